From an optimization exercise on the open Yosys and OpenROAD flow, aimed at small area and a short achievable clock period; shortcuts taken in it are not production practice. RTL that was checked went through simulation tests only; none was proved equivalent to the original. Runs are listed by start time; runs that overlapped did not see each other's results, and the first one shown may already differ from the original design. The series may have gaps, and a smaller design here may also do less where the tests do not look. Function not checked in runs 1 to 5, 7, 8 and 10 to 13: the RTL went through the layout flow alone. Power figures rest on the tool's default switching activity, not on a simulated workload.

==> flow/run.sh <==
#!/bin/bash
# synth_recipe.tcl (not shown) runs the flow's synth.tcl, then flattens the netlist and writes it again
# the make line also repeats each setting of config.mk as NAME=value (left out here)
make -C /OpenROAD-flow-scripts/flow DESIGN_CONFIG=/design/flow/config.mk WORK_HOME=/design/flow/orfs CLKGATE_MAP_FILE= SYNTH_SCRIPT=/design/flow/synth_recipe.tcl finish
==> flow/config.mk <==
export PLATFORM = sky130hd
export DESIGN_NAME = exec_core
export DESIGN_NICKNAME = exec_core
export VERILOG_FILES = /design/flow/design.v
export SDC_FILE = /design/flow/constraint.sdc
export NUM_CORES = 4
export LEC_CHECK = 0
export CAP_MARGIN = 20
export CORE_MARGIN = 2
export CORE_UTILIZATION = 40
export SLEW_MARGIN = 20
==> flow/constraint.sdc <==
create_clock -name core_clock -period 9.0 [get_ports {clk}]
set_input_delay 1.8000 -clock core_clock [delete_from_list [all_inputs] [get_ports {clk}]]
set_output_delay 1.8000 -clock core_clock [all_outputs]
set_load 0.01 [all_outputs]
==> flow/design.v <==
package exec_pkg;
	localparam int data_w     = 32;	 
	localparam int reg_addr_w = 5;	 
	localparam int num_regs   = 32;
	localparam int imm_w      = 16;	 
	localparam logic [5:0] op_rtype = 6'h00;	 
	localparam logic [5:0] op_addiu = 6'h09;
	localparam logic [5:0] op_slti  = 6'h0a;
	localparam logic [5:0] op_andi  = 6'h0c;
	localparam logic [5:0] op_ori   = 6'h0d;
	localparam logic [5:0] op_xori  = 6'h0e;
	localparam logic [5:0] op_lui   = 6'h0f;
	localparam logic [5:0] fn_sll  = 6'h00;
	localparam logic [5:0] fn_srl  = 6'h02;
	localparam logic [5:0] fn_addu = 6'h21;
	localparam logic [5:0] fn_subu = 6'h23;
	localparam logic [5:0] fn_and  = 6'h24;
	localparam logic [5:0] fn_or   = 6'h25;
	localparam logic [5:0] fn_xor  = 6'h26;
	localparam logic [5:0] fn_slt  = 6'h2a;
	typedef struct packed {
		logic sub;	 
		logic imm;	 
		logic sext;	 
		logic r_sum;	 
		logic r_slt;	 
		logic r_and;
		logic r_or;
		logic r_xor;
		logic r_sll;
		logic r_srl;
		logic r_lui;
	} ctrl_t;
endpackage
`timescale 1ns/1ps
module reg_file (
	input  logic                            clk,
	input  logic                            rst_n,
	input  logic                            rd_en,	 
	input  logic [exec_pkg::reg_addr_w-1:0] rd_addr,
	output logic [exec_pkg::data_w-1:0]     rd_data,
	input  logic                            wr_en,
	input  logic [exec_pkg::reg_addr_w-1:0] wr_addr,
	input  logic [exec_pkg::data_w-1:0]     wr_data
);
	logic [exec_pkg::data_w-1:0] regs [1:exec_pkg::num_regs-1];
	logic [exec_pkg::data_w-1:0] wd;
	assign wd = rst_n ? wr_data : '0;
	always_ff @(posedge clk) begin
		for (int i = 1; i < exec_pkg::num_regs; i++) begin
			if (!rst_n || (wr_en && wr_addr == i)) begin
				regs[i] <= wd;
			end
		end
	end
	always_comb begin
		rd_data = '0;
		for (int i = 1; i < exec_pkg::num_regs; i++) begin
			if (rd_en && rd_addr == i) rd_data = regs[i];
		end
	end
endmodule
`timescale 1ns/1ps
module alu_unit (
	input  exec_pkg::ctrl_t               c,
	input  logic [exec_pkg::data_w-1:0]   a,	 
	input  logic [exec_pkg::data_w-1:0]   rt,	 
	input  logic [exec_pkg::imm_w-1:0]    imm,
	output logic [exec_pkg::data_w-1:0]   result
);
	logic [exec_pkg::data_w-1:0] b;
	logic [exec_pkg::data_w-1:0] bx;
	logic [exec_pkg::data_w-1:0] sum;
	logic [exec_pkg::data_w-1:0] shl;
	logic [exec_pkg::data_w-1:0] shr;
	logic [4:0]                  shamt;
	logic                        lt;
	assign b  = c.imm ? {{16{c.sext & imm[15]}}, imm} : rt;
	assign bx = b ^ {exec_pkg::data_w{c.sub}};
	assign sum = a + bx + {31'b0, c.sub};	 
	assign lt  = (a[31] ^ b[31]) ? a[31] : sum[31];
	assign shamt = imm[10:6];
	assign shl = a << shamt;
	assign shr = a >> shamt;	 
	always_comb begin
		result = '0;
		if (c.r_sum) result |= sum;
		if (c.r_and) result |= a & b;
		if (c.r_or)  result |= a | b;
		if (c.r_xor) result |= a ^ b;
		if (c.r_slt) result[0] |= lt;
		if (c.r_sll) result |= shl;
		if (c.r_srl) result |= shr;
		if (c.r_lui) result |= {imm, 16'h0000};
	end
endmodule
`timescale 1ns/1ps
module dump_counter (
	input  logic                            clk,
	input  logic                            rst_n,
	input  logic                            dump_next,	 
	output logic [exec_pkg::reg_addr_w-1:0] count,
	output logic [exec_pkg::reg_addr_w-1:0] count_nxt,	 
	output logic                            dump_last	 
);
	assign count_nxt = count + 1'b1;
	always_ff @(posedge clk) begin
		if (!rst_n) begin
			count <= '0;
		end else if (dump_next) begin
			count <= count_nxt;	 
		end
	end
	assign dump_last  = (count == '1);
endmodule
`timescale 1ns/1ps
module exec_ctrl (
	input  logic                            clk,
	input  logic                            rst_n,
	input  logic                            instr_valid,	 
	input  logic [exec_pkg::data_w-1:0]     instr,
	input  logic                            dump_start,	 
	input  logic [exec_pkg::reg_addr_w-1:0] dump_count_nxt,
	input  logic                            dump_last,
	output logic                            rf_rd_en,
	output logic [exec_pkg::reg_addr_w-1:0] rf_rd_addr,
	output logic                            rf_wr_en,
	output logic [exec_pkg::reg_addr_w-1:0] rf_wr_addr,
	output exec_pkg::ctrl_t                 ctrl,
	output logic [exec_pkg::imm_w-1:0]      imm,
	output logic                            busy,
	output logic                            illegal,
	output logic                            dump_valid
);
	logic [5:0]                      opcode;
	logic [5:0]                      funct;
	logic [exec_pkg::reg_addr_w-1:0] rs;
	logic [exec_pkg::reg_addr_w-1:0] rt;
	logic [exec_pkg::reg_addr_w-1:0] rd;
	logic                            idle;
	logic                            accept;
	logic                            legal;
	logic                            is_shift;
	logic [exec_pkg::reg_addr_w-1:0] dest;
	exec_pkg::ctrl_t                 dec;
	logic                            exec_q;
	logic                            dump_q;
	logic                            illegal_q;
	logic                            we_q;
	logic [exec_pkg::reg_addr_w-1:0] rt_q;
	logic [exec_pkg::reg_addr_w-1:0] dest_q;
	exec_pkg::ctrl_t                 ctrl_q;
	logic [exec_pkg::imm_w-1:0]      imm_q;
	assign opcode = instr[31:26];
	assign rs     = instr[25:21];
	assign rt     = instr[20:16];
	assign rd     = instr[15:11];
	assign funct  = instr[5:0];
	assign idle   = !exec_q && !dump_q;
	assign accept = idle && instr_valid;
	always_comb begin
		dec      = '0;
		legal    = 1'b1;
		is_shift = 1'b0;
		dest     = rt;	 
		case (opcode)
			exec_pkg::op_rtype: begin
				dest = rd;
				case (funct)
					exec_pkg::fn_addu: dec.r_sum = 1'b1;
					exec_pkg::fn_subu: begin
						dec.r_sum = 1'b1;
						dec.sub   = 1'b1;
					end
					exec_pkg::fn_and:  dec.r_and = 1'b1;
					exec_pkg::fn_or:   dec.r_or  = 1'b1;
					exec_pkg::fn_xor:  dec.r_xor = 1'b1;
					exec_pkg::fn_slt: begin
						dec.r_slt = 1'b1;
						dec.sub   = 1'b1;
					end
					exec_pkg::fn_sll: begin
						dec.r_sll = 1'b1;
						is_shift  = 1'b1;
					end
					exec_pkg::fn_srl: begin
						dec.r_srl = 1'b1;
						is_shift  = 1'b1;
					end
					default: legal = 1'b0;	 
				endcase
			end
			exec_pkg::op_addiu: begin
				dec.r_sum = 1'b1;
				dec.imm   = 1'b1;
				dec.sext  = 1'b1;
			end
			exec_pkg::op_slti: begin
				dec.r_slt = 1'b1;
				dec.sub   = 1'b1;
				dec.imm   = 1'b1;
				dec.sext  = 1'b1;
			end
			exec_pkg::op_andi: begin
				dec.r_and = 1'b1;
				dec.imm   = 1'b1;
			end
			exec_pkg::op_ori: begin
				dec.r_or  = 1'b1;
				dec.imm   = 1'b1;
			end
			exec_pkg::op_xori: begin
				dec.r_xor = 1'b1;
				dec.imm   = 1'b1;
			end
			exec_pkg::op_lui:  dec.r_lui = 1'b1;
			default:           legal = 1'b0;
		endcase
	end
	always_ff @(posedge clk) begin
		if (!rst_n) begin
			exec_q    <= 1'b0;
			dump_q    <= 1'b0;
			illegal_q <= 1'b0;
			we_q      <= 1'b0;
		end else begin
			exec_q    <= accept;
			dump_q    <= (idle && !instr_valid && dump_start) || (dump_q && !dump_last);
			illegal_q <= accept && !legal;
			we_q      <= accept && legal && (dest != '0);
		end
	end
	always_ff @(posedge clk) begin
		rt_q   <= rt;
		dest_q <= dest;
		ctrl_q <= dec;
		imm_q  <= instr[exec_pkg::imm_w-1:0];
	end
	always_comb begin
		if (dump_q)      rf_rd_addr = dump_count_nxt;
		else if (exec_q) rf_rd_addr = rt_q;
		else if (is_shift) rf_rd_addr = rt;
		else             rf_rd_addr = rs;
	end
	assign rf_rd_en   = !idle || instr_valid;
	assign rf_wr_en   = we_q;
	assign rf_wr_addr = dest_q;
	assign ctrl       = ctrl_q;
	assign imm        = imm_q;
	assign illegal    = illegal_q;
	assign busy       = exec_q || dump_q;
	assign dump_valid = dump_q;
endmodule
`timescale 1ns/1ps
module exec_core (
	input  logic                            clk,
	input  logic                            rst_n,
	input  logic                            instr_valid,
	input  logic [exec_pkg::data_w-1:0]     instr,
	input  logic                            dump_start,
	output logic                            busy,
	output logic                            illegal,	 
	output logic                            dump_valid,
	output logic [exec_pkg::reg_addr_w-1:0] dump_addr,
	output logic [exec_pkg::data_w-1:0]     dump_data
);
	exec_pkg::ctrl_t                 ctrl;
	logic [exec_pkg::imm_w-1:0]      imm;
	logic [exec_pkg::data_w-1:0]     alu_result;
	logic [exec_pkg::reg_addr_w-1:0] dump_count_nxt;
	logic                            dump_last;
	logic                            rf_rd_en;
	logic [exec_pkg::reg_addr_w-1:0] rf_rd_addr;
	logic [exec_pkg::data_w-1:0]     rf_rd_data;
	logic                            rf_wr_en;
	logic [exec_pkg::reg_addr_w-1:0] rf_wr_addr;
	logic [exec_pkg::data_w-1:0]     opa;
	exec_ctrl u_ctrl (
		.clk            (clk),
		.rst_n          (rst_n),
		.instr_valid    (instr_valid),
		.instr          (instr),
		.dump_start     (dump_start),
		.dump_count_nxt (dump_count_nxt),
		.dump_last      (dump_last),
		.rf_rd_en       (rf_rd_en),
		.rf_rd_addr     (rf_rd_addr),
		.rf_wr_en       (rf_wr_en),
		.rf_wr_addr     (rf_wr_addr),
		.ctrl           (ctrl),
		.imm            (imm),
		.busy           (busy),
		.illegal        (illegal),
		.dump_valid     (dump_valid)
	);
	dump_counter u_dump_cnt (
		.clk        (clk),
		.rst_n      (rst_n),
		.dump_next  (dump_valid),
		.count      (dump_addr),
		.count_nxt  (dump_count_nxt),
		.dump_last  (dump_last)
	);
	reg_file u_rf (
		.clk     (clk),
		.rst_n   (rst_n),
		.rd_en   (rf_rd_en),
		.rd_addr (rf_rd_addr),
		.rd_data (rf_rd_data),
		.wr_en   (rf_wr_en),
		.wr_addr (rf_wr_addr),
		.wr_data (alu_result)
	);
	always_ff @(posedge clk) begin
		opa <= rf_rd_data;
	end
	alu_unit u_alu (
		.c      (ctrl),
		.a      (opa),
		.rt     (rf_rd_data),
		.imm    (imm),
		.result (alu_result)
	);
	assign dump_data = opa;
endmodule
==> summary.txt, run 1 <==
- Status: no timing/DRC/antenna violations
- Worst r2r dst: u_rf.regs[22][17]
- Clock Pin Slew Worst Setup and Hold Paths: around 0.060 ns
- Max VDD drop: about 0.00016 V
- Avg Cell Area, Syn: between 10 and 15 µm²
- Tot GR Track Use: ~28%
- GPL Wtd Cong: about 0.97
- Clk network pwr share: between 30% and 40%
- HP Start: u_dump_cnt.count[4]
- Worst reg-to-reg setup slack: between 1 and 1.5 ns
- Mapped Area: between 40,000 and 50,000 µm²
- DR pass1 iterations: 7
- MaxCap Viol Count: 0
- Fraction of layout cells with a size suffix above 1: a little under a quarter
- Post-Syn Instances: roughly 3.6k
- Net Sw Power: 0.00407 W
- Reg area: about 31,000 µm²
- Full die area: 121,000 µm²
- Avg Vias per Cell: approximately 6
- Initial DRC count: 4,284
- PnR Total Power: 0.0135 W
- Synth Register Bits: between 1k and 1.5k
- R2r startpoint: u_ctrl.exec_q
- Seq pwr share: about 45%
- Root buffer cell: clkbuf_16
- Max-slew violation count: 0
- Combinational Power Share: around 23%
- Crit path max-delay family: compound AO/OA/AOI/OAI gates
- N_diodes: 0
- Chip Width: ~350 µm
- HPWL Detailed: about 120 mm
- Post-synthesis sequential area ratio: 66.6%
- CTS Buf Count: 108
- Initial antenna violation count: 4
- # clock sinks: 1,070
- Fmax: approximately 110 MHz
- Post-synth EDFFs: 992
- Fin crit period: just under 9 ns
- WS Path Type: input pin to register
- Fillers: ~10k
- Post-synth ARST share: 0%
- Least-Margin Pin Slew: roughly 1 ns
- Starting density of the core: 40.4%
- Pleak: ~22 nW
- Startpoint types: input pin
- Final Cycle Share: 97.3%
- WHS Path Cells: 2
- Clock buffer depth: 3
- Routed via count: 35.0k
- Unique masters post-synth: between 90 and 100
- Total global routing overflow: 0
- Vias in the first global route: around 34k
- Count of buffer and inverter cells on the critical path: 8
- Power Dens Cells: ~230 nW/µm²
- Area leader, netlist: edfxtp_1
- Post-synth top area share: between 60% and 70%
- CP arrival: 9.18 ns
- Synth area leaders: edfxtp_1, dfxtp_1, ha_1, nand2_1, o21ai_0
- Row cnt: around 130
- Endpoint class of the critical path: register
- Nets: approximately 4.3k
- Largest stage delay on the critical path: 0.66 ns
- Clock latency (worst-skew pair): ~0.7 ns
- Hold EP: u_dump_cnt.count[4]
- Syn nets: between 3k and 4k
- Avg WL per Cell: about 30 µm
- YS warnings: 6
- Worst Hold Class: register to register
- P&R area growth vs syn: 23.7%
- Antenna Nets Post-Route: 0
- R2R cell count: 33
- PortBufs: 75
- Area of the multi-input gates: roughly 15,000 µm²
- Final Hold Slack: a little over 0.5 ns
- Stages on the worst setup path: 34
- Die Span Y: ~350 µm
- CP max stage cell: or4_4
- Core area: ~120,000 µm²
- Largest net degree at the start of global routing: 72
- Top cell by count, worst path: buf_4
- CTS H-tree depth: 3
- First-pass GRT wire length: about 250 mm
- Slew headroom: between 30% and 40%
- CP Max Fanout: 31
- Wirelength, routed: 174 mm
- Main synth FF type: edfxtp_1
- # DRC: 0
- IO Count: 76
- Final hold violations: 0
- Final Setup Violations: 0
- Sw Ratio: between 30% and 40%
- Worst Path Required: around 9.4 ns
- CTS tree: done
- P_int: about 0.0094 W
- Final Skew: 0.0541 ns
-- final cells by class --
type                    count  area share, %
repair buffers            684           9.96
clock inverters            69           1.07
clock buffers             131           4.81
multi-input cells        2174           26.3
inverters                 119          0.767
well taps                1524           3.27
flip-flops and latches   1070           53.8
-- cell families (layout without fill, tap and decap cells) --
family	Yosys count	in the layout	share of synthesized area (%)
XOR/XNOR	64	64	1.19
AND/OR/NAND/NOR	825	826	8.23
buffers and inverters	317	1003	2.72
adder cells (fa/ha/maj)	105	105	2.81
AO/OA/AOI/OAI	1052	1052	15.5
flip-flops	1070	1070	66.6
multiplexers	127	127	3.01
-- how the worst max path moves through the flow --
stage | start | slack (ns) | endpoint
after floorplan | instr[0] | 0.02 | u_rf.regs[10][26]
after global placement | instr[0] | -1.09 | u_rf.regs[17][22]
after detailed placement | instr[0] | -1.09 | u_rf.regs[18][22]
after CTS | instr[0] | 0.08 | u_rf.regs[6][30]
after global routing | instr[5] | -0.03 | u_rf.regs[6][30]
final | instr[5] | 0.24 | u_rf.regs[6][30]
-- worst min-delay path, stage by stage, from the launching register on --
cell     delay [ns]
dfxtp_1        0.34
nand2_1        0.06
a21oi_1        0.06
-- what timing repair did --
action                     CTS  global route
setup endpoints to repair   93           341
pin swaps                    1            20
hold buffers                 0             0
resized for setup            8            37
setup buffers                2            11
gates cloned                 0             1
-- cells in the mapped netlist (25+ instances only) --
cell,instances
edfxtp_1,992
nand2_1,316
o21ai_0,227
nor2_1,201
a21oi_1,168
a22oi_1,148
clkbuf_1,128
inv_1,115
ha_1,104
mux2i_1,91
nand3_1,81
a221oi_1,78
dfxtp_1,78
a22o_1,50
o22ai_1,49
nand4_1,46
xnor2_1,46
a31oi_1,39
nor3_1,37
buf_2,36
a211oi_1,32
buf_1,27
mux2_2,27
a221o_1,25
o211ai_1,25
o21ai_1,25
-- power groups by stage --
stage / logic [W] / registers, W / clock network (W)
2_1_floorplan: 0.00143 / 0.00599 / 0
4_1_cts: 0.00300 / 0.00599 / 0.00443
6_report: 0.00309 / 0.00600 / 0.00440
5_1_grt: 0.00329 / 0.00601 / 0.00462
3_3_place_gp: 0.00296 / 0.00608 / 0
3_5_place_dp: 0.00298 / 0.00609 / 0
-- per-stage QoR --
step | worst slack [ns] | cell area (µm²) | util, % | instances | setup TNS [ns]
after detailed placement | -1.09 | 54500 | 46.8 | 5557 | -269.82
after global routing | -0.0336 | 58300 | 50.0 | 5771 | -0.762
after global placement | -1.09 | 54500 | 46.8 | 5557 | -369.97
after CTS | 0.0826 | 58000 | 49.8 | 5759 | 0
final | 0.243 | 58300 | 50.0 | 5771 | 0
after floorplan | 0.0205 | 47100 | - | 3560 | 0
-- state kept, by name, indices dropped and copies added, names as in the netlist --
register and count:
u_dump_cnt.count 5, u_ctrl.ctrl_q 11, u_ctrl.dump_q 1, u_ctrl.we_q 1, u_ctrl.dest_q 5, u_ctrl.rt_q 5
u_ctrl.imm_q 16, u_rf.regs 992, u_ctrl.illegal_q 1, opa 32, u_ctrl.exec_q 1
-- routing by layer --
| metal | GRT usage, % | part of all wire [%] | vias to the layer above |
|---|---|---|---|
| met5 | 0 | 0.018 | - |
| met4 | 12.5 | 5.1 | 6 |
| met3 | 4.47 | 8.3 | 359 |
| met2 | 46.4 | 47 | 1742 |
| met1 | 37.0 | 40 | 17700 |
| li1 | - | - | 15200 |
-- placed cells by master, fill, tap and decap left out, types with 16 or more instances in the layout --
master / instances
a211oi_1: 31
a21o_1: 17
a21oi_1: 164
a221o_1: 25
a221oi_1: 72
a222oi_1: 22
a22o_1: 50
a22oi_1: 147
a31oi_1: 30
buf_12: 38
buf_4: 570
clkbuf_1: 21
clkbuf_16: 108
clkdlybuf4s50_1: 74
clkinv_1: 25
clkinv_2: 21
dfxtp_1: 76
edfxtp_1: 992
ha_1: 104
inv_1: 114
mux2_2: 27
mux2i_1: 90
nand2_1: 314
nand2b_1: 21
nand3_1: 80
nand4_1: 46
nor2_1: 184
nor2b_1: 16
nor3_1: 24
nor4_1: 20
o211ai_1: 25
o21ai_0: 189
o21ai_1: 29
o21ai_4: 32
o221ai_1: 20
o22ai_1: 47
or3_1: 18
xnor2_1: 46
xor2_1: 18
==> run 2, diff against run 1 <==
--- a/flow/design.v
+++ b/flow/design.v
@@ -21,13 +21,11 @@
 	typedef struct packed {
-		logic sub;	 
-		logic imm;	 
-		logic sext;	 
-		logic r_sum;	 
-		logic r_slt;	 
-		logic r_and;
-		logic r_or;
-		logic r_xor;
-		logic r_sll;
-		logic r_srl;
-		logic r_lui;
+		logic       sub;	 
+		logic       r_sum;	 
+		logic       r_slt;	 
+		logic       r_and;
+		logic       r_or;
+		logic       r_xor;
+		logic       r_sh;	 
+		logic       left;	 
+		logic       lui;	 
 	} ctrl_t;
@@ -40,2 +38,3 @@
 	input  logic [exec_pkg::reg_addr_w-1:0] rd_addr,
+	input  logic [exec_pkg::data_w-1:0]     rd_or,	 
 	output logic [exec_pkg::data_w-1:0]     rd_data,
@@ -45,10 +44,19 @@
 );
-	logic [exec_pkg::data_w-1:0] regs [1:exec_pkg::num_regs-1];
-	logic [exec_pkg::data_w-1:0] wd;
+	logic [exec_pkg::data_w-1:0]   regs [1:exec_pkg::num_regs-1];
+	logic [exec_pkg::data_w-1:0]   wd;
+	logic [exec_pkg::num_regs-1:1] rd_sel;
+	logic [exec_pkg::num_regs-1:1] wr_sel;
+	logic [exec_pkg::num_regs-1:1] hold;
 	assign wd = rst_n ? wr_data : '0;
+	always_comb begin
+		for (int i = 1; i < exec_pkg::num_regs; i++) begin
+			wr_sel[i] = !rst_n || (wr_en && wr_addr == i);
+			hold[i]   = rst_n && !(wr_en && wr_addr == i);
+			rd_sel[i] = rd_en && rd_addr == i;
+		end
+	end
 	always_ff @(posedge clk) begin
 		for (int i = 1; i < exec_pkg::num_regs; i++) begin
-			if (!rst_n || (wr_en && wr_addr == i)) begin
-				regs[i] <= wd;
-			end
+			regs[i] <= (regs[i] & {exec_pkg::data_w{hold[i]}}) |
+				(wd & {exec_pkg::data_w{wr_sel[i]}});
 		end
@@ -56,5 +64,5 @@
 	always_comb begin
-		rd_data = '0;
+		rd_data = rd_or;
 		for (int i = 1; i < exec_pkg::num_regs; i++) begin
-			if (rd_en && rd_addr == i) rd_data = regs[i];
+			rd_data |= regs[i] & {exec_pkg::data_w{rd_sel[i]}};
 		end
@@ -65,21 +73,58 @@
 	input  exec_pkg::ctrl_t               c,
+	input  logic [4:0]                    shamt,
 	input  logic [exec_pkg::data_w-1:0]   a,	 
-	input  logic [exec_pkg::data_w-1:0]   rt,	 
-	input  logic [exec_pkg::imm_w-1:0]    imm,
+	input  logic [exec_pkg::data_w-1:0]   b,	 
 	output logic [exec_pkg::data_w-1:0]   result
 );
-	logic [exec_pkg::data_w-1:0] b;
-	logic [exec_pkg::data_w-1:0] bx;
-	logic [exec_pkg::data_w-1:0] sum;
-	logic [exec_pkg::data_w-1:0] shl;
-	logic [exec_pkg::data_w-1:0] shr;
-	logic [4:0]                  shamt;
-	logic                        lt;
-	assign b  = c.imm ? {{16{c.sext & imm[15]}}, imm} : rt;
-	assign bx = b ^ {exec_pkg::data_w{c.sub}};
-	assign sum = a + bx + {31'b0, c.sub};	 
-	assign lt  = (a[31] ^ b[31]) ? a[31] : sum[31];
-	assign shamt = imm[10:6];
-	assign shl = a << shamt;
-	assign shr = a >> shamt;	 
+	localparam int n = exec_pkg::data_w;
+	logic [n-1:0] bx;
+	logic [n-1:0] p;
+	logic [n-1:0] g;
+	logic [n-1:0] gp;	 
+	logic [n-1:0] pp;	 
+	logic [n-1:0] sum;
+	logic [n-1:0] rot;
+	logic [n-1:0] mask;
+	logic [4:0]   amt;
+	logic [4:0]   ramt;
+	logic         lt;
+	assign bx = b ^ {n{c.sub}};
+	assign p  = a ^ bx;
+	assign g  = a & bx;
+	always_comb begin
+		gp = g;
+		pp = p;
+		gp[0] = g[0] | (p[0] & c.sub);	 
+		for (int k = 0; k < 5; k++) begin
+			for (int i = 0; i < n; i++) begin
+				if ((i + 1) % (2 << k) == 0) begin
+					gp[i] = gp[i] | (pp[i] & gp[i - (1 << k)]);
+					pp[i] = pp[i] & pp[i - (1 << k)];
+				end
+			end
+		end
+		for (int k = 3; k >= 0; k--) begin
+			for (int i = 0; i < n; i++) begin
+				if ((i + 1) % (2 << k) == (1 << k) && i >= (2 << k)) begin
+					gp[i] = gp[i] | (pp[i] & gp[i - (1 << k)]);
+					pp[i] = pp[i] & pp[i - (1 << k)];
+				end
+			end
+		end
+	end
+	assign sum = p ^ {gp[n-2:0], c.sub};	 
+	assign lt  = (a[n-1] ^ b[n-1]) ? a[n-1] : sum[n-1];
+	assign amt  = c.lui ? 5'd16 : shamt;
+	assign ramt = c.left ? amt : 5'd0 - amt;
+	always_comb begin
+		rot = b;
+		for (int k = 0; k < 5; k++) begin
+			if (ramt[k]) rot = (rot << (1 << k)) | (rot >> (n - (1 << k)));
+		end
+	end
+	always_comb begin
+		for (int i = 0; i < n; i++) begin
+			mask[i] = c.left ? (i >= amt) : (n - 1 - i >= amt);
+		end
+	end
 	always_comb begin
@@ -87,9 +132,7 @@
 		if (c.r_sum) result |= sum;
-		if (c.r_and) result |= a & b;
-		if (c.r_or)  result |= a | b;
-		if (c.r_xor) result |= a ^ b;
+		if (c.r_and) result |= g;
+		if (c.r_or)  result |= p | g;
+		if (c.r_xor) result |= p;
 		if (c.r_slt) result[0] |= lt;
-		if (c.r_sll) result |= shl;
-		if (c.r_srl) result |= shr;
-		if (c.r_lui) result |= {imm, 16'h0000};
+		if (c.r_sh)  result |= rot & mask;
 	end
@@ -128,4 +171,8 @@
 	output logic [exec_pkg::reg_addr_w-1:0] rf_wr_addr,
+	output logic                            opa_en,	 
+	output logic                            fwd,	 
+	output logic                            imm_en,	 
+	output logic [exec_pkg::data_w-1:0]     imm_ext,
 	output exec_pkg::ctrl_t                 ctrl,
-	output logic [exec_pkg::imm_w-1:0]      imm,
+	output logic [4:0]                      shamt,
 	output logic                            busy,
@@ -142,3 +189,4 @@
 	logic                            legal;
-	logic                            is_shift;
+	logic                            rtype;
+	logic                            sext;
 	logic [exec_pkg::reg_addr_w-1:0] dest;
@@ -148,7 +196,9 @@
 	logic                            illegal_q;
-	logic                            we_q;
+	logic                            we_q;	 
+	logic                            wr_q;	 
 	logic [exec_pkg::reg_addr_w-1:0] rt_q;
-	logic [exec_pkg::reg_addr_w-1:0] dest_q;
-	exec_pkg::ctrl_t                 ctrl_q;
 	logic [exec_pkg::imm_w-1:0]      imm_q;
+	logic                            rtype_q;
+	logic                            sext_q;
+	exec_pkg::ctrl_t                 ctrl_q;
 	assign opcode = instr[31:26];
@@ -161,9 +211,9 @@
 	always_comb begin
-		dec      = '0;
-		legal    = 1'b1;
-		is_shift = 1'b0;
-		dest     = rt;	 
+		dec   = '0;
+		legal = 1'b1;
+		rtype = 1'b0;
+		sext  = 1'b0;
 		case (opcode)
 			exec_pkg::op_rtype: begin
-				dest = rd;
+				rtype = 1'b1;
 				case (funct)
@@ -182,9 +232,6 @@
 					exec_pkg::fn_sll: begin
-						dec.r_sll = 1'b1;
-						is_shift  = 1'b1;
-					end
-					exec_pkg::fn_srl: begin
-						dec.r_srl = 1'b1;
-						is_shift  = 1'b1;
+						dec.r_sh = 1'b1;
+						dec.left = 1'b1;
 					end
+					exec_pkg::fn_srl:  dec.r_sh = 1'b1;
 					default: legal = 1'b0;	 
@@ -194,4 +241,3 @@
 				dec.r_sum = 1'b1;
-				dec.imm   = 1'b1;
-				dec.sext  = 1'b1;
+				sext      = 1'b1;
 			end
@@ -200,21 +246,16 @@
 				dec.sub   = 1'b1;
-				dec.imm   = 1'b1;
-				dec.sext  = 1'b1;
-			end
-			exec_pkg::op_andi: begin
-				dec.r_and = 1'b1;
-				dec.imm   = 1'b1;
+				sext      = 1'b1;
 			end
-			exec_pkg::op_ori: begin
-				dec.r_or  = 1'b1;
-				dec.imm   = 1'b1;
+			exec_pkg::op_andi: dec.r_and = 1'b1;	 
+			exec_pkg::op_ori:  dec.r_or  = 1'b1;
+			exec_pkg::op_xori: dec.r_xor = 1'b1;
+			exec_pkg::op_lui: begin	 
+				dec.r_sh = 1'b1;
+				dec.left = 1'b1;
+				dec.lui  = 1'b1;
 			end
-			exec_pkg::op_xori: begin
-				dec.r_xor = 1'b1;
-				dec.imm   = 1'b1;
-			end
-			exec_pkg::op_lui:  dec.r_lui = 1'b1;
-			default:           legal = 1'b0;
+			default: legal = 1'b0;
 		endcase
 	end
+	assign dest = rtype ? rd : rt;	 
 	always_ff @(posedge clk) begin
@@ -225,2 +266,3 @@
 			we_q      <= 1'b0;
+			wr_q      <= 1'b0;
 		end else begin
@@ -230,2 +272,3 @@
 			we_q      <= accept && legal && (dest != '0);
+			wr_q      <= we_q;
 		end
@@ -233,18 +276,24 @@
 	always_ff @(posedge clk) begin
-		rt_q   <= rt;
-		dest_q <= dest;
-		ctrl_q <= dec;
-		imm_q  <= instr[exec_pkg::imm_w-1:0];
+		if (idle) begin
+			rt_q    <= rt;
+			imm_q   <= instr[exec_pkg::imm_w-1:0];
+			rtype_q <= rtype;
+			sext_q  <= sext;
+			ctrl_q  <= dec;
+		end
 	end
 	always_comb begin
-		if (dump_q)      rf_rd_addr = dump_count_nxt;
+		if (dump_q)      rf_rd_addr = dump_count_nxt;	 
 		else if (exec_q) rf_rd_addr = rt_q;
-		else if (is_shift) rf_rd_addr = rt;
 		else             rf_rd_addr = rs;
 	end
-	assign rf_rd_en   = !idle || instr_valid;
-	assign rf_wr_en   = we_q;
-	assign rf_wr_addr = dest_q;
+	assign rf_rd_en = dump_q || (exec_q && rtype_q) || accept;
+	assign opa_en  = !exec_q;
+	assign fwd     = wr_q && instr_valid && (rs == rf_wr_addr);
+	assign imm_en  = exec_q && !rtype_q;
+	assign imm_ext = {{16{sext_q & imm_q[15]}}, imm_q};
+	assign rf_wr_en   = wr_q;
+	assign rf_wr_addr = rtype_q ? imm_q[15:11] : rt_q;
 	assign ctrl       = ctrl_q;
-	assign imm        = imm_q;
+	assign shamt      = imm_q[10:6];
 	assign illegal    = illegal_q;
@@ -267,3 +316,2 @@
 	exec_pkg::ctrl_t                 ctrl;
-	logic [exec_pkg::imm_w-1:0]      imm;
 	logic [exec_pkg::data_w-1:0]     alu_result;
@@ -271,2 +319,7 @@
 	logic                            dump_last;
+	logic                            opa_en;
+	logic                            fwd;
+	logic                            imm_en;
+	logic [exec_pkg::data_w-1:0]     imm_ext;
+	logic [4:0]                      shamt;
 	logic                            rf_rd_en;
@@ -277,2 +330,3 @@
 	logic [exec_pkg::data_w-1:0]     opa;
+	logic [exec_pkg::data_w-1:0]     opb;
 	exec_ctrl u_ctrl (
@@ -289,4 +343,8 @@
 		.rf_wr_addr     (rf_wr_addr),
+		.opa_en         (opa_en),
+		.fwd            (fwd),
+		.imm_en         (imm_en),
+		.imm_ext        (imm_ext),
 		.ctrl           (ctrl),
-		.imm            (imm),
+		.shamt          (shamt),
 		.busy           (busy),
@@ -308,2 +366,3 @@
 		.rd_addr (rf_rd_addr),
+		.rd_or   (imm_ext & {exec_pkg::data_w{imm_en}}),	 
 		.rd_data (rf_rd_data),
@@ -314,3 +373,4 @@
 	always_ff @(posedge clk) begin
-		opa <= rf_rd_data;
+		if (opa_en) opa <= fwd ? alu_result : rf_rd_data;
+		opb <= rf_rd_data;
 	end
@@ -318,5 +378,5 @@
 		.c      (ctrl),
+		.shamt  (shamt),
 		.a      (opa),
-		.rt     (rf_rd_data),
-		.imm    (imm),
+		.b      (opb),
 		.result (alu_result)
==> run 2 against run 1 <==
Against the previous run: count of clock-buffer cells in the layout up 10; worst hold slack worse by 0.059 ns; power up 24%; clock power up 5.9%; via count down 2.0%; worst setup slack better by 2.4 ns; synthesized cell count down 5.1%.
==> summary.txt, run 2 <==
- Status: no timing/DRC/antenna violations
- Post-synth top cells: edfxtp_1, nand2_1, a22oi_1, o21ai_0, mux2i_1
- Post-CTS setup buffers: 0 (-2)
- IO Count: 76 (unchanged)
- MaxCap Viol Count: 0 (unchanged)
- Post-synth EDFFs: 1,056 (+6.5%)
- Top layer in use: met4
- Final Util: 46.3% (-3.7 points)
- Tot GR Track Use: 29.8% (+1.6 points)
- Top cell by count, worst path: buf_4
- Final Hold Slack: 0.445 ns (-0.0590 ns)
- CP max stage cell: a2111oi_1
- Post-DP Area: 51,800 µm² (-4.9%)
- GPL Wtd Cong: 0.947 (-2.1%)
- Metal-1 WL: 70.0 mm (+1.2%)
- Initial DRC count: 6,129 (+43%)
- Commonest non-fill, non-tap cell in the layout: edfxtp_1
- Max VDD drop: 0.000157 V (-2.0%)
- Avg Cell Area, Syn: 14.3 µm² (+8.4%)
- Clock Pin Slew Worst Setup and Hold Paths: 0.06 ns (about the same)
- Cells along the critical path: clkdlybuf4s50_1 > mux2i_1 > o21a_2 > buf_4 > nor4_4 > buf_4 > buf_4 > a222oi_1 > nor2_1 > a2111oi_1 > nand4_1 > mux2_2
- Nets: 3,598 (-16%)
- Post-Syn Instances: 3,378 (-5.1%)
- CTS Buf Count: 110 (+1.9%)
- YS warnings: 6 (unchanged)
- Area of the multi-input gates: 15,200 µm² (-0.83%)
- Final Setup Violations: 0 (unchanged)
- Pleak: 19.5 nW (-11%)
- # clock sinks: 1,098 (+2.6%)
- Power Dens Cells: 301 nW/µm² (+30%)
- Min setup slack post-route: 2.68 ns (+2.44 ns)
- Clock latency (worst-skew pair): 0.73 ns (about the same)
- Core area: 120,000 µm² (+3.0%)
- Full die area: 124,000 µm² (+2.8%)
- Post-synth top area share: 65.4% (+2.2 points)
- Row cnt: 127 (+1.6%)
- Post-synth ARST share: 0% (unchanged)
- Post-CTS sizing: 0 (-8)
- First-pass GRT wire length: 261 mm (+5.9%)
- Fraction of layout cells with a size suffix above 1: 14.0% (-8.7 points)
- RSZ-0062 raised after global routing: false
- Reg area: 32,600 µm² (+3.8%)
- Initial antenna violation count: 8 (+4)
- Mapped Area: 48,500 µm² (+2.9%)
- Least-Margin Pin Slew: 1.24 ns (+0.230 ns)
- Root buffer cell: clkbuf_16
- CTS tree: done
- Post-synthesis sequential area ratio: 67.2% (+0.62 points)
- Chip Width: 352 µm (+1.4%)
- Final Cycle Share: 70.2% (-27 points)
- Clock buffer depth: 3 (unchanged)
- Largest stage delay on the critical path: 0.85 ns (+0.19 ns)
- Wirelength, routed: 190 mm (+9.2%)
- DR pass1 iterations: 9 (+2)
- Final Skew: 0.0649 ns (+0.0108 ns)
- Largest net degree at the start of global routing: 82 (+14%)
- Fin area: 55,500 µm² (-4.7%)
- Synth area leaders: edfxtp_1, mux2i_1, a22oi_1, ha_1, o21ai_0
- Fin crit period: 6.32 ns (-2.44 ns)
- CTS Hold Bufs: 0 (unchanged)
- Avg Vias per Cell: 6.62 (+9.0%)
- Syn nets: 3,500 (-5.4%)
- Routed via count: 34.3k (-2.0%)
- P&R area growth vs syn: 14.6%
- Fillers: 10.4k (+3.7%)
- Setup TNS: 0 ns (unchanged)
- Worst Hold Class: register to register
- CP arrival: 6.75 ns (-2.43 ns)
- Final hold violations: 0 (unchanged)
- Endpoint class of the critical path: register
- Synth Register Bits: 1,098 (+2.6%)
- Die Span Y: 352 µm (+1.4%)
- Antenna Nets Post-Route: 0 (unchanged)
- Dpl ws: 2.01 ns (+3.10 ns)
- Vias in the first global route: 32.2k (-5.2%)
- Avg WL per Cell: 36.7 µm (+22%)
- Main synth FF type: edfxtp_1
- HPWL Detailed: 113 mm (-5.9%)
- Unique masters post-synth: 96 (-1.0%)
- Worst Path Required: 9.43 ns (about the same)
- Slew headroom: 16.7% (-16 points)
- WS Path Type: input pin to register
- WL met2: 83.8 mm (+2.5%)
- Max-slew violation count: 0 (unchanged)
- Fmax: 158 MHz (+39%)
- Total global routing overflow: 0 (unchanged)
- CTS H-tree depth: 3 (unchanged)
- CP Max Fanout: 39 (+26%)
- Startpoint types: input pin
- Most frequent cell after synthesis: edfxtp_1
- Wire length on met3: 25.5 mm (+77%)
- PortBufs: 75 (unchanged)
- # DRC: 0 (unchanged)
- Starting density of the core: 40.4% (about the same)
- Area leader, netlist: edfxtp_1
- Commonest cells after routing, fill and taps aside: edfxtp_1, nand2_1, a22oi_1
-- run 2: path summary, 6_finish.rpt --
path / from / to / slack [ns] / cells after the start
worst min register to register: u_ctrl.we_q / u_ctrl.wr_q / 0.45 / 1
worst max register to register: u_ctrl.ctrl_q[8] / register / 2.70 / 19
worst min-delay path: u_ctrl.we_q / u_ctrl.wr_q / 0.45 / 1
worst max-delay path: instr[22] / opa[21] / 2.68 / 12
-- run 2: metrics by stage --
step | instances | total power [W]
floorplan | 3378 | 0.0100
global placement | 4973 | 0.0119
detailed placement | 4974 | 0.0120
CTS | 5180 | 0.0166
global route | 5183 | 0.0172
finish | 5186 | 0.0167
-- run 2: report_power, final --
group          internal, W  switching, W  leakage (nW)  total [W]
clock              0.00264       0.00202          1.76    0.00466
combinational      0.00131       0.00287          6.56    0.00418
sequential         0.00728      0.000604          11.2    0.00788
-- run 2: cell families (layout without fill, tap and decap cells) --
family | Yosys count | in the layout | share of synthesized area, %
compound gates | 912 | 912 | 13.5
simple gates | 653 | 653 | 6.59
other cells | 0 | 4 | 0
xor+xnor | 60 | 60 | 1.12
mux | 259 | 259 | 6.41
buf+inv | 310 | 502 | 2.75
fa+ha+maj | 86 | 86 | 2.47
flops | 1098 | 1098 | 67.2
-- run 2: layout make-up --
type                       instances  share of cell area, %
timing repair buffer             207                   3.21
multi-input combinational       1970                   27.4
inverter                          89                  0.601
clock buffer                     141                   5.24
tap                             1612                   3.63
clock inverter                    65                   1.31
sequential                      1098                   58.6
antenna                            4                 0.0180
-- run 2: worst max-delay path: cells and delay by family --
family | cells | cell delay (ns)
compound gates | 3 | 1.56
buf+inv | 4 | 1.61
mux | 2 | 0.96
simple gates | 3 | 0.75
-- run 2: layer usage --
metal | vias up | GRT usage, %
met5 | - | 0
met3 | 524 | 7.97
met4 | 0 | 14.5
met2 | 2807 | 44.9
met1 | 17300 | 40.0
li1 | 13700 | -
==> run 3, diff against run 2 <==
--- a/flow/config.mk
+++ b/flow/config.mk
@@ -7,5 +7,5 @@
 export LEC_CHECK = 0
-export CAP_MARGIN = 20
+export CAP_MARGIN = 0
 export CORE_MARGIN = 2
-export CORE_UTILIZATION = 40
-export SLEW_MARGIN = 20
+export CORE_UTILIZATION = 60
+export SLEW_MARGIN = 0
==> run 3 against run 2 <==
Against the previous run: clock skew fell by 0.0052 ns; critical path depth rose by 7; first-iteration DRC count rose by 7.5%; sequential share of layout area rose by 1.1 points; via count rose by 1.6%; power fell by 2.0%; clock power fell by 5.8%; largest cell class unchanged.
==> summary.txt, run 3 <==
- Dpl cells: 4,407 (-11%)
- Die Span Y: 288 µm (-18%)
- GPL Wtd Cong: 1.02 (+7.2%)
- HPWL Detailed: 105 mm (-6.5%)
- Power Dens Cells: 301 nW/µm² (about the same)
- Syn nets: 3,500 (unchanged)
- Worst Hold Class: register to register
- Synth area leaders: edfxtp_1, mux2i_1, a22oi_1, ha_1, o21ai_0
- Max VDD drop: 0.000199 V (+27%)
- Commonest non-fill, non-tap cell in the layout: edfxtp_1
- Post-synth EDFFs: 1,056 (unchanged)
- Post-synthesis sequential area ratio: 67.2% (unchanged)
- CTS H-tree depth: 3 (unchanged)
- Area of the multi-input gates: 15,200 µm² (-0.26%)
- Commonest cells after routing, fill and taps aside: edfxtp_1, nand2_1, a22oi_1
- Core area: 80,300 µm² (-33%)
- MaxCap Viol Count: 0 (unchanged)
- Startpoint types: register
- Routed via count: 34.9k (+1.6%)
- Post-CTS sizing: 0 (unchanged)
- Nets: 3,581 (-0.47%)
- Antenna Nets Post-Route: 0 (unchanged)
- Max-slew violation count: 0 (unchanged)
- Final Setup Violations: 0 (unchanged)
- YS warnings: 6 (unchanged)
- Fin crit period: 6.92 ns (+0.606 ns)
- Endpoint class of the critical path: register
- HP Start: u_ctrl.we_q
- Avg Vias per Cell: 7.57 (+14%)
- Root buffer cell: clkbuf_16
- Fin area: 54,500 µm² (-1.9%)
- Metal-1 WL: 61.6 mm (-12%)
- IO Count: 76 (unchanged)
- Post-DP Area: 51,000 µm² (-1.5%)
- Least-Margin Pin Slew: 1.47 ns (+0.229 ns)
- Clock buffer depth: 3 (unchanged)
- Most frequent cell after synthesis: edfxtp_1
- Final hold violations: 0 (unchanged)
- Mapped Area: 48,500 µm² (unchanged)
- Setup TNS: 0 ns (unchanged)
- Worst Path Required: 9.32 ns (-0.11 ns)
- Unique masters post-synth: 96 (unchanged)
- Slew headroom: 1.90% (-15 points)
- # DRC: 0 (unchanged)
- Avg Cell Area, Syn: 14.3 µm² (unchanged)
- Top layer in use: met5
- WS Path Type: register to register
- Post-synth ARST share: 0% (unchanged)
- Largest net degree at the start of global routing: 95 (+16%)
- WL met2: 78.1 mm (-6.8%)
- Post-synth top area share: 65.4% (unchanged)
- Clock latency (worst-skew pair): 0.73 ns (about the same)
- Final Skew: 0.0597 ns (-0.00522 ns)
- Fmax: 144 MHz (-8.7%)
- Main synth FF type: edfxtp_1
- Fraction of layout cells with a size suffix above 1: 12.9% (-1.1 points)
- R2R cell count: 19 (unchanged)
- First-pass GRT wire length: 251 mm (-3.8%)
- Avg WL per Cell: 39.6 µm (+8.0%)
- Pleak: 19.3 nW (-1.2%)
- RSZ-0062 raised after global routing: false
- Full die area: 83,000 µm² (-33%)
- WHS Path Cells: 1 (unchanged)
- Worst Setup SP: u_ctrl.ctrl_q[8]
- PortBufs: 75 (unchanged)
- Row cnt: 104 (-18%)
- Final Cycle Share: 76.9% (+6.7 points)
- CP Max Fanout: 31 (-21%)
- Final Util: 67.9% (+22 points)
- Tot GR Track Use: 43.9% (+14 points)
- Final Hold Slack: 0.440 ns (-0.00549 ns)
- Wirelength, routed: 182 mm (-4.0%)
- Reg area: 32,600 µm² (about the same)
- Total global routing overflow: 0 (unchanged)
- Status: no timing/DRC/antenna violations
- CTS tree: done
- R2r startpoint: u_ctrl.ctrl_q[8]
- Vias in the first global route: 32.8k (+1.8%)
- Fillers: 5,558 (-47%)
- Fin cells: 4,606 (-11%)
- CP arrival: 7.24 ns (+0.49 ns)
- Post-synth top cells: edfxtp_1, nand2_1, a22oi_1, o21ai_0, mux2i_1
- Initial antenna violation count: 15 (+7)
- Chip Width: 288 µm (-18%)
- DR pass1 iterations: 9 (unchanged)
- Synth Register Bits: 1,098 (unchanged)
- Clock Pin Slew Worst Setup and Hold Paths: 0.06 ns (about the same)
- Wire length on met3: 30.5 mm (+20%)
- CTS Hold Bufs: 0 (unchanged)
- Initial DRC count: 6,586 (+7.5%)
- Post-Syn Instances: 3,378 (unchanged)
- Post-CTS setup buffers: 0 (unchanged)
- Area leader, netlist: edfxtp_1
- # clock sinks: 1,098 (unchanged)
- Starting density of the core: 60.4% (+20 points)
- CTS Buf Count: 110 (unchanged)
- P&R area growth vs syn: 12.5%
run 3: metrics by stage:
stage                     power (W)  worst slack (ns)
after global placement       0.0118              1.81
after detailed placement     0.0119              2.10
after CTS                    0.0162              2.14
after global routing         0.0169              1.75
after floorplan              0.0100              3.09
final                        0.0164              2.08
run 3: power breakdown:
part           total [W]  switching, W  internal, W
combinational    0.00414       0.00283      0.00130
sequential       0.00787      0.000584      0.00729
clock            0.00439       0.00195      0.00243
total             0.0164       0.00537       0.0110
run 3: final timing paths:
check / slack (ns) / end
min reg2reg: 0.44 / u_ctrl.wr_q
min: 0.44 / u_ctrl.wr_q
max reg2reg: 2.08 / register
max: 2.08 / register
run 3: layer usage:
metal  track usage [%]  vias to the layer above
li1                  -                    13600
met1              59.1                    17200
met2              63.2                     3360
met3              15.0                      668
met4              24.2                       18
met5                 0                        -
run 3: final cells by class:
| cell class | count | share of cell area [%] |
|---|---|---|
| diodes | 6 | 0.0276 |
| repair buffers | 190 | 3.05 |
| inverters | 89 | 0.613 |
| multi-input cells | 1970 | 27.8 |
| clock buffers | 146 | 5.37 |
| clock inverters | 47 | 0.918 |
| flip-flops and latches | 1098 | 59.7 |
| well taps | 1060 | 2.43 |
run 3: cells by family (layout without fill, tap and decap cells):
logic type | after synthesis | after routing | share of synthesized area [%]
compound gates | 912 | 912 | 13.5
xor+xnor | 60 | 60 | 1.12
fa+ha+maj | 86 | 86 | 2.47
buf+inv | 310 | 472 | 2.75
flops | 1098 | 1098 | 67.2
mux | 259 | 259 | 6.41
other cells | 0 | 6 | 0
simple gates | 653 | 653 | 6.59
run 3: critical path, stage by stage, from the launching register on:
cell and delay (ns):
edfxtp_1 0.64, buf_4 0.50, xor2_1 0.33, inv_1 0.09, ha_1 0.32, a211oi_1 0.32
nor3_1 0.14, o311a_1 0.35, or3b_2 0.53, o31a_1 0.31, a31o_2 0.28, a21boi_0 0.35
o21ai_0 0.21, fa_1 0.44, xor2_1 0.24, nor2_1 0.06, o21ai_0 0.22, a221o_1 0.22
a31oi_1 0.06, nor2b_2 0.91
==> run 4, diff against run 3 <==
--- a/flow/config.mk
+++ b/flow/config.mk
@@ -10,2 +10,3 @@
 export CORE_UTILIZATION = 60
+export SETUP_SLACK_MARGIN = 3
 export SLEW_MARGIN = 0
==> run 4 against run 3 <==
Against the previous run: highest routed layer unchanged; sequential share of layout area fell by 0.11 points; global-route usage rose by 0.084 points; count of clock-buffer cells in the layout did not move; critical path type is now input pin to register; sequential power barely moved.
==> summary.txt, run 4 <==
- Status: no timing/DRC/antenna violations
- # DRC: 0 (unchanged)
- Fin area: 54,600 µm² (+0.19%)
- Post-Syn Instances: 3,378 (unchanged)
- Final Util: 68.0% (+0.13 points)
- Power Dens Cells: 301 nW/µm² (about the same)
- Startpoint types: input pin
- Routed via count: 35.0k (+0.44%)
- Syn nets: 3,500 (unchanged)
- P&R area growth vs syn: 12.7%
- Cells along the critical path: clkdlybuf4s50_1 > nor2_1 > o21a_1 > buf_4 > nor4_2 > buf_4 > a222oi_1 > nor2_1 > a2111oi_2 > nand4_1 > mux2_2
- Max VDD drop: 0.000199 V (about the same)
- Core area: 80,300 µm² (unchanged)
- CTS tree: done
- Chip Width: 288 µm (unchanged)
- CTS H-tree depth: 3 (unchanged)
- Starting density of the core: 60.4% (unchanged)
- PortBufs: 75 (unchanged)
- Slew headroom: 4.18% (+2.3 points)
- HPWL Detailed: 105 mm (unchanged)
- Unique masters post-synth: 96 (unchanged)
- Clock buffer depth: 3 (unchanged)
- DR pass1 iterations: 8 (-1)
- Clock latency (worst-skew pair): 0.73 ns (about the same)
- Antenna Nets Post-Route: 0 (unchanged)
- Largest net degree at the start of global routing: 95 (unchanged)
- Clock Pin Slew Worst Setup and Hold Paths: 0.06 ns (about the same)
- Fin crit period: 5.87 ns (-1.05 ns)
- CP Max Fanout: 44 (+42%)
- Avg Vias per Cell: 7.60 (+0.36%)
- Worst Hold Class: register to register
- First-pass GRT wire length: 252 mm (+0.21%)
- Endpoint class of the critical path: register
- Row cnt: 104 (unchanged)
- Vias in the first global route: 32.8k (-0.012%)
- Wirelength, routed: 183 mm (+0.30%)
- CP arrival: 6.30 ns (-0.94 ns)
- Commonest non-fill, non-tap cell in the layout: edfxtp_1
- Least-Margin Pin Slew: 1.43 ns (-0.0341 ns)
- Area leader, netlist: edfxtp_1
- YS warnings: 6 (unchanged)
- Avg WL per Cell: 39.7 µm (+0.21%)
- Die Span Y: 288 µm (unchanged)
- Nets: 3,584 (+0.084%)
- Root buffer cell: clkbuf_16
- WS Path Type: input pin to register
- Synth Register Bits: 1,098 (unchanged)
- Post-synth ARST share: 0% (unchanged)
- Count of buffer and inverter cells on the critical path: 3 (+1)
- Total global routing overflow: 0 (unchanged)
- Full die area: 83,000 µm² (unchanged)
- Final hold violations: 0 (unchanged)
- Main synth FF type: edfxtp_1
- Avg Cell Area, Syn: 14.3 µm² (unchanged)
- Initial antenna violation count: 14 (-1)
- Post-synth top area share: 65.4% (unchanged)
- Final Skew: 0.0545 ns (-0.00519 ns)
- MaxCap Viol Count: 0 (unchanged)
- Post-DP Area: 51,000 µm² (unchanged)
- Worst Path Required: 9.43 ns (+0.11 ns)
- IO Count: 76 (unchanged)
- RSZ-0062 raised after global routing: false
- # clock sinks: 1,098 (unchanged)
- CTS Buf Count: 110 (unchanged)
- Initial DRC count: 6,474 (-1.7%)
- Most frequent cell after synthesis: edfxtp_1
- GPL Wtd Cong: 1.02 (unchanged)
- Fillers: 5,546 (-0.22%)
- Max-slew violation count: 0 (unchanged)
- Post-synth top cells: edfxtp_1, nand2_1, a22oi_1, o21ai_0, mux2i_1
- Crit path max-delay family: buffers and inverters
- Pleak: 19.3 nW (+0.23%)
- Synth area leaders: edfxtp_1, mux2i_1, a22oi_1, ha_1, o21ai_0
- PnR Total Power: 0.0164 W (+0.26%)
- CP max stage cell: a2111oi_2
- Tot GR Track Use: 44.0% (+0.084 points)
- Final Setup Violations: 0 (unchanged)
- Mapped Area: 48,500 µm² (unchanged)
- Fraction of layout cells with a size suffix above 1: 13.3% (+0.38 points)
- Post-synth EDFFs: 1,056 (unchanged)
- CTS Hold Bufs: 0 (unchanged)
- Final Cycle Share: 65.2% (-12 points)
- Fmax: 170 MHz (+18%)
- Post-synthesis sequential area ratio: 67.2% (unchanged)
- Commonest cells after routing, fill and taps aside: edfxtp_1, nand2_1, a22oi_1
- Largest stage delay on the critical path: 0.63 ns (-0.28 ns)
- Setup TNS: 0 ns (unchanged)
[run 4: cell count changes in the layout (fill, tap and decap cells not counted), moves of 2 or more]
cell / delta
nor2b_4: +3
nor2b_2: -2
and2_2: +7
and2_1: -7
[run 4: stage by stage]
step	std cells	hold slack, ns	setup slack, ns
2_1_floorplan	3378	0.412	3.09
3_3_place_gp	4407	0.429	1.81
3_5_place_dp	4407	0.434	2.10
4_1_cts	4602	0.444	3.05
5_1_grt	4603	0.452	3.03
6_report	4610	0.440	3.13
[run 4: logic make-up after synthesis]
kind of cell / synth area share (%)
mux: 6.41
flops: 67.2
xor+xnor: 1.12
fa+ha+maj: 2.47
buf+inv: 2.75
compound gates: 13.5
simple gates: 6.59
[run 4: path summary, 6_finish.rpt]
kind	start	to	slack (ns)	depth (start not counted)
max	instr_valid	opa[21]	3.13	11
min	u_ctrl.we_q	u_ctrl.wr_q	0.44	1
max reg2reg	u_ctrl.ctrl_q[8]	register	3.23	19
min reg2reg	u_ctrl.we_q	u_ctrl.wr_q	0.44	1
[run 4: metal layers]
layer | global-route usage (%) | share of wire, % | wire (µm)
met1 | 59.6 | 34 | 62400
met2 | 63.1 | 42 | 77700
met3 | 14.8 | 17 | 30300
met4 | 24.2 | 6.8 | 12400
met5 | 0 | 0.054 | 99
[run 4: repair_timing]
item | CTS | global route
gates resized for setup | 9 | 11
setup endpoints to repair | 249 | 221
gates cloned | 1 | 0
setup buffers | 1 | 1
[run 4: report_power, final]
part           switching [W]  internal, W
Clock                0.00195      0.00243
Combinational        0.00286      0.00132
Sequential          0.000583      0.00728
Total                0.00540       0.0110
[run 4: cell type report]
| cell class | count | area, µm² | area share (%) |
|---|---|---|---|
| diodes | 7 | 17.5 | 0.0321 |
| clock buffers | 146 | 2930 | 5.36 |
| clock inverters | 47 | 500 | 0.917 |
| inverters | 89 | 334 | 0.612 |
| multi-input cells | 1971 | 15200 | 27.9 |
| flip-flops and latches | 1098 | 32600 | 59.6 |
| well taps | 1060 | 1330 | 2.43 |
| repair buffers | 192 | 1700 | 3.11 |
==> run 5, diff against run 4 <==
--- a/flow/design.v
+++ b/flow/design.v
@@ -29,3 +29,3 @@
 		logic       left;	 
-		logic       lui;	 
+		logic [4:0] ramt;	 
 	} ctrl_t;
@@ -36,4 +36,3 @@
 	input  logic                            rst_n,
-	input  logic                            rd_en,	 
-	input  logic [exec_pkg::reg_addr_w-1:0] rd_addr,
+	input  logic [exec_pkg::num_regs-1:1]   rd_sel,	 
 	input  logic [exec_pkg::data_w-1:0]     rd_or,	 
@@ -46,17 +45,6 @@
 	logic [exec_pkg::data_w-1:0]   wd;
-	logic [exec_pkg::num_regs-1:1] rd_sel;
-	logic [exec_pkg::num_regs-1:1] wr_sel;
-	logic [exec_pkg::num_regs-1:1] hold;
 	assign wd = rst_n ? wr_data : '0;
-	always_comb begin
-		for (int i = 1; i < exec_pkg::num_regs; i++) begin
-			wr_sel[i] = !rst_n || (wr_en && wr_addr == i);
-			hold[i]   = rst_n && !(wr_en && wr_addr == i);
-			rd_sel[i] = rd_en && rd_addr == i;
-		end
-	end
 	always_ff @(posedge clk) begin
 		for (int i = 1; i < exec_pkg::num_regs; i++) begin
-			regs[i] <= (regs[i] & {exec_pkg::data_w{hold[i]}}) |
-				(wd & {exec_pkg::data_w{wr_sel[i]}});
+			if (!rst_n || (wr_en && wr_addr == i)) regs[i] <= wd;
 		end
@@ -73,3 +61,2 @@
 	input  exec_pkg::ctrl_t               c,
-	input  logic [4:0]                    shamt,
 	input  logic [exec_pkg::data_w-1:0]   a,	 
@@ -79,3 +66,2 @@
 	localparam int n = exec_pkg::data_w;
-	logic [n-1:0] bx;
 	logic [n-1:0] p;
@@ -87,8 +73,5 @@
 	logic [n-1:0] mask;
-	logic [4:0]   amt;
-	logic [4:0]   ramt;
 	logic         lt;
-	assign bx = b ^ {n{c.sub}};
-	assign p  = a ^ bx;
-	assign g  = a & bx;
+	assign p  = a ^ b;
+	assign g  = a & b;
 	always_comb begin
@@ -98,15 +81,5 @@
 		for (int k = 0; k < 5; k++) begin
-			for (int i = 0; i < n; i++) begin
-				if ((i + 1) % (2 << k) == 0) begin
-					gp[i] = gp[i] | (pp[i] & gp[i - (1 << k)]);
-					pp[i] = pp[i] & pp[i - (1 << k)];
-				end
-			end
-		end
-		for (int k = 3; k >= 0; k--) begin
-			for (int i = 0; i < n; i++) begin
-				if ((i + 1) % (2 << k) == (1 << k) && i >= (2 << k)) begin
-					gp[i] = gp[i] | (pp[i] & gp[i - (1 << k)]);
-					pp[i] = pp[i] & pp[i - (1 << k)];
-				end
+			for (int i = n - 1; i >= (1 << k); i--) begin
+				gp[i] = gp[i] | (pp[i] & gp[i - (1 << k)]);
+				pp[i] = pp[i] & pp[i - (1 << k)];
 			end
@@ -115,5 +88,3 @@
 	assign sum = p ^ {gp[n-2:0], c.sub};	 
-	assign lt  = (a[n-1] ^ b[n-1]) ? a[n-1] : sum[n-1];
-	assign amt  = c.lui ? 5'd16 : shamt;
-	assign ramt = c.left ? amt : 5'd0 - amt;
+	assign lt  = (a[n-1] ^ b[n-1]) ? sum[n-1] : a[n-1];
 	always_comb begin
@@ -121,3 +92,3 @@
 		for (int k = 0; k < 5; k++) begin
-			if (ramt[k]) rot = (rot << (1 << k)) | (rot >> (n - (1 << k)));
+			if (c.ramt[k]) rot = (rot << (1 << k)) | (rot >> (n - (1 << k)));
 		end
@@ -126,3 +97,3 @@
 		for (int i = 0; i < n; i++) begin
-			mask[i] = c.left ? (i >= amt) : (n - 1 - i >= amt);
+			mask[i] = c.left ? (i >= c.ramt) : (c.ramt == '0 || i < c.ramt);
 		end
@@ -167,4 +138,3 @@
 	input  logic                            dump_last,
-	output logic                            rf_rd_en,
-	output logic [exec_pkg::reg_addr_w-1:0] rf_rd_addr,
+	output logic [exec_pkg::num_regs-1:1]   rf_rd_sel,
 	output logic                            rf_wr_en,
@@ -173,2 +143,3 @@
 	output logic                            fwd,	 
+	output logic                            sub_i,	 
 	output logic                            imm_en,	 
@@ -176,3 +147,3 @@
 	output exec_pkg::ctrl_t                 ctrl,
-	output logic [4:0]                      shamt,
+	output logic                            dump_first,	 
 	output logic                            busy,
@@ -193,7 +164,13 @@
 	exec_pkg::ctrl_t                 dec;
-	logic                            exec_q;
+	logic                            dump_nxt;
+	logic                            exec_q;	 
+	logic                            post_q;	 
 	logic                            dump_q;
+	logic                            busy_q;	 
+	logic                            dfirst_q;	 
 	logic                            illegal_q;
-	logic                            we_q;	 
+	logic                            we_e;	 
+	logic                            we_i;	 
 	logic                            wr_q;	 
+	logic [exec_pkg::reg_addr_w-1:0] rs_q;
 	logic [exec_pkg::reg_addr_w-1:0] rt_q;
@@ -203,2 +180,4 @@
 	exec_pkg::ctrl_t                 ctrl_q;
+	logic [exec_pkg::reg_addr_w-1:0] dest2_q;
+	exec_pkg::ctrl_t                 ctrl2_q;
 	assign opcode = instr[31:26];
@@ -234,4 +213,8 @@
 						dec.left = 1'b1;
+						dec.ramt = instr[10:6];
+					end
+					exec_pkg::fn_srl: begin
+						dec.r_sh = 1'b1;
+						dec.ramt = 5'd0 - instr[10:6];
 					end
-					exec_pkg::fn_srl:  dec.r_sh = 1'b1;
 					default: legal = 1'b0;	 
@@ -252,5 +235,5 @@
 			exec_pkg::op_lui: begin	 
-				dec.r_sh = 1'b1;
-				dec.left = 1'b1;
-				dec.lui  = 1'b1;
+				dec.r_sh  = 1'b1;
+				dec.left  = 1'b1;
+				dec.ramt  = 5'd16;
 			end
@@ -260,2 +243,3 @@
 	assign dest = rtype ? rd : rt;	 
+	assign dump_nxt = (idle && !instr_valid && dump_start) || (dump_q && !dump_last);
 	always_ff @(posedge clk) begin
@@ -263,5 +247,9 @@
 			exec_q    <= 1'b0;
+			post_q    <= 1'b0;
 			dump_q    <= 1'b0;
+			busy_q    <= 1'b0;
+			dfirst_q  <= 1'b0;
 			illegal_q <= 1'b0;
-			we_q      <= 1'b0;
+			we_e      <= 1'b0;
+			we_i      <= 1'b0;
 			wr_q      <= 1'b0;
@@ -269,6 +257,10 @@
 			exec_q    <= accept;
-			dump_q    <= (idle && !instr_valid && dump_start) || (dump_q && !dump_last);
+			post_q    <= exec_q;
+			dump_q    <= dump_nxt;
+			busy_q    <= accept || dump_nxt;
+			dfirst_q  <= idle && !instr_valid && dump_start;
 			illegal_q <= accept && !legal;
-			we_q      <= accept && legal && (dest != '0);
-			wr_q      <= we_q;
+			we_e      <= accept && legal && (dest != '0);
+			we_i      <= we_e;
+			wr_q      <= we_i;
 		end
@@ -277,2 +269,3 @@
 		if (idle) begin
+			rs_q    <= rs;
 			rt_q    <= rt;
@@ -284,18 +277,30 @@
 	end
+	always_ff @(posedge clk) begin
+		dest2_q <= rtype_q ? imm_q[15:11] : rt_q;
+		ctrl2_q <= ctrl_q;
+	end
+	logic [exec_pkg::reg_addr_w-1:0] rd_addr;
+	logic                            rd_en;
+	always_comb begin
+		if (dump_q)      rd_addr = dump_count_nxt;
+		else if (exec_q) rd_addr = rs_q;
+		else             rd_addr = rt_q;
+	end
+	assign rd_en = dump_q || exec_q || (post_q && rtype_q);
+	assign fwd   = rd_en && wr_q && (rd_addr == dest2_q);
 	always_comb begin
-		if (dump_q)      rf_rd_addr = dump_count_nxt;	 
-		else if (exec_q) rf_rd_addr = rt_q;
-		else             rf_rd_addr = rs;
-	end
-	assign rf_rd_en = dump_q || (exec_q && rtype_q) || accept;
-	assign opa_en  = !exec_q;
-	assign fwd     = wr_q && instr_valid && (rs == rf_wr_addr);
-	assign imm_en  = exec_q && !rtype_q;
+		for (int i = 1; i < exec_pkg::num_regs; i++) begin
+			rf_rd_sel[i] = rd_en && (rd_addr == i);
+		end
+	end
+	assign opa_en  = !post_q;	 
+	assign sub_i   = ctrl_q.sub;	 
+	assign imm_en  = post_q && !rtype_q;
 	assign imm_ext = {{16{sext_q & imm_q[15]}}, imm_q};
 	assign rf_wr_en   = wr_q;
-	assign rf_wr_addr = rtype_q ? imm_q[15:11] : rt_q;
-	assign ctrl       = ctrl_q;
-	assign shamt      = imm_q[10:6];
+	assign rf_wr_addr = dest2_q;
+	assign ctrl       = ctrl2_q;
+	assign dump_first = dfirst_q;
 	assign illegal    = illegal_q;
-	assign busy       = exec_q || dump_q;
+	assign busy       = busy_q;
 	assign dump_valid = dump_q;
@@ -321,8 +326,9 @@
 	logic                            fwd;
+	logic                            sub_i;
+	logic                            dump_first;
 	logic                            imm_en;
 	logic [exec_pkg::data_w-1:0]     imm_ext;
-	logic [4:0]                      shamt;
-	logic                            rf_rd_en;
-	logic [exec_pkg::reg_addr_w-1:0] rf_rd_addr;
+	logic [exec_pkg::num_regs-1:1]   rf_rd_sel;
 	logic [exec_pkg::data_w-1:0]     rf_rd_data;
+	logic [exec_pkg::data_w-1:0]     rd_or;
 	logic                            rf_wr_en;
@@ -339,4 +345,3 @@
 		.dump_last      (dump_last),
-		.rf_rd_en       (rf_rd_en),
-		.rf_rd_addr     (rf_rd_addr),
+		.rf_rd_sel      (rf_rd_sel),
 		.rf_wr_en       (rf_wr_en),
@@ -345,2 +350,3 @@
 		.fwd            (fwd),
+		.sub_i          (sub_i),
 		.imm_en         (imm_en),
@@ -348,3 +354,3 @@
 		.ctrl           (ctrl),
-		.shamt          (shamt),
+		.dump_first     (dump_first),
 		.busy           (busy),
@@ -364,5 +370,4 @@
 		.rst_n   (rst_n),
-		.rd_en   (rf_rd_en),
-		.rd_addr (rf_rd_addr),
-		.rd_or   (imm_ext & {exec_pkg::data_w{imm_en}}),	 
+		.rd_sel  (rf_rd_sel),
+		.rd_or   (rd_or),
 		.rd_data (rf_rd_data),
@@ -372,5 +377,6 @@
 	);
+	assign rd_or = imm_ext & {exec_pkg::data_w{imm_en}};
 	always_ff @(posedge clk) begin
 		if (opa_en) opa <= fwd ? alu_result : rf_rd_data;
-		opb <= rf_rd_data;
+		opb <= rf_rd_data ^ {exec_pkg::data_w{sub_i}};	 
 	end
@@ -378,3 +384,2 @@
 		.c      (ctrl),
-		.shamt  (shamt),
 		.a      (opa),
@@ -383,3 +388,3 @@
 	);
-	assign dump_data = opa;
+	assign dump_data = dump_first ? '0 : opa;
 endmodule
--- a/flow/config.mk
+++ b/flow/config.mk
@@ -9,4 +9,7 @@
 export CORE_MARGIN = 2
-export CORE_UTILIZATION = 60
-export SETUP_SLACK_MARGIN = 3
+export CORE_UTILIZATION = 45
+export CTS_BUF_LIST = sky130_fd_sc_hd__clkbuf_4
+export CTS_CLUSTER_DIAMETER = 40
+export CTS_CLUSTER_SIZE = 8
+export SETUP_SLACK_MARGIN = 5
 export SLEW_MARGIN = 0
==> run 5 against run 4 <==
Against the previous run: synthesized cell count up 4.3%; maximum frequency up 48%; worst hold slack worse by 0.094 ns; sequential power up 3%; critical endpoint is now opa[20]; die area up 35%; critical path type is now register to register; routed wire length up 1.9%; final cell count up 12%; still clean; largest power group unchanged; highest routed layer unchanged; via count up 0.91%.
==> summary.txt, run 5 <==
- Status: no timing/DRC/antenna violations
- Clock buffer depth: 3 (unchanged)
- Cells along the critical path: buf_12 > clkinvlp_4 > buf_4 > mux2_4 > o211ai_1 > buf_6 > buf_8 > nor2_1 > o2bb2ai_1 > nor4_2 > nand3_2 > mux2_2
- CP Max Fanout: 19 (-57%)
- P&R area growth vs syn: 12.0%
- IO Count: 76 (unchanged)
- Clock Pin Slew Worst Setup and Hold Paths: 0.09 ns (+0.03 ns)
- Avg WL per Cell: 36.1 µm (-9.1%)
- HP Start: u_ctrl.ctrl_q[2]
- Fin area: 55,100 µm² (+0.91%)
- Root buffer cell: clkbuf_4
- Starting density of the core: 45.3% (-15 points)
- Clk network pwr share: 19.6% (-7.1 points)
- Mapped Area: 49,200 µm² (+1.5%)
- GR Layer Usage met3: 7.57% (-7.2 points)
- Post-synth ARST share: 0% (unchanged)
- GPL Wtd Cong: 0.942 (-7.3%)
- Fillers: 9,211 (+66%)
- Wirelength, routed: 186 mm (+1.9%)
- MaxCap Viol Count: 0 (unchanged)
- # DRC: 0 (unchanged)
- Commonest cells after routing, fill and taps aside: edfxtp_1, nand2_1, clkbuf_4
- Largest regs: u_rf.regs x992, opa x32, opb x32
- Final Cycle Share: 44.1% (-21 points)
- Met2 usage: 49.7% (-13 points)
- YS warnings: 6 (unchanged)
- R2r startpoint: u_ctrl.dump_q
- First-pass GRT wire length: 257 mm (+2.2%)
- Vias in the first global route: 32.8k (+0.16%)
- Initial antenna violation count: 5 (-9)
- Post-synth top cells: edfxtp_1, nand2_1, a21oi_1, nand3_1, nor2_1
- RSZ-0062 raised after global routing: true
- CTS H-tree depth: 4 (+1)
- Net Sw Power: 0.00548 W (+1.5%)
- Avg Cell Area, Syn: 14.0 µm² (-2.7%)
- Count of buffer and inverter cells on the critical path: 5 (+2)
- Max-slew violation count: 0 (unchanged)
- WS Path Type: register to register
- Chip Width: 335 µm (+16%)
- Tot GR Track Use: 32.7% (-11 points)
- Die Span Y: 335 µm (+16%)
- DR pass1 iterations: 8 (unchanged)
- Top Usage Layer GRT: met2
- WHS Path Cells: 0 (-1)
- Biggest register: u_rf.regs
- Pleak: 19.1 nW (-0.93%)
- Setup TNS: 0 ns (unchanged)
- Avg Vias per Cell: 6.83 (-10%)
- Post-synthesis sequential area ratio: 67.6% (+0.46 points)
- # clock sinks: 1,129 (+2.8%)
- Syn nets: 3,627 (+3.6%)
- PortBufs: 75 (unchanged)
- Fin crit period: 3.97 ns (-1.90 ns)
- Endpoint class of the critical path: register
- Worst reg-to-reg setup slack: 5.03 ns (+1.80 ns)
- Synth area leaders: edfxtp_1, dfxtp_1, mux2i_1, a22oi_1, mux4_2
- Fraction of layout cells with a size suffix above 1: 17.5% (+4.2 points)
- Worst r2r dst: opa[20]
- Worst Hold Class: register to register
- Commonest non-fill, non-tap cell in the layout: edfxtp_1
- Post-synth EDFFs: 1,065 (+0.85%)
- CP max stage cell: nor4_2
- Final Skew: 0.0820 ns (+0.0275 ns)
- Largest net degree at the start of global routing: 103 (+8.4%)
- Clock latency (worst-skew pair): 1.13 ns (+0.40 ns)
- Main synth FF type: edfxtp_1
- Seq pwr share: 51.3% (+3.5 points)
- R2R cell count: 12 (-7)
- Worst Path Required: 9.82 ns (+0.39 ns)
- Area leader, netlist: edfxtp_1
- Combinational Power Share: 29.0% (+3.5 points)
- Slew headroom: 15.5% (+11 points)
- Total global routing overflow: 0 (unchanged)
- Full die area: 112,000 µm² (+35%)
- Most frequent cell after synthesis: edfxtp_1
- Core area: 109,000 µm² (+35%)
- Initial DRC count: 5,636 (-13%)
- Antenna Nets Post-Route: 0 (unchanged)
- Power Dens Cells: 285 nW/µm² (-5.4%)
- CTS Buf Count: 172 (+56%)
- Startpoint types: register
- Final Hold Slack: 0.346 ns (-0.0941 ns)
- CTS tree: done
- Fmax: 252 MHz (+48%)
- Synth Register Bits: 1,129 (+2.8%)
- CP arrival: 4.79 ns (-1.51 ns)
- Max reg flops: slightly below 1k
- Sw Ratio: 34.9% (+2.1 points)
- Row cnt: 121 (+16%)
- PnR Total Power: 0.0157 W (-4.5%)
- Met1 usage: 44.6% (-15 points)
- Crit path max-delay family: simple AND/OR/NAND/NOR gates
- Max VDD drop: 0.000134 V (-33%)
- Routed via count: 35.3k (+0.91%)
- Hold EP: u_ctrl.ctrl2_q[2]
- Unique masters post-synth: 93 (-3.1%)
- P_int: 0.0102 W (-7.5%)
- Final hold violations: 0 (unchanged)
- Final Util: 50.8% (-17 points)
- Post-DP Area: 52,100 µm² (+2.1%)
- HPWL Detailed: 103 mm (-1.9%)
- Least-Margin Pin Slew: 1.27 ns (-0.166 ns)
- Final Setup Violations: 0 (unchanged)
- Post-synth top area share: 65.0% (-0.41 points)
- Largest stage delay on the critical path: 0.48 ns (-0.15 ns)
- Nets: 3,785 (+5.6%)
- Post-Syn Instances: 3,522 (+4.3%)
## run 5: per-stage QoR
| stage | cells | setup slack (ns) |
|---|---|---|
| final | 5171 | 5.03 |
| after global placement | 4887 | 3.66 |
| after floorplan | 3522 | 5.07 |
| after global routing | 5170 | 4.95 |
| after CTS | 5151 | 4.67 |
| after detailed placement | 4887 | 3.54 |
## run 5: worst max path at each step
stage	start	to	slack (ns)	cells after the start
finish	u_ctrl.dump_q	opa[20]	5.03	12
detailed placement	u_ctrl.dump_q	opa[19]	3.54	12
floorplan	rst_n	u_rf.regs[2][0]	5.07	3
global route	u_ctrl.exec_q	opa[19]	4.95	13
global placement	u_ctrl.dump_q	opa[19]	3.66	12
CTS	u_ctrl.dfirst_q	dump_data[6]	4.67	3
## run 5: what timing repair did
action                     CTS  global route
resized for setup          146            81
setup buffers               12            14
setup endpoints to repair  730           708
pin swaps                   12            12
hold buffers                 0             0
cloned                       4             3
## run 5: cell type report
type                    instances  area, µm²  share of cell area [%]
diodes                          3       7.51                  0.0136
multi-input cells            2059      15500                    28.2
clock inverters                37        358                   0.650
clock buffers                 211       1580                    2.88
well taps                    1414       1770                    3.21
repair buffers                222       2190                    3.98
inverters                      96        368                   0.668
flip-flops and latches       1129      33300                    60.4
## run 5: cells by family (layout without fill, tap and decap cells)
| family | after synthesis | count (layout) | synth area share [%] |
|---|---|---|---|
| other | 0 | 3 | 0 |
| multiplexers | 211 | 211 | 5.53 |
| buffers and inverters | 338 | 566 | 2.92 |
| AND/OR/NAND/NOR | 781 | 783 | 7.71 |
| AO/OA/AOI/OAI | 928 | 930 | 13.2 |
| flip-flops | 1129 | 1129 | 67.6 |
| XOR/XNOR | 66 | 66 | 1.18 |
| adder cells (fa/ha/maj) | 69 | 69 | 1.79 |
## run 5: per-layer routing
layer / wire length (µm) / vias up
li1: - / 14300
met1: 69700 / 17800
met2: 83700 / 2745
met3: 23800 / 469
met4: 9180 / 4
met5: 64 / -
## run 5: power by group through the flow
stage          registers (W)  clock network [W]  logic [W]
2_1_floorplan        0.00795                  0    0.00249
3_3_place_gp         0.00812                  0    0.00415
3_5_place_dp         0.00815                  0    0.00416
4_1_cts              0.00803            0.00311    0.00431
5_1_grt              0.00815            0.00331    0.00477
6_report             0.00806            0.00308    0.00455
==> run 6, diff against run 5 <==
--- a/flow/design.v
+++ b/flow/design.v
@@ -136,2 +136,3 @@
 	input  logic                            dump_start,	 
+	input  logic [exec_pkg::reg_addr_w-1:0] dump_count,
 	input  logic [exec_pkg::reg_addr_w-1:0] dump_count_nxt,
@@ -169,3 +170,2 @@
 	logic                            busy_q;	 
-	logic                            dfirst_q;	 
 	logic                            illegal_q;
@@ -250,3 +250,2 @@
 			busy_q    <= 1'b0;
-			dfirst_q  <= 1'b0;
 			illegal_q <= 1'b0;
@@ -260,3 +259,2 @@
 			busy_q    <= accept || dump_nxt;
-			dfirst_q  <= idle && !instr_valid && dump_start;
 			illegal_q <= accept && !legal;
@@ -302,3 +300,3 @@
 	assign ctrl       = ctrl2_q;
-	assign dump_first = dfirst_q;
+	assign dump_first = (dump_count == '0);
 	assign illegal    = illegal_q;
@@ -343,2 +341,3 @@
 		.dump_start     (dump_start),
+		.dump_count     (dump_addr),
 		.dump_count_nxt (dump_count_nxt),
--- a/flow/config.mk
+++ b/flow/config.mk
@@ -10,5 +10,2 @@
 export CORE_UTILIZATION = 45
-export CTS_BUF_LIST = sky130_fd_sc_hd__clkbuf_4
-export CTS_CLUSTER_DIAMETER = 40
-export CTS_CLUSTER_SIZE = 8
 export SETUP_SLACK_MARGIN = 5
==> run 6 against run 5 <==
Against the previous run: count of clock-buffer cells in the layout shrank 73; sequential share of layout area is 3.2 points lower; worst setup slack worse by 0.17 ns; critical endpoint is now opa[26].
==> summary.txt, run 6 <==
- # clock sinks: 1,128 (-0.089%)
- # DRC: 0 (unchanged)
- Antenna Nets Post-Route: 0 (unchanged)
- Slew headroom: 22.7% (+7.2 points)
- Max-slew violation count: 0 (unchanged)
- Final Skew: 0.0359 ns (-0.0461 ns)
- Worst Path Required: 9.47 ns (-0.35 ns)
- Startpoint types: register
- Max VDD drop: 0.000199 V (+48%)
- CP max stage cell: or4_4
- Fin cells: 5,108 (-1.2%)
- Main synth FF type: edfxtp_1
- Post-synth top area share: 65.9% (+0.85 points)
- CTS Hold Bufs: 0 (unchanged)
- First-pass GRT wire length: 263 mm (+2.3%)
- YS warnings: 6 (unchanged)
- Power Dens Cells: 284 nW/µm² (-0.38%)
- CP arrival: 4.61 ns (-0.18 ns)
- Vias in the first global route: 32.8k (+0.046%)
- Commonest cells after routing, fill and taps aside: edfxtp_1, nand2_1, buf_4
- Dpl cells: 4,744 (-2.9%)
- Syn nets: 3,470 (-4.3%)
- Synth Register Bits: 1,128 (-0.089%)
- WS Path Type: register to register
- Post-Syn Instances: 3,364 (-4.5%)
- CTS H-tree depth: 3 (-1)
- Most frequent cell after synthesis: edfxtp_1
- Final Setup Violations: 0 (unchanged)
- Routed via count: 35.4k (+0.048%)
- IO Count: 76 (unchanged)
- PnR Total Power: 0.0165 W (+5.2%)
- PortBufs: 75 (unchanged)
- Final hold violations: 0 (unchanged)
- MaxCap Viol Count: 0 (unchanged)
- Fin crit period: 4.14 ns (+0.174 ns)
- CTS Buf Count: 111 (-35%)
- Die Span Y: 332 µm (-0.64%)
- Worst reg-to-reg setup slack: 4.86 ns (-0.17 ns)
- Commonest non-fill, non-tap cell in the layout: edfxtp_1
- Area leader, netlist: edfxtp_1
- Starting density of the core: 45.3% (about the same)
- HPWL Detailed: 110 mm (+6.4%)
- Avg WL per Cell: 38.8 µm (+7.7%)
- R2R cell count: 13 (+1)
- GPL Wtd Cong: 0.930 (-1.2%)
- WHS Path Cells: 0 (unchanged)
- Cells along the critical path: buf_6 > ha_4 > and3_4 > ha_4 > or2b_4 > buf_4 > o211a_1 > nand3_4 > nor2_1 > o2bb2ai_1 > or4_4 > or4_4 > mux2_4
- Dpl ws: 3.45 ns (-0.0979 ns)
- Total global routing overflow: 0 (unchanged)
- P&R area growth vs syn: 19.9%
- Clock latency (worst-skew pair): 0.72 ns (-0.41 ns)
- Avg Vias per Cell: 6.92 (+1.3%)
- Final Hold Slack: 0.341 ns (-0.00488 ns)
- Root buffer cell: clkbuf_16
- Row cnt: 120 (-0.83%)
- CP Max Fanout: 6 (-13)
- Post-synth ARST share: 0% (unchanged)
- Tot GR Track Use: 33.9% (+1.2 points)
- Fmax: 242 MHz (-4.2%)
- DR pass1 iterations: 8 (unchanged)
- RSZ-0062 raised after global routing: true
- Pleak: 20.7 nW (+8.1%)
- Biggest register: u_rf.regs
- Min setup slack post-route: 4.86 ns (-0.174 ns)
- Post-synthesis sequential area ratio: 68.5% (+0.85 points)
- CTS tree: done
- Largest regs: u_rf.regs x992, opa x32, opb x32
- Clock Pin Slew Worst Setup and Hold Paths: 0.08 ns (about the same)
- Wirelength, routed: 198 mm (+6.4%)
- Setup TNS: 0 ns (unchanged)
- Worst r2r dst: opa[26]
- Largest stage delay on the critical path: 0.63 ns (+0.15 ns)
- HP Start: u_ctrl.ctrl_q[6]
- Initial DRC count: 6,114 (+8.5%)
- Avg Cell Area, Syn: 14.4 µm² (+3.3%)
- R2r startpoint: u_dump_cnt.count[1]
- Worst Hold Class: register to register
- Clock buffer depth: 3 (unchanged)
- Least-Margin Pin Slew: 1.16 ns (-0.109 ns)
- Core area: 107,000 µm² (-1.4%)
- Post-synth top cells: edfxtp_1, nand2_1, a22oi_1, nor2_1, a21oi_1
- Endpoint class of the critical path: register
- Nets: 3,709 (-2.0%)
- Synth area leaders: edfxtp_1, dfxtp_1, a22oi_1, mux4_2, a222oi_1
- Hold EP: u_ctrl.ctrl2_q[6]
- Status: no timing/DRC/antenna violations
- Unique masters post-synth: 95 (+2.2%)
- Initial antenna violation count: 7 (+2)
- Post-synth EDFFs: 1,065 (unchanged)
- Final Cycle Share: 46.0% (+1.9 points)
- Max reg flops: 992 (unchanged)
- Chip Width: 332 µm (-0.64%)
- Mapped Area: 48,500 µm² (-1.3%)
- Fraction of layout cells with a size suffix above 1: 21.5% (+4.0 points)
- Full die area: 111,000 µm² (-1.3%)
- Largest net degree at the start of global routing: 87 (-16%)
run 6: cell types whose count changed after synthesis, moves of 20 or more:
cell and change:
nand3_1 -90, a21oi_1 -53, a222oi_1 +46, buf_2 -41
o21ai_0 -37, clkbuf_1 +32, mux2i_1 -30, nand2_1 -24
a32oi_1 -20
run 6: logic make-up (layout without fill, tap and decap cells):
family	count (synthesis)	in the layout	synth area share [%]
AOI/OAI and AO/OA	879	879	13.4
xor gates and xnor gates	57	57	1.03
adders and majority gates	70	70	1.84
buffers and inverters	318	646	2.66
DFF	1128	1128	68.5
muxes	188	188	5.18
other	0	7	0
and+or+nand+nor	724	730	7.41
run 6: per-stage QoR:
step	instance area, µm²	util (%)
after floorplan	48500	-
final	58200	54.3
after global routing	58200	54.3
after global placement	51700	48.3
after CTS	57000	53.2
after detailed placement	51700	48.3
run 6: metal layers:
layer	routed length, µm	track usage, %	vias to the layer above
li1	-	-	14000
met1	70700	44.4	17900
met2	90200	53.0	2920
met3	25400	7.58	562
met4	12000	17.6	4
met5	31	0	-
run 6: worst max-delay path: cells and delay by family, from the launching register on:
| family | cells | cell delay, ns |
|---|---|---|
| adders and majority gates | 2 | 0.38 |
| buffers and inverters | 2 | 0.27 |
| and+or+nand+nor | 6 | 2.08 |
| AOI/OAI and AO/OA | 2 | 0.51 |
| muxes | 1 | 0.29 |
| DFF | 1 | 0.36 |
run 6: cell type report:
cell class	instances	area, µm²
diodes	7	17.5
multi-input cells	1924	15500
clock buffers	138	2930
repair buffers	338	3580
well taps	1403	1760
fillers	8579	48900
inverters	100	385
flip-flops and latches	1128	33300
clock inverters	70	731
run 6: how the worst max path moves through the flow:
stage                         from               end  slack, ns  cells past startpoint
4_1_cts        u_dump_cnt.count[0]     dump_data[13]       4.77                     10
3_3_place_gp         u_ctrl.exec_q           opa[15]       3.14                     10
6_report       u_dump_cnt.count[1]           opa[26]       4.86                     13
3_5_place_dp         u_ctrl.dump_q            opa[7]       3.45                     10
5_1_grt        u_dump_cnt.count[1]     dump_data[11]       4.84                     10
2_1_floorplan                rst_n  u_rf.regs[16][0]       5.05                      3
run 6: power breakdown:
group          switching (W)  leakage (nW)  total (W)  internal (W)
logic                0.00273          7.39    0.00397       0.00125
registers           0.000478          11.5    0.00780       0.00732
clock network        0.00203          1.80    0.00474       0.00271
total                0.00523          20.7     0.0165        0.0113
run 6: timing repair:
item                                    CTS  global route
endpoints found under the setup margin  781           833
pin swaps                                26            51
gates resized for setup                 287           152
gates cloned                             10            17
setup buffers                            69            53
==> run 7, diff against run 6 <==
--- a/flow/design.v
+++ b/flow/design.v
@@ -44,7 +44,5 @@
 	logic [exec_pkg::data_w-1:0]   regs [1:exec_pkg::num_regs-1];
-	logic [exec_pkg::data_w-1:0]   wd;
-	assign wd = rst_n ? wr_data : '0;
 	always_ff @(posedge clk) begin
 		for (int i = 1; i < exec_pkg::num_regs; i++) begin
-			if (!rst_n || (wr_en && wr_addr == i)) regs[i] <= wd;
+			if (!rst_n || (wr_en && wr_addr == i)) regs[i] <= wr_data;
 		end
@@ -61,2 +59,3 @@
 	input  exec_pkg::ctrl_t               c,
+	input  logic                          en,	 
 	input  logic [exec_pkg::data_w-1:0]   a,	 
@@ -102,8 +101,10 @@
 		result = '0;
-		if (c.r_sum) result |= sum;
-		if (c.r_and) result |= g;
-		if (c.r_or)  result |= p | g;
-		if (c.r_xor) result |= p;
-		if (c.r_slt) result[0] |= lt;
-		if (c.r_sh)  result |= rot & mask;
+		if (en) begin
+			if (c.r_sum) result |= sum;
+			if (c.r_and) result |= g;
+			if (c.r_or)  result |= p | g;
+			if (c.r_xor) result |= p;
+			if (c.r_slt) result[0] |= lt;
+			if (c.r_sh)  result |= rot & mask;
+		end
 	end
@@ -116,6 +117,4 @@
 	output logic [exec_pkg::reg_addr_w-1:0] count,
-	output logic [exec_pkg::reg_addr_w-1:0] count_nxt,	 
 	output logic                            dump_last	 
 );
-	assign count_nxt = count + 1'b1;
 	always_ff @(posedge clk) begin
@@ -124,3 +123,3 @@
 		end else if (dump_next) begin
-			count <= count_nxt;	 
+			count <= count + 1'b1;	 
 		end
@@ -136,4 +135,2 @@
 	input  logic                            dump_start,	 
-	input  logic [exec_pkg::reg_addr_w-1:0] dump_count,
-	input  logic [exec_pkg::reg_addr_w-1:0] dump_count_nxt,
 	input  logic                            dump_last,
@@ -170,2 +167,3 @@
 	logic                            busy_q;	 
+	logic                            dfirst_q;	 
 	logic                            illegal_q;
@@ -174,2 +172,7 @@
 	logic                            wr_q;	 
+	logic [exec_pkg::num_regs-1:1]   rsel_q;	 
+	logic [exec_pkg::num_regs-1:1]   rsel_nxt;
+	logic                            fwd_q;	 
+	logic                            fwd_nxt;
+	logic                            dump_go;
 	logic [exec_pkg::reg_addr_w-1:0] rs_q;
@@ -250,2 +253,3 @@
 			busy_q    <= 1'b0;
+			dfirst_q  <= 1'b0;
 			illegal_q <= 1'b0;
@@ -259,2 +263,3 @@
 			busy_q    <= accept || dump_nxt;
+			dfirst_q  <= idle && !instr_valid && dump_start;
 			illegal_q <= accept && !legal;
@@ -276,19 +281,29 @@
 	always_ff @(posedge clk) begin
-		dest2_q <= rtype_q ? imm_q[15:11] : rt_q;
+		dest2_q <= dest1;
 		ctrl2_q <= ctrl_q;
 	end
-	logic [exec_pkg::reg_addr_w-1:0] rd_addr;
-	logic                            rd_en;
-	always_comb begin
-		if (dump_q)      rd_addr = dump_count_nxt;
-		else if (exec_q) rd_addr = rs_q;
-		else             rd_addr = rt_q;
-	end
-	assign rd_en = dump_q || exec_q || (post_q && rtype_q);
-	assign fwd   = rd_en && wr_q && (rd_addr == dest2_q);
+	logic [exec_pkg::reg_addr_w-1:0] dest1;
+	assign dump_go = idle && !instr_valid && dump_start;
+	assign dest1   = rtype_q ? imm_q[15:11] : rt_q;
 	always_comb begin
+		rsel_nxt = '0;
 		for (int i = 1; i < exec_pkg::num_regs; i++) begin
-			rf_rd_sel[i] = rd_en && (rd_addr == i);
+			if (accept) rsel_nxt[i] = (rs == i);
+			else if (exec_q) rsel_nxt[i] = rtype_q && (rt_q == i);
+			else if (dump_go) rsel_nxt[i] = (i == 1);
+		end
+		if (dump_q) rsel_nxt = rsel_q << 1;	 
+	end
+	assign fwd_nxt = we_i && (accept ? (rs == dest1) : (dump_go && dest1 == 5'd1));
+	always_ff @(posedge clk) begin
+		if (!rst_n) begin
+			rsel_q <= '0;
+			fwd_q  <= 1'b0;
+		end else begin
+			rsel_q <= rsel_nxt;
+			fwd_q  <= fwd_nxt;
 		end
 	end
+	assign rf_rd_sel = rsel_q;
+	assign fwd       = fwd_q;
 	assign opa_en  = !post_q;	 
@@ -300,3 +315,3 @@
 	assign ctrl       = ctrl2_q;
-	assign dump_first = (dump_count == '0);
+	assign dump_first = dfirst_q;
 	assign illegal    = illegal_q;
@@ -320,3 +335,2 @@
 	logic [exec_pkg::data_w-1:0]     alu_result;
-	logic [exec_pkg::reg_addr_w-1:0] dump_count_nxt;
 	logic                            dump_last;
@@ -341,4 +355,2 @@
 		.dump_start     (dump_start),
-		.dump_count     (dump_addr),
-		.dump_count_nxt (dump_count_nxt),
 		.dump_last      (dump_last),
@@ -363,3 +375,2 @@
 		.count      (dump_addr),
-		.count_nxt  (dump_count_nxt),
 		.dump_last  (dump_last)
@@ -383,2 +394,3 @@
 		.c      (ctrl),
+		.en     (rst_n),	 
 		.a      (opa),
--- a/flow/config.mk
+++ b/flow/config.mk
@@ -10,2 +10,5 @@
 export CORE_UTILIZATION = 45
+export CTS_BUF_LIST = sky130_fd_sc_hd__clkbuf_4
+export CTS_CLUSTER_DIAMETER = 40
+export CTS_CLUSTER_SIZE = 8
 export SETUP_SLACK_MARGIN = 5
==> run 7 against run 6 <==
Against the previous run: maximum frequency up 1.4%; synthesized cell count shrank 3.2%; via count is 4.9% lower; sequential share of layout area rose by 6.3 points; routed wire length is 4.7% lower; worst setup slack better by 0.057 ns; final cell count down 4.1%; die area fell by 1.5%; utilization decreased by 3.8 points; register-to-register slack better by 0.06 ns; combinational power shrank 49%; highest routed layer unchanged.
==> summary.txt, run 7 <==
- Dpl cells: 4,618 (-2.7%)
- Slew headroom: 13.7% (-8.9 points)
- Tot GR Track Use: 34.2% (+0.34 points)
- YS warnings: 6 (unchanged)
- Least-Margin Pin Slew: 1.28 ns (+0.127 ns)
- RSZ-0062 raised after global routing: true
- P&R area growth vs syn: 11.4%
- Endpoint class of the critical path: register
- Main synth FF type: edfxtp_1
- Worst Path Required: 9.77 ns (+0.30 ns)
- Largest regs: u_rf.regs x992, opa x32, opb x32
- # DRC: 0 (unchanged)
- PnR Total Power: 0.0124 W (-25%)
- Power Dens Cells: 233 nW/µm² (-18%)
- Fillers: 8,851 (+3.2%)
- Avg Vias per Cell: 6.86 (-0.87%)
- Cells along the critical path: inv_1 > ha_1 > o21ai_0 > a22oi_1 > nand4_1 > or4_1 > o221a_2 > o21a_1 > o21ai_1 > a21oi_1
- Max-slew violation count: 0 (unchanged)
- Synth area leaders: edfxtp_1, dfxtp_1, a22oi_1, a221oi_1, a22o_1
- Status: no timing/DRC/antenna violations
- Worst Hold Class: register to register
- DR pass1 iterations: 8 (unchanged)
- CP max stage cell: o21ai_1
- Clock buffer depth: 3 (unchanged)
- Fin area: 53,200 µm² (-8.5%)
- Biggest register: u_rf.regs
- Final Cycle Share: 45.4% (-0.63 points)
- CP Max Fanout: 9 (+3)
- CTS H-tree depth: 4 (+1)
- CP Capture Point: opa[0]
- Worst Setup SP: opb[11]
- Synth Register Bits: 1,156 (+2.5%)
- Crit path max-delay family: compound AO/OA/AOI/OAI gates
- Post-DP Area: 50,600 µm² (-2.0%)
- Startpoint types: register
- Most frequent cell after synthesis: edfxtp_1
- Fraction of layout cells with a size suffix above 1: 17.2% (-4.3 points)
- WS Path Type: register to register
- Post-synthesis sequential area ratio: 70.6% (+2.2 points)
- Count of buffer and inverter cells on the critical path: 1 (-1)
- Wirelength, routed: 189 mm (-4.7%)
- Post-Syn Instances: 3,258 (-3.2%)
- Stages on the worst setup path: 10 (-3)
- Final Util: 50.6% (-3.8 points)
- Max VDD drop: 0.000134 V (-33%)
- IO Count: 76 (unchanged)
- Pleak: 18.8 nW (-9.1%)
- Routed via count: 33.6k (-4.9%)
- Die Span Y: 330 µm (-0.77%)
- Nets: 3,535 (-4.7%)
- Chip Width: 330 µm (-0.77%)
- Largest stage delay on the critical path: 0.58 ns (-0.05 ns)
- Clock latency (worst-skew pair): 1.22 ns (+0.50 ns)
- GPL Wtd Cong: 0.968 (+4.0%)
- Setup TNS: 0 ns (unchanged)
- Largest net degree at the start of global routing: 56 (-36%)
- # clock sinks: 1,156 (+2.5%)
- Fmax: 245 MHz (+1.4%)
- Total global routing overflow: 0 (unchanged)
- Vias in the first global route: 31.8k (-3.0%)
- Final Setup Violations: 0 (unchanged)
- CTS Buf Count: 174 (+57%)
- Commonest cells after routing, fill and taps aside: edfxtp_1, a22oi_1, clkbuf_4
- Fin crit period: 4.08 ns (-0.0569 ns)
- Unique masters post-synth: 83 (-13%)
- Post-synth top area share: 66.6% (+0.73 points)
- Max reg flops: 992 (unchanged)
- PortBufs: 75 (unchanged)
- Area leader, netlist: edfxtp_1
- First-pass GRT wire length: 255 mm (-3.0%)
- Final Skew: 0.105 ns (+0.0687 ns)
- Worst reg-to-reg setup slack: 4.92 ns (+0.06 ns)
- Post-synth ARST share: 0% (unchanged)
- Post-synth EDFFs: 1,060 (-0.47%)
- Row cnt: 119 (-0.83%)
- Core area: 105,000 µm² (-1.7%)
- Root buffer cell: clkbuf_4
- HPWL Detailed: 110 mm (-0.18%)
- Avg Cell Area, Syn: 14.7 µm² (+1.6%)
- Antenna Nets Post-Route: 0 (unchanged)
- Worst r2r dst: opa[0]
- Starting density of the core: 45.4% (+0.051 points)
- Syn nets: 3,363 (-3.1%)
- Clock Pin Slew Worst Setup and Hold Paths: 0.09 ns (about the same)
- MaxCap Viol Count: 0 (unchanged)
- Initial antenna violation count: 14 (+7)
- Commonest non-fill, non-tap cell in the layout: edfxtp_1
- Full die area: 109,000 µm² (-1.5%)
- Post-synth top cells: edfxtp_1, a22oi_1, nand2_1, nor2_1, clkbuf_1
- CTS tree: done
- Avg WL per Cell: 38.6 µm (-0.71%)
- CTS Hold Bufs: 0 (unchanged)
- Mapped Area: 47,800 µm² (-1.6%)
- R2r startpoint: opb[11]
- Fin cells: 4,901 (-4.1%)
- CP arrival: 4.85 ns (+0.24 ns)
- R2R cell count: 10 (-3)
- Initial DRC count: 5,212 (-15%)
- Final hold violations: 0 (unchanged)
[run 7: kinds of logic after synthesis]
group,share of synthesized area (%)
DFF,70.6
AOI/OAI and AO/OA,13.6
muxes,4.04
xor gates and xnor gates,0.990
buffers and inverters,2.57
and+or+nand+nor,6.36
adders and majority gates,1.84
[run 7: where the power goes]
group,internal (W),switching [W],total [W]
Clock,0.00127,0.00183,0.00311
Sequential,0.00691,0.000349,0.00726
Combinational,0.000576,0.00147,0.00204
[run 7: worst min-delay path by stage]
stage | end | slack [ns] | startpoint | cells past startpoint
detailed placement | u_ctrl.ctrl2_q[9] | 0.33 | u_ctrl.ctrl_q[9] | 0
floorplan | u_ctrl.ctrl2_q[0] | 0.32 | u_ctrl.ctrl_q[0] | 0
CTS | u_ctrl.ctrl2_q[9] | 0.35 | u_ctrl.ctrl_q[9] | 0
finish | u_ctrl.ctrl2_q[7] | 0.35 | u_ctrl.ctrl_q[7] | 0
global placement | u_ctrl.ctrl2_q[5] | 0.33 | u_ctrl.ctrl_q[5] | 0
global route | u_ctrl.ctrl2_q[9] | 0.36 | u_ctrl.ctrl_q[9] | 0
[run 7: metrics by stage]
step / worst slack (ns) / hold slack [ns]
floorplan: 4.92 / 0.323
global placement: 4.25 / 0.332
detailed placement: 4.24 / 0.328
CTS: 4.59 / 0.348
global route: 4.88 / 0.359
finish: 4.92 / 0.345
[run 7: final cells by class]
| type | instances | area, µm² | share of cell area (%) |
|---|---|---|---|
| inverter | 99 | 375 | 0.705 |
| timing repair inverter | 1 | 5.00 | 0.00940 |
| multi-input combinational | 1802 | 13600 | 25.5 |
| timing repair buffer | 196 | 1780 | 3.35 |
| tap | 1391 | 1740 | 3.27 |
| clock buffer | 206 | 1550 | 2.90 |
| sequential | 1156 | 33800 | 63.5 |
| antenna | 17 | 42.5 | 0.0799 |
| clock inverter | 33 | 378 | 0.710 |
[run 7: what timing repair did]
| action | 4_1_cts | 5_1_grt |
|---|---|---|
| setup buffers | 14 | 4 |
| setup endpoints to repair | 512 | 321 |
| cloned | 5 | 4 |
| pin swaps | 5 | 6 |
| gates resized for setup | 115 | 59 |
[run 7: layer usage]
layer  up-vias  global-route usage [%]  share of wire [%]
met4        10                    13.9                4.8
met1     17200                    46.8                 38
met5         -                       0              0.085
met3       444                    8.34                 12
met2      2531                    52.7                 45
li1      13500                       -                  -
==> run 8, diff against run 7 <==
--- a/flow/design.v
+++ b/flow/design.v
@@ -80,5 +80,7 @@
 		for (int k = 0; k < 5; k++) begin
-			for (int i = n - 1; i >= (1 << k); i--) begin
-				gp[i] = gp[i] | (pp[i] & gp[i - (1 << k)]);
-				pp[i] = pp[i] & pp[i - (1 << k)];
+			for (int i = 0; i < n; i++) begin
+				if (i & (1 << k)) begin
+					gp[i] = gp[i] | (pp[i] & gp[((i >> k) << k) - 1]);
+					pp[i] = pp[i] & pp[((i >> k) << k) - 1];
+				end
 			end
@@ -167,3 +169,2 @@
 	logic                            busy_q;	 
-	logic                            dfirst_q;	 
 	logic                            illegal_q;
@@ -253,3 +254,2 @@
 			busy_q    <= 1'b0;
-			dfirst_q  <= 1'b0;
 			illegal_q <= 1'b0;
@@ -263,3 +263,2 @@
 			busy_q    <= accept || dump_nxt;
-			dfirst_q  <= idle && !instr_valid && dump_start;
 			illegal_q <= accept && !legal;
@@ -315,3 +314,3 @@
 	assign ctrl       = ctrl2_q;
-	assign dump_first = dfirst_q;
+	assign dump_first = dump_go;
 	assign illegal    = illegal_q;
@@ -348,3 +347,5 @@
 	logic [exec_pkg::data_w-1:0]     opa;
+	logic [exec_pkg::data_w-1:0]     opa_d;
 	logic [exec_pkg::data_w-1:0]     opb;
+	logic [exec_pkg::data_w-1:0]     dump_word;
 	exec_ctrl u_ctrl (
@@ -388,4 +389,6 @@
 	assign rd_or = imm_ext & {exec_pkg::data_w{imm_en}};
+	assign opa_d = fwd ? alu_result : rf_rd_data;
 	always_ff @(posedge clk) begin
-		if (opa_en) opa <= fwd ? alu_result : rf_rd_data;
+		if (opa_en) opa <= opa_d;
+		dump_word <= dump_first ? '0 : opa_d;	 
 		opb <= rf_rd_data ^ {exec_pkg::data_w{sub_i}};	 
@@ -399,3 +402,3 @@
 	);
-	assign dump_data = dump_first ? '0 : opa;
+	assign dump_data = dump_word;
 endmodule
--- a/flow/config.mk
+++ b/flow/config.mk
@@ -7,3 +7,3 @@
 export LEC_CHECK = 0
-export CAP_MARGIN = 0
+export CAP_MARGIN = 10
 export CORE_MARGIN = 2
@@ -14,2 +14,2 @@
 export SETUP_SLACK_MARGIN = 5
-export SLEW_MARGIN = 0
+export SLEW_MARGIN = 10
==> run 8 against run 7 <==
Against the previous run: still clean; clock skew down 0.019 ns; critical path depth shrank 1; sequential share of layout area increased by 0.37 points; utilization down 0.060 points; via count is essentially flat; maximum frequency increased by 3.0%; combinational power fell by 4%; synthesized cell count shrank 2.0%; worst setup slack improved by 0.12 ns; power rose by 2.3%; routed wire length is 5.2% lower.
==> summary.txt, run 8 <==
- Post-synth top area share: 65.9% (-0.70 points)
- Area leader, netlist: edfxtp_1
- Hold EP: u_ctrl.ctrl2_q[4]
- Tot GR Track Use: 31.8% (-2.4 points)
- Worst Hold Class: register to register
- Fillers: 8,777 (-0.84%)
- First-pass GRT wire length: 245 mm (-4.1%)
- Starting density of the core: 45.2% (-0.16 points)
- # DRC: 0 (unchanged)
- Full die area: 110,000 µm² (+1.0%)
- Total global routing overflow: 0 (unchanged)
- CTS H-tree depth: 4 (unchanged)
- Synth area leaders: edfxtp_1, dfxtp_1, a22oi_1, a221oi_1, a22o_1
- Main synth FF type: edfxtp_1
- WS Path Type: register to register
- Seq pwr share: 58.6% (about the same)
- Row cnt: 120 (+0.84%)
- DR pass1 iterations: 8 (unchanged)
- Least-Margin Pin Slew: 1.22 ns (-0.0651 ns)
- Post-synthesis sequential area ratio: 71.2% (+0.55 points)
- RSZ-0062 raised after global routing: true
- Final Cycle Share: 44.0% (-1.3 points)
- # clock sinks: 1,187 (+2.7%)
- Die Span Y: 332 µm (+0.52%)
- R2r startpoint: u_ctrl.ctrl2_q[0]
- Net Sw Power: 0.00359 W (-1.6%)
- Clk network pwr share: 26.0% (+1.0 points)
- Worst r2r dst: u_rf.regs[20][4]
- Final Setup Violations: 0 (unchanged)
- Unique masters post-synth: 74 (-11%)
- CP Max Fanout: 38 (+29)
- Syn nets: 3,301 (-1.8%)
- Wirelength, routed: 179 mm (-5.2%)
- Avg Cell Area, Syn: 15.1 µm² (+3.1%)
- Slew headroom: 18.5% (+4.8 points)
- Routed via count: 33.6k (-0.042%)
- Worst Path Required: 9.73 ns (-0.04 ns)
- Sw Ratio: 28.3% (-1.1 points)
- Initial DRC count: 5,807 (+11%)
- Fmax: 252 MHz (+3.0%)
- CP arrival: 4.70 ns (-0.15 ns)
- Combinational Power Share: 15.5% (-1.0 points)
- WHS Path Cells: 0 (unchanged)
- Initial antenna violation count: 10 (-4)
- PortBufs: 75 (unchanged)
- MaxCap Viol Count: 0 (unchanged)
- Dpl ws: 4.34 ns (+0.100 ns)
- Max VDD drop: 0.000145 V (+8.2%)
- Biggest register: u_rf.regs
- Status: no timing/DRC/antenna violations
- Fin crit period: 3.96 ns (-0.120 ns)
- Clock buffer depth: 3 (unchanged)
- Setup TNS: 0 ns (unchanged)
- P&R area growth vs syn: 11.7%
- Worst reg-to-reg setup slack: 5.04 ns (+0.12 ns)
- Clock Pin Slew Worst Setup and Hold Paths: 0.09 ns (about the same)
- CTS Hold Bufs: 0 (unchanged)
- Endpoint class of the critical path: register
- Chip Width: 332 µm (+0.52%)
- Max-slew violation count: 0 (unchanged)
- Post-Syn Instances: 3,192 (-2.0%)
- Final Hold Slack: 0.346 ns (+0.000360 ns)
- GPL Wtd Cong: 0.976 (+0.85%)
- Most frequent cell after synthesis: edfxtp_1
- R2R cell count: 9 (-1)
- Post-synth EDFFs: 1,060 (unchanged)
- Final hold violations: 0 (unchanged)
- Avg Vias per Cell: 6.89 (+0.45%)
- Post-synth top cells: edfxtp_1, a22oi_1, nand2_1, clkbuf_1, dfxtp_1
- HP Start: u_ctrl.ctrl_q[4]
- Max reg flops: 992 (unchanged)
- Mapped Area: 48,300 µm² (+1.1%)
- Fraction of layout cells with a size suffix above 1: 17.4% (+0.24 points)
- CTS Buf Count: 180 (+3.4%)
- Commonest cells after routing, fill and taps aside: edfxtp_1, a22oi_1, clkbuf_4
- Avg WL per Cell: 36.7 µm (-4.7%)
- Vias in the first global route: 31.6k (-0.86%)
- Startpoint types: register
- Clock latency (worst-skew pair): 1.15 ns (-0.07 ns)
- Nets: 3,490 (-1.3%)
- Final Util: 50.5% (-0.060 points)
- Min setup slack post-route: 5.04 ns (+0.120 ns)
- Power Dens Cells: 235 nW/µm² (+0.98%)
- HPWL Detailed: 100 mm (-8.7%)
- Root buffer cell: clkbuf_4
- Final Skew: 0.0858 ns (-0.0188 ns)
- Commonest non-fill, non-tap cell in the layout: edfxtp_1
- Antenna Nets Post-Route: 0 (unchanged)
- IO Count: 76 (unchanged)
- YS warnings: 6 (unchanged)
- Post-synth ARST share: 0% (unchanged)
- PnR Total Power: 0.0127 W (+2.3%)
- Synth Register Bits: 1,187 (+2.7%)
- Core area: 107,000 µm² (+1.4%)
- P_int: 0.00910 W (+3.9%)
- Pleak: 19.0 nW (+0.88%)
- Largest net degree at the start of global routing: 68 (+21%)
- CTS tree: done
run 8: kinds of logic (layout without fill, tap and decap cells):
kind of cell,Yosys count,in the layout,synth area share [%]
AOI/OAI and AO/OA,856,858,13.2
xor gates and xnor gates,58,58,1.05
adders and majority gates,73,73,1.98
buffers and inverters,292,565,2.34
DFF,1187,1187,71.2
muxes,155,155,4.45
other,0,6,0
and+or+nand+nor,571,572,5.79
run 8: final cells by class:
type	instances	area, µm²	share of cell area, %
Timing Repair inverter	9	67.6	0.125
Antenna cell	6	15.0	0.0278
Clock buffer	230	1730	3.20
Sequential cell	1187	34400	63.9
Timing Repair Buffer	182	1660	3.08
Clock inverter	39	423	0.784
Tap cell	1403	1760	3.25
Multi-Input combinational cell	1716	13400	24.9
Inverter	105	424	0.786
run 8: worst max-delay path by stage:
| stage | startpoint | end | slack [ns] | cells after the start |
|---|---|---|---|---|
| final | u_ctrl.ctrl2_q[0] | u_rf.regs[20][4] | 5.04 | 9 |
| after global routing | opa[0] | u_rf.regs[18][15] | 4.99 | 11 |
| after CTS | opb[8] | u_rf.regs[14][22] | 4.91 | 10 |
| after detailed placement | opb[0] | u_rf.regs[29][0] | 4.34 | 11 |
| after global placement | opb[0] | u_rf.regs[20][17] | 4.42 | 14 |
| after floorplan | opa[0] | u_rf.regs[10][28] | 5.03 | 11 |
run 8: power by group through the flow:
stage	Sequential [W]	Clock, W	Combinational, W
final	0.00743	0.00329	0.00196
after global routing	0.00749	0.00355	0.00207
after CTS	0.00742	0.00334	0.00186
after detailed placement	0.00755	0	0.00179
after global placement	0.00750	0	0.00176
after floorplan	0.00742	0	0.00105
run 8: critical path: stages, from the launching register on:
cell             delay, ns
dfxtp_2               0.33
buf_6                 0.34
mux4_2                0.62
mux2_2                0.30
mux2i_1               0.42
mux2_2                0.26
a2111oi_1             0.05
clkdlybuf4s18_2       0.31
o21ai_2               0.41
clkinvlp_4            0.44
run 8: metrics by stage:
step / instance area (µm²) / std cells
2_1_floorplan: 48300 / 3192
3_3_place_gp: 51200 / 4580
3_5_place_dp: 51200 / 4581
4_1_cts: 53700 / 4861
5_1_grt: 53900 / 4874
6_report: 53900 / 4877
run 8: repair_timing:
item | CTS | global route
pin swaps | 1 | 5
setup buffers | 2 | 5
resized for setup | 52 | 30
gates cloned | 9 | 5
setup endpoints to repair | 605 | 522
run 8: per-layer routing:
metal  up-vias  GRT usage, %  wire [µm]
met1     17100          44.4      67900
met3       490          7.38      23600
met2      2698          48.1      79500
li1      13300             -          -
met4        12          13.5       8010
met5         -             0         86
==> run 9, diff against run 8 <==
--- a/flow/design.v
+++ b/flow/design.v
@@ -169,2 +169,3 @@
 	logic                            busy_q;	 
+	logic                            dfirst_q;	 
 	logic                            illegal_q;
@@ -254,2 +255,3 @@
 			busy_q    <= 1'b0;
+			dfirst_q  <= 1'b0;
 			illegal_q <= 1'b0;
@@ -263,2 +265,3 @@
 			busy_q    <= accept || dump_nxt;
+			dfirst_q  <= idle && !instr_valid && dump_start;
 			illegal_q <= accept && !legal;
@@ -314,3 +317,3 @@
 	assign ctrl       = ctrl2_q;
-	assign dump_first = dump_go;
+	assign dump_first = dfirst_q;
 	assign illegal    = illegal_q;
@@ -347,5 +350,3 @@
 	logic [exec_pkg::data_w-1:0]     opa;
-	logic [exec_pkg::data_w-1:0]     opa_d;
 	logic [exec_pkg::data_w-1:0]     opb;
-	logic [exec_pkg::data_w-1:0]     dump_word;
 	exec_ctrl u_ctrl (
@@ -389,6 +390,4 @@
 	assign rd_or = imm_ext & {exec_pkg::data_w{imm_en}};
-	assign opa_d = fwd ? alu_result : rf_rd_data;
 	always_ff @(posedge clk) begin
-		if (opa_en) opa <= opa_d;
-		dump_word <= dump_first ? '0 : opa_d;	 
+		if (opa_en) opa <= fwd ? alu_result : rf_rd_data;
 		opb <= rf_rd_data ^ {exec_pkg::data_w{sub_i}};	 
@@ -402,3 +401,3 @@
 	);
-	assign dump_data = dump_word;
+	assign dump_data = dump_first ? '0 : opa;
 endmodule
--- a/flow/config.mk
+++ b/flow/config.mk
@@ -7,3 +7,3 @@
 export LEC_CHECK = 0
-export CAP_MARGIN = 10
+export CAP_MARGIN = 0
 export CORE_MARGIN = 2
@@ -14,2 +14,2 @@
 export SETUP_SLACK_MARGIN = 5
-export SLEW_MARGIN = 10
+export SLEW_MARGIN = 0
==> run 9 against run 8 <==
Against the previous run: still clean; maximum frequency decreased by 0.50%; power decreased by 2.7%; count of clock-buffer cells in the layout decreased by 13; via count decreased by 2.4%; routed wire length increased by 1.8%; worst setup slack got worse by 0.020 ns; critical path type is now register to output port.
==> summary.txt, run 9 <==
- Row cnt: 118 (-1.7%)
- CP arrival: 2.18 ns (-2.52 ns)
- Fraction of layout cells with a size suffix above 1: 17.0% (-0.39 points)
- Post-synth ARST share: 0% (unchanged)
- RSZ-0062 raised after global routing: true
- Top Usage Layer GRT: met2
- DR pass1 iterations: 6 (-2)
- HPWL Detailed: 100 mm (-0.18%)
- HP Start: u_ctrl.ctrl_q[3]
- Routed via count: 32.8k (-2.4%)
- Max reg flops: 992 (unchanged)
- Largest stage delay on the critical path: 0.40 ns (-0.22 ns)
- Power Dens Cells: 234 nW/µm² (-0.36%)
- Dpl cells: 4,465 (-2.5%)
- Crit path max-delay family: buffers and inverters
- Least-Margin Pin Slew: 1.34 ns (+0.122 ns)
- Dpl ws: 4.56 ns (+0.215 ns)
- Syn nets: 3,208 (-2.8%)
- Fin cells: 4,731 (-3.0%)
- CTS Buf Count: 172 (-4.4%)
- Largest net degree at the start of global routing: 52 (-24%)
- Post-synth top cells: edfxtp_1, a22oi_1, nand2_1, nor2_1, clkbuf_1
- WHS Path Cells: 0 (unchanged)
- Avg Vias per Cell: 6.94 (+0.66%)
- Clock Pin Slew Worst Setup and Hold Paths: 0.09 ns (about the same)
- Count of buffer and inverter cells on the critical path: 3 (unchanged)
- PnR Total Power: 0.0123 W (-2.7%)
- Startpoint types: register
- Commonest cells after routing, fill and taps aside: edfxtp_1, a22oi_1, clkbuf_4
- Nets: 3,381 (-3.1%)
- Status: no timing/DRC/antenna violations
- Synth Register Bits: 1,156 (-2.6%)
- PortBufs: 75 (unchanged)
- Chip Width: 328 µm (-1.1%)
- Avg Cell Area, Syn: 15.2 µm² (+0.74%)
- Pleak: 18.6 nW (-2.0%)
- Die Span Y: 328 µm (-1.1%)
- YS warnings: 6 (unchanged)
- Setup TNS: 0 ns (unchanged)
- CP max stage cell: dfxtp_4
- Min setup slack post-route: 5.02 ns (-0.0198 ns)
- Initial antenna violation count: 4 (-6)
- First-pass GRT wire length: 246 mm (+0.24%)
- Post-synthesis sequential area ratio: 71.5% (+0.29 points)
- Clock latency (worst-skew pair): 1.16 ns (about the same)
- GPL Wtd Cong: 1.02 (+5.0%)
- Endpoint class of the critical path: output port
- Stages on the worst setup path: 4 (-5)
- Largest regs: u_rf.regs x992, opa x32, opb x32
- GR Layer Usage met3: 9.76% (+2.4 points)
- Final Skew: 0.0990 ns (+0.0132 ns)
- Post-synth EDFFs: 1,060 (unchanged)
- Met1 usage: 45.4% (+1.0 points)
- # DRC: 0 (unchanged)
- Post-DP Area: 50,100 µm² (-2.1%)
- Fin crit period: 3.98 ns (+0.0198 ns)
- IO Count: 76 (unchanged)
- Biggest register: u_rf.regs
- Worst Setup SP: u_ctrl.dfirst_q
- Max-slew violation count: 0 (unchanged)
- Combinational Power Share: 15.4% (about the same)
- # clock sinks: 1,156 (-2.6%)
- CTS tree: done
- Post-Syn Instances: 3,099 (-2.9%)
- R2r startpoint: opb[0]
- Final hold violations: 0 (unchanged)
- Vias in the first global route: 30.6k (-2.9%)
- Worst Hold Class: register to register
- Post-synth top area share: 67.4% (+1.5 points)
- Tot GR Track Use: 33.2% (+1.4 points)
- R2R cell count: 13 (+4)
- Mapped Area: 47,200 µm² (-2.2%)
- Antenna Nets Post-Route: 0 (unchanged)
- Wirelength, routed: 182 mm (+1.8%)
- Commonest non-fill, non-tap cell in the layout: edfxtp_1
- CP Max Fanout: 7 (-82%)
- Slew headroom: 10.6% (-8.0 points)
- Synth area leaders: edfxtp_1, dfxtp_1, a22oi_1, a221oi_1, a22o_1
- Clk network pwr share: 25.9% (about the same)
- MaxCap Viol Count: 0 (unchanged)
- Net Sw Power: 0.00350 W (-2.5%)
- Most frequent cell after synthesis: edfxtp_1
- Full die area: 108,000 µm² (-2.2%)
- P&R area growth vs syn: 11.5%
- CTS H-tree depth: 4 (unchanged)
- Clock buffer depth: 3 (unchanged)
- Unique masters post-synth: 75 (+1.4%)
- Core area: 104,000 µm² (-2.8%)
- Final Cycle Share: 44.3% (+0.22 points)
- Final Setup Violations: 0 (unchanged)
- WS Path Type: register to output port
- Avg WL per Cell: 38.6 µm (+5.0%)
- Cells along the critical path: buf_12 > buf_4 > nor2_4 > clkdlybuf4s15_2
- Sw Ratio: 28.4% (+0.077 points)
- Total global routing overflow: 0 (unchanged)
- Max VDD drop: 0.000122 V (-15%)
- P_int: 0.00884 W (-2.8%)
- Area leader, netlist: edfxtp_1
- Fin area: 52,700 µm² (-2.4%)
- Worst Path Required: 7.20 ns (-2.53 ns)
- Fmax: 251 MHz (-0.50%)
- Starting density of the core: 45.5% (+0.27 points)
- Met2 usage: 49.1% (+0.97 points)
- Seq pwr share: 58.7% (about the same)
- Root buffer cell: clkbuf_4
- Initial DRC count: 5,644 (-2.8%)
- Main synth FF type: edfxtp_1
run 9: cell families after synthesis:
family / Yosys count / synth area share [%]
muxes: 142 / 4.14
DFF: 1156 / 71.5
AOI/OAI and AO/OA: 827 / 13.1
buffers and inverters: 276 / 2.29
and+or+nand+nor: 560 / 5.77
xor gates and xnor gates: 65 / 1.21
adders and majority gates: 73 / 2.03
run 9: path summary, 6_finish.rpt:
kind / end / slack (ns)
worst max-delay path: dump_data[5] / 5.02
worst min-delay path: u_ctrl.ctrl2_q[3] / 0.33
worst max register to register: u_rf.regs[26][23] / 5.10
worst min register to register: u_ctrl.ctrl2_q[3] / 0.33
run 9: final cells by class:
cell class / instances / area (µm²)
clock inverters: 32 / 399
fillers: 8610 / 51100
repair buffers: 176 / 1600
well taps: 1380 / 1730
diodes: 4 / 10.0
flip-flops and latches: 1156 / 33800
inverters: 96 / 368
multi-input cells: 1670 / 13100
clock buffers: 217 / 1630
run 9: repair_timing:
action | CTS | global route
pin swaps | 8 | 10
gates resized for setup | 136 | 39
setup buffers | 3 | 4
hold buffers | 0 | 0
setup endpoints to repair | 251 | 368
gates cloned | 2 | 4
run 9: per-layer routing:
layer	routed length, µm	share of wire [%]	vias to the layer above
met5	27	0.015	-
met2	79600	44	2688
met4	9230	5.1	4
met1	67800	37	16800
li1	-	-	12900
met3	25800	14	451
run 9: power by group through the flow:
stage          Combinational (W)  Clock (W)  Sequential (W)
2_1_floorplan            0.00103          0         0.00723
3_3_place_gp             0.00174          0         0.00731
3_5_place_dp             0.00177          0         0.00735
4_1_cts                  0.00179    0.00322         0.00723
5_1_grt                  0.00200    0.00344         0.00730
6_report                 0.00190    0.00320         0.00725
run 9: stage by stage:
step	hold WS, ns	utilization [%]
2_1_floorplan	0.323	-
3_3_place_gp	0.324	48.3
3_5_place_dp	0.330	48.3
4_1_cts	0.325	50.5
5_1_grt	0.336	50.7
6_report	0.326	50.7
==> run 10, diff against run 9 <==
--- a/flow/design.v
+++ b/flow/design.v
@@ -59,3 +59,2 @@
 	input  exec_pkg::ctrl_t               c,
-	input  logic                          en,	 
 	input  logic [exec_pkg::data_w-1:0]   a,	 
@@ -103,10 +102,8 @@
 		result = '0;
-		if (en) begin
-			if (c.r_sum) result |= sum;
-			if (c.r_and) result |= g;
-			if (c.r_or)  result |= p | g;
-			if (c.r_xor) result |= p;
-			if (c.r_slt) result[0] |= lt;
-			if (c.r_sh)  result |= rot & mask;
-		end
+		if (c.r_sum) result |= sum;
+		if (c.r_and) result |= g;
+		if (c.r_or)  result |= p | g;
+		if (c.r_xor) result |= p;
+		if (c.r_slt) result[0] |= lt;
+		if (c.r_sh)  result |= rot & mask;
 	end
@@ -142,3 +139,5 @@
 	output logic                            opa_en,	 
-	output logic                            fwd,	 
+	output logic                            opa_fix,	 
+	output logic                            fwd_dump,	 
+	output logic                            fwd_rd,	 
 	output logic                            sub_i,	 
@@ -169,3 +168,2 @@
 	logic                            busy_q;	 
-	logic                            dfirst_q;	 
 	logic                            illegal_q;
@@ -174,6 +172,13 @@
 	logic                            wr_q;	 
+	logic                            wr3_q;	 
+	logic [exec_pkg::reg_addr_w-1:0] dest3_q;
+	logic                            fixa_q;	 
+	logic                            fixw_q;	 
+	logic                            fwdd_q;	 
+	logic                            fwd3_q;	 
 	logic [exec_pkg::num_regs-1:1]   rsel_q;	 
 	logic [exec_pkg::num_regs-1:1]   rsel_nxt;
-	logic                            fwd_q;	 
-	logic                            fwd_nxt;
+	logic                            fixa_nxt;
+	logic                            fwdd_nxt;
+	logic                            fwd3_nxt;
 	logic                            dump_go;
@@ -255,3 +260,2 @@
 			busy_q    <= 1'b0;
-			dfirst_q  <= 1'b0;
 			illegal_q <= 1'b0;
@@ -260,2 +264,3 @@
 			wr_q      <= 1'b0;
+			wr3_q     <= 1'b0;
 		end else begin
@@ -265,3 +270,2 @@
 			busy_q    <= accept || dump_nxt;
-			dfirst_q  <= idle && !instr_valid && dump_start;
 			illegal_q <= accept && !legal;
@@ -270,2 +274,3 @@
 			wr_q      <= we_i;
+			wr3_q     <= wr_q;
 		end
@@ -285,2 +290,3 @@
 		ctrl2_q <= ctrl_q;
+		dest3_q <= dest2_q;
 	end
@@ -298,3 +304,5 @@
 	end
-	assign fwd_nxt = we_i && (accept ? (rs == dest1) : (dump_go && dest1 == 5'd1));
+	assign fixa_nxt = we_i && accept && (rs == dest1);
+	assign fwdd_nxt = we_i && dump_go && (dest1 == 5'd1);
+	assign fwd3_nxt = wr_q && rsel_nxt[dest2_q];
 	always_ff @(posedge clk) begin
@@ -302,11 +310,19 @@
 			rsel_q <= '0;
-			fwd_q  <= 1'b0;
+			fixa_q <= 1'b0;
+			fixw_q <= 1'b0;
+			fwdd_q <= 1'b0;
+			fwd3_q <= 1'b0;
 		end else begin
 			rsel_q <= rsel_nxt;
-			fwd_q  <= fwd_nxt;
+			fixa_q <= fixa_nxt;
+			fixw_q <= fixa_q;
+			fwdd_q <= fwdd_nxt;
+			fwd3_q <= fwd3_nxt;
 		end
 	end
-	assign rf_rd_sel = rsel_q;
-	assign fwd       = fwd_q;
-	assign opa_en  = !post_q;	 
+	assign rf_rd_sel = fwd3_q ? '0 : rsel_q;
+	assign fwd_rd    = fwd3_q;
+	assign fwd_dump  = fwdd_q;
+	assign opa_fix   = fixw_q;
+	assign opa_en  = !post_q || fixw_q;	 
 	assign sub_i   = ctrl_q.sub;	 
@@ -314,6 +330,6 @@
 	assign imm_ext = {{16{sext_q & imm_q[15]}}, imm_q};
-	assign rf_wr_en   = wr_q;
-	assign rf_wr_addr = dest2_q;
+	assign rf_wr_en   = wr3_q;
+	assign rf_wr_addr = dest3_q;
 	assign ctrl       = ctrl2_q;
-	assign dump_first = dfirst_q;
+	assign dump_first = dump_go;
 	assign illegal    = illegal_q;
@@ -339,3 +355,6 @@
 	logic                            opa_en;
-	logic                            fwd;
+	logic                            opa_fix;
+	logic                            fwd_dump;
+	logic                            fwd_rd;
+	logic [exec_pkg::data_w-1:0]     res_q;	 
 	logic                            sub_i;
@@ -351,2 +370,3 @@
 	logic [exec_pkg::data_w-1:0]     opb;
+	logic [exec_pkg::data_w-1:0]     dump_word;
 	exec_ctrl u_ctrl (
@@ -362,3 +382,5 @@
 		.opa_en         (opa_en),
-		.fwd            (fwd),
+		.opa_fix        (opa_fix),
+		.fwd_dump       (fwd_dump),
+		.fwd_rd         (fwd_rd),
 		.sub_i          (sub_i),
@@ -387,8 +409,13 @@
 		.wr_addr (rf_wr_addr),
-		.wr_data (alu_result)
+		.wr_data (res_q & {exec_pkg::data_w{rst_n}})	 
 	);
-	assign rd_or = imm_ext & {exec_pkg::data_w{imm_en}};
+	assign rd_or = (imm_ext & {exec_pkg::data_w{imm_en}}) |
+		(res_q & {exec_pkg::data_w{fwd_rd}});
 	always_ff @(posedge clk) begin
-		if (opa_en) opa <= fwd ? alu_result : rf_rd_data;
-		opb <= rf_rd_data ^ {exec_pkg::data_w{sub_i}};	 
+		if (opa_en) opa <= opa_fix ? res_q : rf_rd_data;
+		if (dump_first)    dump_word <= '0;	 
+		else if (fwd_dump) dump_word <= alu_result;
+		else               dump_word <= rf_rd_data;
+		opb   <= rf_rd_data ^ {exec_pkg::data_w{sub_i}};	 
+		res_q <= alu_result;
 	end
@@ -396,3 +423,2 @@
 		.c      (ctrl),
-		.en     (rst_n),	 
 		.a      (opa),
@@ -401,3 +427,3 @@
 	);
-	assign dump_data = dump_first ? '0 : opa;
+	assign dump_data = dump_word;
 endmodule
--- a/flow/config.mk
+++ b/flow/config.mk
@@ -7,3 +7,3 @@
 export LEC_CHECK = 0
-export CAP_MARGIN = 0
+export CAP_MARGIN = 10
 export CORE_MARGIN = 2
@@ -14,2 +14,2 @@
 export SETUP_SLACK_MARGIN = 5
-export SLEW_MARGIN = 0
+export SLEW_MARGIN = 10
==> run 10 against run 9 <==
Against the previous run: sequential power is 15% higher; power is 24% higher; routed wire length is 0.53% lower; synthesized cell count is 11% higher; highest routed layer unchanged; critical path type is now register to register; die area is 6.3% higher; first-iteration DRC count is 4.8% lower; clock skew is 0.0036 ns higher; register-to-register slack worse by 0.07 ns; count of clock-buffer cells in the layout is 7 higher; combinational power is 85% higher; utilization is 0.32 points lower; sequential share of layout area is 1.1 points lower.
==> summary.txt, run 10 <==
- Routed via count: 33.9k (+3.4%)
- Power Dens Cells: 275 nW/µm² (+17%)
- Most frequent cell after synthesis: edfxtp_1
- RSZ-0062 raised after global routing: false
- CTS H-tree depth: 4 (unchanged)
- Chip Width: 338 µm (+3.1%)
- Fin crit period: 3.97 ns (-0.0176 ns)
- Clock Pin Slew Worst Setup and Hold Paths: 0.09 ns (about the same)
- Avg WL per Cell: 35.1 µm (-9.1%)
- Nets: 3,703 (+9.5%)
- Tot GR Track Use: 31.1% (-2.1 points)
- Vias in the first global route: 32.2k (+5.1%)
- Fraction of layout cells with a size suffix above 1: 14.8% (-2.2 points)
- Area of the multi-input gates: 14,500 µm² (+11%)
- Core area: 111,000 µm² (+6.6%)
- Worst Path Required: 9.90 ns (+2.70 ns)
- CTS tree: done
- Max VDD drop: 0.000121 V (-1.1%)
- CTS Buf Count: 192 (+12%)
- PortBufs: 75 (unchanged)
- Commonest non-fill, non-tap cell in the layout: edfxtp_1
- Largest net degree at the start of global routing: 64 (+23%)
- Die Span Y: 338 µm (+3.1%)
- Fin cells: 5,177 (+9.4%)
- Full die area: 114,000 µm² (+6.3%)
- Endpoint class of the critical path: register
- Post-synth top cells: edfxtp_1, a22oi_1, dfxtp_1, clkbuf_1, nand2_1
- P_int: 0.0103 W (+17%)
- Pleak: 19.9 nW (+7.2%)
- CP arrival: 4.86 ns (+2.68 ns)
- Net Sw Power: 0.00501 W (+43%)
- MaxCap Viol Count: 0 (unchanged)
- First-pass GRT wire length: 252 mm (+2.6%)
- IO Count: 76 (unchanged)
- Post-DP Area: 53,400 µm² (+6.6%)
- Dpl cells: 4,883 (+9.4%)
- Initial antenna violation count: 8 (+4)
- Final Cycle Share: 44.1% (-0.20 points)
- Post-synth EDFFs: 1,060 (unchanged)
- Initial DRC count: 5,374 (-4.8%)
- CP Max Fanout: 33 (+26)
- Mapped Area: 50,300 µm² (+6.4%)
- Worst Hold Class: register to register
- Clock buffer depth: 3 (unchanged)
- Synth Register Bits: 1,228 (+6.2%)
- HPWL Detailed: 106 mm (+6.4%)
- Max-slew violation count: 0 (unchanged)
- Fin area: 55,800 µm² (+6.0%)
- Unique masters post-synth: 87 (+16%)
- Least-Margin Pin Slew: 1.34 ns (+0.00123 ns)
- Setup TNS: 0 ns (unchanged)
- Max reg flops: 992 (unchanged)
- Syn nets: 3,538 (+10%)
- Avg Cell Area, Syn: 14.7 µm² (-3.8%)
- Post-Syn Instances: 3,428 (+11%)
- Startpoint types: register
- Final Setup Violations: 0 (unchanged)
- Slew headroom: 10.5% (-0.082 points)
- Starting density of the core: 45.4% (-0.089 points)
- Sw Ratio: 32.6% (+4.3 points)
- Main synth FF type: edfxtp_1
- Combinational Power Share: 22.9% (+7.5 points)
- Area leader, netlist: edfxtp_1
- YS warnings: 6 (unchanged)
- Seq pwr share: 54.4% (-4.3 points)
- Root buffer cell: clkbuf_4
- Avg Vias per Cell: 6.56 (-5.5%)
- Post-synth ARST share: 0% (unchanged)
- WS Path Type: register to register
- Post-synth top area share: 63.3% (-4.1 points)
- Row cnt: 122 (+3.4%)
- Reg area: 35,200 µm² (+4.1%)
- Final Skew: 0.103 ns (+0.00358 ns)
- Synth area leaders: edfxtp_1, dfxtp_1, a22oi_1, a221oi_1, a22o_1
- # DRC: 0 (unchanged)
- Final Util: 50.4% (-0.32 points)
- Commonest cells after routing, fill and taps aside: edfxtp_1, a22oi_1, clkbuf_4
- Total global routing overflow: 0 (unchanged)
- Final hold violations: 0 (unchanged)
- Wirelength, routed: 182 mm (-0.53%)
- Fillers: 9,400 (+9.2%)
- P&R area growth vs syn: 11.0%
- Fmax: 252 MHz (+0.44%)
- Biggest register: u_rf.regs
- # clock sinks: 1,228 (+6.2%)
- Antenna Nets Post-Route: 0 (unchanged)
- Clock latency (worst-skew pair): 1.19 ns (+0.03 ns)
- GPL Wtd Cong: 0.911 (-11%)
- Status: no timing/DRC/antenna violations
- DR pass1 iterations: 6 (unchanged)
- Post-synthesis sequential area ratio: 70.0% (-1.4 points)
- Clk network pwr share: 22.7% (-3.2 points)
run 10: repair_timing:
item	4_1_cts	5_1_grt
gates resized for setup	16	0
hold buffers	0	0
endpoints found under the setup margin	78	0
setup buffers	3	0
run 10: worst paths after layout:
path,cells after the start,slack [ns],to,startpoint
max reg2reg,10,5.03,opa[29],u_ctrl.fwd3_q
min reg2reg,0,0.34,u_ctrl.ctrl2_q[6],u_ctrl.ctrl_q[6]
max,10,5.03,opa[29],u_ctrl.fwd3_q
min,0,0.34,u_ctrl.ctrl2_q[6],u_ctrl.ctrl_q[6]
run 10: kinds of logic (layout without fill, tap and decap cells):
family                   after synthesis  count (layout)  synth area share (%)
adder cells (fa/ha/maj)               74              74                  1.93
multiplexers                         162             162                  4.09
AND/OR/NAND/NOR                      700             700                  7.20
flip-flops                          1228            1228                  70.0
other                                  0              12                     0
XOR/XNOR                              68              68                  1.19
AO/OA/AOI/OAI                        891             891                  13.2
buffers and inverters                305             554                  2.32
run 10: metal layers:
| layer | GRT usage, % | part of all wire [%] | up-vias |
|---|---|---|---|
| met1 | 42.2 | 39 | 17300 |
| met4 | 13.5 | 4.3 | 6 |
| met5 | 0 | 0.019 | - |
| li1 | - | - | 14000 |
| met2 | 48.6 | 46 | 2261 |
| met3 | 6.60 | 11 | 379 |
run 10: area by class of cell:
cell class	instances	share of cell area, %
Inverter	95	0.639
Antenna cell	12	0.0538
Tap cell	1488	3.34
Multi-Input combinational cell	1895	26.0
Clock inverter	54	1.01
Clock buffer	224	3.01
Sequential cell	1228	63.1
Timing Repair Buffer	181	2.81
run 10: power groups by stage:
stage	clock (W)	sequential, W	combinational [W]
2_1_floorplan	0	0.00813	0.00215
3_3_place_gp	0	0.00842	0.00340
3_5_place_dp	0	0.00844	0.00343
4_1_cts	0.00351	0.00832	0.00345
5_1_grt	0.00375	0.00843	0.00376
6_report	0.00348	0.00835	0.00352
run 10: worst max-delay path: stages (launching register included):
cell and delay (ns):
dfxtp_4 0.43, buf_8 0.39, nor2b_4 0.06, buf_4 0.23, buf_4 0.35, a22o_1 0.27
a221oi_1 0.24, nand4_1 0.13, nor3_1 0.61, nand4_1 0.49, mux2_2 0.42
run 10: per-stage QoR:
| stage | power [W] | setup slack [ns] | hold WS [ns] |
|---|---|---|---|
| after floorplan | 0.0103 | 5.01 | 0.323 |
| after global placement | 0.0118 | 4.32 | 0.326 |
| after detailed placement | 0.0119 | 4.32 | 0.327 |
| after CTS | 0.0153 | 5.01 | 0.348 |
| after global routing | 0.0159 | 5.01 | 0.360 |
| final | 0.0153 | 5.03 | 0.344 |
==> run 11, diff against run 10 <==
==> flow/flow/run.sh (new file) <==
#!/bin/bash
set -euo pipefail
export SETUP_SLACK_MARGIN=6.0
bash standard.sh > standard.log 2>&1
==> flow/standard.sh (new file) <==
#!/bin/bash
# synth_recipe.tcl (not shown) runs the flow's synth.tcl, then flattens the netlist and writes it again
# the make line also repeats each setting of config.mk as NAME=value (left out here)
make -C /OpenROAD-flow-scripts/flow DESIGN_CONFIG=/design/flow/config.mk WORK_HOME=/design/flow/orfs CLKGATE_MAP_FILE= SYNTH_SCRIPT=/design/flow/synth_recipe.tcl "${@:-finish}"
--- a/flow/config.mk
+++ b/flow/config.mk
@@ -13,3 +13,2 @@
 export CTS_CLUSTER_SIZE = 8
-export SETUP_SLACK_MARGIN = 5
 export SLEW_MARGIN = 10
removed: flow/run.sh
==> run 11 against run 10 <==
Against the previous run: design area rose by 5.4%; non-clock buffer count up 152; utilization rose by 2.7 points; sequential share of layout area fell by 3.1 points; largest power group unchanged.
==> summary.txt, run 11 <==
- Status: no timing/DRC/antenna violations
- Biggest register: u_rf.regs
- Fraction of layout cells with a size suffix above 1: 25.0% (+10 points)
- Total global routing overflow: 0 (unchanged)
- Post-synth EDFFs: 1,060 (unchanged)
- Setup TNS: 0 ns (unchanged)
- Max VDD drop: 0.0000983 V (-19%)
- Post-synth ARST share: 0% (unchanged)
- Area of the multi-input gates: 15,700 µm² (+8.3%)
- Row cnt: 122 (unchanged)
- Min setup slack post-route: 5.50 ns (+0.467 ns)
- Root buffer cell: clkbuf_4
- GPL Wtd Cong: 0.931 (+2.3%)
- CTS H-tree depth: 4 (unchanged)
- Unique masters post-synth: 87 (unchanged)
- Starting density of the core: 45.4% (unchanged)
- Final hold violations: 0 (unchanged)
- Worst Hold Class: register to register
- YS warnings: 6 (unchanged)
- Post-synth top cells: edfxtp_1, a22oi_1, dfxtp_1, clkbuf_1, nand2_1
- Antenna Nets Post-Route: 0 (unchanged)
- Final Setup Violations: 0 (unchanged)
- Core area: 111,000 µm² (unchanged)
- Die Span Y: 338 µm (unchanged)
- Slew headroom: 12.6% (+2.2 points)
- Net Sw Power: 0.00528 W (+5.4%)
- HP Start: u_ctrl.ctrl_q[5]
- Mapped Area: 50,300 µm² (unchanged)
- Routed via count: 34.7k (+2.2%)
- Avg WL per Cell: 35.2 µm (+0.35%)
- Fmax: 286 MHz (+13%)
- Post-synth top area share: 63.3% (unchanged)
- Final Skew: 0.0945 ns (-0.00805 ns)
- Max reg flops: 992 (unchanged)
- Seq pwr share: 52.5% (-1.9 points)
- Chip Width: 338 µm (unchanged)
- Dpl ws: 4.17 ns (-0.148 ns)
- Clock latency (worst-skew pair): 1.16 ns (-0.03 ns)
- Power Dens Cells: 271 nW/µm² (-1.3%)
- Post-Syn Instances: 3,428 (unchanged)
- CTS tree: done
- CP arrival: 4.49 ns (-0.37 ns)
- Area leader, netlist: edfxtp_1
- Dpl cells: 4,875 (-0.16%)
- R2r startpoint: opa[0]
- Wirelength, routed: 187 mm (+3.0%)
- Tot GR Track Use: 31.6% (+0.41 points)
- Main synth FF type: edfxtp_1
- Worst Path Required: 9.99 ns (+0.09 ns)
- Vias in the first global route: 33.1k (+2.7%)
- P&R area growth vs syn: 17.0%
- Post-synthesis sequential area ratio: 70.0% (unchanged)
- Reg area: 35,300 µm² (+0.21%)
- CP Max Fanout: 3 (-91%)
- Clk network pwr share: 20.8% (-1.9 points)
- Avg Vias per Cell: 6.53 (-0.37%)
- Commonest non-fill, non-tap cell in the layout: edfxtp_1
- WS Path Type: register to register
- Fillers: 9,167 (-2.5%)
- DR pass1 iterations: 9 (+3)
- Full die area: 114,000 µm² (unchanged)
- Fin crit period: 3.50 ns (-0.467 ns)
- Syn nets: 3,538 (unchanged)
- Synth area leaders: edfxtp_1, dfxtp_1, a22oi_1, a221oi_1, a22o_1
- # DRC: 0 (unchanged)
- P_int: 0.0107 W (+3.3%)
- PnR Total Power: 0.0160 W (+4.0%)
- Commonest cells after routing, fill and taps aside: edfxtp_1, a22oi_1, clkbuf_4
- Pleak: 21.2 nW (+6.6%)
- PortBufs: 75 (unchanged)
- Combinational Power Share: 26.8% (+3.9 points)
- Most frequent cell after synthesis: edfxtp_1
- MaxCap Viol Count: 0 (unchanged)
- Worst Setup SP: opa[0]
- Avg Cell Area, Syn: 14.7 µm² (unchanged)
- IO Count: 76 (unchanged)
- Fin cells: 5,312 (+2.6%)
- Largest net degree at the start of global routing: 70 (+9.4%)
- Endpoint class of the critical path: register
- First-pass GRT wire length: 256 mm (+1.5%)
- Startpoint types: register
- HPWL Detailed: 106 mm (-0.66%)
- Synth Register Bits: 1,228 (unchanged)
- Initial DRC count: 5,181 (-3.6%)
- Final Cycle Share: 38.9% (-5.2 points)
- # clock sinks: 1,228 (unchanged)
- Initial antenna violation count: 6 (-2)
- Least-Margin Pin Slew: 1.31 ns (-0.0325 ns)
- CTS Buf Count: 187 (-2.6%)
- Max-slew violation count: 0 (unchanged)
- Clock Pin Slew Worst Setup and Hold Paths: 0.09 ns (about the same)
- Nets: 3,852 (+4.0%)
- Sw Ratio: 33.1% (+0.44 points)
- Clock buffer depth: 3 (unchanged)
- RSZ-0062 raised after global routing: true
-- run 11: cell counts after synthesis --
No cell type changed its count.
-- run 11: power by group through the flow --
stage	Clock [W]	Sequential, W	Combinational [W]
final	0.00331	0.00837	0.00427
after floorplan	0	0.00811	0.00219
after global routing	0.00358	0.00845	0.00453
after global placement	0	0.00841	0.00341
after detailed placement	0	0.00843	0.00343
after CTS	0.00336	0.00832	0.00385
-- run 11: cell families after synthesis --
logic type / synth area share [%]
DFF: 70.0
xor gates and xnor gates: 1.19
AOI/OAI and AO/OA: 13.2
and+or+nand+nor: 7.20
buffers and inverters: 2.32
adders and majority gates: 1.93
muxes: 4.09
-- run 11: layout make-up --
| class | count | share of cell area (%) |
|---|---|---|
| flip-flops and latches | 1228 | 60.0 |
| multi-input cells | 1896 | 26.7 |
| repair buffers | 333 | 5.92 |
| well taps | 1488 | 3.17 |
| clock buffers | 224 | 2.86 |
| clock inverters | 43 | 0.670 |
| inverters | 95 | 0.628 |
| diodes | 4 | 0.0170 |
| repair inverters | 1 | 0.0128 |
-- run 11: what timing repair did --
item / CTS / global route
gates cloned: 5 / 7
gates resized for setup: 436 / 197
setup buffers: 100 / 54
pin swaps: 81 / 89
hold buffers: 0 / 0
endpoints found under the setup margin: 790 / 243
-- run 11: routing by layer --
metal,vias to the layer above,global-route usage [%],share of wire [%]
met3,469,6.56,11
met4,2,14.5,5.2
met2,2329,49.7,46
met1,17600,42.1,38
met5,-,0,0.0086
li1,14300,-,-
-- run 11: final timing paths --
path	endpoint	slack, ns	depth (start not counted)
max	dump_word[16]	5.50	14
min	u_ctrl.ctrl2_q[5]	0.34	0
max reg2reg	dump_word[16]	5.50	14
min reg2reg	u_ctrl.ctrl2_q[5]	0.34	0
-- run 11: worst max-delay path: stages, from the launching register on --
cell	delay (ns)
edfxtp_1	0.46
fa_2	0.41
inv_4	0.11
fa_2	0.25
nor2b_4	0.05
o31a_1	0.27
o21ba_4	0.24
o211ai_1	0.17
buf_4	0.16
nand2_4	0.06
fa_2	0.54
a22oi_2	0.07
o2111ai_2	0.10
nor2_1	0.09
nor3_2	0.36
-- run 11: metrics by stage --
step	instance area [µm²]	hold WS, ns	util, %
2_1_floorplan	50700	0.323	-
3_3_place_gp	53400	0.324	48.3
3_5_place_dp	53400	0.328	48.3
4_1_cts	57400	0.338	51.8
5_1_grt	58800	0.359	53.1
6_report	58800	0.339	53.1
==> run 12, diff against run 11 <==
--- a/flow/config.mk
+++ b/flow/config.mk
@@ -10,5 +10,2 @@
 export CORE_UTILIZATION = 45
-export CTS_BUF_LIST = sky130_fd_sc_hd__clkbuf_4
-export CTS_CLUSTER_DIAMETER = 40
-export CTS_CLUSTER_SIZE = 8
 export SLEW_MARGIN = 10
==> run 12 against run 11 <==
Against the previous run: still clean; sequential power is essentially flat; die area is the same; worst hold slack is essentially flat; first-iteration DRC count shrank 2.9%; maximum frequency grew 4.7%; power grew 9.4%; largest power group unchanged; highest routed layer unchanged.
==> summary.txt, run 12 <==
- Status: no timing/DRC/antenna violations
- Routed via count: 34.3k (-1.3%)
- First-pass GRT wire length: 255 mm (-0.40%)
- Fillers: 8,854 (-3.4%)
- Post-synth EDFFs: 1,060 (unchanged)
- Wirelength, routed: 185 mm (-1.3%)
- Seq pwr share: 48.0% (-4.5 points)
- Initial antenna violation count: 2 (-4)
- Row cnt: 122 (unchanged)
- Final Hold Slack: 0.339 ns (+0.000336 ns)
- Min setup slack post-route: 5.66 ns (+0.156 ns)
- HP Start: u_ctrl.ctrl_q[8]
- Commonest non-fill, non-tap cell in the layout: edfxtp_1
- Max-slew violation count: 0 (unchanged)
- Clk network pwr share: 28.7% (+7.9 points)
- Final Skew: 0.0422 ns (-0.0523 ns)
- Mapped Area: 50,300 µm² (unchanged)
- # DRC: 0 (unchanged)
- Initial DRC count: 5,033 (-2.9%)
- Commonest cells after routing, fill and taps aside: edfxtp_1, a22oi_1, buf_4
- Nets: 3,791 (-1.6%)
- Biggest register: u_rf.regs
- Startpoint types: register
- Power Dens Cells: 289 nW/µm² (+6.4%)
- IO Count: 76 (unchanged)
- Fin crit period: 3.34 ns (-0.156 ns)
- Clock Pin Slew Worst Setup and Hold Paths: 0.06 ns (-0.03 ns)
- Area leader, netlist: edfxtp_1
- Largest net degree at the start of global routing: 70 (unchanged)
- Total global routing overflow: 0 (unchanged)
- P_int: 0.0120 W (+12%)
- Unique masters post-synth: 87 (unchanged)
- Hold EP: u_ctrl.ctrl2_q[8]
- Combinational Power Share: 23.3% (-3.5 points)
- Top layer in use: met5
- WS Path Type: register to register
- Least-Margin Pin Slew: 1.33 ns (+0.0159 ns)
- Setup TNS: 0 ns (unchanged)
- Dpl ws: 4.17 ns (unchanged)
- Core area: 111,000 µm² (unchanged)
- Top cell by count, worst path: fa_2
- Avg WL per Cell: 35.0 µm (-0.60%)
- Cells along the critical path: fa_2 > inv_4 > fa_2 > nor2b_2 > o31a_1 > o21ba_4 > o211ai_1 > buf_4 > nand2_2 > fa_2 > a22oi_2 > o2111ai_2 > nor2_1 > nor3_2
- CP Max Fanout: 2 (-1)
- Post-synth ARST share: 0% (unchanged)
- YS warnings: 6 (unchanged)
- Post-synth top cells: edfxtp_1, a22oi_1, dfxtp_1, clkbuf_1, nand2_1
- P&R area growth vs syn: 20.4%
- Area of the multi-input gates: 15,500 µm² (-1.1%)
- Wire length on met3: 19.8 mm (-4.5%)
- Final Setup Violations: 0 (unchanged)
- Pleak: 22.0 nW (+3.4%)
- CTS Hold Bufs: 0 (unchanged)
- Avg Cell Area, Syn: 14.7 µm² (unchanged)
- Synth Register Bits: 1,228 (unchanged)
- Synth area leaders: edfxtp_1, dfxtp_1, a22oi_1, a221oi_1, a22o_1
- Max VDD drop: 0.000190 V (+93%)
- R2R cell count: 14 (unchanged)
- CTS Buf Count: 121 (-35%)
- Worst Hold Class: register to register
- Worst Path Required: 9.59 ns (-0.40 ns)
- CTS tree: done
- Final hold violations: 0 (unchanged)
- Max reg flops: 992 (unchanged)
- Avg Vias per Cell: 6.49 (-0.60%)
- Post-synth top area share: 63.3% (unchanged)
- Most frequent cell after synthesis: edfxtp_1
- Reg area: 35,300 µm² (about the same)
- PortBufs: 75 (unchanged)
- Clock buffer depth: 3 (unchanged)
- HPWL Detailed: 106 mm (unchanged)
- Count of buffer and inverter cells on the critical path: 2 (unchanged)
- Chip Width: 338 µm (unchanged)
- Endpoint class of the critical path: register
- Crit path max-delay family: adder cells
- Post-synthesis sequential area ratio: 70.0% (unchanged)
- GPL Wtd Cong: 0.931 (unchanged)
- Die Span Y: 338 µm (unchanged)
- WL met2: 85.4 mm (-0.66%)
- Syn nets: 3,538 (unchanged)
- WHS Path Cells: 0 (unchanged)
- Slew headroom: 11.6% (-1.1 points)
- R2r startpoint: opa[0]
- Starting density of the core: 45.4% (unchanged)
- Sw Ratio: 31.2% (-1.9 points)
- Antenna Nets Post-Route: 0 (unchanged)
- CP arrival: 3.93 ns (-0.56 ns)
- Full die area: 114,000 µm² (unchanged)
- Worst r2r dst: dump_word[16]
- Post-Syn Instances: 3,428 (unchanged)
- DR pass1 iterations: 7 (-2)
- Final Cycle Share: 37.1% (-1.7 points)
- Main synth FF type: edfxtp_1
- Clock latency (worst-skew pair): 0.74 ns (-0.42 ns)
- N_diodes: 0 (-4)
- CP max stage cell: fa_2
- Fmax: 299 MHz (+4.7%)
- MaxCap Viol Count: 0 (unchanged)
- CTS H-tree depth: 3 (-1)
- Tot GR Track Use: 31.3% (-0.22 points)
- Vias in the first global route: 32.5k (-1.6%)
- Root buffer cell: clkbuf_16
- # clock sinks: 1,228 (unchanged)
- Net Sw Power: 0.00544 W (+3.2%)
- RSZ-0062 raised after global routing: true
- Largest stage delay on the critical path: 0.55 ns (about the same)
- Fraction of layout cells with a size suffix above 1: 22.7% (-2.3 points)
- Metal-1 WL: 69.9 mm (-0.94%)
- Worst reg-to-reg setup slack: 5.66 ns (+0.16 ns)
run 12: cells by family after synthesis:
group	after synthesis	synth area share [%]
XOR/XNOR	68	1.19
adder cells (fa/ha/maj)	74	1.93
flip-flops	1228	70.0
multiplexers	162	4.09
AND/OR/NAND/NOR	700	7.20
buffers and inverters	305	2.32
AO/OA/AOI/OAI	891	13.2
run 12: worst max path at each step:
| stage | to | slack, ns | startpoint | cells past startpoint |
|---|---|---|---|---|
| 3_3_place_gp | u_ctrl.fwd3_q | 4.21 | instr_valid | 9 |
| 4_1_cts | dump_word[17] | 5.65 | opa[0] | 15 |
| 6_report | dump_word[16] | 5.66 | opa[0] | 14 |
| 2_1_floorplan | u_ctrl.fwd3_q | 5.65 | instr[25] | 8 |
| 3_5_place_dp | u_ctrl.fwd3_q | 4.17 | instr_valid | 9 |
| 5_1_grt | dump_word[17] | 5.57 | opa[0] | 15 |
run 12: layer usage:
| metal | GRT usage, % | vias to the layer above |
|---|---|---|
| met4 | 14.4 | 2 |
| met5 | 0 | - |
| met3 | 5.97 | 439 |
| li1 | - | 14200 |
| met1 | 42.2 | 17400 |
| met2 | 49.3 | 2256 |
run 12: timing repair:
item | 4_1_cts | 5_1_grt
gates cloned | 6 | 3
pin swaps | 86 | 74
resized for setup | 468 | 140
setup endpoints to repair | 1523 | 159
setup buffers | 109 | 53
run 12: worst register-to-register path: stages (launching register included):
cell,delay [ns]
edfxtp_1,0.43
fa_2,0.39
inv_4,0.11
fa_2,0.22
nor2b_2,0.05
o31a_1,0.26
o21ba_4,0.25
o211ai_1,0.17
buf_4,0.15
nand2_2,0.06
fa_2,0.55
a22oi_2,0.07
o2111ai_2,0.12
nor2_1,0.09
nor3_2,0.29
run 12: cell type report:
type,count,share of cell area [%]
flip-flops and latches,1228,58.3
multi-input cells,1896,25.7
repair buffers,338,5.82
clock buffers,154,5.45
well taps,1488,3.08
clock inverters,77,1.04
inverters,95,0.610
repair inverters,1,0.0124
run 12: per-stage QoR:
step	std cells	instance area (µm²)	util [%]	total power, W
2_1_floorplan	3428	50700	-	0.0103
3_3_place_gp	4875	53400	48.3	0.0118
3_5_place_dp	4875	53400	48.3	0.0119
4_1_cts	5221	59400	53.6	0.0172
5_1_grt	5277	60500	54.7	0.0180
6_report	5277	60500	54.7	0.0175
run 12: power by group through the flow:
stage / Combinational [W] / Sequential (W) / Clock (W)
finish: 0.00407 / 0.00838 / 0.00501
global route: 0.00433 / 0.00845 / 0.00526
CTS: 0.00381 / 0.00834 / 0.00503
detailed placement: 0.00343 / 0.00843 / 0
global placement: 0.00341 / 0.00841 / 0
floorplan: 0.00219 / 0.00811 / 0
==> run 13, diff against run 12 <==
--- a/flow/design.v
+++ b/flow/design.v
@@ -134,2 +134,3 @@
 	input  logic                            dump_start,	 
+	input  logic [exec_pkg::reg_addr_w-1:0] dump_count,
 	input  logic                            dump_last,
@@ -177,2 +178,3 @@
 	logic                            fwdd_q;	 
+	logic                            fwdw_q;	 
 	logic                            fwd3_q;	 
@@ -295,2 +297,4 @@
 	assign dest1   = rtype_q ? imm_q[15:11] : rt_q;
+	logic [exec_pkg::reg_addr_w-1:0] dump_ahead;
+	assign dump_ahead = dump_count + 5'd2;
 	always_comb begin
@@ -301,4 +305,5 @@
 			else if (dump_go) rsel_nxt[i] = (i == 1);
+			else if (dump_q) rsel_nxt[i] = !dump_last && (dump_ahead == i);
+			if (wr_q && dest2_q == i) rsel_nxt[i] = 1'b0;
 		end
-		if (dump_q) rsel_nxt = rsel_q << 1;	 
 	end
@@ -306,3 +311,11 @@
 	assign fwdd_nxt = we_i && dump_go && (dest1 == 5'd1);
-	assign fwd3_nxt = wr_q && rsel_nxt[dest2_q];
+	always_comb begin
+		fwd3_nxt = 1'b0;
+		if (wr_q) begin
+			if (accept) fwd3_nxt = (rs == dest2_q);
+			else if (exec_q) fwd3_nxt = rtype_q && (rt_q == dest2_q);
+			else if (dump_go) fwd3_nxt = (dest2_q == 5'd1);
+			else if (dump_q) fwd3_nxt = !dump_last && (dump_ahead == dest2_q);
+		end
+	end
 	always_ff @(posedge clk) begin
@@ -313,2 +326,3 @@
 			fwdd_q <= 1'b0;
+			fwdw_q <= 1'b0;
 			fwd3_q <= 1'b0;
@@ -319,2 +333,3 @@
 			fwdd_q <= fwdd_nxt;
+			fwdw_q <= fwdd_q;
 			fwd3_q <= fwd3_nxt;
@@ -322,5 +337,5 @@
 	end
-	assign rf_rd_sel = fwd3_q ? '0 : rsel_q;
+	assign rf_rd_sel = rsel_q;
 	assign fwd_rd    = fwd3_q;
-	assign fwd_dump  = fwdd_q;
+	assign fwd_dump  = fwdw_q;
 	assign opa_fix   = fixw_q;
@@ -377,2 +392,3 @@
 		.dump_start     (dump_start),
+		.dump_count     (dump_addr),
 		.dump_last      (dump_last),
@@ -415,5 +431,3 @@
 		if (opa_en) opa <= opa_fix ? res_q : rf_rd_data;
-		if (dump_first)    dump_word <= '0;	 
-		else if (fwd_dump) dump_word <= alu_result;
-		else               dump_word <= rf_rd_data;
+		dump_word <= dump_first ? '0 : rf_rd_data;	 
 		opb   <= rf_rd_data ^ {exec_pkg::data_w{sub_i}};	 
@@ -427,3 +441,3 @@
 	);
-	assign dump_data = dump_word;
+	assign dump_data = fwd_dump ? res_q : dump_word;
 endmodule
==> run 13 against run 12 <==
Against the previous run: still clean; count of clock-buffer cells in the layout rose by 22; first-iteration DRC count is 3.4% higher; combinational power fell by 52%; utilization down 2.2 points; routed wire length is 6.3% lower; maximum frequency fell by 8.8%; sequential share of layout area rose by 2.7 points; largest power group unchanged.
==> summary.txt, run 13 <==
- Synth Register Bits: 1,229 (+0.081%)
- Post-synth EDFFs: 1,060 (unchanged)
- # DRC: 0 (unchanged)
- HP Start: u_ctrl.ctrl_q[3]
- Routed via count: 33.3k (-2.7%)
- Worst Hold Class: register to register
- Initial antenna violation count: 8 (+6)
- Fin cells: 5,105 (-3.3%)
- Initial DRC count: 5,202 (+3.4%)
- Post-synthesis sequential area ratio: 70.5% (+0.51 points)
- Fraction of layout cells with a size suffix above 1: 16.8% (-5.9 points)
- Fin crit period: 3.67 ns (+0.324 ns)
- Pleak: 20.7 nW (-5.9%)
- Power Dens Cells: 259 nW/µm² (-10%)
- CTS Buf Count: 130 (+7.4%)
- Clock latency (worst-skew pair): 0.75 ns (about the same)
- Main synth FF type: edfxtp_1
- Nets: 3,630 (-4.2%)
- Largest net degree at the start of global routing: 75 (+7.1%)
- Mapped Area: 49,900 µm² (-0.66%)
- RSZ-0062 raised after global routing: true
- Final Hold Slack: 0.341 ns (+0.00203 ns)
- Commonest non-fill, non-tap cell in the layout: edfxtp_1
- Root buffer cell: clkbuf_16
- # clock sinks: 1,229 (+0.081%)
- CTS tree: done
- Antenna Nets Post-Route: 0 (unchanged)
- Final hold violations: 0 (unchanged)
- Total global routing overflow: 0 (unchanged)
- Die Span Y: 337 µm (-0.33%)
- Post-DP Area: 52,900 µm² (-0.97%)
- WS Path Type: register to output port
- Starting density of the core: 45.2% (-0.18 points)
- Slew headroom: 16.7% (+5.1 points)
- Avg WL per Cell: 33.9 µm (-3.1%)
- Post-Syn Instances: 3,372 (-1.6%)
- Max VDD drop: 0.000145 V (-24%)
- CP Capture Point: dump_data[29]
- DR pass1 iterations: 9 (+2)
- Final Setup Violations: 0 (unchanged)
- Wirelength, routed: 173 mm (-6.3%)
- Max reg flops: 992 (unchanged)
- Worst r2r dst: opa[2]
- Fin area: 57,900 µm² (-4.4%)
- MaxCap Viol Count: 0 (unchanged)
- Post-synth ARST share: 0% (unchanged)
- Avg Vias per Cell: 6.53 (+0.57%)
- Fillers: 9,108 (+2.9%)
- PortBufs: 75 (unchanged)
- Worst Path Required: 7.20 ns (-2.39 ns)
- P&R area growth vs syn: 15.9%
- Least-Margin Pin Slew: 1.25 ns (-0.0767 ns)
- Final Skew: 0.0309 ns (-0.0113 ns)
- Endpoint class of the critical path: output port
- CTS H-tree depth: 4 (+1)
- Area leader, netlist: edfxtp_1
- CTS Hold Bufs: 0 (unchanged)
- Status: no timing/DRC/antenna violations
- Dpl cells: 4,833 (-0.86%)
- Worst reg-to-reg setup slack: 5.95 ns (+0.29 ns)
- Synth area leaders: edfxtp_1, dfxtp_1, a22oi_1, ha_1, mux2_2
- First-pass GRT wire length: 240 mm (-5.7%)
- Post-synth top cells: edfxtp_1, a22oi_1, nand2_1, clkbuf_1, dfxtp_1
- HPWL Detailed: 98.9 mm (-6.4%)
- Syn nets: 3,485 (-1.5%)
- Fmax: 273 MHz (-8.8%)
- Tot GR Track Use: 30.2% (-1.1 points)
- CP arrival: 1.87 ns (-2.06 ns)
- Commonest cells after routing, fill and taps aside: edfxtp_1, a22oi_1, nand2_1
- R2R cell count: 8 (-6)
- YS warnings: 6 (unchanged)
- Unique masters post-synth: 83 (-4.6%)
- Clock buffer depth: 3 (unchanged)
- Core area: 110,000 µm² (-0.28%)
- Most frequent cell after synthesis: edfxtp_1
- Chip Width: 337 µm (-0.33%)
- Row cnt: 122 (unchanged)
- Final Cycle Share: 40.7% (+3.6 points)
- GPL Wtd Cong: 0.921 (-1.1%)
- Worst Setup SP: u_ctrl.fwdw_q
- IO Count: 76 (unchanged)
- Vias in the first global route: 31.6k (-3.0%)
- Post-synth top area share: 63.8% (+0.42 points)
- Avg Cell Area, Syn: 14.8 µm² (+0.99%)
- Full die area: 114,000 µm² (-0.65%)
- R2r startpoint: u_ctrl.rsel_q[24]
- Max-slew violation count: 0 (unchanged)
- WHS Path Cells: 0 (unchanged)
- Clock Pin Slew Worst Setup and Hold Paths: 0.06 ns (about the same)
- Setup TNS: 0 ns (unchanged)
- Startpoint types: register
- Biggest register: u_rf.regs
- CP Max Fanout: 8 (+6)
## run 13: cell types whose count changed in the layout (fill, tap and decap cells not counted), moves of 18 or more
cell / delta
nand3_1: -38
nand4_1: +31
o21a_1: -18
o21ai_0: +18
buf_12: -27
clkinv_2: -20
and2_1: +19
nand2_1: +39
nor2b_4: -33
mux2_4: +29
buf_4: -62
a221oi_2: -25
a22oi_1: +47
mux2i_1: -48
## run 13: cell type report
type | instances | area, µm² | share of cell area [%]
diodes | 3 | 7.51 | 0.0130
clock buffers | 176 | 3510 | 6.06
clock inverters | 53 | 458 | 0.791
inverters | 87 | 328 | 0.566
multi-input cells | 1855 | 14400 | 24.8
flip-flops and latches | 1229 | 35300 | 61.0
well taps | 1488 | 1860 | 3.22
repair buffers | 214 | 2030 | 3.51
## run 13: layer usage
layer | wire length, µm | share of wire, % | track usage, % | up-vias
met5 | 0 | 0 | 0 | -
met1 | 66200 | 38 | 40.7 | 17000
met2 | 80700 | 47 | 47.9 | 2156
met4 | 7790 | 4.5 | 12.7 | 0
li1 | - | - | - | 13700
met3 | 18200 | 11 | 5.93 | 405
## run 13: where the power goes
| group | internal [W] | switching (W) | total [W] |
|---|---|---|---|
| combinational | 0.000638 | 0.00131 | 0.00195 |
| clock | 0.00289 | 0.00221 | 0.00509 |
| sequential | 0.00738 | 0.000555 | 0.00793 |
## run 13: repair_timing
item | in CTS | in global routing
hold endpoints to repair | 0 | 0
setup buffers | 25 | 12
pin swaps | 17 | 24
gates cloned | 2 | 0
resized for setup | 302 | 36
setup endpoints to repair | 1621 | 169
## run 13: critical path, stage by stage, from the launching register on
cell and delay, ns:
dfxtp_4 0.37, buf_12 0.14, buf_16 0.18, mux2_4 0.32, buf_6 0.12
## run 13: stage by stage
step                setup WS [ns]  power, W  util (%)
global route                 5.30    0.0154      52.4
detailed placement           4.26   0.00983      48.0
global placement             4.28   0.00980      48.0
floorplan                    5.98   0.00886         -
CTS                          5.28    0.0149      52.2
finish                       5.33    0.0150      52.4
## run 13: cell families (layout without fill, tap and decap cells)
family	after synthesis	in the layout	synth area share (%)
xor+xnor	84	84	1.47
flops	1229	1229	70.5
fa+ha+maj	77	77	2.02
other cells	0	3	0
compound gates	877	877	12.9
simple gates	674	674	6.84
buf+inv	288	530	2.25
mux	143	143	3.96
## run 13: how the worst min path moves through the flow
stage / to / slack [ns]
4_1_cts: u_ctrl.ctrl2_q[6] / 0.34
3_5_place_dp: u_ctrl.ctrl2_q[3] / 0.33
5_1_grt: u_ctrl.ctrl2_q[4] / 0.35
6_report: u_ctrl.ctrl2_q[3] / 0.34
3_3_place_gp: u_ctrl.ctrl2_q[9] / 0.32
2_1_floorplan: u_ctrl.ctrl2_q[0] / 0.32
==> run 14, diff against run 13 <==
--- a/flow/design.v
+++ b/flow/design.v
@@ -178,3 +178,2 @@
 	logic                            fwdd_q;	 
-	logic                            fwdw_q;	 
 	logic                            fwd3_q;	 
@@ -326,3 +325,2 @@
 			fwdd_q <= 1'b0;
-			fwdw_q <= 1'b0;
 			fwd3_q <= 1'b0;
@@ -333,3 +331,2 @@
 			fwdd_q <= fwdd_nxt;
-			fwdw_q <= fwdd_q;
 			fwd3_q <= fwd3_nxt;
@@ -339,3 +336,3 @@
 	assign fwd_rd    = fwd3_q;
-	assign fwd_dump  = fwdw_q;
+	assign fwd_dump  = fwdd_q;
 	assign opa_fix   = fixw_q;
@@ -431,3 +428,5 @@
 		if (opa_en) opa <= opa_fix ? res_q : rf_rd_data;
-		dump_word <= dump_first ? '0 : rf_rd_data;	 
+		if (dump_first)    dump_word <= '0;	 
+		else if (fwd_dump) dump_word <= alu_result;
+		else               dump_word <= rf_rd_data;
 		opb   <= rf_rd_data ^ {exec_pkg::data_w{sub_i}};	 
@@ -441,3 +440,3 @@
 	);
-	assign dump_data = fwd_dump ? res_q : dump_word;
+	assign dump_data = dump_word;
 endmodule
==> run 14 against run 13 <==
Against the previous run: count of clock-buffer cells in the layout shrank 8; die area is essentially flat; worst setup slack gained 0.45 ns; largest cell class unchanged; first-iteration DRC count shrank 7.9%; register-to-register slack lost 0.17 ns; still clean; non-clock buffer count shrank 14.
==> summary.txt, run 14 <==
- CTS tree: done
- Max VDD drop: 0.000160 V (+10%)
- Worst Path Required: 9.60 ns (+2.40 ns)
- Slew headroom: 6.27% (-10 points)
- CTS H-tree depth: 3 (-1)
- HP Start: u_ctrl.ctrl_q[9]
- DR pass1 iterations: 8 (-1)
- Dpl cells: 4,835 (+0.041%)
- Final Cycle Share: 35.7% (-5.0 points)
- N_diodes: 0 (-3)
- Largest net degree at the start of global routing: 65 (-13%)
- Core area: 110,000 µm² (unchanged)
- Unique masters post-synth: 85 (+2.4%)
- Final Setup Violations: 0 (unchanged)
- Stages on the worst setup path: 10 (+6)
- Startpoint types: register
- Antenna Nets Post-Route: 0 (unchanged)
- R2r startpoint: opb[11]
- CP Max Fanout: 7 (-1)
- Chip Width: 337 µm (about the same)
- Avg Vias per Cell: 6.48 (-0.83%)
- Syn nets: 3,490 (+0.14%)
- Status: no timing/DRC/antenna violations
- Tot GR Track Use: 29.4% (-0.83 points)
- PnR Total Power: 0.0150 W (+0.15%)
- WL met2: 78.7 mm (-2.4%)
- Commonest cells after routing, fill and taps aside: edfxtp_1, a22oi_1, nand2_1
- Post-synthesis sequential area ratio: 70.5% (-0.077 points)
- Row cnt: 122 (unchanged)
- CP max stage cell: dfxtp_1
- Initial DRC count: 4,793 (-7.9%)
- Max reg flops: 992 (unchanged)
- Initial antenna violation count: 7 (-1)
- Crit path max-delay family: compound AO/OA/AOI/OAI gates
- Biggest register: u_rf.regs
- Post-DP Area: 52,900 µm² (about the same)
- Xor/xnor share of the synthesized area: 1.42% (-0.053 points)
- Total global routing overflow: 0 (unchanged)
- Setup TNS: 0 ns (unchanged)
- Commonest non-fill, non-tap cell in the layout: edfxtp_1
- Least-Margin Pin Slew: 1.41 ns (+0.156 ns)
- R2R cell count: 10 (+2)
- YS warnings: 6 (unchanged)
- Fraction of layout cells with a size suffix above 1: 17.7% (+0.93 points)
- Largest stage delay on the critical path: 0.50 ns (+0.13 ns)
- Pleak: 20.6 nW (-0.55%)
- # DRC: 0 (unchanged)
- Endpoint class of the critical path: register
- Wirelength, routed: 169 mm (-2.1%)
- Synth Register Bits: 1,228 (-0.081%)
- Fin cells: 5,093 (-0.24%)
- Nets: 3,615 (-0.41%)
- Avg WL per Cell: 33.3 µm (-1.9%)
- Mux cell area share after synthesis: 3.57% (-0.39 points)
- Max-slew violation count: 0 (unchanged)
- CTS Buf Count: 121 (-6.9%)
- Root buffer cell: clkbuf_16
- Fmax: 311 MHz (+14%)
- Cells along the critical path: inv_1 > ha_1 > a21oi_2 > o21bai_2 > nor3_4 > a21oi_4 > o41ai_4 > nor4b_1 > or3_4 > o21a_1
- # clock sinks: 1,228 (-0.081%)
- Worst reg-to-reg setup slack: 5.78 ns (-0.17 ns)
- MaxCap Viol Count: 0 (unchanged)
- Avg Cell Area, Syn: 14.8 µm² (about the same)
- Starting density of the core: 45.3% (about the same)
- Final Skew: 0.0387 ns (+0.00782 ns)
- Mapped Area: 49,900 µm² (about the same)
- Count of buffer and inverter cells on the critical path: 1 (-2)
- PortBufs: 75 (unchanged)
- Post-synth top area share: 63.7% (about the same)
- Post-synth EDFFs: 1,060 (unchanged)
- First-pass GRT wire length: 236 mm (-1.9%)
- Clock buffer depth: 3 (unchanged)
- Hold EP: u_ctrl.ctrl2_q[9]
- Vias in the first global route: 30.9k (-2.0%)
- CP arrival: 3.81 ns (+1.94 ns)
- IO Count: 76 (unchanged)
- WHS Path Cells: 0 (unchanged)
- GPL Wtd Cong: 0.948 (+3.0%)
- Simple-gate portion of the synthesized area: 6.91% (+0.072 points)
- Fin area: 57,700 µm² (-0.30%)
- Post-Syn Instances: 3,377 (+0.15%)
- Final hold violations: 0 (unchanged)
- Power Dens Cells: 260 nW/µm² (+0.45%)
- Fin crit period: 3.22 ns (-0.450 ns)
- Clock Pin Slew Worst Setup and Hold Paths: 0.06 ns (about the same)
- Post-synthesis compound-gate area fraction: 13.3% (+0.35 points)
- Top layer in use: met5
- Worst Hold Class: register to register
- Clock latency (worst-skew pair): 0.73 ns (-0.02 ns)
- RSZ-0062 raised after global routing: true
- Most frequent cell after synthesis: edfxtp_1
- Adder-Cell Fraction of Synth Area: 2.02% (about the same)
- Metal-1 WL: 66.9 mm (+0.94%)
- Wire length on met3: 17.7 mm (-2.6%)
- Die Span Y: 337 µm (about the same)
- Synth area leaders: edfxtp_1, dfxtp_1, a22oi_1, ha_1, mux4_2
- Main synth FF type: edfxtp_1
- Post-synth top cells: edfxtp_1, a22oi_1, dfxtp_1, nand2_1, clkbuf_1
- Worst r2r dst: dump_word[23]
- Area leader, netlist: edfxtp_1
- Full die area: 114,000 µm² (about the same)
- WS Path Type: register to register
- HPWL Detailed: 96.1 mm (-2.8%)
- Main combinational cell family by area after synthesis: compound AO/OA/AOI/OAI gates
- Post-synth ARST share: 0% (unchanged)
- Routed via count: 33.0k (-1.1%)
- P&R area growth vs syn: 15.5%
- CTS Hold Bufs: 0 (unchanged)
## run 14: changes by cell type in the layout (fill, tap and decap cells not counted), sizes merged, moves of 9 or more
cell	previous run	this run
a31oi	9	20
and2	70	54
a211oi	5	16
nor2	102	121
nand2	183	155
a21oi	74	64
nand2b	16	28
buf	180	166
inv	97	106
nor3	37	47
mux2	78	45
mux2i	32	43
o21a	3	20
## run 14: logic make-up (layout without fill, tap and decap cells)
group,after synthesis,after routing
xor+xnor,81,81
mux,125,125
flops,1228,1228
compound gates,891,892
simple gates,674,674
buf+inv,301,528
fa+ha+maj,77,77
## run 14: report_power, final
part           total, W  switching, W  internal, W
registers       0.00789      0.000502      0.00739
logic           0.00197       0.00134     0.000624
clock network   0.00513       0.00222      0.00291
total            0.0150       0.00407       0.0109
## run 14: metal layers
metal  GRT usage (%)  vias to the layer above
met5               0                        -
met4            9.01                        2
met3            5.26                      309
met2            46.9                     2019
met1            41.1                    16900
li1                -                    13800
## run 14: area by class of cell
type                       instances  area (µm²)
fill                            9067       52700
sequential                      1228       35300
clock buffer                     168        3380
tap                             1488        1860
timing repair buffer             200        1690
clock inverter                    58         643
inverter                         102         385
multi-input combinational       1849       14400
## run 14: how the worst max path moves through the flow
stage                              from                 to  slack (ns)
after floorplan               instr[26]        u_ctrl.we_e        5.98
after global placement            rst_n  u_rf.regs[14][12]        4.76
after detailed placement          rst_n  u_rf.regs[14][12]        4.67
after CTS                 dump_word[23]      dump_data[23]        5.73
after global routing             opa[0]       dump_word[8]        5.71
final                           opb[11]      dump_word[23]        5.78
## run 14: per-stage QoR
step / setup WS [ns] / hold slack (ns) / utilization [%]
2_1_floorplan: 5.98 / 0.323 / -
3_3_place_gp: 4.76 / 0.326 / 48.0
3_5_place_dp: 4.67 / 0.329 / 48.0
4_1_cts: 5.73 / 0.338 / 51.9
5_1_grt: 5.71 / 0.343 / 52.3
6_report: 5.78 / 0.339 / 52.3
## run 14: repair_timing
item                       4_1_cts  5_1_grt
setup buffers                   15       16
gates resized for setup        272       67
setup endpoints to repair     1417      102
cloned                           0        1
pin swaps                       17       32
==> run 15, diff against run 14 <==
==> flow/flow/run.sh (replaced) <==
#!/bin/bash
set -euo pipefail
export SETUP_SLACK_MARGIN=5.8
bash standard.sh > standard.log 2>&1
==> run 15 against run 14 <==
Against the previous run: sequential share of layout area rose by 0.61 points; synthesized cell count did not move; flip-flop and latch count did not move; first-iteration DRC count rose by 2.7%; still clean on timing, DRC and antenna; largest power group unchanged; critical path type unchanged; worst hold slack got worse by 0.0025 ns; combinational power barely moved; non-clock buffer count fell by 16; via count rose by 0.13%; power fell by 1.5%.
==> summary.txt, run 15 <==
- Post-synth top cells: edfxtp_1, a22oi_1, dfxtp_1, nand2_1, clkbuf_1
- Endpoint class of the critical path: register
- Synth area leaders: edfxtp_1, dfxtp_1, a22oi_1, ha_1, mux4_2
- Final Cycle Share: 36.0% (+0.26 points)
- WS Path Type: register to register
- Full die area: 114,000 µm² (unchanged)
- Largest net degree at the start of global routing: 64 (-1.5%)
- Avg WL per Cell: 33.7 µm (+1.3%)
- Wirelength, routed: 171 mm (+0.85%)
- PortBufs: 75 (unchanged)
- CTS tree: done
- Max VDD drop: 0.000195 V (+22%)
- Final Skew: 0.0442 ns (+0.00543 ns)
- # DRC: 0 (unchanged)
- Avg Cell Area, Syn: 14.8 µm² (unchanged)
- Tot GR Track Use: 29.6% (+0.28 points)
- First-pass GRT wire length: 237 mm (+0.55%)
- Fin area: 57,100 µm² (-1.1%)
- Vias in the first global route: 31.1k (+0.48%)
- Avg Vias per Cell: 6.52 (+0.60%)
- Antenna Nets Post-Route: 0 (unchanged)
- Fmax: 309 MHz (-0.72%)
- Dpl ws: 4.26 ns (-0.402 ns)
- Worst Path Required: 9.48 ns (-0.12 ns)
- Root buffer cell: clkbuf_16
- Pleak: 20.2 nW (-1.5%)
- Initial DRC count: 4,923 (+2.7%)
- Stages on the worst setup path: 7 (-3)
- Routed via count: 33.0k (+0.13%)
- Slew headroom: 12.2% (+5.9 points)
- Post-synth ARST share: 0% (unchanged)
- Row cnt: 122 (unchanged)
- Final hold violations: 0 (unchanged)
- Least-Margin Pin Slew: 1.32 ns (-0.0881 ns)
- N_diodes: 0 (unchanged)
- Post-DP Area: 52,900 µm² (about the same)
- Cells along the critical path: buf_4 > a22o_1 > a221oi_1 > nand4_1 > nor3_4 > nand3_1 > mux2_2
- Post-Syn Instances: 3,377 (unchanged)
- Clock latency (worst-skew pair): 0.74 ns (about the same)
- Post-synth EDFFs: 1,060 (unchanged)
- MaxCap Viol Count: 0 (unchanged)
- DR pass1 iterations: 10 (+2)
- Core area: 110,000 µm² (unchanged)
- Crit path max-delay family: simple AND/OR/NAND/NOR gates
- Fin crit period: 3.24 ns (+0.0234 ns)
- Largest stage delay on the critical path: 0.49 ns (about the same)
- Post-synthesis sequential area ratio: 70.5% (unchanged)
- Nets: 3,596 (-0.53%)
- CTS H-tree depth: 3 (unchanged)
- WHS Path Cells: 0 (unchanged)
- Min setup slack post-route: 5.76 ns (-0.0234 ns)
- Worst Hold Class: register to register
- Seq pwr share: 53.7% (+1.1 points)
- Net Sw Power: 0.00407 W (+0.13%)
- Total global routing overflow: 0 (unchanged)
- Mapped Area: 49,900 µm² (unchanged)
- Chip Width: 337 µm (unchanged)
- Final Setup Violations: 0 (unchanged)
- Count of buffer and inverter cells on the critical path: 1 (unchanged)
- Startpoint types: register
- Fraction of layout cells with a size suffix above 1: 14.5% (-3.2 points)
- Max-slew violation count: 0 (unchanged)
- Commonest cells after routing, fill and taps aside: edfxtp_1, a22oi_1, nand2_1
- RSZ-0062 raised after global routing: true
- Main synth FF type: edfxtp_1
- Syn nets: 3,490 (unchanged)
- Clk network pwr share: 33.1% (-1.1 points)
- CP max stage cell: a221oi_1
- CTS Hold Bufs: 0 (unchanged)
- Sw Ratio: 27.6% (+0.46 points)
- Die Span Y: 337 µm (unchanged)
- P_int: 0.0107 W (-2.2%)
- Most frequent cell after synthesis: edfxtp_1
- Synth Register Bits: 1,228 (unchanged)
- Clock Pin Slew Worst Setup and Hold Paths: 0.07 ns (about the same)
- Initial antenna violation count: 5 (-2)
- R2R cell count: 7 (-3)
- Setup TNS: 0 ns (unchanged)
- Unique masters post-synth: 85 (unchanged)
- P&R area growth vs syn: 14.2%
- Power Dens Cells: 259 nW/µm² (-0.42%)
- Area leader, netlist: edfxtp_1
- YS warnings: 6 (unchanged)
- CP Max Fanout: 25 (+18)
- CP arrival: 3.72 ns (-0.09 ns)
- GPL Wtd Cong: 0.916 (-3.4%)
- Combinational Power Share: 13.2% (about the same)
- CTS Buf Count: 119 (-1.7%)
- Status: no timing/DRC/antenna violations
- Starting density of the core: 45.3% (unchanged)
- Post-synth top area share: 63.7% (unchanged)
- Biggest register: u_rf.regs
- Clock buffer depth: 3 (unchanged)
- # clock sinks: 1,228 (unchanged)
- HPWL Detailed: 101 mm (+4.8%)
- Commonest non-fill, non-tap cell in the layout: edfxtp_1
- IO Count: 76 (unchanged)
- Max reg flops: 992 (unchanged)
==> run 15: changes by cell type in the layout (fill, tap and decap cells not counted), moves of 6 or more <==
cell | previous run | this run
dfxtp_1 | 102 | 119
buf_4 | 116 | 104
and2_1 | 34 | 43
dfxtp_2 | 53 | 45
nor4_1 | 12 | 18
and2_2 | 16 | 10
dlygate4sd2_1 | 0 | 29
clkbuf_8 | 11 | 2
clkinv_1 | 13 | 22
buf_2 | 15 | 0
dfxtp_4 | 13 | 4
buf_6 | 34 | 4
==> run 15: timing repair <==
item / 4_1_cts / 5_1_grt
pin swaps: 10 / 14
endpoints found under the setup margin: 1386 / 123
resized for setup: 104 / 26
setup buffers: 11 / 3
==> run 15: area by class of cell <==
type                    count  area (µm²)
flip-flops and latches   1228       35300
well taps                1488        1860
fillers                  9161       53300
multi-input cells        1848       14200
repair buffers            184        1570
clock buffers             151        3160
inverters                 102         383
clock inverters            68         623
==> run 15: cells by family (layout without fill, tap and decap cells) <==
group | count (synthesis) | after routing | synth area share [%]
mux | 125 | 125 | 3.57
flops | 1228 | 1228 | 70.5
compound gates | 891 | 891 | 13.3
simple gates | 674 | 674 | 6.91
xor+xnor | 81 | 81 | 1.42
buf+inv | 301 | 505 | 2.35
fa+ha+maj | 77 | 77 | 2.02
==> run 15: path summary, 6_finish.rpt <==
check                         start           endpoint  slack, ns
hold / removal     u_ctrl.ctrl_q[6]  u_ctrl.ctrl2_q[6]       0.34
hold reg to reg    u_ctrl.ctrl_q[6]  u_ctrl.ctrl2_q[6]       0.34
setup reg to reg  u_ctrl.rsel_q[18]            opa[15]       5.76
setup / recovery  u_ctrl.rsel_q[18]            opa[15]       5.76
==> run 15: power groups by stage <==
stage | combinational (W) | clock, W | sequential [W]
after floorplan | 0.00116 | 0 | 0.00773
after global placement | 0.00185 | 0 | 0.00799
after detailed placement | 0.00187 | 0 | 0.00800
after CTS | 0.00189 | 0.00492 | 0.00789
after global routing | 0.00209 | 0.00513 | 0.00798
final | 0.00195 | 0.00489 | 0.00792
==> run 15: metal layers <==
layer,share of wire (%),GRT usage (%),up-vias
li1,-,-,13700
met1,39,39.9,16900
met2,46,46.8,2118
met3,11,7.75,341
met4,3.6,10.2,6
met5,0.024,0,-
==> run 15: stage by stage <==
| stage | std cells | hold WS (ns) | power (W) | util (%) |
|---|---|---|---|---|
| after floorplan | 3377 | 0.323 | 0.00889 | - |
| after global placement | 4836 | 0.326 | 0.00984 | 48.0 |
| after detailed placement | 4836 | 0.327 | 0.00988 | 48.0 |
| final | 5069 | 0.336 | 0.0148 | 51.7 |
| after global routing | 5069 | 0.346 | 0.0152 | 51.7 |
| after CTS | 5066 | 0.340 | 0.0147 | 51.6 |
==> run 15: worst reg2reg max path: stages, from the launching register on <==
cell      delay, ns
dfxtp_2        0.46
buf_4          0.41
a22o_1         0.28
a221oi_1       0.49
nand4_1        0.29
nor3_4         0.37
nand3_1        0.31
mux2_2         0.37
==> run 16, diff against run 15 <==
==> flow/flow/run.sh (replaced) <==
#!/bin/bash
set -euo pipefail
export SETUP_SLACK_MARGIN=6.0
bash standard.sh > standard.log 2>&1
--- a/flow/config.mk
+++ b/flow/config.mk
@@ -10,2 +10,6 @@
 export CORE_UTILIZATION = 45
+export CTS_BUF_LIST = sky130_fd_sc_hd__clkbuf_8
+export CTS_CLUSTER_DIAMETER = 50
+export CTS_CLUSTER_SIZE = 16
+export PLACE_DENSITY = 0.7
 export SLEW_MARGIN = 10
==> run 16 against run 15 <==
Against the previous run: still clean on timing, DRC and antenna; non-clock buffer count rose by 22; critical path depth up 8; worst setup slack improved by 0.023 ns; area after synthesis did not move; clock power fell by 29%; count of clock-buffer cells in the layout fell by 41; utilization down 0.95 points; final cell count is 0.18% lower; worst hold slack better by 0.010 ns; critical endpoint is now dump_word[20].
==> summary.txt, run 16 <==
- Status: no timing/DRC/antenna violations
- Unique masters post-synth: 85 (unchanged)
- Max-slew violation count: 0 (unchanged)
- Avg Vias per Cell: 6.57 (+0.79%)
- Largest stage delay on the critical path: 0.46 ns (-0.03 ns)
- Antenna Nets Post-Route: 0 (unchanged)
- # DRC: 0 (unchanged)
- Worst Path Required: 9.65 ns (+0.17 ns)
- Initial DRC count: 5,682 (+15%)
- Largest net degree at the start of global routing: 60 (-6.3%)
- Routed via count: 33.2k (+0.61%)
- Post-synth ARST share: 0% (unchanged)
- Commonest non-fill, non-tap cell in the layout: edfxtp_1
- Final Skew: 0.0830 ns (+0.0388 ns)
- Most frequent cell after synthesis: edfxtp_1
- Startpoint types: register
- WS Path Type: register to register
- Biggest register: u_rf.regs
- Worst Hold Class: register to register
- # clock sinks: 1,228 (unchanged)
- Total global routing overflow: 0 (unchanged)
- Synth area leaders: edfxtp_1, dfxtp_1, a22oi_1, ha_1, mux4_2
- Root buffer cell: clkbuf_8
- Synth Register Bits: 1,228 (unchanged)
- Syn nets: 3,490 (unchanged)
- Fraction of layout cells with a size suffix above 1: 17.1% (+2.6 points)
- Area leader, netlist: edfxtp_1
- Max reg flops: 992 (unchanged)
- Clock latency (worst-skew pair): 0.81 ns (+0.07 ns)
- Post-synth EDFFs: 1,060 (unchanged)
- Fmax: 311 MHz (+0.71%)
- Power Dens Cells: 238 nW/µm² (-8.2%)
- CP Max Fanout: 4 (-84%)
- Post-Syn Instances: 3,377 (unchanged)
- Fin area: 56,000 µm² (-1.8%)
- Initial antenna violation count: 4 (-1)
- Nets: 3,606 (+0.28%)
- Clock buffer depth: 3 (unchanged)
- Wirelength, routed: 161 mm (-5.8%)
- Least-Margin Pin Slew: 1.29 ns (-0.0264 ns)
- P&R area growth vs syn: 12.1%
- Avg WL per Cell: 31.8 µm (-5.6%)
- Top cell by count, worst path: buf_6
- First-pass GRT wire length: 225 mm (-5.2%)
- Final hold violations: 0 (unchanged)
- Cells along the critical path: fa_2 > inv_2 > fa_2 > nor2b_4 > o31a_1 > o41ai_4 > buf_6 > a21oi_4 > buf_6 > buf_8 > buf_6 > or2_4 > nand2_2 > o2111ai_2 > o21a_1
- CP max stage cell: edfxtp_1
- Setup TNS: 0 ns (unchanged)
- Main synth FF type: edfxtp_1
- PortBufs: 75 (unchanged)
- CTS tree: done
- Row cnt: 122 (unchanged)
- Final Setup Violations: 0 (unchanged)
- Pleak: 19.8 nW (-2.3%)
- GPL Wtd Cong: 0.914 (-0.26%)
- YS warnings: 6 (unchanged)
- Min setup slack post-route: 5.78 ns (+0.0227 ns)
- Slew headroom: 13.9% (+1.8 points)
- Post-synth top cells: edfxtp_1, a22oi_1, dfxtp_1, nand2_1, clkbuf_1
- IO Count: 76 (unchanged)
- Die Span Y: 337 µm (unchanged)
- Commonest cells after routing, fill and taps aside: edfxtp_1, a22oi_1, nand2_1
- Full die area: 114,000 µm² (unchanged)
- Post-DP Area: 52,900 µm² (about the same)
- CP arrival: 3.87 ns (+0.15 ns)
- Chip Width: 337 µm (unchanged)
- Post-synthesis sequential area ratio: 70.5% (unchanged)
- Starting density of the core: 45.3% (unchanged)
- Core area: 110,000 µm² (unchanged)
- Clock Pin Slew Worst Setup and Hold Paths: 0.09 ns (+0.02 ns)
- Fin crit period: 3.22 ns (-0.0227 ns)
- Vias in the first global route: 31.2k (+0.49%)
- Dpl ws: 4.51 ns (+0.244 ns)
- Avg Cell Area, Syn: 14.8 µm² (unchanged)
- RSZ-0062 raised after global routing: true
- Endpoint class of the critical path: register
- DR pass1 iterations: 13 (+3)
- CTS Buf Count: 107 (-10%)
- CTS Hold Bufs: 0 (unchanged)
- Tot GR Track Use: 27.7% (-1.9 points)
- Post-synth top area share: 63.7% (unchanged)
- CTS H-tree depth: 3 (unchanged)
- Max VDD drop: 0.000138 V (-29%)
- Final Cycle Share: 35.7% (-0.25 points)
- Mapped Area: 49,900 µm² (unchanged)
- MaxCap Viol Count: 0 (unchanged)
- HPWL Detailed: 93.8 mm (-6.8%)
==> run 16: cell types whose count changed in the layout (fill, tap and decap cells not counted), sizes merged <==
cell	delta
dlygate4sd2	-29
clkdlybuf4s15	-9
clkbuf	-42
buf	+61
diode	+1
clkinv	-18
inv	+25
bufinv	+2
==> run 16: per-stage QoR <==
stage               util (%)  power (W)  hold WS, ns  std cells
floorplan                  -    0.00890        0.323       3377
global placement        47.9    0.00974        0.329       4834
detailed placement      47.9    0.00979        0.328       4834
CTS                     50.5     0.0132        0.350       5044
global route            50.7     0.0137        0.357       5060
finish                  50.7     0.0133        0.346       5060
==> run 16: cells by family after synthesis <==
| group | Yosys count | share of synthesized area (%) |
|---|---|---|
| simple gates | 674 | 6.91 |
| flops | 1228 | 70.5 |
| mux | 125 | 3.57 |
| fa+ha+maj | 77 | 2.02 |
| buf+inv | 301 | 2.35 |
| xor+xnor | 81 | 1.42 |
| compound gates | 891 | 13.3 |
==> run 16: what timing repair did <==
| action | in CTS | in global routing |
|---|---|---|
| pin swaps | 30 | 27 |
| resized for setup | 290 | 38 |
| setup buffers | 23 | 15 |
| endpoints found under the setup margin | 974 | 133 |
| endpoints found under the hold margin | 0 | 0 |
==> run 16: routing by layer <==
layer	vias up	share of wire [%]	wire length, µm	track usage [%]
li1	13700	-	-	-
met1	16500	37	59100	37.4
met2	2650	45	72900	43.0
met3	403	14	21900	6.97
met4	2	4.4	7010	11.1
met5	-	0.0081	13	0
==> run 16: power breakdown <==
group	switching (W)	internal [W]
sequential	0.000496	0.00738
combinational	0.00134	0.000636
clock	0.00199	0.00147
==> run 16: critical path: cells and delay by family, from the launching register on <==
family	cells	cell delay [ns]
fa+ha+maj	2	0.64
simple gates	3	0.36
compound gates	5	1.00
flops	1	0.46
buf+inv	5	0.67
==> run 16: area by class of cell <==
class / instances / area, µm²
flip-flops and latches: 1228 / 35300
fillers: 8979 / 54400
repair buffers: 206 / 1760
well taps: 1488 / 1860
diodes: 1 / 2.50
clock buffers: 110 / 1510
clock inverters: 77 / 787
multi-input cells: 1848 / 14400
inverters: 102 / 385
==> run 16: final timing paths <==
path                                       start                end  slack, ns  cells past startpoint
worst max-delay path                      opa[0]      dump_word[20]       5.78                     15
worst min-delay path            u_ctrl.ctrl_q[4]  u_ctrl.ctrl2_q[4]       0.35                      0
worst max register to register            opa[0]      dump_word[20]       5.78                     15
worst min register to register  u_ctrl.ctrl_q[4]  u_ctrl.ctrl2_q[4]       0.35                      0
==> run 17, diff against run 16 <==
--- a/flow/config.mk
+++ b/flow/config.mk
@@ -13,3 +13,2 @@
 export CTS_CLUSTER_SIZE = 16
-export PLACE_DENSITY = 0.7
 export SLEW_MARGIN = 10
==> run 17 against run 16 <==
Against the previous run: flip-flop and latch count did not move; clock power barely moved; maximum frequency rose by 1.8%; sequential share of layout area rose by 0.080 points; worst hold slack got worse by 0.010 ns; register-to-register slack improved by 0.06 ns; critical path type unchanged.
==> summary.txt, run 17 <==
- Max VDD drop: 0.000133 V (-3.5%)
- HPWL Detailed: 96.1 mm (+2.4%)
- R2r startpoint: opa[0]
- Final hold violations: 0 (unchanged)
- YS warnings: 6 (unchanged)
- Synth area leaders: edfxtp_1, dfxtp_1, a22oi_1, ha_1, mux4_2
- Count of buffer and inverter cells on the critical path: 3 (-2)
- CTS Buf Count: 112 (+4.7%)
- GPL Wtd Cong: 0.948 (+3.8%)
- CTS Hold Bufs: 0 (unchanged)
- Final Skew: 0.0505 ns (-0.0325 ns)
- Area of the multi-input gates: 14,400 µm² (about the same)
- Pleak: 19.7 nW (-0.11%)
- Most frequent cell after synthesis: edfxtp_1
- Final Util: 50.7% (-0.055 points)
- # DRC: 0 (unchanged)
- HP Start: u_ctrl.ctrl_q[9]
- Vias in the first global route: 30.8k (-1.3%)
- Commonest non-fill, non-tap cell in the layout: edfxtp_1
- Status: no timing/DRC/antenna violations
- Endpoint class of the critical path: register
- Clock Pin Slew Worst Setup and Hold Paths: 0.09 ns (about the same)
- Fraction of layout cells with a size suffix above 1: 17.3% (+0.25 points)
- Setup TNS: 0 ns (unchanged)
- CP Max Fanout: 3 (-1)
- Max reg flops: 992 (unchanged)
- Post-synth top cells: edfxtp_1, a22oi_1, dfxtp_1, nand2_1, clkbuf_1
- Wire length on met3: 17.8 mm (-19%)
- Tot GR Track Use: 29.2% (+1.5 points)
- Top layer in use: met5
- PortBufs: 75 (unchanged)
- WS Path Type: register to register
- Syn nets: 3,490 (unchanged)
- Top cell by count, worst path: fa_2
- Cells along the critical path: fa_2 > inv_2 > fa_2 > nor2b_4 > o31a_1 > buf_4 > o211ai_1 > nand2_1 > a21oi_2 > fa_1 > inv_1 > a221o_1 > nor2_2 > a211oi_2
- Final Cycle Share: 35.1% (-0.65 points)
- Fmax: 317 MHz (+1.8%)
- Biggest register: u_rf.regs
- Clock buffer depth: 3 (unchanged)
- Post-synthesis sequential area ratio: 70.5% (unchanged)
- Post-synth top area share: 63.7% (unchanged)
- Avg Cell Area, Syn: 14.8 µm² (unchanged)
- IO Count: 76 (unchanged)
- Main synth FF type: edfxtp_1
- Slew headroom: 17.5% (+3.6 points)
- Largest stage delay on the critical path: 0.42 ns (-0.04 ns)
- WL met2: 78.2 mm (+7.3%)
- Post-synth ARST share: 0% (unchanged)
- Unique masters post-synth: 85 (unchanged)
- Final Setup Violations: 0 (unchanged)
- Total global routing overflow: 0 (unchanged)
- Worst Hold Class: register to register
- Synth Register Bits: 1,228 (unchanged)
- Clock latency (worst-skew pair): 0.82 ns (about the same)
- Starting density of the core: 45.3% (unchanged)
- Worst Path Required: 9.70 ns (+0.05 ns)
- Commonest cells after routing, fill and taps aside: edfxtp_1, a22oi_1, nand2_1
- Post-synth EDFFs: 1,060 (unchanged)
- Row cnt: 122 (unchanged)
- Startpoint types: register
- First-pass GRT wire length: 234 mm (+4.1%)
- CP max stage cell: edfxtp_1
- P&R area growth vs syn: 12.0%
- Largest net degree at the start of global routing: 65 (+8.3%)
- Root buffer cell: clkbuf_8
- # clock sinks: 1,228 (unchanged)
- Initial DRC count: 4,824 (-15%)
- Power Dens Cells: 238 nW/µm² (+0.12%)
- Avg Vias per Cell: 6.47 (-1.5%)
- Nets: 3,602 (-0.11%)
- Fin crit period: 3.16 ns (-0.0582 ns)
- Worst reg-to-reg setup slack: 5.84 ns (+0.06 ns)
- Area leader, netlist: edfxtp_1
- Full die area: 114,000 µm² (unchanged)
- Worst r2r dst: dump_word[8]
- Hold EP: u_ctrl.ctrl2_q[9]
- Avg WL per Cell: 33.2 µm (+4.3%)
- Least-Margin Pin Slew: 1.24 ns (-0.0533 ns)
- Chip Width: 337 µm (unchanged)
- Initial antenna violation count: 9 (+5)
- RSZ-0062 raised after global routing: true
- R2R cell count: 14 (-1)
- MaxCap Viol Count: 0 (unchanged)
- CTS H-tree depth: 3 (unchanged)
- CTS tree: done
- Reg area: 35,300 µm² (about the same)
- Post-Syn Instances: 3,377 (unchanged)
- Fillers: 9,302 (+3.6%)
- DR pass1 iterations: 8 (-5)
- Die Span Y: 337 µm (unchanged)
- Routed via count: 32.8k (-1.4%)
- WHS Path Cells: 0 (unchanged)
- Antenna Nets Post-Route: 0 (unchanged)
- Metal-1 WL: 65.8 mm (+11%)
- Core area: 110,000 µm² (unchanged)
- Wirelength, routed: 168 mm (+4.3%)
- Max-slew violation count: 0 (unchanged)
- CP arrival: 3.86 ns (about the same)
- Mapped Area: 49,900 µm² (unchanged)
- Crit path max-delay family: compound AO/OA/AOI/OAI gates
-- run 17: cell counts after synthesis --
No cell type changed its count.
-- run 17: what timing repair did --
| action | in CTS | in global routing |
|---|---|---|
| pin swaps | 19 | 28 |
| setup buffers | 15 | 13 |
| endpoints found under the setup margin | 696 | 100 |
| resized for setup | 288 | 48 |
-- run 17: worst reg2reg max path, stage by stage, from the launching register on --
cell and delay (ns):
edfxtp_1 0.42, fa_2 0.37, inv_2 0.07, fa_2 0.26, nor2b_4 0.05, o31a_1 0.34
buf_4 0.15, o211ai_1 0.25, nand2_1 0.13, a21oi_2 0.16, fa_1 0.42, inv_1 0.06
a221o_1 0.14, nor2_2 0.06, a211oi_2 0.20
-- run 17: how the worst max path moves through the flow --
stage / start / to / slack, ns / depth (start not counted)
2_1_floorplan: instr[26] / u_ctrl.we_e / 5.98 / 8
3_3_place_gp: rst_n / u_rf.regs[14][12] / 4.76 / 3
3_5_place_dp: rst_n / u_rf.regs[14][12] / 4.67 / 3
4_1_cts: dump_word[31] / dump_data[31] / 5.73 / 1
5_1_grt: opa[0] / dump_word[17] / 5.69 / 13
6_report: opa[0] / dump_word[8] / 5.84 / 14
-- run 17: cell type report --
class                           count  area share (%)
Sequential cell                  1228            63.1
Multi-Input combinational cell   1848            25.7
Tap cell                         1488            3.33
Timing Repair Buffer              197            3.02
Clock buffer                      116            2.85
Clock inverter                     81            1.26
Inverter                          102           0.689
Antenna cell                        1         0.00447
-- run 17: per-layer routing --
layer	vias up	track usage (%)
li1	13700	-
met1	16700	40.3
met2	2048	46.5
met3	329	5.75
met4	6	9.25
met5	-	0
-- run 17: where the power goes --
group	switching, W	internal (W)	leakage [nW]	total, W
Sequential	0.000498	0.00737	12.3	0.00787
Clock	0.00205	0.00141	1.22	0.00346
Combinational	0.00134	0.000629	6.20	0.00197
-- run 17: cells by family after synthesis --
family	count (synthesis)	share of synthesized area, %
simple gates	674	6.91
mux	125	3.57
fa+ha+maj	77	2.02
buf+inv	301	2.35
xor+xnor	81	1.42
flops	1228	70.5
compound gates	891	13.3
-- run 17: metrics by stage --
stage | hold slack, ns | instances | power, W | area [µm²] | worst slack [ns]
CTS | 0.337 | 5047 | 0.0132 | 55600 | 5.73
floorplan | 0.323 | 3377 | 0.00890 | 50300 | 5.98
global placement | 0.326 | 4835 | 0.00978 | 52900 | 4.76
global route | 0.340 | 5061 | 0.0138 | 55900 | 5.69
detailed placement | 0.329 | 4835 | 0.00982 | 52900 | 4.67
finish | 0.336 | 5061 | 0.0133 | 55900 | 5.84
==> run 18, diff against run 17 <==
==> flow/flow/run.sh (replaced) <==
#!/bin/bash
set -euo pipefail
export SETUP_SLACK_MARGIN=6.3
bash standard.sh > standard.log 2>&1
==> run 18 against run 17 <==
Against the previous run: sequential share of layout area fell by 1.6 points; highest routed layer unchanged; worst hold slack improved by 0.012 ns; via count rose by 1.8%; area after synthesis did not move; still clean on timing, DRC and antenna.
==> summary.txt, run 18 <==
- Commonest non-fill, non-tap cell in the layout: edfxtp_1
- P&R area growth vs syn: 15.0%
- RSZ-0062 raised after global routing: true
- Post-synth EDFFs: 1,060 (unchanged)
- Reg area: 35,300 µm² (about the same)
- Avg WL per Cell: 33.2 µm (+0.11%)
- Tot GR Track Use: 29.4% (+0.28 points)
- HPWL Detailed: 98.3 mm (+2.2%)
- Pleak: 20.4 nW (+3.2%)
- Status: no timing/DRC/antenna violations
- Avg Cell Area, Syn: 14.8 µm² (unchanged)
- # DRC: 0 (unchanged)
- Post-synth top area share: 63.7% (unchanged)
- Full die area: 114,000 µm² (unchanged)
- Fin area: 57,500 µm² (+2.7%)
- Post-synth ARST share: 0% (unchanged)
- CP Max Fanout: 3 (unchanged)
- # clock sinks: 1,228 (unchanged)
- MaxCap Viol Count: 0 (unchanged)
- Post-DP Area: 53,000 µm² (+0.12%)
- Met2 usage: 47.7% (+1.2 points)
- Worst Path Required: 9.72 ns (+0.02 ns)
- Wirelength, routed: 170 mm (+1.5%)
- Cells along the critical path: fa_2 > inv_2 > fa_2 > nor2b_4 > o31a_1 > o41ai_4 > buf_12 > buf_12 > a211oi_4 > o211ai_1 > nand4_1 > nor2b_4 > a211oi_1
- Fmax: 312 MHz (-1.3%)
- R2r startpoint: opa[0]
- Row cnt: 122 (unchanged)
- Largest stage delay on the critical path: 0.43 ns (about the same)
- Endpoint class of the critical path: register
- WS Path Type: register to register
- Final Skew: 0.0912 ns (+0.0407 ns)
- Chip Width: 337 µm (unchanged)
- Total global routing overflow: 0 (unchanged)
- PortBufs: 75 (unchanged)
- Unique masters post-synth: 85 (unchanged)
- Setup TNS: 0 ns (unchanged)
- Commonest cells after routing, fill and taps aside: edfxtp_1, a22oi_1, nand2_1
- Worst Hold Class: register to register
- Avg Vias per Cell: 6.50 (+0.36%)
- Mapped Area: 49,900 µm² (unchanged)
- Main synth FF type: edfxtp_1
- Root buffer cell: clkbuf_8
- WHS Path Cells: 0 (unchanged)
- Die Span Y: 337 µm (unchanged)
- Max VDD drop: 0.000144 V (+7.8%)
- Max reg flops: 992 (unchanged)
- Synth Register Bits: 1,228 (unchanged)
- Area of the multi-input gates: 14,900 µm² (+3.4%)
- HP Start: u_ctrl.ctrl_q[7]
- Crit path max-delay family: compound AO/OA/AOI/OAI gates
- Post-synth top cells: edfxtp_1, a22oi_1, dfxtp_1, nand2_1, clkbuf_1
- Antenna Nets Post-Route: 0 (unchanged)
- Met1 usage: 40.4% (about the same)
- Final hold violations: 0 (unchanged)
- Min setup slack post-route: 5.80 ns (-0.0424 ns)
- Final Hold Slack: 0.348 ns (+0.0118 ns)
- Slew headroom: 32.7% (+15 points)
- Hold EP: u_ctrl.ctrl2_q[7]
- CTS H-tree depth: 3 (unchanged)
- Final Setup Violations: 0 (unchanged)
- Fillers: 9,152 (-1.6%)
- Dpl ws: 4.38 ns (-0.288 ns)
- Clock latency (worst-skew pair): 0.88 ns (+0.06 ns)
- Initial DRC count: 4,925 (+2.1%)
- GR Layer Usage met3: 4.81% (-0.93 points)
- Largest net degree at the start of global routing: 67 (+3.1%)
- Routed via count: 33.3k (+1.8%)
- Most frequent cell after synthesis: edfxtp_1
- Max-slew violation count: 0 (unchanged)
- Clock buffer depth: 3 (unchanged)
- Synth area leaders: edfxtp_1, dfxtp_1, a22oi_1, ha_1, mux4_2
- Final Cycle Share: 35.6% (+0.47 points)
- Post-Syn Instances: 3,377 (unchanged)
- Worst r2r dst: dump_word[0]
- Starting density of the core: 45.3% (unchanged)
- PnR Total Power: 0.0137 W (+2.7%)
- YS warnings: 6 (unchanged)
- Vias in the first global route: 31.1k (+0.92%)
- First-pass GRT wire length: 236 mm (+0.70%)
- Clock Pin Slew Worst Setup and Hold Paths: 0.10 ns (about the same)
- GPL Wtd Cong: 0.894 (-5.7%)
- CTS tree: done
- Initial antenna violation count: 5 (-4)
- Nets: 3,662 (+1.7%)
- Fin crit period: 3.20 ns (+0.0424 ns)
- Core area: 110,000 µm² (unchanged)
- Fraction of layout cells with a size suffix above 1: 21.3% (+3.9 points)
- Count of buffer and inverter cells on the critical path: 3 (unchanged)
- Syn nets: 3,490 (unchanged)
- Top Usage Layer GRT: met2
- CP arrival: 3.93 ns (+0.07 ns)
- Power Dens Cells: 238 nW/µm² (about the same)
- Worst reg-to-reg setup slack: 5.80 ns (-0.04 ns)
- CP max stage cell: edfxtp_1
- Biggest register: u_rf.regs
- Startpoint types: register
- Least-Margin Pin Slew: 1.01 ns (-0.228 ns)
- CTS Buf Count: 113 (+0.89%)
- DR pass1 iterations: 9 (+1)
- Post-synthesis sequential area ratio: 70.5% (unchanged)
- R2R cell count: 13 (-1)
- IO Count: 76 (unchanged)
- Area leader, netlist: edfxtp_1
run 18: cell types whose count changed in the layout (fill, tap and decap cells not counted), sizes merged:
cell           delta
buf              +56
clkinvlp         +10
inv               -7
clkdlybuf4s50     -6
clkinv            +6
bufinv            +5
dlygate4sd2       +3
clkbuf            +2
dlymetal6s2s      +2
nor2              +1
run 18: logic make-up after synthesis:
| kind of cell | share of synthesized area (%) |
|---|---|
| flip-flops | 70.5 |
| multiplexers | 3.57 |
| adder cells (fa/ha/maj) | 2.02 |
| AND/OR/NAND/NOR | 6.91 |
| AO/OA/AOI/OAI | 13.3 |
| buffers and inverters | 2.35 |
| XOR/XNOR | 1.42 |
run 18: area by class of cell:
cell class	instances	area share (%)
Tap cell	1488	3.24
Antenna cell	1	0.00435
Multi-Input combinational cell	1849	25.9
Clock buffer	115	2.75
Timing Repair Buffer	255	4.31
Inverter	102	0.671
Clock inverter	95	1.62
Sequential cell	1228	61.5
run 18: stage by stage:
| step | cells | util (%) |
|---|---|---|
| after CTS | 5099 | 51.4 |
| final | 5133 | 52.1 |
| after floorplan | 3377 | - |
| after global placement | 4826 | 48.0 |
| after global routing | 5133 | 52.1 |
| after detailed placement | 4826 | 48.0 |
run 18: repair_timing:
item                                     CTS  global route
setup buffers                             63            30
pin swaps                                 75            57
gates cloned                               0             3
resized for setup                        364           110
hold buffers                               0             0
endpoints found under the setup margin  1461           410
run 18: report_power, final:
group	switching, W	internal, W
sequential	0.000515	0.00737
combinational	0.00139	0.000715
clock	0.00211	0.00157
run 18: how the worst max path moves through the flow:
stage	cells past startpoint	from	endpoint	slack [ns]
after global routing	15	opa[0]	dump_word[13]	5.72
after global placement	4	rst_n	u_rf.regs[30][16]	4.40
after CTS	1	u_ctrl.dump_q	dump_valid	5.71
after floorplan	8	instr[26]	u_ctrl.we_e	6.04
after detailed placement	4	rst_n	u_rf.regs[30][13]	4.38
final	13	opa[0]	dump_word[0]	5.80
run 18: layer usage:
layer | up-vias | wire (µm)
met5 | - | 12
met4 | 2 | 6910
met3 | 361 | 16900
met2 | 2037 | 80400
met1 | 17100 | 66200
li1 | 13800 | -
==> run 19, diff against run 18 <==
==> flow/flow/run.sh (replaced) <==
#!/bin/bash
set -euo pipefail
export SETUP_SLACK_MARGIN=6.0
export CTS_ARGS="-sink_clustering_enable -repair_clock_nets -buf_list sky130_fd_sc_hd__clkbuf_8 -sink_clustering_size 16 -sink_clustering_max_diameter 50 -dont_use_dummy_load"
bash standard.sh > standard.log 2>&1
--- a/flow/config.mk
+++ b/flow/config.mk
@@ -10,5 +10,2 @@
 export CORE_UTILIZATION = 45
-export CTS_BUF_LIST = sky130_fd_sc_hd__clkbuf_8
-export CTS_CLUSTER_DIAMETER = 50
-export CTS_CLUSTER_SIZE = 16
 export SLEW_MARGIN = 10
==> run 19 against run 18 <==
Against the previous run: still clean; design area is 3.8% lower; non-clock buffer count fell by 50; clock skew increased by 0.026 ns; sequential power is essentially flat; flip-flop and latch count did not move; die area did not move; area after synthesis stayed put; combinational power shrank 6%; via count shrank 2.1%; worst hold slack got worse by 0.024 ns; critical endpoint is now dump_word[17]; highest routed layer unchanged.
==> summary.txt, run 19 <==
- CP Max Fanout: 6 (+3)
- Commonest cells after routing, fill and taps aside: edfxtp_1, a22oi_1, nand2_1
- Area of the multi-input gates: 14,400 µm² (-3.2%)
- Chip Width: 337 µm (unchanged)
- Post-synthesis sequential area ratio: 70.5% (unchanged)
- Syn nets: 3,490 (unchanged)
- Root buffer cell: clkbuf_8
- Startpoint types: register
- Max VDD drop: 0.000124 V (-13%)
- Worst Hold Class: register to register
- Full die area: 114,000 µm² (unchanged)
- Vias in the first global route: 30.7k (-1.3%)
- Post-synth ARST share: 0% (unchanged)
- Final hold violations: 0 (unchanged)
- Tot GR Track Use: 29.1% (-0.32 points)
- Slew headroom: 15.9% (-17 points)
- Post-Syn Instances: 3,377 (unchanged)
- Fin crit period: 3.18 ns (-0.0179 ns)
- Setup TNS: 0 ns (unchanged)
- Fraction of layout cells with a size suffix above 1: 16.3% (-5.0 points)
- Max-slew violation count: 0 (unchanged)
- Routed via count: 32.6k (-2.1%)
- Reg area: 35,300 µm² (about the same)
- P&R area growth vs syn: 10.6%
- Endpoint class of the critical path: register
- Metal-1 WL: 65.6 mm (-0.87%)
- First-pass GRT wire length: 233 mm (-0.95%)
- CTS Hold Bufs: 0 (unchanged)
- Final Skew: 0.117 ns (+0.0258 ns)
- Most frequent cell after synthesis: edfxtp_1
- Biggest register: u_rf.regs
- Max reg flops: 992 (unchanged)
- Initial DRC count: 4,913 (-0.24%)
- CTS tree: done
- # DRC: 0 (unchanged)
- Largest net degree at the start of global routing: 65 (-3.0%)
- WL met2: 78.2 mm (-2.9%)
- HPWL Detailed: 96.1 mm (-2.2%)
- Starting density of the core: 45.3% (unchanged)
- Worst Path Required: 9.59 ns (-0.13 ns)
- Synth area leaders: edfxtp_1, dfxtp_1, a22oi_1, ha_1, mux4_2
- Unique masters post-synth: 85 (unchanged)
- Avg Cell Area, Syn: 14.8 µm² (unchanged)
- Wirelength, routed: 168 mm (-1.7%)
- GPL Wtd Cong: 0.948 (+6.1%)
- Mapped Area: 49,900 µm² (unchanged)
- MaxCap Viol Count: 0 (unchanged)
- Top layer in use: met5
- Least-Margin Pin Slew: 1.26 ns (+0.252 ns)
- Status: no timing/DRC/antenna violations
- Wire length on met3: 17.8 mm (+5.5%)
- YS warnings: 6 (unchanged)
- PortBufs: 75 (unchanged)
- Core area: 110,000 µm² (unchanged)
- Initial antenna violation count: 7 (+2)
- Antenna Nets Post-Route: 0 (unchanged)
- Final Util: 50.1% (-2.0 points)
- Final Setup Violations: 0 (unchanged)
- Fillers: 9,330 (+1.9%)
- Post-synth top area share: 63.7% (unchanged)
- Clock Pin Slew Worst Setup and Hold Paths: 0.08 ns (-0.02 ns)
- Synth Register Bits: 1,228 (unchanged)
- Dpl cells: 4,835 (+0.19%)
- Post-synth top cells: edfxtp_1, a22oi_1, dfxtp_1, nand2_1, clkbuf_1
- Area leader, netlist: edfxtp_1
- WS Path Type: register to register
- Power Dens Cells: 230 nW/µm² (-3.2%)
- Avg WL per Cell: 33.6 µm (+1.3%)
- CP arrival: 3.78 ns (-0.15 ns)
- Fmax: 314 MHz (+0.56%)
- Commonest non-fill, non-tap cell in the layout: edfxtp_1
- Die Span Y: 337 µm (unchanged)
- CTS Buf Count: 112 (-0.88%)
- Clock latency (worst-skew pair): 0.82 ns (-0.06 ns)
- Total global routing overflow: 0 (unchanged)
- RSZ-0062 raised after global routing: true
- Nets: 3,610 (-1.4%)
- Pleak: 19.4 nW (-4.8%)
- Row cnt: 122 (unchanged)
- Post-synth EDFFs: 1,060 (unchanged)
- Final Cycle Share: 35.4% (-0.20 points)
- Clock buffer depth: 3 (unchanged)
- Avg Vias per Cell: 6.55 (+0.83%)
- DR pass1 iterations: 9 (unchanged)
- Fin cells: 4,984 (-2.9%)
- Main synth FF type: edfxtp_1
- IO Count: 76 (unchanged)
- # clock sinks: 1,228 (unchanged)
- CTS H-tree depth: 3 (unchanged)
[run 19: layout make-up]
| type | instances | area share [%] |
|---|---|---|
| flip-flops and latches | 1228 | 63.9 |
| multi-input cells | 1848 | 26.1 |
| clock buffers | 112 | 2.79 |
| well taps | 1488 | 3.37 |
| repair buffers | 205 | 3.18 |
| inverters | 102 | 0.697 |
| diodes | 1 | 0.00453 |
[run 19: worst paths after layout]
check | from | to | slack (ns) | depth (start not counted)
setup / recovery | opb[11] | dump_word[17] | 5.82 | 11
hold / removal | u_ctrl.ctrl_q[9] | u_ctrl.ctrl2_q[9] | 0.32 | 0
setup reg to reg | opb[11] | dump_word[17] | 5.82 | 11
hold reg to reg | u_ctrl.ctrl_q[9] | u_ctrl.ctrl2_q[9] | 0.32 | 0
[run 19: layer usage]
layer  track usage (%)  vias to the layer above
li1                  -                    13600
met1              40.2                    16800
met2              46.5                     1982
met3              5.81                      304
met4              9.28                        4
met5                 0                        -
[run 19: worst max-delay path, cell delays in order, from the launching register on]
cell,delay (ns)
dfxtp_1,0.50
inv_1,0.08
ha_1,0.38
a21oi_1,0.35
o21bai_2,0.18
nor3_4,0.45
a21oi_4,0.10
fa_2,0.35
xor2_1,0.17
a221o_1,0.35
nand2_1,0.09
a21oi_2,0.05
[run 19: per-stage QoR]
stage	total power [W]	hold slack [ns]	setup slack, ns	instance area, µm²
2_1_floorplan	0.00890	0.323	5.98	50300
3_3_place_gp	0.00978	0.326	4.76	52900
3_5_place_dp	0.00982	0.329	4.67	52900
4_1_cts	0.0126	0.322	5.68	54900
5_1_grt	0.0132	0.321	5.69	55300
6_report	0.0127	0.323	5.82	55300
[run 19: cell families after synthesis]
| kind of cell | Yosys count | share of synthesized area [%] |
|---|---|---|
| and+or+nand+nor | 674 | 6.91 |
| AOI/OAI and AO/OA | 891 | 13.3 |
| buffers and inverters | 301 | 2.35 |
| adders and majority gates | 77 | 2.02 |
| xor gates and xnor gates | 81 | 1.42 |
| muxes | 125 | 3.57 |
| DFF | 1228 | 70.5 |
[run 19: timing repair]
item / 4_1_cts / 5_1_grt
endpoints found under the setup margin: 754 / 101
pin swaps: 22 / 28
resized for setup: 288 / 45
setup buffers: 16 / 20
[run 19: power breakdown]
group	leakage, nW	total, W	switching, W	internal [W]
Clock	0.805	0.00287	0.00178	0.00110
Sequential	12.3	0.00787	0.000495	0.00738
Combinational	6.26	0.00197	0.00134	0.000633
Total	19.4	0.0127	0.00361	0.00911
==> run 20, diff against run 19 <==
==> flow/flow/run.sh (replaced) <==
#!/bin/bash
set -euo pipefail
export SETUP_SLACK_MARGIN=6.0
bash standard.sh > standard.log 2>&1
--- a/flow/config.mk
+++ b/flow/config.mk
@@ -9,3 +9,6 @@
 export CORE_MARGIN = 2
-export CORE_UTILIZATION = 45
+export CORE_UTILIZATION = 52
+export CTS_BUF_LIST = sky130_fd_sc_hd__clkbuf_8
+export CTS_CLUSTER_DIAMETER = 50
+export CTS_CLUSTER_SIZE = 16
 export SLEW_MARGIN = 10
==> run 20 against run 19 <==
Against the previous run: still clean on timing, DRC and antenna; final cell count decreased by 2.5%; maximum frequency increased by 2.9%; design area increased by 1.5%; critical path depth decreased by 10; worst hold slack improved by 0.026 ns; synthesized cell count unchanged; power increased by 6.8%; die area decreased by 13%; combinational power increased by 3%; clock skew decreased by 0.068 ns; first-iteration DRC count increased by 4.2%; register-to-register slack improved by 0.12 ns; highest routed layer is now met4.
==> summary.txt, run 20 <==
- Status: no timing/DRC/antenna violations
- Root buffer cell: clkbuf_8
- PortBufs: 75 (unchanged)
- Post-synthesis compound-gate area fraction: 13.3% (unchanged)
- Avg Cell Area, Syn: 14.8 µm² (unchanged)
- Max VDD drop: 0.000161 V (+29%)
- Area of the multi-input gates: 14,500 µm² (+0.33%)
- Row cnt: 113 (-7.4%)
- Initial antenna violation count: 5 (-2)
- Startpoint types: register
- Fmax: 323 MHz (+2.9%)
- Mapped Area: 49,900 µm² (unchanged)
- CTS Buf Count: 117 (+4.5%)
- HP Start: u_ctrl.ctrl_q[9]
- R2r startpoint: opa[0]
- Initial DRC count: 5,117 (+4.2%)
- CP max stage cell: dfxtp_2
- Slew headroom: 18.4% (+2.5 points)
- Count of buffer and inverter cells on the critical path: 1 (unchanged)
- Crit path max-delay family: flip-flops
- MaxCap Viol Count: 0 (unchanged)
- Worst Setup SP: dump_word[29]
- Clock Pin Slew Worst Setup and Hold Paths: 0.09 ns (about the same)
- P&R area growth vs syn: 12.3%
- # DRC: 0 (unchanged)
- HPWL Detailed: 101 mm (+5.1%)
- Core area: 95,200 µm² (-14%)
- Largest stage delay on the critical path: 0.37 ns (-0.13 ns)
- First-pass GRT wire length: 241 mm (+3.2%)
- Chip Width: 314 µm (-6.9%)
- Full die area: 98,600 µm² (-13%)
- Final Skew: 0.0488 ns (-0.0682 ns)
- CTS H-tree depth: 3 (unchanged)
- # clock sinks: 1,228 (unchanged)
- Total global routing overflow: 0 (unchanged)
- Endpoint class of the critical path: output port
- Post-Syn Instances: 3,377 (unchanged)
- Pleak: 19.9 nW (+2.6%)
- Worst Hold Class: register to register
- Routed via count: 33.3k (+1.9%)
- CP arrival: 1.29 ns (-2.49 ns)
- Avg WL per Cell: 35.6 µm (+5.9%)
- Max reg flops: 992 (unchanged)
- Clock buffer depth: 3 (unchanged)
- Synth Register Bits: 1,228 (unchanged)
- CTS tree: done
- Worst Path Required: 7.20 ns (-2.39 ns)
- Final Hold Slack: 0.349 ns (+0.0260 ns)
- Die Span Y: 314 µm (-6.9%)
- Nets: 3,605 (-0.14%)
- RSZ-0062 raised after global routing: true
- Post-synthesis sequential area ratio: 70.5% (unchanged)
- CP Max Fanout: 1 (-5)
- Largest net degree at the start of global routing: 56 (-14%)
- WS Path Type: register to output port
- Avg Vias per Cell: 6.85 (+4.5%)
- Post-synth ARST share: 0% (unchanged)
- Setup TNS: 0 ns (unchanged)
- Cells along the critical path: buf_6
- YS warnings: 6 (unchanged)
- Final Cycle Share: 34.4% (-1.0 points)
- Fin crit period: 3.09 ns (-0.0910 ns)
- Power Dens Cells: 242 nW/µm² (+5.3%)
- Reg area: 35,300 µm² (about the same)
- Main combinational cell family by area after synthesis: compound AO/OA/AOI/OAI gates
- DR pass1 iterations: 9 (unchanged)
- Xor/xnor share of the synthesized area: 1.42% (unchanged)
- Wirelength, routed: 173 mm (+3.2%)
- Fraction of layout cells with a size suffix above 1: 18.4% (+2.2 points)
- Biggest register: u_rf.regs
- Post-synth top cells: edfxtp_1, a22oi_1, dfxtp_1, nand2_1, clkbuf_1
- Final hold violations: 0 (unchanged)
- Adder-Cell Fraction of Synth Area: 2.02% (unchanged)
- Commonest cells after routing, fill and taps aside: edfxtp_1, a22oi_1, nand2_1
- Clock latency (worst-skew pair): 0.82 ns (about the same)
- Area leader, netlist: edfxtp_1
- Main synth FF type: edfxtp_1
- Simple-gate portion of the synthesized area: 6.91% (unchanged)
- Vias in the first global route: 32.3k (+5.2%)
- Starting density of the core: 52.5% (+7.2 points)
- Post-synth EDFFs: 1,060 (unchanged)
- Fillers: 7,392 (-21%)
- Syn nets: 3,490 (unchanged)
- Post-synth top area share: 63.7% (unchanged)
- Synth area leaders: edfxtp_1, dfxtp_1, a22oi_1, ha_1, mux4_2
- Unique masters post-synth: 85 (unchanged)
- Final Setup Violations: 0 (unchanged)
- GPL Wtd Cong: 0.903 (-4.8%)
- Most frequent cell after synthesis: edfxtp_1
- Antenna Nets Post-Route: 0 (unchanged)
- Commonest non-fill, non-tap cell in the layout: edfxtp_1
- Tot GR Track Use: 34.7% (+5.6 points)
- IO Count: 76 (unchanged)
- Mux cell area share after synthesis: 3.57% (unchanged)
- CTS Hold Bufs: 0 (unchanged)
- Max-slew violation count: 0 (unchanged)
- Least-Margin Pin Slew: 1.22 ns (-0.0380 ns)
[run 20: cell families (layout without fill, tap and decap cells)]
logic type / after synthesis / in the layout
AO/OA/AOI/OAI: 891 / 891
XOR/XNOR: 81 / 81
adder cells (fa/ha/maj): 77 / 77
buffers and inverters: 301 / 512
flip-flops: 1228 / 1228
multiplexers: 125 / 125
other: 0 / 7
AND/OR/NAND/NOR: 674 / 674
[run 20: layout make-up]
class                   count  share of cell area (%)
flip-flops and latches   1228                    63.0
repair buffers            195                    3.10
clock buffers             120                    2.95
clock inverters            95                    1.65
inverters                 102                   0.687
well taps                1265                    2.82
multi-input cells        1848                    25.8
diodes                      7                  0.0312
[run 20: power by group]
part           total (W)  leakage, nW  switching (W)  internal [W]
sequential       0.00789         12.3       0.000507       0.00738
clock            0.00368         1.33        0.00208       0.00159
combinational    0.00202         6.24        0.00138      0.000648
[run 20: stage by stage]
stage,utilization [%],setup slack (ns),total power (W),instances,instance area (µm²)
2_1_floorplan,-,5.98,0.00890,3377,50300
3_3_place_gp,55.3,4.81,0.00979,4610,52600
3_5_place_dp,55.3,4.74,0.00987,4610,52600
4_1_cts,58.5,5.75,0.0135,4842,55600
5_1_grt,58.9,5.82,0.0140,4858,56100
6_report,58.9,5.91,0.0136,4860,56100
[run 20: what timing repair did]
item,CTS,global route
pin swaps,12,28
endpoints found under the setup margin,1255,365
resized for setup,287,88
gates cloned,0,0
setup buffers,17,11
[run 20: final timing paths]
kind | end | slack (ns) | cells past startpoint
setup / recovery | dump_data[29] | 5.91 | 1
hold / removal | u_ctrl.ctrl2_q[9] | 0.35 | 0
setup reg to reg | dump_word[17] | 5.94 | 13
hold reg to reg | u_ctrl.ctrl2_q[9] | 0.35 | 0
[run 20: layer usage]
layer	vias to the layer above	track usage, %	wire [µm]	part of all wire [%]
met5	-	0	0	0
met4	0	13.1	7370	4.3
met3	354	5.94	18000	10
met2	2155	56.6	81700	47
met1	17100	47.1	65900	38
li1	13700	-	-	-
[run 20: worst register-to-register path, delay by kind of cell (launching register included)]
family	cells	cell delay, ns
AO/OA/AOI/OAI	5	0.98
XOR/XNOR	1	0.16
adder cells (fa/ha/maj)	3	0.95
buffers and inverters	2	0.28
flip-flops	1	0.43
AND/OR/NAND/NOR	2	0.12
==> run 21, diff against run 20 <==
==> flow/flow/run.sh (replaced) <==
#!/bin/bash
set -euo pipefail
export SETUP_SLACK_MARGIN=6.0
export CTS_ARGS="-sink_clustering_enable -repair_clock_nets -buf_list sky130_fd_sc_hd__clkbuf_8 -sink_clustering_size 16 -sink_clustering_max_diameter 50 -dont_use_dummy_load"
bash standard.sh > standard.log 2>&1
--- a/flow/config.mk
+++ b/flow/config.mk
@@ -10,5 +10,2 @@
 export CORE_UTILIZATION = 52
-export CTS_BUF_LIST = sky130_fd_sc_hd__clkbuf_8
-export CTS_CLUSTER_DIAMETER = 50
-export CTS_CLUSTER_SIZE = 16
 export SLEW_MARGIN = 10
==> run 21 against run 20 <==
Against the previous run: design area down 1.8%; sequential power about the same; still clean on timing, DRC and antenna; critical path depth up 12; via count down 0.68%; combinational power about the same; routed wire length down 0.27%; non-clock buffer count down 3; global-route usage down 0.050 points; highest routed layer is now met5; power down 5.9%; utilization down 1.1 points; final cell count down 2.1%; flip-flop and latch count unchanged; largest power group unchanged; critical endpoint is now dump_word[0].
==> summary.txt, run 21 <==
- Fin crit period: 3.09 ns (-0.00521 ns)
- Post-synth top cells: edfxtp_1, a22oi_1, dfxtp_1, nand2_1, clkbuf_1
- Final Setup Violations: 0 (unchanged)
- First-pass GRT wire length: 240 mm (-0.24%)
- RSZ-0062 raised after global routing: true
- Routed via count: 33.0k (-0.68%)
- Die Span Y: 314 µm (unchanged)
- Endpoint class of the critical path: register
- Core area: 95,200 µm² (unchanged)
- YS warnings: 6 (unchanged)
- Post-synth EDFFs: 1,060 (unchanged)
- Seq pwr share: 61.7% (+3.7 points)
- CP arrival: 3.76 ns (+2.47 ns)
- Dpl cells: 4,610 (unchanged)
- Mapped Area: 49,900 µm² (unchanged)
- Pleak: 19.4 nW (-2.5%)
- GPL Wtd Cong: 0.903 (unchanged)
- Chip Width: 314 µm (unchanged)
- Avg Vias per Cell: 6.94 (+1.4%)
- Synth area leaders: edfxtp_1, dfxtp_1, a22oi_1, ha_1, mux4_2
- Area leader, netlist: edfxtp_1
- Worst Hold Class: register to register
- P_int: 0.00917 W (-4.7%)
- Syn nets: 3,490 (unchanged)
- Avg Cell Area, Syn: 14.8 µm² (unchanged)
- Antenna Nets Post-Route: 0 (unchanged)
- CTS H-tree depth: 3 (unchanged)
- Starting density of the core: 52.5% (unchanged)
- Nets: 3,602 (-0.083%)
- DR pass1 iterations: 9 (unchanged)
- Final Cycle Share: 34.3% (-0.058 points)
- Setup TNS: 0 ns (unchanged)
- IO Count: 76 (unchanged)
- Vias in the first global route: 32.3k (-0.031%)
- Biggest register: u_rf.regs
- Tot GR Track Use: 34.7% (-0.050 points)
- MaxCap Viol Count: 0 (unchanged)
- Final Skew: 0.102 ns (+0.0529 ns)
- Sw Ratio: 28.3% (-0.94 points)
- Fin cells: 4,759 (-2.1%)
- Fillers: 7,485 (+1.3%)
- Slew headroom: 14.6% (-3.9 points)
- Worst Setup SP: opa[0]
- HPWL Detailed: 101 mm (unchanged)
- WS Path Type: register to register
- R2r startpoint: opa[0]
- Power Dens Cells: 232 nW/µm² (-4.2%)
- Row cnt: 113 (unchanged)
- Full die area: 98,600 µm² (unchanged)
- Commonest non-fill, non-tap cell in the layout: edfxtp_1
- Initial antenna violation count: 6 (+1)
- Root buffer cell: clkbuf_8
- PortBufs: 75 (unchanged)
- Main synth FF type: edfxtp_1
- Net Sw Power: 0.00361 W (-8.9%)
- Max reg flops: 992 (unchanged)
- Post-DP Area: 52,600 µm² (unchanged)
- Unique masters post-synth: 85 (unchanged)
- CTS Hold Bufs: 0 (unchanged)
- # DRC: 0 (unchanged)
- Clock latency (worst-skew pair): 0.82 ns (about the same)
- Wirelength, routed: 173 mm (-0.27%)
- Fmax: 324 MHz (+0.17%)
- Initial DRC count: 5,236 (+2.3%)
- Worst r2r dst: dump_word[0]
- Startpoint types: register
- Clock buffer depth: 3 (unchanged)
- Synth Register Bits: 1,228 (unchanged)
- CP Max Fanout: 4 (+3)
- Status: no timing/DRC/antenna violations
- P&R area growth vs syn: 10.2%
- Worst Path Required: 9.67 ns (+2.47 ns)
- CTS Buf Count: 117 (unchanged)
- Fin area: 55,100 µm² (-1.8%)
- Fraction of layout cells with a size suffix above 1: 16.7% (-1.7 points)
- Clk network pwr share: 22.5% (-4.6 points)
- Post-synth ARST share: 0% (unchanged)
- Avg WL per Cell: 36.3 µm (+1.8%)
- Commonest cells after routing, fill and taps aside: edfxtp_1, a22oi_1, nand2_1
- Worst reg-to-reg setup slack: 5.91 ns (-0.03 ns)
- Post-Syn Instances: 3,377 (unchanged)
- Post-synthesis sequential area ratio: 70.5% (unchanged)
- Clock Pin Slew Worst Setup and Hold Paths: 0.08 ns (about the same)
- Combinational Power Share: 15.8% (+0.9 points)
- Max-slew violation count: 0 (unchanged)
- Post-synth top area share: 63.7% (unchanged)
- R2R cell count: 13 (unchanged)
- # clock sinks: 1,228 (unchanged)
- Final hold violations: 0 (unchanged)
- PnR Total Power: 0.0128 W (-5.9%)
- Most frequent cell after synthesis: edfxtp_1
- Final Hold Slack: 0.324 ns (-0.0250 ns)
- Largest net degree at the start of global routing: 56 (unchanged)
- Total global routing overflow: 0 (unchanged)
- Max VDD drop: 0.000147 V (-8.7%)
- CP Capture Point: dump_word[0]
- CTS tree: done
- Least-Margin Pin Slew: 1.28 ns (+0.0582 ns)
[run 21: how the worst min path moves through the flow]
stage / cells past startpoint / startpoint / to / slack, ns
final: 0 / u_ctrl.ctrl_q[11] / u_ctrl.ctrl2_q[11] / 0.32
after global routing: 0 / u_ctrl.ctrl_q[11] / u_ctrl.ctrl2_q[11] / 0.33
after CTS: 0 / u_ctrl.ctrl_q[11] / u_ctrl.ctrl2_q[11] / 0.33
after detailed placement: 0 / u_ctrl.ctrl_q[9] / u_ctrl.ctrl2_q[9] / 0.33
after global placement: 0 / u_ctrl.ctrl_q[3] / u_ctrl.ctrl2_q[3] / 0.33
after floorplan: 0 / u_ctrl.ctrl_q[0] / u_ctrl.ctrl2_q[0] / 0.32
[run 21: cells by family (layout without fill, tap and decap cells)]
family	after synthesis	in the layout	synth area share [%]
other	0	7	0
buffers and inverters	301	411	2.35
DFF	1228	1228	70.5
xor gates and xnor gates	81	81	1.42
muxes	125	125	3.57
adders and majority gates	77	77	2.02
and+or+nand+nor	674	674	6.91
AOI/OAI and AO/OA	891	891	13.3
[run 21: cell type report]
| type | count | area (µm²) | share of cell area, % |
|---|---|---|---|
| Antenna cell | 7 | 17.5 | 0.0318 |
| Timing Repair Buffer | 192 | 1740 | 3.16 |
| Clock buffer | 117 | 1610 | 2.92 |
| Tap cell | 1265 | 1580 | 2.87 |
| Inverter | 102 | 385 | 0.700 |
| Multi-Input combinational cell | 1848 | 14400 | 26.2 |
| Sequential cell | 1228 | 35300 | 64.1 |
[run 21: metrics by stage]
stage          util [%]  setup slack (ns)
2_1_floorplan         -              5.98
3_3_place_gp       55.3              4.81
3_5_place_dp       55.3              4.74
4_1_cts            57.5              5.75
5_1_grt            57.9              5.76
6_report           57.9              5.91
[run 21: power by group through the flow]
stage,registers (W),logic (W),clock network [W]
2_1_floorplan,0.00772,0.00118,0
3_3_place_gp,0.00795,0.00184,0
3_5_place_dp,0.00798,0.00189,0
4_1_cts,0.00786,0.00194,0.00291
5_1_grt,0.00795,0.00215,0.00310
6_report,0.00789,0.00202,0.00288
[run 21: layer usage]
metal | vias to the layer above | part of all wire [%] | wire length [µm] | track usage, %
met4 | 2 | 4.0 | 6880 | 13.2
met1 | 17000 | 38 | 65900 | 46.8
li1 | 13600 | - | - | -
met5 | - | 0.0081 | 14 | 0
met3 | 335 | 10 | 17800 | 6.36
met2 | 2097 | 47 | 81900 | 56.4
[run 21: timing repair]
item                       4_1_cts  5_1_grt
gates cloned                     0        0
resized for setup              289       81
pin swaps                       20       18
setup endpoints to repair     1278      315
setup buffers                   17        8
[run 21: critical path, cell delays in order (launching register included)]
cell and delay, ns:
edfxtp_1 0.42, fa_2 0.41, inv_2 0.06, fa_2 0.23, nor2b_4 0.05, o31a_1 0.29
o41ai_4 0.23, buf_6 0.21, buf_6 0.12, a211oi_4 0.06, o211ai_1 0.25, nand4_1 0.30
nor2b_4 0.24, a211oi_2 0.16
==> run 22, diff against run 21 <==
--- a/flow/config.mk
+++ b/flow/config.mk
@@ -9,3 +9,3 @@
 export CORE_MARGIN = 2
-export CORE_UTILIZATION = 52
+export CORE_UTILIZATION = 56
 export SLEW_MARGIN = 10
==> run 22 against run 21 <==
Against the previous run: still clean; die area decreased by 7.1%; final cell count decreased by 2.1%; sequential share of layout area increased by 0.065 points; design area about the same; clock skew increased by 0.0098 ns; utilization increased by 4.4 points; maximum frequency decreased by 2.8%; register-to-register slack got worse by 0.09 ns; area after synthesis unchanged; synthesized cell count unchanged; first-iteration DRC count increased by 2.5%; critical path type unchanged.
==> summary.txt, run 22 <==
- Post-Syn Instances: 3,377 (unchanged)
- CP arrival: 3.80 ns (+0.04 ns)
- Reg area: 35,300 µm² (about the same)
- Core area: 88,400 µm² (-7.1%)
- Worst Path Required: 9.62 ns (-0.05 ns)
- Routed via count: 33.1k (+0.24%)
- Pleak: 19.4 nW (+0.17%)
- Main synth FF type: edfxtp_1
- Commonest non-fill, non-tap cell in the layout: edfxtp_1
- Combinational Power Share: 15.8% (about the same)
- Clk network pwr share: 22.3% (-0.2 points)
- Nets: 3,606 (+0.11%)
- Antenna Nets Post-Route: 0 (unchanged)
- Setup TNS: 0 ns (unchanged)
- Initial antenna violation count: 2 (-4)
- Area leader, netlist: edfxtp_1
- Final Cycle Share: 35.3% (+0.99 points)
- Post-synth ARST share: 0% (unchanged)
- Cells along the critical path: fa_2 > inv_2 > fa_2 > nor2b_4 > o31a_1 > o41ai_4 > buf_6 > a21oi_4 > o41ai_4 > nor4b_1 > or3_4 > o21a_1
- Max reg flops: 992 (unchanged)
- Unique masters post-synth: 85 (unchanged)
- Initial DRC count: 5,365 (+2.5%)
- Mapped Area: 49,900 µm² (unchanged)
- Clock latency (worst-skew pair): 0.80 ns (-0.02 ns)
- IO Count: 76 (unchanged)
- CTS Hold Bufs: 0 (unchanged)
- # clock sinks: 1,228 (unchanged)
- Worst r2r dst: dump_word[23]
- Largest net degree at the start of global routing: 67 (+20%)
- P_int: 0.00916 W (-0.18%)
- CTS Buf Count: 114 (-2.6%)
- Sw Ratio: 28.2% (-0.092 points)
- Synth Register Bits: 1,228 (unchanged)
- CTS H-tree depth: 3 (unchanged)
- Post-synth top area share: 63.7% (unchanged)
- Wirelength, routed: 168 mm (-2.7%)
- RSZ-0062 raised after global routing: true
- Final Setup Violations: 0 (unchanged)
- Seq pwr share: 61.8% (about the same)
- Starting density of the core: 56.5% (+4.0 points)
- Biggest register: u_rf.regs
- Worst reg-to-reg setup slack: 5.82 ns (-0.09 ns)
- HPWL Detailed: 99.4 mm (-1.6%)
- Most frequent cell after synthesis: edfxtp_1
- P&R area growth vs syn: 10.2% (about the same)
- PortBufs: 75 (unchanged)
- Syn nets: 3,490 (unchanged)
- Worst Hold Class: register to register
- Clock buffer depth: 3 (unchanged)
- Synth area leaders: edfxtp_1, dfxtp_1, a22oi_1, ha_1, mux4_2
- Avg Cell Area, Syn: 14.8 µm² (unchanged)
- Largest stage delay on the critical path: 0.44 ns (+0.02 ns)
- WS Path Type: register to register
- Max VDD drop: 0.000176 V (+19%)
- Endpoint class of the critical path: register
- WHS Path Cells: 0 (unchanged)
- Clock Pin Slew Worst Setup and Hold Paths: 0.09 ns (about the same)
- Least-Margin Pin Slew: 1.29 ns (+0.00363 ns)
- R2R cell count: 12 (-1)
- Final Skew: 0.111 ns (+0.00976 ns)
- Full die area: 91,600 µm² (-7.1%)
- Vias in the first global route: 32.0k (-1.0%)
- Slew headroom: 14.3% (-0.24 points)
- Total global routing overflow: 0 (unchanged)
- Post-synth EDFFs: 1,060 (unchanged)
- Avg Vias per Cell: 7.11 (+2.4%)
- Die Span Y: 303 µm (-3.6%)
- Net Sw Power: 0.00359 W (-0.63%)
- CP max stage cell: or3_4
- GPL Wtd Cong: 0.933 (+3.3%)
- CTS tree: done
- Status: no timing/DRC/antenna violations
- Avg WL per Cell: 36.1 µm (-0.56%)
- HP Start: u_ctrl.ctrl_q[1]
- Fillers: 6,542 (-13%)
- Row cnt: 109 (-3.5%)
- Hold EP: u_ctrl.ctrl2_q[1]
- CP Max Fanout: 5 (+1)
- Tot GR Track Use: 36.6% (+1.9 points)
- PnR Total Power: 0.0127 W (-0.31%)
- # DRC: 0 (unchanged)
- MaxCap Viol Count: 0 (unchanged)
- YS warnings: 6 (unchanged)
- Commonest cells after routing, fill and taps aside: edfxtp_1, a22oi_1, nand2_1
- Area of the multi-input gates: 14,500 µm² (+0.67%)
- Final hold violations: 0 (unchanged)
- Post-synthesis sequential area ratio: 70.5% (unchanged)
- Power Dens Cells: 232 nW/µm² (-0.26%)
- Fraction of layout cells with a size suffix above 1: 17.2% (+0.47 points)
- Fmax: 315 MHz (-2.8%)
- First-pass GRT wire length: 234 mm (-2.4%)
- Startpoint types: register
- Root buffer cell: clkbuf_8
- Max-slew violation count: 0 (unchanged)
- DR pass1 iterations: 8 (-1)
- Post-synth top cells: edfxtp_1, a22oi_1, dfxtp_1, nand2_1, clkbuf_1
- R2r startpoint: opa[0]
- Chip Width: 303 µm (-3.6%)
- Fin crit period: 3.18 ns (+0.0889 ns)
[run 22: cell counts after synthesis]
No cell type changed its count.
[run 22: worst max-delay path, delay by kind of cell, from the launching register on]
family / cells / cell delay [ns]
AO/OA/AOI/OAI: 5 / 1.15
buffers and inverters: 2 / 0.25
flip-flops: 1 / 0.42
AND/OR/NAND/NOR: 3 / 0.59
adder cells (fa/ha/maj): 2 / 0.60
[run 22: logic make-up (layout without fill, tap and decap cells)]
kind of cell,Yosys count,count (layout),share of synthesized area [%]
xor+xnor,81,81,1.42
buf+inv,301,415,2.35
other cells,0,2,0
compound gates,891,891,13.3
mux,125,125,3.57
simple gates,674,674,6.91
fa+ha+maj,77,77,2.02
flops,1228,1228,70.5
[run 22: power groups by stage]
| stage | sequential, W | clock, W | combinational (W) |
|---|---|---|---|
| 2_1_floorplan | 0.00772 | 0 | 0.00118 |
| 3_3_place_gp | 0.00795 | 0 | 0.00182 |
| 3_5_place_dp | 0.00798 | 0 | 0.00186 |
| 4_1_cts | 0.00786 | 0.00286 | 0.00191 |
| 5_1_grt | 0.00794 | 0.00305 | 0.00215 |
| 6_report | 0.00788 | 0.00285 | 0.00202 |
[run 22: per-stage QoR]
step                      hold WS [ns]  cell area, µm²  utilization [%]  cells  setup slack, ns
after floorplan                  0.323           50300                -   3377             5.98
after global placement           0.324           52500             59.4   4507             4.56
after detailed placement         0.328           52500             59.4   4507             4.40
after CTS                        0.342           54600             61.8   4642             5.80
after global routing             0.343           55000             62.3   4658             5.76
final                            0.346           55000             62.3   4658             5.82
[run 22: cell type report]
| type | count | area share [%] |
|---|---|---|
| Antenna cell | 2 | 0.00909 |
| Clock buffer | 114 | 2.85 |
| Inverter | 102 | 0.707 |
| Multi-Input combinational cell | 1848 | 26.4 |
| Sequential cell | 1228 | 64.2 |
| Tap cell | 1165 | 2.65 |
| Timing Repair Buffer | 198 | 3.22 |
| Timing Repair inverter | 1 | 0.00909 |
[run 22: per-layer routing]
layer | part of all wire [%] | track usage, %
met2 | 46 | 56.5
met4 | 4.9 | 15.8
met3 | 12 | 7.58
met1 | 37 | 50.9
met5 | 0.0077 | 0
[run 22: repair_timing]
| item | in CTS | in global routing |
|---|---|---|
| gates cloned | 1 | 0 |
| gates resized for setup | 312 | 80 |
| setup buffers | 20 | 14 |
| pin swaps | 24 | 28 |
| endpoints found under the setup margin | 1399 | 134 |
[run 22: how the worst max path moves through the flow]
stage,startpoint,to,slack (ns)
after floorplan,instr[26],u_ctrl.we_e,5.98
after global placement,rst_n,u_rf.regs[21][9],4.56
after detailed placement,rst_n,u_rf.regs[25][11],4.40
after CTS,u_ctrl.dump_q,dump_valid,5.80
after global routing,opa[0],dump_word[23],5.76
final,opa[0],dump_word[23],5.82
==> run 23, diff against run 22 <==
--- a/flow/config.mk
+++ b/flow/config.mk
@@ -9,3 +9,3 @@
 export CORE_MARGIN = 2
-export CORE_UTILIZATION = 56
+export CORE_UTILIZATION = 60
 export SLEW_MARGIN = 10
==> run 23 against run 22 <==
Against the previous run: global-route usage rose by 1.6 points; utilization rose by 4.5 points; flip-flop and latch count did not move; count of clock-buffer cells in the layout rose by 2; clock power barely moved; first-iteration DRC count rose by 5.5%; power rose by 0.28%; via count rose by 1.2%; sequential share of layout area barely moved; still clean on timing, DRC and antenna; sequential power barely moved.
==> summary.txt, run 23 <==
- Status: no timing/DRC/antenna violations
- Final hold violations: 0 (unchanged)
- Fmax: 316 MHz (+0.33%)
- CP arrival: 3.83 ns (+0.03 ns)
- Post-synth top area share: 63.7% (unchanged)
- R2R cell count: 14 (+2)
- Tot GR Track Use: 38.2% (+1.6 points)
- Clock Pin Slew Worst Setup and Hold Paths: 0.10 ns (about the same)
- Fin cells: 4,566 (-2.0%)
- Core area: 82,200 µm² (-6.9%)
- Slew headroom: 15.2% (+0.85 points)
- Nets: 3,609 (+0.083%)
- Power Dens Cells: 233 nW/µm² (+0.45%)
- Worst Path Required: 9.66 ns (+0.04 ns)
- Row cnt: 105 (-3.7%)
- Setup TNS: 0 ns (unchanged)
- Final Setup Violations: 0 (unchanged)
- Synth Register Bits: 1,228 (unchanged)
- Fraction of layout cells with a size suffix above 1: 16.8% (-0.33 points)
- Max-slew violation count: 0 (unchanged)
- Antenna Nets Post-Route: 0 (unchanged)
- HP Start: u_ctrl.ctrl_q[9]
- Endpoint class of the critical path: register
- Biggest register: u_rf.regs
- Full die area: 85,600 µm² (-6.6%)
- IO Count: 76 (unchanged)
- Final Cycle Share: 35.2% (-0.12 points)
- Final Skew: 0.127 ns (+0.0157 ns)
- Commonest non-fill, non-tap cell in the layout: edfxtp_1
- Vias in the first global route: 32.1k (+0.44%)
- CTS Hold Bufs: 0 (unchanged)
- Worst r2r dst: dump_word[8]
- Least-Margin Pin Slew: 1.27 ns (-0.0127 ns)
- Hold EP: u_ctrl.ctrl2_q[9]
- Commonest cells after routing, fill and taps aside: edfxtp_1, a22oi_1, nand2_1
- Max reg flops: 992 (unchanged)
- Unique masters post-synth: 85 (unchanged)
- HPWL Detailed: 96.0 mm (-3.4%)
- CTS tree: done
- YS warnings: 6 (unchanged)
- Post-synth ARST share: 0% (unchanged)
- Die Span Y: 293 µm (-3.3%)
- Root buffer cell: clkbuf_8
- WHS Path Cells: 0 (unchanged)
- Chip Width: 293 µm (-3.3%)
- Synth area leaders: edfxtp_1, dfxtp_1, a22oi_1, ha_1, mux4_2
- Largest net degree at the start of global routing: 66 (-1.5%)
- Fin area: 55,000 µm² (-0.17%)
- Post-synth top cells: edfxtp_1, a22oi_1, dfxtp_1, nand2_1, clkbuf_1
- Worst reg-to-reg setup slack: 5.83 ns (about the same)
- GPL Wtd Cong: 0.920 (-1.4%)
- CTS H-tree depth: 3 (unchanged)
- First-pass GRT wire length: 231 mm (-1.5%)
- Starting density of the core: 60.7% (+4.2 points)
- RSZ-0062 raised after global routing: true
- Worst Hold Class: register to register
- Post-synth EDFFs: 1,060 (unchanged)
- # DRC: 0 (unchanged)
- Max VDD drop: 0.000154 V (-13%)
- CTS Buf Count: 116 (+1.8%)
- PortBufs: 75 (unchanged)
- Clock latency (worst-skew pair): 0.82 ns (+0.02 ns)
- WS Path Type: register to register
- Clock buffer depth: 3 (unchanged)
- Initial DRC count: 5,659 (+5.5%)
- Routed via count: 33.5k (+1.2%)
- Avg Vias per Cell: 7.34 (+3.2%)
- Avg Cell Area, Syn: 14.8 µm² (unchanged)
- Fin crit period: 3.17 ns (-0.0105 ns)
- Startpoint types: register
- Area leader, netlist: edfxtp_1
- # clock sinks: 1,228 (unchanged)
- Dpl cells: 4,412 (-2.1%)
- P&R area growth vs syn: 10.0%
- MaxCap Viol Count: 0 (unchanged)
- Fillers: 5,733 (-12%)
- Initial antenna violation count: 2 (unchanged)
- Pleak: 19.5 nW (+0.14%)
- Avg WL per Cell: 36.2 µm (+0.42%)
- Main synth FF type: edfxtp_1
- DR pass1 iterations: 12 (+4)
- Wirelength, routed: 165 mm (-1.6%)
- Post-synthesis sequential area ratio: 70.5% (unchanged)
- R2r startpoint: opa[0]
- Most frequent cell after synthesis: edfxtp_1
- Post-Syn Instances: 3,377 (unchanged)
- CP Max Fanout: 2 (-3)
- Post-DP Area: 52,400 µm² (-0.22%)
- Syn nets: 3,490 (unchanged)
- Total global routing overflow: 0 (unchanged)
- Mapped Area: 49,900 µm² (unchanged)
[run 23: changes by cell type in the layout (fill, tap and decap cells not counted), sizes merged]
cell,before,now
clkdlybuf4s50,30,32
clkinv,0,1
inv,101,100
clkbuf,114,117
dlymetal6s2s,4,2
[run 23: metal layers]
metal / part of all wire [%] / track usage (%)
met1: 37 / 53.7
met2: 45 / 58.2
met3: 14 / 8.50
met4: 4.8 / 16.4
met5: 0 / 0
[run 23: kinds of logic (layout without fill, tap and decap cells)]
logic type | Yosys count | in the layout | share of synthesized area [%]
adders and majority gates | 77 | 77 | 2.02
AOI/OAI and AO/OA | 891 | 891 | 13.3
xor gates and xnor gates | 81 | 81 | 1.42
DFF | 1228 | 1228 | 70.5
and+or+nand+nor | 674 | 674 | 6.91
muxes | 125 | 125 | 3.57
buffers and inverters | 301 | 418 | 2.35
other | 0 | 2 | 0
[run 23: layout make-up]
cell class | instances | area [µm²] | share of cell area [%]
Inverter | 102 | 394 | 0.717
Clock buffer | 116 | 1600 | 2.91
Multi-Input combinational cell | 1848 | 14500 | 26.4
Tap cell | 1070 | 1340 | 2.44
Antenna cell | 2 | 5.00 | 0.00911
Timing Repair inverter | 1 | 5.00 | 0.00911
Sequential cell | 1228 | 35300 | 64.2
Timing Repair Buffer | 199 | 1780 | 3.24
[run 23: per-stage QoR]
| step | hold WS, ns | setup slack, ns | utilization [%] | power [W] |
|---|---|---|---|---|
| 2_1_floorplan | 0.323 | 5.98 | - | 0.00890 |
| 3_3_place_gp | 0.325 | 4.52 | 63.7 | 0.00974 |
| 3_5_place_dp | 0.329 | 4.34 | 63.7 | 0.00982 |
| 4_1_cts | 0.342 | 5.72 | 66.3 | 0.0126 |
| 5_1_grt | 0.354 | 5.71 | 66.8 | 0.0132 |
| 6_report | 0.342 | 5.83 | 66.8 | 0.0128 |
[run 23: critical path, cell delays in order, from the launching register on]
cell and delay [ns]:
edfxtp_1 0.43, fa_2 0.42, inv_2 0.07, fa_2 0.23
nor2b_4 0.05, o31a_1 0.28, buf_4 0.15, o211ai_1 0.21
nand2_1 0.13, a21oi_2 0.15, fa_1 0.43, inv_1 0.08
a221o_1 0.19, nor2_4 0.06, a211oi_2 0.21
[run 23: power breakdown]
group	switching [W]	internal [W]	total (W)
clock network	0.00174	0.00114	0.00287
logic	0.00138	0.000654	0.00203
registers	0.000492	0.00738	0.00787
[run 23: worst max path at each step]
stage / start / endpoint / slack [ns]
after floorplan: instr[26] / u_ctrl.we_e / 5.98
after global placement: rst_n / u_rf.regs[15][17] / 4.52
after CTS: opa[0] / dump_word[17] / 5.72
final: opa[0] / dump_word[8] / 5.83
after global routing: opa[0] / dump_word[8] / 5.71
after detailed placement: rst_n / u_rf.regs[21][12] / 4.34
[run 23: repair_timing]
| item | CTS | global route |
|---|---|---|
| cloned | 0 | 2 |
| resized for setup | 296 | 76 |
| setup buffers | 23 | 10 |
| pin swaps | 24 | 26 |
| setup endpoints to repair | 1448 | 215 |

-- static timing again, ports no longer ideal --
The results above use ideal ports. As a check the final layouts listed here were re-extracted and re-timed, cells and wires unchanged.
Step 1 sets driving cells, clkbuf_16 on the clock port and buf_2 on the other inputs (assumed; they add their load-dependent delay and slew).
Step 2 times the ports against the registers' clock, not the clock port: input delays grow and output delays shrink by t, the midpoint of the rising clock arrivals with the driver on.
Three values: ideal ports, drivers, drivers and shift; two values: the first two.
| run | t, ns | setup WS [ns] | slew at the worst register clock pin (ns) |
|---|---|---|---|
| run 1 | 0.757 | 0.243 / 0.290 / -0.467 | 0.07 / 0.07 |
| run 2 | 0.780 | 2.681 / 2.702 / 1.950 | 0.07 / 0.07 |
| run 3 | 0.773 | 2.076 / 2.076 / 1.729 | 0.07 / 0.07 |
| run 4 | 0.768 | 3.129 / 3.176 / 2.407 | 0.07 / 0.07 |
| run 5 | 1.156 | 5.033 / 5.028 / 4.218 | 0.10 / 0.10 |
| run 6 | 0.778 | 4.860 / 4.793 / 4.447 | 0.08 / 0.08 |
| run 7 | 1.227 | 4.917 / 4.917 / 4.492 | 0.10 / 0.10 |
| run 8 | 1.172 | 5.036 / 5.027 / 4.455 | 0.10 / 0.10 |
| run 9 | 1.176 | 5.016 / 4.952 / 4.532 | 0.10 / 0.10 |
| run 10 | 1.201 | 5.034 / 5.019 / 4.204 | 0.11 / 0.11 |
| run 11 | 1.196 | 5.501 / 5.459 / 4.932 | 0.11 / 0.11 |
| run 12 | 0.799 | 5.658 / 5.658 / 5.113 | 0.07 / 0.07 |
| run 13 | 0.806 | 5.333 / 5.259 / 5.247 | 0.06 / 0.06 |
| run 14 | 0.792 | 5.783 / 5.783 / 5.231 | 0.07 / 0.07 |
| run 15 | 0.788 | 5.760 / 5.760 / 5.090 | 0.07 / 0.07 |
| run 16 | 0.838 | 5.783 / 5.783 / 5.228 | 0.10 / 0.10 |
| run 17 | 0.869 | 5.841 / 5.834 / 5.234 | 0.10 / 0.10 |
| run 18 | 0.905 | 5.798 / 5.798 / 5.401 | 0.11 / 0.11 |
| run 19 | 0.835 | 5.816 / 5.816 / 5.246 | 0.10 / 0.10 |
| run 20 | 0.857 | 5.907 / 5.841 / 5.159 | 0.10 / 0.10 |
| run 21 | 0.837 | 5.912 / 5.857 / 5.214 | 0.10 / 0.10 |
| run 22 | 0.818 | 5.824 / 5.824 / 5.194 | 0.10 / 0.10 |
| run 23 | 0.826 | 5.834 / 5.834 / 5.235 | 0.10 / 0.10 |
Met with ideal ports but missed after step 2: setup timing in run 1. For run 10, which loses most, drivers alone change the setup slack by -0.015 ns; drivers and shift together by -0.830 ns.
